This is an optimization exercise on Yosys and OpenROAD, whose aim is small area and a short achievable clock period, not a production implementation. Where RTL was checked, it was by simulation tests only, not by an equivalence proof against the original. Order is by start time. A run may have started before the one above it ended, and the first run may already hold edits. Some runs may be left out. An edit can pass the tests and still lose a function that they never use. Function not checked in runs 4, 5, 8 to 12, 17 and 18: the RTL went through the layout flow alone. Power and IR drop assume default switching activity. No driver is modelled on the clock port, so clocking that relies on it looks cheaper here than on a real chip.

[flow/run.sh]
#!/bin/bash
# synth_recipe.tcl (not shown) runs the flow's synth.tcl, then flattens the netlist and writes it again
# the make line also repeats each setting of config.mk as NAME=value (left out here)
make -C /OpenROAD-flow-scripts/flow DESIGN_CONFIG=/design/flow/config.mk WORK_HOME=/design/flow/orfs CLKGATE_MAP_FILE= SYNTH_SCRIPT=/design/flow/synth_recipe.tcl finish
[flow/config.mk]
export PLATFORM = sky130hd
export DESIGN_NAME = l0_buffer_top
export DESIGN_NICKNAME = l0_buffer_top
export VERILOG_FILES = /design/flow/design.v
export SDC_FILE = /design/flow/constraint.sdc
export NUM_CORES = 4
export LEC_CHECK = 0
export CAP_MARGIN = 20
export CORE_MARGIN = 2
export CORE_UTILIZATION = 40
export SLEW_MARGIN = 20
[flow/constraint.sdc]
create_clock -name core_clock -period 3.8 [get_ports {clk_pll_200}]
set_input_delay 0.7600 -clock core_clock [delete_from_list [all_inputs] [get_ports {clk_pll_200}]]
set_output_delay 0.7600 -clock core_clock [all_outputs]
set_load 0.01 [all_outputs]
[flow/design.v]
package l0_buffer_pkg;
   typedef logic [32-1:0]    port_word_t;    
   typedef logic [5-1:0]   buf_count_t;    
   typedef logic [2-1:0] port_vec_t;     
   typedef enum logic [1:0] {
      RST_IDLE  = 2'd0,
      RST_HOLD  = 2'd1,
      RST_PULSE = 2'd2,
      RST_DONE  = 2'd3
   } rst_state_e;
   typedef enum logic [1:0] {EV_NONE = 2'd0, EV_SOB = 2'd1, EV_EOB = 2'd2} burst_event_e;
endpackage
`timescale 1ns/1ps
module reset_sequencer (
   input  logic clk_pll_200,
   input  logic reset,
   output logic soft_reset,
   output logic ready
);
   localparam int CNT_W = $clog2(32 + 16 + 1);
   l0_buffer_pkg::rst_state_e state;
   logic [CNT_W-1:0]          cnt;    
   always_ff @(posedge clk_pll_200) begin
      if (reset) begin
         state <= l0_buffer_pkg::RST_IDLE;
         cnt   <= '0;
      end else begin
         case (state)
            l0_buffer_pkg::RST_IDLE: begin
               state <= l0_buffer_pkg::RST_HOLD;
               cnt   <= CNT_W'(1);
            end
            l0_buffer_pkg::RST_HOLD: begin
               if (cnt == CNT_W'(32)) begin
                  state <= l0_buffer_pkg::RST_PULSE;
                  cnt   <= CNT_W'(1);
               end else begin
                  cnt <= cnt + CNT_W'(1);
               end
            end
            l0_buffer_pkg::RST_PULSE: begin
               if (cnt == CNT_W'(16)) begin
                  state <= l0_buffer_pkg::RST_DONE;    
                  cnt   <= '0;
               end else begin
                  cnt <= cnt + CNT_W'(1);
               end
            end
            default: begin
               state <= l0_buffer_pkg::RST_DONE;    
               cnt   <= '0;
            end
         endcase
      end
   end
   assign soft_reset = (state == l0_buffer_pkg::RST_PULSE);
   assign ready      = (state == l0_buffer_pkg::RST_DONE);
endmodule
`timescale 1ns/1ps
module burst_dispatcher (
   input  logic clk_pll_200,
   input  logic reset,
   input  logic soft_reset,
   input  logic flush,
   input  logic burst,
   output logic ecrst,
   output logic bcrst
);
   logic                        burst_q;    
   logic                        clear;
   l0_buffer_pkg::burst_event_e ev;
   assign clear = reset | soft_reset | flush;
   always_comb begin
      if (burst && !burst_q) begin
         ev = l0_buffer_pkg::EV_SOB;
      end else if (!burst && burst_q) begin
         ev = l0_buffer_pkg::EV_EOB;
      end else begin
         ev = l0_buffer_pkg::EV_NONE;
      end
   end
   always_ff @(posedge clk_pll_200) begin
      if (clear) begin
         burst_q <= 1'b0;
         ecrst   <= 1'b0;
         bcrst   <= 1'b0;
      end else begin
         burst_q <= burst;
         ecrst   <= (ev == l0_buffer_pkg::EV_SOB) || (ev == l0_buffer_pkg::EV_EOB);
         bcrst   <= (ev == l0_buffer_pkg::EV_SOB);    
      end
   end
endmodule
`timescale 1ns/1ps
module primitive_buffer (
   input  logic                      clk_pll_200,
   input  logic                      reset,
   input  logic                      soft_reset,
   input  logic                      flush,
   input  logic                      burst,
   input  logic                      wr_en,
   input  l0_buffer_pkg::port_word_t wr_data,
   input  logic                      rd_en,
   output l0_buffer_pkg::port_word_t rd_data,
   output logic                      empty,
   output logic                      full,
   output logic                      refill_req
);
   localparam int PTR_W = $clog2(16);
   l0_buffer_pkg::port_word_t  mem [16];
   logic [PTR_W-1:0]           wr_ptr;
   logic [PTR_W-1:0]           rd_ptr;
   l0_buffer_pkg::buf_count_t  count;
   logic                       clear;
   logic                       wr_ok;
   logic                       rd_ok;
   assign clear = reset | soft_reset | flush;
   assign wr_ok = wr_en & ~full;     
   assign rd_ok = rd_en & ~empty;    
   always_ff @(posedge clk_pll_200) begin
      if (wr_ok) begin
         mem[wr_ptr] <= wr_data;
      end
   end
   always_ff @(posedge clk_pll_200) begin
      if (clear) begin
         wr_ptr <= '0;
         rd_ptr <= '0;
         count  <= '0;
      end else begin
         if (wr_ok) begin
            wr_ptr <= wr_ptr + PTR_W'(1);    
         end
         if (rd_ok) begin
            rd_ptr <= rd_ptr + PTR_W'(1);
         end
         case ({wr_ok, rd_ok})
            2'b10:   count <= count + l0_buffer_pkg::buf_count_t'(1);
            2'b01:   count <= count - l0_buffer_pkg::buf_count_t'(1);
            default: count <= count;    
         endcase
      end
   end
   always_ff @(posedge clk_pll_200) begin
      if (clear) begin
         refill_req <= 1'b0;
      end else begin
         refill_req <= burst && (count < l0_buffer_pkg::buf_count_t'(4));
      end
   end
   assign rd_data = mem[rd_ptr];    
   assign empty   = (count == '0);
   assign full    = (count == l0_buffer_pkg::buf_count_t'(16));
endmodule
`timescale 1ns/1ps
module l0_buffer_top (
   input  logic                                          clk_pll_200,
   input  logic                                          reset,
   input  logic                                          burst,
   input  logic                                          flush,
   input  l0_buffer_pkg::port_vec_t                      wr_en,
   input  l0_buffer_pkg::port_word_t [2-1:0] wr_data,
   input  l0_buffer_pkg::port_vec_t                      rd_en,
   output l0_buffer_pkg::port_word_t [2-1:0] rd_data,
   output l0_buffer_pkg::port_vec_t                      empty,
   output l0_buffer_pkg::port_vec_t                      full,
   output l0_buffer_pkg::port_vec_t                      refill_req,
   output logic                                          ecrst,
   output logic                                          bcrst,
   output logic                                          ready
);
   logic soft_reset;    
   reset_sequencer u_reset_sequencer (
      .clk_pll_200 (clk_pll_200),
      .reset       (reset),
      .soft_reset  (soft_reset),
      .ready       (ready)
   );
   burst_dispatcher u_burst_dispatcher (
      .clk_pll_200 (clk_pll_200),
      .reset       (reset),
      .soft_reset  (soft_reset),
      .flush       (flush),
      .burst       (burst),
      .ecrst       (ecrst),
      .bcrst       (bcrst)
   );
   for (genvar p = 0; p < 2; p++) begin : g_port
      primitive_buffer u_buffer (
         .clk_pll_200 (clk_pll_200),
         .reset       (reset),
         .soft_reset  (soft_reset),
         .flush       (flush),
         .burst       (burst),         
         .wr_en       (wr_en[p]),
         .wr_data     (wr_data[p]),
         .rd_en       (rd_en[p]),
         .rd_data     (rd_data[p]),
         .empty       (empty[p]),
         .full        (full[p]),
         .refill_req  (refill_req[p])
      );
   end
endmodule
==> flow_metrics.py, run 1 <==
metrics = {
    "place": {
        "post-dp-hpwl_um": 47700,
        "dp.cells": 3335,
        "port_buffers": 144,
        "gp_congestion": 0.713,
    },
    "power_and_ir_drop": {
        "peakVddDrop_mv": 0.384,
        "powerDensity_mw_per_mm2": 495,
        "leakagePower_uw": 0.0150,
    },
    "cts": {
        "ctsHoldBuffers": 0,
        "cts_tree": "built",
        "path_clk_slew_ns": 0.06,
        "cts.sinks": 1071,
        "clock_latency_ns": 0.68,
        "cts_buffer_depth": 3,
        "cts_buffers": 107,
        "htreeDepth": 3,
        "cts_root_buf": "clkbuf_16",
    },
    "setup_path": {
        "cp_top_family": "buffers and inverters",
        "cp.required_ns": 3.04,
        "path_buf_inv": 2,
        "critPathArrivalTime_ns": 2.92,
        "crit_path_start_kind": "flip-flop",
        "cp_max_fo": 34,
        "crit_slowest_cell": "mux4_2",
        "critPathCaptureType": "primary output",
        "worstSetupPathType": "flip-flop to primary output",
        "slowest_delay_ns": 0.57,
        "crit_chain": "buf_12, mux4_2, a22oi_1, nand2_1, clkdlybuf4s50_1",
    },
    "floorplan": {
        "design.core.area_mm2": 0.101,
        "die_area_mm2": 0.104,
        "die_h_um": 323,
        "dieWidth_um": 323,
        "start_util": 0.402,
        "num_io_pins": 145,
        "rows": 117,
    },
    "detailed_routing": {
        "num_vias": 19157,
        "remaining_drc_errors": 0,
        "viasPerCell": 5.40,
        "drt_pass1_iterations": 6,
        "drt_iter0_drc": 1654,
        "antenna_left": 0,
        "wl_per_cell_um": 25.5,
        "wl_um": 90500,
    },
    "worst_hold_path": {
        "hold_class": "flip-flop to flip-flop",
    },
    "grt": {
        "grt_max_degree": 60,
        "track_usage": 0.176,
        "grt_pass1_wl_um": 134000,
        "antenna_found_initial": 11,
        "grt_overflow": 0,
        "grt_pass1_vias": 20502,
    },
    "synth": {
        "ys_top_cells_by_area": "edfxtp_1 76%, mux4_2 14%, a22oi_1 2.4%",
        "synth.distinct_cells": 43,
        "ys_seq_elements": 1071,
        "synth_cells": 1861,
        "synth_most_common_cell": "edfxtp_1",
        "async_flop_share": 0,
        "avgSynthCellArea_um2": 21.9,
        "synth-edff-count": 1024,
        "synth-seq-area-share": 0.778,
        "synth_top_area_share": 0.755,
        "netlist_top_cells_count": "1024 x edfxtp_1, 256 x mux4_2, 128 x a22oi_1",
        "syn-num-nets": 1954,
        "synth_top_area_cell": "edfxtp_1",
        "synth_warnings": 3,
        "synth_top_flop_cell": "edfxtp_1",
        "syn-cell-area_mm2": 0.0407,
    },
    "sta": {
        "slew_viol_final": 0,
        "setup-tns-final_ns": 0,
        "finClkSkew_ns": 0.0161,
        "worstMarginPinSlew_ns": 0.759,
        "post-route-period-util": 0.967,
        "fmax_mhz": 272,
        "finalSetupViolCount": 0,
        "period_needed_ns": 3.68,
        "hold_violations": 0,
        "relSlewSlack": 0.493,
    },
    "cells_and_area": {
        "final_cells": 3550,
        "layout.nets": 2188,
        "drive_above_1_share": 0.252,
        "nFillCells": 8309,
        "area_delta_synth_final_pct": 19.0,
    },
    "status": {
        "status": "complete, no violations",
    },
    "flow_run": {
        "drv_cap": 0,
    },
}
## power by group
group | total, uW | internal [uW] | switching [uW]
registers | 13000 | 13000 | 29.8
logic | 838 | 388 | 450
clock network | 10100 | 5770 | 4330
## final cells by class
| class | count | area, um2 | area share |
|---|---|---|---|
| clock inverters | 57 | 556 | 0.0115 |
| diodes | 3 | 7.51 | 0.000155 |
| multi-input cells | 665 | 8710 | 0.180 |
| clock buffers | 136 | 2810 | 0.0580 |
| inverters | 20 | 75.1 | 0.00155 |
| flip-flops and latches | 1071 | 31700 | 0.655 |
| repair buffers | 230 | 2860 | 0.0591 |
| well taps | 1368 | 1710 | 0.0353 |
## final timing paths
path	startpoint	endpoint	slack, ns	depth (start not counted)
setup / recovery	flip-flop	rd_data[61]	0.12	5
hold / removal	g_port[0].u_buffer.count[3]$_SDFFE_PP0P_	g_port[0].u_buffer.refill_req$_SDFF_PP0_	0.52	1
setup reg to reg	g_port[1].u_buffer.count[2]$_SDFFE_PP0P_	g_port[1].u_buffer.count[4]$_SDFFE_PP0P_	0.95	10
hold reg to reg	g_port[0].u_buffer.count[3]$_SDFFE_PP0P_	g_port[0].u_buffer.refill_req$_SDFF_PP0_	0.52	1
## logic make-up (layout without fill, tap and decap cells)
kind of cell             count (synthesis)  count (layout)  synth area share
adder cells (fa/ha/maj)                 21              21           0.00645
AO/OA/AOI/OAI                          153             153            0.0281
flip-flops                            1071            1071             0.778
multiplexers                           262             262             0.143
other                                    0               3                 0
XOR/XNOR                                26              26           0.00559
buffers and inverters                  125             443            0.0148
AND/OR/NAND/NOR                        203             203            0.0235
## flip-flops by register name (all words and copies together) (netlist names), named ones only
register                    count
u_reset_sequencer.cnt           6
u_burst_dispatcher.ecrst        1
u_burst_dispatcher.bcrst        1
g_port.u_buffer.wr_ptr          8
u_reset_sequencer.state         2
u_burst_dispatcher.burst_q      1
g_port.u_buffer.refill_req      2
g_port.u_buffer.count          10
g_port.u_buffer.rd_ptr          8
g_port.u_buffer.mem          1024
## timing repair
item                                    CTS  global route
endpoints found under the setup margin   14            29
pin swaps                                 0             0
endpoints found under the hold margin     0             0
setup buffers                             2            15
cloned                                    1             1
gates resized for setup                   3            17
## through the flow
stage | setup WS [ns] | hold slack, ns | util | total power [uW] | area, um2
finish | 0.125 | 0.519 | 0.478 | 24000 | 48400
global route | -0.00440 | 0.558 | 0.478 | 24800 | 48400
floorplan | -1.01 | 0.447 | - | 13700 | 40700
detailed placement | 0.343 | 0.497 | 0.442 | 14100 | 44700
global placement | 0.365 | 0.485 | 0.442 | 14100 | 44700
CTS | 0.00961 | 0.506 | 0.476 | 24200 | 48200
## routing by layer
layer / wire (um) / vias to the layer above / global-route usage
li1: - / 8269 / -
met1: 35300 / 10197 / 0.216
met2: 47900 / 529 / 0.314
met3: 4960 / 148 / 0.0317
met4: 2190 / 14 / 0.0555
met5: 82 / - / 0
## cell usage in the layout (no fill, tap or decap), types with 19 or more instances in the layout
| cell type | instances |
|---|---|
| mux4_2 | 256 |
| edfxtp_1 | 1024 |
| nand2_1 | 72 |
| clkbuf_16 | 109 |
| a22oi_1 | 122 |
| buf_4 | 29 |
| clkinv_1 | 21 |
| ha_1 | 21 |
| clkbuf_1 | 28 |
| nor2_1 | 41 |
| inv_1 | 19 |
| buf_12 | 48 |
| dfxtp_1 | 43 |
| clkdlybuf4s50_1 | 140 |
==> run 2, diff against run 1 <==
==> flow/design.v (replaced) <==
package l0_buffer_pkg;
   typedef logic [32-1:0]    port_word_t;    
   typedef logic [5-1:0]   buf_count_t;    
   typedef logic [2-1:0] port_vec_t;     
   typedef enum logic [1:0] {
      RST_IDLE  = 2'd0,
      RST_HOLD  = 2'd1,
      RST_PULSE = 2'd2,
      RST_DONE  = 2'd3
   } rst_state_e;
   typedef enum logic [1:0] {EV_NONE = 2'd0, EV_SOB = 2'd1, EV_EOB = 2'd2} burst_event_e;
endpackage
`timescale 1ns/1ps
module reset_sequencer (
   input  logic clk_pll_200,
   input  logic reset,
   output logic soft_reset,
   output logic ready
);
   localparam int CNT_W = $clog2(32 + 16 + 1);
   logic [CNT_W-1:0] cnt;    
   always_ff @(posedge clk_pll_200) begin
      if (reset) begin
         cnt        <= '0;
         soft_reset <= 1'b0;
         ready      <= 1'b0;
      end else begin
         if (!ready) begin
            cnt <= cnt + CNT_W'(1);
         end
         soft_reset <= (cnt >= CNT_W'(32)) &&
                       (cnt <  CNT_W'(32 + 16));
         ready      <= ready | (cnt == CNT_W'(32 + 16));
      end
   end
endmodule
`timescale 1ns/1ps
module burst_dispatcher (
   input  logic clk_pll_200,
   input  logic reset,
   input  logic soft_reset,
   input  logic flush,
   input  logic burst,
   output logic ecrst,
   output logic bcrst
);
   logic burst_q;    
   logic clear;
   assign clear = reset | soft_reset | flush;
   always_ff @(posedge clk_pll_200) begin
      if (clear) begin
         burst_q <= 1'b0;
         ecrst   <= 1'b0;
         bcrst   <= 1'b0;
      end else begin
         burst_q <= burst;
         ecrst   <= burst ^ burst_q;
         bcrst   <= burst & ~burst_q;
      end
   end
endmodule
`timescale 1ns/1ps
module primitive_buffer (
   input  logic                      clk_pll_200,
   input  logic                      reset,
   input  logic                      soft_reset,
   input  logic                      flush,
   input  logic                      burst,
   input  logic                      wr_en,
   input  l0_buffer_pkg::port_word_t wr_data,
   input  logic                      rd_en,
   output l0_buffer_pkg::port_word_t rd_data,
   output logic                      empty,
   output logic                      full,
   output logic                      refill_req
);
   localparam int MEM_D = 16 - 1;    
   localparam int PTR_W = $clog2(MEM_D);
   localparam int CNT_W = 5;
   l0_buffer_pkg::port_word_t  mem [MEM_D];
   l0_buffer_pkg::port_word_t  head;
   logic [PTR_W-1:0]           wr_ptr;
   logic [PTR_W-1:0]           rd_ptr;
   l0_buffer_pkg::buf_count_t  count;
   logic                       one;      
   logic                       lt4;      
   logic                       clear;
   logic                       wr_ok;
   logic                       rd_ok;
   logic                       mem_wr;
   logic                       mem_rd;
   l0_buffer_pkg::buf_count_t  count_nx;
   assign clear  = reset | soft_reset | flush;
   assign wr_ok  = wr_en & ~full;     
   assign rd_ok  = rd_en & ~empty;    
   assign mem_wr = wr_ok & ~empty & ~(one & rd_en);
   assign mem_rd = rd_en & ~empty & ~one;
   always_comb begin
      case ({wr_ok, rd_ok})
         2'b10:   count_nx = count + CNT_W'(1);
         2'b01:   count_nx = count - CNT_W'(1);
         default: count_nx = count;
      endcase
   end
   always_ff @(posedge clk_pll_200) begin
      if (mem_wr) begin
         mem[wr_ptr] <= wr_data;
      end
   end
   always_ff @(posedge clk_pll_200) begin
      if (rd_en | empty) begin
         if (empty | one) begin
            head <= wr_data;
         end else begin
            head <= mem[rd_ptr];
         end
      end
   end
   always_ff @(posedge clk_pll_200) begin
      if (clear) begin
         wr_ptr     <= '0;
         rd_ptr     <= '0;
         count      <= '0;
         empty      <= 1'b1;
         full       <= 1'b0;
         one        <= 1'b0;
         lt4        <= 1'b1;
         refill_req <= 1'b0;
      end else begin
         if (mem_wr) begin
            wr_ptr <= (wr_ptr == PTR_W'(MEM_D - 1)) ? '0 : wr_ptr + PTR_W'(1);
         end
         if (mem_rd) begin
            rd_ptr <= (rd_ptr == PTR_W'(MEM_D - 1)) ? '0 : rd_ptr + PTR_W'(1);
         end
         count      <= count_nx;
         empty      <= (count_nx == '0);
         full       <= (count_nx == CNT_W'(16));
         one        <= (count_nx == CNT_W'(1));
         lt4        <= (count_nx < CNT_W'(4));
         refill_req <= burst & lt4;
      end
   end
   assign rd_data = head;
endmodule
`timescale 1ns/1ps
module l0_buffer_top (
   input  logic                                 clk_pll_200,
   input  logic                                 reset,
   input  logic                                 burst,
   input  logic                                 flush,
   input  logic [2-1:0]             wr_en,
   input  logic [2*32-1:0]  wr_data,
   input  logic [2-1:0]             rd_en,
   output logic [2*32-1:0]  rd_data,
   output logic [2-1:0]             empty,
   output logic [2-1:0]             full,
   output logic [2-1:0]             refill_req,
   output logic                                 ecrst,
   output logic                                 bcrst,
   output logic                                 ready
);
   logic soft_reset;    
   reset_sequencer u_reset_sequencer (
      .clk_pll_200 (clk_pll_200),
      .reset       (reset),
      .soft_reset  (soft_reset),
      .ready       (ready)
   );
   burst_dispatcher u_burst_dispatcher (
      .clk_pll_200 (clk_pll_200),
      .reset       (reset),
      .soft_reset  (soft_reset),
      .flush       (flush),
      .burst       (burst),
      .ecrst       (ecrst),
      .bcrst       (bcrst)
   );
   for (genvar p = 0; p < 2; p++) begin : g_port
      primitive_buffer u_buffer (
         .clk_pll_200 (clk_pll_200),
         .reset       (reset),
         .soft_reset  (soft_reset),
         .flush       (flush),
         .burst       (burst),         
         .wr_en       (wr_en[p]),
         .wr_data     (wr_data[32*p +: 32]),
         .rd_en       (rd_en[p]),
         .rd_data     (rd_data[32*p +: 32]),
         .empty       (empty[p]),
         .full        (full[p]),
         .refill_req  (refill_req[p])
      );
   end
endmodule
==> flow_metrics.py, run 2 <==
metrics = {
    "status": {
        "status": "complete, no violations",
    },
    "grt": {
        "grtUsageMet2": 0.293,
        "use_met3": 0.0296,
        "grt_max_degree": 54,
        "use_met1": 0.222,
        "busiest_layer": "met2",
        "grt_pass1_vias": 21485,
        "grt_pass1_wl_um": 136000,
        "antenna_found_initial": 4,
        "track_usage": 0.170,
        "grt_overflow": 0,
    },
    "floorplan": {
        "design.core.area_mm2": 0.104,
        "die_area_mm2": 0.107,
        "dieWidth_um": 328,
        "die_h_um": 328,
        "rows": 118,
        "start_util": 0.404,
        "num_io_pins": 145,
    },
    "place": {
        "post-dp-hpwl_um": 51600,
        "placed_cell_area_mm2": 0.0456,
        "port_buffers": 144,
        "gp_congestion": 0.761,
        "dp.cells": 3587,
    },
    "synth": {
        "avgSynthCellArea_um2": 19.8,
        "synth_top_area_cell": "edfxtp_1",
        "synth-edff-count": 1024,
        "synth_most_common_cell": "edfxtp_1",
        "netlist_top_cells_count": "1024 x edfxtp_1, 197 x mux2i_1, 192 x mux4_2",
        "syn-num-nets": 2196,
        "synth_cells": 2113,
        "synth-seq-area-share": 0.760,
        "synth_top_area_share": 0.733,
        "ys_seq_elements": 1079,
        "ys_top_cells_by_area": "edfxtp_1 73%, mux4_2 10%, mux2i_1 4.7%",
        "async_flop_share": 0,
        "synth_warnings": 3,
        "synth_top_flop_cell": "edfxtp_1",
        "synth.distinct_cells": 59,
        "syn-cell-area_mm2": 0.0419,
    },
    "sta": {
        "worstMarginPinSlew_ns": 1.03,
        "period_needed_ns": 3.00,
        "hold_violations": 0,
        "slew_viol_final": 0,
        "post-route-period-util": 0.789,
        "fmax_mhz": 334,
        "finalSetupViolCount": 0,
        "finClkSkew_ns": 0.0641,
        "rsz0062_at_grt": "false",
        "whs_ns": 0.514,
        "relSlewSlack": 0.311,
    },
    "power_and_ir_drop": {
        "power.net_switching_uw": 5040,
        "pwr-share-seq": 0.538,
        "power_frac_comb": 0.039,
        "power_uw": 24600,
        "intPower_uw": 19500,
        "leakagePower_uw": 0.0150,
        "peakVddDrop_mv": 0.384,
        "p_sw_frac": 0.205,
        "clkPwrFrac": 0.422,
        "powerDensity_mw_per_mm2": 501,
    },
    "worst_hold_path": {
        "hold_class": "flip-flop to flip-flop",
        "min_from": "g_port[0].u_buffer.lt4$_SDFF_PP1_",
    },
    "setup_path": {
        "cp.depth": 10,
        "cp.required_ns": 4.37,
        "reg2regPathDepth": 9,
        "slowest_delay_ns": 0.61,
        "cp_top_family": "simple AND/OR/NAND/NOR gates",
        "crit_path_start_kind": "input port",
        "critPathArrivalTime_ns": 3.57,
        "crit_path_start": "rd_en[1]",
        "cp_max_fo": 7,
        "crit_chain": "clkdlybuf4s50_1, nor2b_1, ha_1, xor2_1, ha_1, o211ai_1, mux2_2, nor4_4, nor2_1, a211oi_1",
        "r2r_start": "g_port[0].u_buffer.full$_SDFF_PP0_",
        "rrSetupSlack_ns": 0.99,
        "path_buf_inv": 1,
        "critPathCaptureType": "flip-flop",
        "worstSetupPathType": "input port to flip-flop",
        "critPathCapture": "g_port[1].u_buffer.empty$_SDFF_PP1_",
        "reg2reg_to": "g_port[0].u_buffer.one$_SDFF_PP0_",
        "crit_slowest_cell": "clkdlybuf4s50_1",
        "crit_top_cell": "ha_1",
    },
    "cells_and_area": {
        "final_common_cell": "edfxtp_1",
        "top_register": "g_port.u_buffer.mem",
        "fin_util": 0.473,
        "largest_reg_flops": 960,
        "drive_above_1_share": 0.191,
        "reg_top3": "g_port.u_buffer.mem x960, g_port.u_buffer.head x64, g_port.u_buffer.count x10",
        "layout.nets": 2399,
        "final_area_mm2": 0.0491,
        "area_delta_synth_final_pct": 17.1,
        "final_cells": 3789,
        "final_cell_mix": "1024 x edfxtp_1, 197 x mux2i_1, 192 x mux4_2, 144 x clkdlybuf4s50_1, 107 x clkbuf_16",
    },
    "flow_run": {
        "drv_cap": 0,
    },
    "detailed_routing": {
        "viasPerCell": 5.40,
        "wl_um": 90900,
        "num_vias": 20474,
        "drt_pass1_iterations": 6,
        "remaining_drc_errors": 0,
        "antenna_left": 0,
        "wl_per_cell_um": 24.0,
        "drt_iter0_drc": 1718,
    },
    "cts": {
        "cts_root_buf": "clkbuf_16",
        "cts.repair.resized": 0,
        "cts_tree": "built",
        "ctsHoldBuffers": 0,
        "cts_buffer_depth": 3,
        "htreeDepth": 3,
        "cts_buffers": 107,
        "clock_latency_ns": 0.70,
        "path_clk_slew_ns": 0.06,
        "cts_setup_buffers": 0,
        "cts.sinks": 1079,
    },
}
## run 2: cell types whose count changed after synthesis, sizes merged, moves of 19 or more
cell | previous run | this run
mux2i | 6 | 197
o22ai | 0 | 64
mux4 | 256 | 192
o21ai | 3 | 76
a22oi | 128 | 1
a21o | 0 | 65
clkbuf | 38 | 57
## run 2: power groups by stage
stage          sequential (uW)  combinational (uW)  clock (uW)
2_1_floorplan            13500                 368           0
3_3_place_gp             13500                 957           0
3_5_place_dp             13500                 980           0
4_1_cts                  13200                 985       10600
5_1_grt                  13200                1050       11100
6_report                 13200                 969       10400
## run 2: per-stage QoR
stage	worst slack [ns]	TNS, ns
floorplan	-1.03	-98.95
global placement	0.334	0
detailed placement	0.175	0
CTS	0.867	0
global route	0.545	0
finish	0.802	0
## run 2: how the worst min path moves through the flow
stage	to	slack, ns	depth (start not counted)
2_1_floorplan	g_port[0].u_buffer.refill_req$_SDFF_PP0_	0.43	1
3_3_place_gp	u_reset_sequencer.soft_reset$_SDFF_PP0_	0.48	1
3_5_place_dp	g_port[0].u_buffer.refill_req$_SDFF_PP0_	0.51	1
4_1_cts	flip-flop	0.52	2
5_1_grt	g_port[0].u_buffer.refill_req$_SDFF_PP0_	0.53	1
6_report	g_port[0].u_buffer.refill_req$_SDFF_PP0_	0.51	1
## run 2: logic make-up (layout without fill, tap and decap cells)
kind of cell / Yosys count / after routing / synth area share
AOI/OAI and AO/OA: 262 / 262 / 0.0397
xor gates and xnor gates: 13 / 13 / 0.00272
adders and majority gates: 11 / 11 / 0.00328
buffers and inverters: 131 / 424 / 0.0175
DFF: 1079 / 1079 / 0.760
muxes: 391 / 391 / 0.151
other: 0 / 3 / 0
and+or+nand+nor: 226 / 226 / 0.0264
## run 2: metal layers
metal | vias to the layer above | part of all wire
met5 | - | 0.00029
met4 | 4 | 0.020
met3 | 143 | 0.050
met2 | 496 | 0.51
met1 | 10774 | 0.42
li1 | 9057 | -
## run 2: final cells by class
| type | instances | area (um2) |
|---|---|---|
| Timing Repair Buffer | 217 | 2310 |
| Inverter | 8 | 30.0 |
| Fill cell | 8511 | 54700 |
| Clock buffer | 126 | 2750 |
| Sequential cell | 1079 | 31900 |
| Tap cell | 1380 | 1730 |
| Antenna cell | 3 | 7.51 |
| Clock inverter | 73 | 758 |
| Multi-Input combinational cell | 903 | 9630 |
==> run 3, diff against run 2 <==
--- a/flow/design.v
+++ b/flow/design.v
@@ -79,6 +79,7 @@
    localparam int CNT_W = 5;
    l0_buffer_pkg::port_word_t  mem [MEM_D];
    l0_buffer_pkg::port_word_t  head;
+   l0_buffer_pkg::port_word_t  mem_q;
    logic [PTR_W-1:0]           wr_ptr;
    logic [PTR_W-1:0]           rd_ptr;
    l0_buffer_pkg::buf_count_t  count;
@@ -102,9 +103,17 @@
          default: count_nx = count;
       endcase
    end
-   always_ff @(posedge clk_pll_200) begin
-      if (mem_wr) begin
-         mem[wr_ptr] <= wr_data;
+   for (genvar i = 0; i < MEM_D; i++) begin : g_mem
+      always_ff @(posedge clk_pll_200) begin
+         if (wr_en & ~full & (wr_ptr == PTR_W'(i))) begin
+            mem[i] <= wr_data;
+         end
+      end
+   end
+   always_comb begin
+      mem_q = '0;
+      for (int i = 0; i < MEM_D; i++) begin
+         mem_q = mem_q | (mem[i] & {32{rd_ptr == PTR_W'(i)}});
       end
    end
    always_ff @(posedge clk_pll_200) begin
@@ -112,7 +121,7 @@
          if (empty | one) begin
             head <= wr_data;
          end else begin
-            head <= mem[rd_ptr];
+            head <= mem_q;
          end
       end
    end
==> flow_metrics.py, run 3 <==
metrics = {
    "cts": {
        "clock_latency_ns": 0.70,
        "cts_root_buf": "clkbuf_16",
        "ctsHoldBuffers": 0,
        "cts_buffer_depth": 3,
        "cts_buffers": 106,
        "path_clk_slew_ns": 0.06,
        "cts_setup_buffers": 0,
        "htreeDepth": 3,
        "cts.repair.resized": 0,
        "cts.sinks": 1071,
        "cts_tree": "built",
    },
    "synth": {
        "synth-seq-area-share": 0.753,
        "syn-cell-area_mm2": 0.0421,
        "synth_top_area_cell": "edfxtp_1",
        "netlist_top_cells_count": "1024 x edfxtp_1, 148 x nor2_1, 139 x a22oi_1",
        "synth_top_flop_cell": "edfxtp_1",
        "synth_most_common_cell": "edfxtp_1",
        "avgSynthCellArea_um2": 16.3,
        "synth_cells": 2579,
        "async_flop_share": 0,
        "synth.distinct_cells": 80,
        "ys_top_cells_by_area": "edfxtp_1 73%, a22oi_1 2.5%, mux2i_1 2.5%",
        "ys_seq_elements": 1071,
        "synth_top_area_share": 0.731,
        "synth_warnings": 4,
        "syn-num-nets": 2664,
        "synth-edff-count": 1024,
    },
    "power_and_ir_drop": {
        "power_uw": 24700,
        "leakagePower_uw": 0.0152,
        "powerDensity_mw_per_mm2": 500,
        "peakVddDrop_mv": 0.392,
        "power_frac_comb": 0.042,
        "power.net_switching_uw": 5220,
        "pwr-share-seq": 0.534,
        "intPower_uw": 19400,
        "clkPwrFrac": 0.425,
        "p_sw_frac": 0.211,
    },
    "cells_and_area": {
        "final_cell_mix": "1024 x edfxtp_1, 144 x clkdlybuf4s50_1, 139 x a22oi_1, 122 x nor2_1",
        "area_delta_synth_final_pct": 17.3,
        "final_cells": 4256,
        "layout.nets": 2868,
        "register_area_mm2": 0.0317,
        "nFillCells": 8853,
        "top_register": "g_port.u_buffer.mem",
        "reg_top3": "g_port.u_buffer.mem x960, g_port.u_buffer.head x64, g_port.u_buffer.count x10",
        "multiInputGateArea_mm2": 0.00963,
        "final_common_cell": "edfxtp_1",
        "drive_above_1_share": 0.142,
        "largest_reg_flops": 960,
    },
    "grt": {
        "track_usage": 0.238,
        "antenna_found_initial": 4,
        "grt_max_degree": 54,
        "grt_pass1_vias": 26251,
        "grt_overflow": 0,
        "grt_pass1_wl_um": 186000,
    },
    "worst_hold_path": {
        "min_from": "g_port[0].u_buffer.lt4$_SDFF_PP1_",
        "hold_class": "flip-flop to flip-flop",
    },
    "setup_path": {
        "cp.required_ns": 4.22,
        "cp_top_family": "compound AO/OA/AOI/OAI gates",
        "crit_chain": "inv_2, nand2_1, o22ai_1, a2111oi_0, a21oi_1",
        "r2r_start": "g_port[0].u_buffer.rd_ptr[3]$_SDFFE_PP0P_",
        "critPathCaptureType": "flip-flop",
        "critPathArrivalTime_ns": 3.46,
        "worstSetupPathType": "flip-flop to flip-flop",
        "crit_path_start": "g_port[0].u_buffer.rd_ptr[3]$_SDFFE_PP0P_",
        "crit_path_start_kind": "flip-flop",
        "slowest_delay_ns": 0.84,
        "path_buf_inv": 1,
        "cp_max_fo": 47,
        "crit_slowest_cell": "dfxtp_4",
    },
    "detailed_routing": {
        "remaining_drc_errors": 0,
        "antenna_left": 0,
        "met2_length_um": 58900,
        "highest_layer": "met5",
        "wl_per_cell_um": 30.5,
        "viasPerCell": 6.22,
        "drt_pass1_iterations": 6,
        "dr_wl_met3_um": 14700,
        "num_vias": 26464,
        "wl_met1_um": 51800,
        "drt_iter0_drc": 3728,
        "wl_um": 130000,
    },
    "sta": {
        "post-route-period-util": 0.798,
        "fmax_mhz": 330,
        "worstMarginPinSlew_ns": 1.15,
        "period_needed_ns": 3.03,
        "rsz0062_at_grt": "false",
        "relSlewSlack": 0.233,
        "setup-tns-final_ns": 0,
        "slew_viol_final": 0,
        "finalSetupViolCount": 0,
        "hold_violations": 0,
        "finClkSkew_ns": 0.0277,
    },
    "place": {
        "post-dp-hpwl_um": 74500,
        "gp_congestion": 0.854,
        "dp.cells": 4055,
        "port_buffers": 144,
    },
    "floorplan": {
        "dieWidth_um": 328,
        "die_area_mm2": 0.108,
        "rows": 118,
        "num_io_pins": 145,
        "start_util": 0.405,
        "die_h_um": 328,
        "design.core.area_mm2": 0.104,
    },
    "status": {
        "status": "complete, no violations",
    },
    "flow_run": {
        "drv_cap": 0,
    },
}
-- run 3: cell types whose count changed in the layout (fill, tap and decap cells not counted), sizes merged, moves of 54 or more --
| cell | before | now |
|---|---|---|
| a21o | 65 | 3 |
| a21oi | 22 | 77 |
| a22oi | 1 | 139 |
| a32oi | 0 | 59 |
| mux2 | 2 | 56 |
| mux2i | 197 | 103 |
| mux4 | 192 | 8 |
| nor2 | 45 | 151 |
-- run 3: worst paths after layout --
path | to | slack, ns | cells past startpoint
setup / recovery | g_port[0].u_buffer.head[20]$_DFFE_PP_ | 0.77 | 5
hold / removal | g_port[0].u_buffer.refill_req$_SDFF_PP0_ | 0.49 | 1
setup reg to reg | g_port[0].u_buffer.head[20]$_DFFE_PP_ | 0.77 | 5
hold reg to reg | g_port[0].u_buffer.refill_req$_SDFF_PP0_ | 0.49 | 1
-- run 3: power groups by stage --
stage	clock [uW]	combinational, uW	sequential (uW)
floorplan	0	351	13400
global placement	0	988	13400
detailed placement	0	1010	13400
CTS	10600	1010	13200
global route	11000	1090	13200
finish	10500	1020	13200
-- run 3: cell families (layout without fill, tap and decap cells) --
logic type	Yosys count	after routing	synth area share
simple gates	441	441	0.0498
other cells	0	3	0
fa+ha+maj	13	13	0.00422
flops	1071	1071	0.753
xor+xnor	12	12	0.00250
buf+inv	194	488	0.0244
compound gates	681	681	0.122
mux	167	167	0.0438
-- run 3: area by class of cell --
cell class,instances,share of cell area
Inverter,22,0.00167
Clock inverter,66,0.0137
Sequential cell,1071,0.643
Clock buffer,132,0.0564
Tap cell,1380,0.0350
Antenna cell,3,0.000152
Timing Repair Buffer,268,0.0549
Multi-Input combinational cell,1314,0.195
-- run 3: worst register-to-register path, cell delays in order, from the launching register on --
cell and delay, ns:
dfxtp_4 0.84, inv_2 0.42, nand2_1 0.57, o22ai_1 0.14, a2111oi_0 0.66, a21oi_1 0.14
-- run 3: per-stage QoR --
step | worst slack, ns | hold slack (ns) | util | instance area (um2)
final | 0.766 | 0.487 | 0.475 | 49300
after CTS | 0.865 | 0.478 | 0.475 | 49300
after detailed placement | 0.237 | 0.464 | 0.441 | 45900
after global placement | 0.343 | 0.459 | 0.441 | 45900
after global routing | 0.701 | 0.489 | 0.475 | 49300
after floorplan | 0.0533 | 0.429 | - | 42100
-- run 3: per-layer routing --
metal  vias up  track usage
met5         -            0
met4         4       0.0843
met3       285       0.0517
met2      1752        0.365
met1     13490        0.336
li1      10933            -
==> run 4, diff against run 3 <==
--- a/flow/design.v
+++ b/flow/design.v
@@ -74,38 +74,34 @@
    output logic                      full,
    output logic                      refill_req
 );
-   localparam int MEM_D = 16 - 1;    
+   localparam int DEPTH = 16;
+   localparam int MEM_D = DEPTH - 1;    
    localparam int PTR_W = $clog2(MEM_D);
-   localparam int CNT_W = 5;
    l0_buffer_pkg::port_word_t  mem [MEM_D];
    l0_buffer_pkg::port_word_t  head;
    l0_buffer_pkg::port_word_t  mem_q;
    logic [PTR_W-1:0]           wr_ptr;
-   logic [PTR_W-1:0]           rd_ptr;
-   l0_buffer_pkg::buf_count_t  count;
-   logic                       one;      
-   logic                       lt4;      
+   logic [MEM_D-1:0]           rd_sel;    
+   logic [DEPTH:1]             occ;       
    logic                       clear;
+   logic                       one;
    logic                       wr_ok;
    logic                       rd_ok;
+   logic                       inc;
+   logic                       dec;
    logic                       mem_wr;
    logic                       mem_rd;
-   l0_buffer_pkg::buf_count_t  count_nx;
    assign clear  = reset | soft_reset | flush;
-   assign wr_ok  = wr_en & ~full;     
-   assign rd_ok  = rd_en & ~empty;    
-   assign mem_wr = wr_ok & ~empty & ~(one & rd_en);
-   assign mem_rd = rd_en & ~empty & ~one;
-   always_comb begin
-      case ({wr_ok, rd_ok})
-         2'b10:   count_nx = count + CNT_W'(1);
-         2'b01:   count_nx = count - CNT_W'(1);
-         default: count_nx = count;
-      endcase
-   end
+   assign one    = occ[1] & ~occ[2];
+   assign wr_ok  = wr_en & ~occ[DEPTH];    
+   assign rd_ok  = rd_en & occ[1];         
+   assign inc    = wr_ok & ~rd_ok;
+   assign dec    = rd_ok & ~wr_ok;
+   assign mem_wr = wr_ok & occ[1] & ~(one & rd_en);
+   assign mem_rd = rd_en & occ[2];
    for (genvar i = 0; i < MEM_D; i++) begin : g_mem
       always_ff @(posedge clk_pll_200) begin
-         if (wr_en & ~full & (wr_ptr == PTR_W'(i))) begin
+         if (wr_en & ~occ[DEPTH] & (wr_ptr == PTR_W'(i))) begin
             mem[i] <= wr_data;
          end
       end
@@ -113,12 +109,12 @@
    always_comb begin
       mem_q = '0;
       for (int i = 0; i < MEM_D; i++) begin
-         mem_q = mem_q | (mem[i] & {32{rd_ptr == PTR_W'(i)}});
-      end
-   end
-   always_ff @(posedge clk_pll_200) begin
-      if (rd_en | empty) begin
-         if (empty | one) begin
+         mem_q = mem_q | (mem[i] & {32{rd_sel[i]}});
+      end
+   end
+   always_ff @(posedge clk_pll_200) begin
+      if (rd_en | ~occ[1]) begin
+         if (~occ[2]) begin
             head <= wr_data;
          end else begin
             head <= mem_q;
@@ -128,26 +124,26 @@
    always_ff @(posedge clk_pll_200) begin
       if (clear) begin
          wr_ptr     <= '0;
-         rd_ptr     <= '0;
-         count      <= '0;
+         rd_sel     <= MEM_D'(1);
+         occ        <= '0;
          empty      <= 1'b1;
          full       <= 1'b0;
-         one        <= 1'b0;
-         lt4        <= 1'b1;
          refill_req <= 1'b0;
       end else begin
          if (mem_wr) begin
             wr_ptr <= (wr_ptr == PTR_W'(MEM_D - 1)) ? '0 : wr_ptr + PTR_W'(1);
          end
          if (mem_rd) begin
-            rd_ptr <= (rd_ptr == PTR_W'(MEM_D - 1)) ? '0 : rd_ptr + PTR_W'(1);
-         end
-         count      <= count_nx;
-         empty      <= (count_nx == '0);
-         full       <= (count_nx == CNT_W'(16));
-         one        <= (count_nx == CNT_W'(1));
-         lt4        <= (count_nx < CNT_W'(4));
-         refill_req <= burst & lt4;
+            rd_sel <= {rd_sel[MEM_D-2:0], rd_sel[MEM_D-1]};
+         end
+         if (inc) begin
+            occ <= {occ[DEPTH-1:1], 1'b1};
+         end else if (dec) begin
+            occ <= {1'b0, occ[DEPTH:2]};
+         end
+         empty      <= inc ? 1'b0 : dec ? ~occ[2] : ~occ[1];
+         full       <= inc ? occ[DEPTH-1] : dec ? 1'b0 : occ[DEPTH];
+         refill_req <= burst & ~occ[4];
       end
    end
    assign rd_data = head;
==> flow/flow/run.sh (new file) <==
#!/bin/bash
# Standard layout, with the port buffers made from plain buffers.
set -euo pipefail
export BUFFER_PORTS_ARGS="-buffer_cell sky130_fd_sc_hd__buf_2"
bash standard.sh > standard.log 2>&1
==> flow/standard.sh (new file) <==
#!/bin/bash
# synth_recipe.tcl (not shown) runs the flow's synth.tcl, then flattens the netlist and writes it again
# the make line also repeats each setting of config.mk as NAME=value (left out here)
make -C /OpenROAD-flow-scripts/flow DESIGN_CONFIG=/design/flow/config.mk WORK_HOME=/design/flow/orfs CLKGATE_MAP_FILE= SYNTH_SCRIPT=/design/flow/synth_recipe.tcl "${@:-finish}"
--- a/flow/config.mk
+++ b/flow/config.mk
@@ -8,4 +8,6 @@
 export CAP_MARGIN = 20
 export CORE_MARGIN = 2
 export CORE_UTILIZATION = 40
+export SETUP_SLACK_MARGIN = 1.8
 export SLEW_MARGIN = 20
+export TNS_END_PERCENT = 100
removed: flow/run.sh
==> flow_metrics.py, run 4 <==
metrics = {
    "status": {
        "status": "complete, no violations",
    },
    "cts": {
        "cts_buffer_depth": 3,
        "clock_latency_ns": 0.71,
        "htreeDepth": 3,
        "cts.sinks": 1111,
        "cts_root_buf": "clkbuf_16",
        "path_clk_slew_ns": 0.06,
        "ctsHoldBuffers": 0,
        "cts_tree": "built",
        "cts_buffers": 109,
    },
    "place": {
        "gp_congestion": 0.782,
        "dp.cells": 3728,
        "post-dp-hpwl_um": 57300,
        "port_buffers": 144,
    },
    "setup_path": {
        "cp.depth": 1,
        "slowest_delay_ns": 0.50,
        "reg2regPathDepth": 4,
        "worstSetupPathType": "flip-flop to primary output",
        "critPathCaptureType": "primary output",
        "crit_slowest_cell": "edfxtp_1",
        "cp_top_family": "flip-flops",
        "cp.required_ns": 3.04,
        "cp_max_fo": 1,
        "crit_chain": "buf_6",
        "path_buf_inv": 1,
        "critPathArrivalTime_ns": 1.36,
        "crit_path_start_kind": "flip-flop",
    },
    "floorplan": {
        "dieWidth_um": 323,
        "rows": 116,
        "design.core.area_mm2": 0.100,
        "start_util": 0.405,
        "num_io_pins": 145,
        "die_area_mm2": 0.104,
        "die_h_um": 323,
    },
    "detailed_routing": {
        "drt_pass1_iterations": 5,
        "drt_iter0_drc": 2784,
        "remaining_drc_errors": 0,
        "viasPerCell": 5.84,
        "wl_um": 105000,
        "highest_layer": "met5",
        "wl_met1_um": 43200,
        "dr_wl_met3_um": 9930,
        "met2_length_um": 49300,
        "antenna_left": 0,
        "num_vias": 23236,
        "wl_per_cell_um": 26.4,
    },
    "worst_hold_path": {
        "hold_depth": 3,
        "hold_class": "input port to flip-flop",
    },
    "sta": {
        "rsz0062_at_grt": "true",
        "hold_violations": 0,
        "fmax_mhz": 472,
        "relSlewSlack": 0.271,
        "finClkSkew_ns": 0.0469,
        "whs_ns": 0.322,
        "finalSetupViolCount": 0,
        "slew_viol_final": 0,
        "setup-tns-final_ns": 0,
        "post-route-period-util": 0.557,
        "worstMarginPinSlew_ns": 1.09,
        "period_needed_ns": 2.12,
    },
    "synth": {
        "synth-seq-area-share": 0.800,
        "synth_top_area_cell": "edfxtp_1",
        "synth.distinct_cells": 45,
        "netlist_top_cells_count": "1024 x edfxtp_1, 194 x a22oi_1, 136 x clkbuf_1",
        "synth_warnings": 4,
        "ys_seq_elements": 1111,
        "syn-num-nets": 2404,
        "avgSynthCellArea_um2": 17.5,
        "synth_most_common_cell": "edfxtp_1",
        "synth_cells": 2325,
        "synth_top_flop_cell": "edfxtp_1",
        "async_flop_share": 0,
        "synth_top_area_share": 0.758,
        "ys_top_cells_by_area": "edfxtp_1 76%, dfxtp_1 4.3%, a22oi_1 3.6%",
        "syn-cell-area_mm2": 0.0406,
        "synth-edff-count": 1024,
    },
    "grt": {
        "grt_max_degree": 70,
        "grt_pass1_wl_um": 154000,
        "grt_pass1_vias": 23112,
        "antenna_found_initial": 13,
        "track_usage": 0.201,
        "grt_overflow": 0,
    },
    "cells_and_area": {
        "area_delta_synth_final_pct": 16.6,
        "final_common_cell": "edfxtp_1",
        "largest_reg_flops": 960,
        "top_register": "g_port.u_buffer.mem",
        "drive_above_1_share": 0.194,
        "final_cell_mix": "1024 x edfxtp_1, 194 x a22oi_1, 141 x buf_2, 128 x a22o_1, 128 x a221oi_1",
        "final_cells": 3978,
        "layout.nets": 2594,
        "reg_top3": "g_port.u_buffer.mem x960, g_port.u_buffer.head x64, g_port.u_buffer.occ x32",
    },
    "power_and_ir_drop": {
        "powerDensity_mw_per_mm2": 517,
        "leakagePower_uw": 0.0150,
        "peakVddDrop_mv": 0.382,
    },
    "flow_run": {
        "drv_cap": 0,
    },
}
-- run 4: changes by cell type after synthesis, moves of 50 or more --
cell      before  now
a22o_1        52  128
o21ai_0       55    5
a21boi_0       0   64
a221oi_1      30  128
clkbuf_1      46  136
and4_1         1   64
mux2i_1      103   29
buf_2         83   25
a32oi_1       59    0
a22oi_1      139  194
-- run 4: power breakdown --
group	switching (uW)	internal, uW
clock network	4560	5920
registers	32.5	13400
logic	358	144
total	4950	19500
-- run 4: cells by family (layout without fill, tap and decap cells) --
logic type	Yosys count	in the layout	synth area share
AOI/OAI and AO/OA	636	636	0.121
buffers and inverters	185	467	0.0189
adders and majority gates	7	7	0.00216
xor gates and xnor gates	4	4	0.000863
DFF	1111	1111	0.800
muxes	57	57	0.0149
and+or+nand+nor	325	327	0.0416
other	0	12	0
-- run 4: stage by stage --
step | total power [uW] | util | worst slack (ns) | instance area [um2]
2_1_floorplan | 13900 | - | 1.23 | 40900
3_3_place_gp | 14200 | 0.432 | 1.10 | 43300
3_5_place_dp | 14200 | 0.432 | 1.06 | 43300
4_1_cts | 24600 | 0.471 | 1.63 | 47200
5_1_grt | 25200 | 0.472 | 1.64 | 47300
6_report | 24500 | 0.472 | 1.68 | 47300
-- run 4: area by class of cell --
cell class              instances  area, um2
repair buffers                249       1840
well taps                    1357       1700
multi-input cells            1031       7700
diodes                         12       30.0
fillers                      8345      52900
inverters                      13       51.3
flip-flops and latches       1111      32500
clock buffers                 137       2880
clock inverters                68        608
-- run 4: final timing paths --
check,start,end,slack [ns]
worst max-delay path,g_port[1].u_buffer.head[2]$_DFFE_PP_,rd_data[34],1.68
worst min-delay path,burst,u_burst_dispatcher.burst_q$_SDFF_PP0_,0.32
worst max register to register,g_port[0].u_buffer.rd_sel[1]$_SDFFE_PP0P_,g_port[0].u_buffer.head[14]$_DFFE_PP_,1.77
worst min register to register,g_port[0].u_buffer.occ[4]$_SDFFE_PP0P_,g_port[0].u_buffer.refill_req$_SDFF_PP0_,0.48
-- run 4: layer usage --
metal,up-vias,GRT usage
li1,9945,-
met1,12015,0.285
met2,1129,0.313
met3,141,0.0386
met4,6,0.0649
met5,-,0
-- run 4: what timing repair did --
item	CTS	global route
cloned	2	0
endpoints found under the setup margin	982	357
setup buffers	29	2
resized for setup	49	20
pin swaps	10	1
hold endpoints to repair	0	0
==> run 5, diff against run 4 <==
==> flow/run.sh (new file) <==
#!/bin/bash
# synth_recipe.tcl (not shown) runs the flow's synth.tcl, then flattens the netlist and writes it again
# the make line also repeats each setting of config.mk as NAME=value (left out here)
make -C /OpenROAD-flow-scripts/flow DESIGN_CONFIG=/design/flow/config.mk WORK_HOME=/design/flow/orfs CLKGATE_MAP_FILE= SYNTH_SCRIPT=/design/flow/synth_recipe.tcl finish
removed: flow/flow/run.sh
removed: flow/standard.sh
==> flow_metrics.py, run 5 <==
metrics = {
    "status": {
        "status": "complete, no violations",
    },
    "grt": {
        "track_usage": 0.199,
        "grt_pass1_wl_um": 153000,
        "antenna_found_initial": 5,
        "grt_max_degree": 58,
        "grt_overflow": 0,
        "grt_pass1_vias": 22999,
    },
    "setup_path": {
        "rrSetupSlack_ns": 1.87,
        "crit_slowest_cell": "dfxtp_2",
        "path_buf_inv": 1,
        "cp_max_fo": 7,
        "crit_path_start_kind": "flip-flop",
        "crit_chain": "buf_2",
        "r2r_start": "g_port[1].u_buffer.rd_sel[13]$_SDFFE_PP0P_",
        "critPathArrivalTime_ns": 1.30,
        "reg2reg_to": "g_port[1].u_buffer.head[23]$_DFFE_PP_",
        "worstSetupPathType": "flip-flop to primary output",
        "cp.required_ns": 3.04,
        "critPathCaptureType": "primary output",
        "slowest_delay_ns": 0.39,
        "reg2regPathDepth": 4,
        "cp_top_family": "flip-flops",
    },
    "worst_hold_path": {
        "hold_class": "flip-flop to flip-flop",
        "holdPathEnd": "g_port[0].u_buffer.refill_req$_SDFF_PP0_",
        "hold_depth": 1,
        "min_from": "g_port[0].u_buffer.occ[4]$_SDFFE_PP0P_",
    },
    "sta": {
        "relSlewSlack": 0.361,
        "post-route-period-util": 0.541,
        "period_needed_ns": 2.06,
        "worstMarginPinSlew_ns": 0.959,
        "finalSetupViolCount": 0,
        "fmax_mhz": 486,
        "rsz0062_at_grt": "true",
        "slew_viol_final": 0,
        "hold_violations": 0,
        "setup-tns-final_ns": 0,
        "worst_slack_ns": 1.74,
        "finClkSkew_ns": 0.0282,
    },
    "detailed_routing": {
        "viasPerCell": 5.83,
        "antenna_left": 0,
        "wl_met1_um": 44400,
        "remaining_drc_errors": 0,
        "num_vias": 23069,
        "wl_per_cell_um": 26.5,
        "drt_iter0_drc": 2617,
        "wl_um": 105000,
        "drt_pass1_iterations": 7,
        "met2_length_um": 49300,
        "highest_layer": "met5",
        "dr_wl_met3_um": 9040,
    },
    "synth": {
        "synth-edff-count": 1024,
        "ys_seq_elements": 1111,
        "async_flop_share": 0,
        "ys_top_cells_by_area": "edfxtp_1 76%, dfxtp_1 4.3%, a22oi_1 3.6%",
        "synth_most_common_cell": "edfxtp_1",
        "synth.distinct_cells": 45,
        "syn-num-nets": 2404,
        "synth_top_area_share": 0.758,
        "synth_top_flop_cell": "edfxtp_1",
        "synth_warnings": 4,
        "synth_cells": 2325,
        "netlist_top_cells_count": "1024 x edfxtp_1, 194 x a22oi_1, 136 x clkbuf_1",
        "syn-cell-area_mm2": 0.0406,
        "avgSynthCellArea_um2": 17.5,
        "synth_top_area_cell": "edfxtp_1",
        "synth-seq-area-share": 0.800,
    },
    "cts": {
        "cts.sinks": 1111,
        "cts_root_buf": "clkbuf_16",
        "cts_tree": "built",
        "cts_buffer_depth": 3,
        "htreeDepth": 3,
        "path_clk_slew_ns": 0.06,
        "cts_buffers": 110,
        "ctsHoldBuffers": 0,
        "clock_latency_ns": 0.71,
    },
    "cells_and_area": {
        "fin_util": 0.475,
        "layout.nets": 2590,
        "largest_reg_flops": 960,
        "area_delta_synth_final_pct": 17.4,
        "final_cell_mix": "1024 x edfxtp_1, 194 x a22oi_1, 128 x a22o_1, 128 x a221oi_1, 112 x clkbuf_16",
        "drive_above_1_share": 0.164,
        "final_common_cell": "edfxtp_1",
        "reg_top3": "g_port.u_buffer.mem x960, g_port.u_buffer.head x64, g_port.u_buffer.occ x32",
        "top_register": "g_port.u_buffer.mem",
    },
    "floorplan": {
        "die_h_um": 323,
        "die_area_mm2": 0.104,
        "num_io_pins": 145,
        "rows": 116,
        "design.core.area_mm2": 0.100,
        "start_util": 0.405,
        "dieWidth_um": 323,
    },
    "power_and_ir_drop": {
        "power_uw": 24500,
        "peakVddDrop_mv": 0.356,
        "powerDensity_mw_per_mm2": 513,
        "leakagePower_uw": 0.0150,
    },
    "place": {
        "post-dp-hpwl_um": 57600,
        "dpl_worst_slack_ns": 0.682,
        "gp_congestion": 0.787,
        "port_buffers": 144,
    },
    "flow_run": {
        "drv_cap": 0,
    },
}
-- run 5: cell families after synthesis --
group | share of synthesized area
and+or+nand+nor | 0.0416
xor gates and xnor gates | 0.000863
DFF | 0.800
adders and majority gates | 0.00216
muxes | 0.0149
buffers and inverters | 0.0189
AOI/OAI and AO/OA | 0.121
-- run 5: cell type report --
type | instances | area (um2)
Clock buffer | 139 | 2860
Tap cell | 1357 | 1700
Inverter | 13 | 51.3
Timing Repair Buffer | 245 | 2200
Sequential cell | 1111 | 32500
Multi-Input combinational cell | 1030 | 7710
Antenna cell | 2 | 5.00
Fill cell | 8308 | 52600
Clock inverter | 62 | 606
-- run 5: power breakdown --
group,internal (uW),switching [uW],total (uW)
logic,195,370,565
clock network,5840,4590,10400
registers,13400,33.4,13500
total,19500,4990,24500
-- run 5: worst max path at each step --
stage | startpoint | end | slack [ns] | depth (start not counted)
2_1_floorplan | wr_en[1] | g_port[1].u_buffer.mem[0][0]$_DFFE_PP_ | 1.23 | 4
3_3_place_gp | wr_en[1] | g_port[1].u_buffer.occ[15]$_SDFFE_PP0P_ | 0.79 | 7
3_5_place_dp | wr_en[1] | g_port[1].u_buffer.occ[11]$_SDFFE_PP0P_ | 0.68 | 7
4_1_cts | u_reset_sequencer.ready$_SDFF_PP0_ | ready | 1.57 | 1
5_1_grt | u_reset_sequencer.ready$_SDFF_PP0_ | ready | 1.68 | 1
6_report | u_reset_sequencer.ready$_SDFF_PP0_ | ready | 1.74 | 1
-- run 5: routing by layer --
metal / track usage / up-vias
li1: - / 9906
met1: 0.284 / 11980
met2: 0.314 / 1037
met3: 0.0360 / 142
met4: 0.0533 / 4
met5: 0 / -
-- run 5: per-stage QoR --
step,std cells,instance area (um2),hold slack (ns)
5_1_grt,3958,47700,0.514
6_report,3959,47700,0.477
2_1_floorplan,2325,40900,0.420
3_5_place_dp,3740,44100,0.467
4_1_cts,3952,47500,0.481
3_3_place_gp,3740,44100,0.454
-- run 5: what timing repair did --
action	4_1_cts	5_1_grt
pin swaps	5	2
setup buffers	11	2
setup endpoints to repair	1029	597
gates resized for setup	348	23
gates cloned	0	3
==> run 6, diff against run 5 <==
--- a/flow/design.v
+++ b/flow/design.v
@@ -91,6 +91,9 @@
    logic                       dec;
    logic                       mem_wr;
    logic                       mem_rd;
+   logic                       head_ld;
+   logic                       head_wr;
+   logic                       head_mem;
    assign clear  = reset | soft_reset | flush;
    assign one    = occ[1] & ~occ[2];
    assign wr_ok  = wr_en & ~occ[DEPTH];    
@@ -112,14 +115,13 @@
          mem_q = mem_q | (mem[i] & {32{rd_sel[i]}});
       end
    end
-   always_ff @(posedge clk_pll_200) begin
-      if (rd_en | ~occ[1]) begin
-         if (~occ[2]) begin
-            head <= wr_data;
-         end else begin
-            head <= mem_q;
-         end
-      end
+   assign head_ld  = rd_en | ~occ[1];
+   assign head_wr  = head_ld & ~occ[2];
+   assign head_mem = head_ld & occ[2];
+   always_ff @(posedge clk_pll_200) begin
+      head <= ({32{head_wr}}  & wr_data)
+            | ({32{head_mem}} & mem_q)
+            | ({32{~head_ld}} & head);
    end
    always_ff @(posedge clk_pll_200) begin
       if (clear) begin
==> flow/flow/run.sh (new file) <==
#!/bin/bash
# Standard layout, with the port buffers made from plain buffers.
set -euo pipefail
export BUFFER_PORTS_ARGS="-buffer_cell sky130_fd_sc_hd__buf_2"
bash standard.sh > standard.log 2>&1
==> flow/standard.sh (new file) <==
#!/bin/bash
# synth_recipe.tcl (not shown) runs the flow's synth.tcl, then flattens the netlist and writes it again
# the make line also repeats each setting of config.mk as NAME=value (left out here)
make -C /OpenROAD-flow-scripts/flow DESIGN_CONFIG=/design/flow/config.mk WORK_HOME=/design/flow/orfs CLKGATE_MAP_FILE= SYNTH_SCRIPT=/design/flow/synth_recipe.tcl "${@:-finish}"
--- a/flow/config.mk
+++ b/flow/config.mk
@@ -7,7 +7,7 @@
 export LEC_CHECK = 0
 export CAP_MARGIN = 20
 export CORE_MARGIN = 2
-export CORE_UTILIZATION = 40
+export CORE_UTILIZATION = 65
 export SETUP_SLACK_MARGIN = 1.8
 export SLEW_MARGIN = 20
 export TNS_END_PERCENT = 100
removed: flow/run.sh
==> flow_metrics.py, run 6 <==
metrics = {
    "status": {
        "status": "complete, no violations",
    },
    "cells_and_area": {
        "largest_reg_flops": 960,
        "area_delta_synth_final_pct": 14.6,
        "final_cell_mix": "960 x edfxtp_1, 256 x a22o_1, 212 x nor2_1, 192 x a221oi_1, 144 x buf_2",
        "final_common_cell": "edfxtp_1",
        "drive_above_1_share": 0.178,
        "antenna_cells": 0,
        "top_register": "g_port.u_buffer.mem",
        "nFillCells": 3682,
        "layout.nets": 2733,
        "reg_top3": "g_port.u_buffer.mem x960, g_port.u_buffer.head x64, g_port.u_buffer.occ x32",
        "fin_util": 0.752,
    },
    "synth": {
        "ys_seq_elements": 1111,
        "ys_top_cells_by_area": "edfxtp_1 71%, dfxtp_1 7.5%, a22o_1 5.5%",
        "async_flop_share": 0,
        "syn-cell-area_mm2": 0.0404,
        "syn-num-nets": 2573,
        "synth_cells": 2494,
        "synth.distinct_cells": 38,
        "synth_most_common_cell": "edfxtp_1",
        "synth_warnings": 4,
        "synth_top_area_cell": "edfxtp_1",
        "synth-seq-area-share": 0.788,
        "avgSynthCellArea_um2": 16.2,
        "netlist_top_cells_count": "960 x edfxtp_1, 256 x a22o_1, 234 x nor2_1",
        "synth_top_flop_cell": "edfxtp_1",
        "synth_top_area_share": 0.713,
        "synth-edff-count": 960,
    },
    "detailed_routing": {
        "antenna_left": 0,
        "wl_per_cell_um": 26.6,
        "num_vias": 23188,
        "viasPerCell": 6.47,
        "remaining_drc_errors": 0,
        "wl_um": 95400,
        "drt_iter0_drc": 2215,
        "drt_pass1_iterations": 5,
    },
    "setup_path": {
        "cp.required_ns": 4.09,
        "crit_path_start_kind": "flip-flop",
        "crit_chain": "nand2b_4, or3_4, nor2_4, buf_4",
        "crit_slowest_cell": "buf_4",
        "reg2reg_to": "g_port[0].u_buffer.mem[1][8]$_DFFE_PP_",
        "cp.depth": 4,
        "critPathCaptureType": "flip-flop",
        "worstSetupPathType": "flip-flop to flip-flop",
        "critPathArrivalTime_ns": 2.24,
        "slowest_delay_ns": 0.49,
        "cp_max_fo": 32,
        "path_buf_inv": 1,
        "r2r_start": "g_port[0].u_buffer.occ[16]$_SDFFE_PP0P_",
        "cp_top_family": "simple AND/OR/NAND/NOR gates",
        "rrSetupSlack_ns": 1.84,
        "reg2regPathDepth": 4,
    },
    "worst_hold_path": {
        "holdPathEnd": "u_burst_dispatcher.ecrst$_SDFF_PP0_",
        "min_from": "burst",
        "hold_class": "input port to flip-flop",
        "hold_depth": 3,
    },
    "place": {
        "post-dp-hpwl_um": 52000,
        "dpl_worst_slack_ns": 1.17,
        "gp_congestion": 0.791,
        "port_buffers": 144,
    },
    "sta": {
        "period_needed_ns": 1.96,
        "rsz0062_at_grt": "true",
        "whs_ns": 0.389,
        "fmax_mhz": 511,
        "hold_violations": 0,
        "worst_slack_ns": 1.84,
        "post-route-period-util": 0.515,
        "slew_viol_final": 0,
        "worstMarginPinSlew_ns": 1.09,
        "finClkSkew_ns": 0.0206,
        "setup-tns-final_ns": 0,
        "finalSetupViolCount": 0,
        "relSlewSlack": 0.276,
    },
    "floorplan": {
        "die_h_um": 253,
        "die_area_mm2": 0.0642,
        "design.core.area_mm2": 0.0616,
        "num_io_pins": 145,
        "dieWidth_um": 253,
        "start_util": 0.656,
        "rows": 91,
    },
    "cts": {
        "ctsHoldBuffers": 0,
        "cts_root_buf": "clkbuf_16",
        "cts.sinks": 1111,
        "htreeDepth": 3,
        "path_clk_slew_ns": 0.06,
        "clock_latency_ns": 0.66,
        "cts_buffers": 104,
        "cts_buffer_depth": 3,
        "cts_tree": "built",
    },
    "grt": {
        "grt_max_degree": 65,
        "grt_pass1_wl_um": 141000,
        "antenna_found_initial": 4,
        "grt_pass1_vias": 22997,
        "track_usage": 0.300,
        "grt_overflow": 0,
    },
    "power_and_ir_drop": {
        "peakVddDrop_mv": 0.434,
        "powerDensity_mw_per_mm2": 526,
        "leakagePower_uw": 0.0154,
    },
    "flow_run": {
        "drv_cap": 0,
    },
}
-- run 6: cell count changes after synthesis, sizes merged, moves of 64 or more --
cell	delta
dfxtp	+64
and3	+67
and4	-64
a22oi	-130
nor2	+109
edfxtp	-64
a22o	+128
a221oi	+64
a21boi	-64
-- run 6: metrics by stage --
| step | cell area, um2 | total power, uW | instances |
|---|---|---|---|
| after floorplan | 40700 | 13900 | 2494 |
| after global placement | 42300 | 14100 | 3349 |
| after detailed placement | 42300 | 14200 | 3349 |
| after CTS | 46200 | 24500 | 3574 |
| after global routing | 46300 | 25000 | 3583 |
| final | 46300 | 24300 | 3583 |
-- run 6: cells by family (layout without fill, tap and decap cells) --
| logic type | after synthesis | in the layout | share of synthesized area |
|---|---|---|---|
| mux | 33 | 33 | 0.00824 |
| compound gates | 591 | 591 | 0.119 |
| simple gates | 550 | 556 | 0.0615 |
| fa+ha+maj | 7 | 7 | 0.00217 |
| flops | 1111 | 1111 | 0.788 |
| xor+xnor | 5 | 5 | 0.00108 |
| buf+inv | 197 | 443 | 0.0193 |
-- run 6: area by class of cell --
cell class / count / area (um2) / share of cell area
Clock buffer: 133 / 2850 / 0.0615
Tap cell: 837 / 1050 / 0.0226
Multi-Input combinational cell: 1192 / 8190 / 0.177
Inverter: 8 / 32.5 / 0.000703
Sequential cell: 1111 / 31900 / 0.689
Timing Repair Buffer: 237 / 1650 / 0.0357
Clock inverter: 65 / 636 / 0.0137
-- run 6: routing by layer --
| layer | vias up | part of all wire | track usage |
|---|---|---|---|
| met1 | 11790 | 0.37 | 0.376 |
| met4 | 8 | 0.029 | 0.0987 |
| met2 | 904 | 0.53 | 0.533 |
| met5 | - | 0.00050 | 0 |
| met3 | 178 | 0.070 | 0.0527 |
| li1 | 10308 | - | - |
-- run 6: how the worst max path moves through the flow --
stage	from	end	slack [ns]
after floorplan	wr_en[0]	g_port[0].u_buffer.mem[0][0]$_DFFE_PP_	1.28
after global placement	wr_en[1]	g_port[1].u_buffer.mem[10][11]$_DFFE_PP_	1.21
after detailed placement	wr_en[1]	g_port[1].u_buffer.mem[10][11]$_DFFE_PP_	1.17
after CTS	g_port[0].u_buffer.occ[16]$_SDFFE_PP0P_	g_port[0].u_buffer.mem[8][7]$_DFFE_PP_	1.70
after global routing	g_port[0].u_buffer.occ[16]$_SDFFE_PP0P_	g_port[0].u_buffer.mem[13][7]$_DFFE_PP_	1.79
final	g_port[0].u_buffer.occ[16]$_SDFFE_PP0P_	g_port[0].u_buffer.mem[1][8]$_DFFE_PP_	1.84
-- run 6: worst min-delay path, cell delays in order --
cell	delay, ns
buf_2	0.09
ha_1	0.12
nor2_1	0.04
-- run 6: repair_timing --
item,4_1_cts,5_1_grt
setup buffers,22,8
endpoints found under the setup margin,771,419
gates resized for setup,30,19
pin swaps,11,2
cloned,5,1
-- run 6: where the power goes --
group / switching [uW] / internal (uW)
registers: 47.6 / 13300
logic: 356 / 184
clock network: 4390 / 6050
total: 4790 / 19600
==> run 7, diff against run 6 <==
==> flow/run.sh (new file) <==
#!/bin/bash
# synth_recipe.tcl (not shown) runs the flow's synth.tcl, then flattens the netlist and writes it again
# the make line also repeats each setting of config.mk as NAME=value (left out here)
make -C /OpenROAD-flow-scripts/flow DESIGN_CONFIG=/design/flow/config.mk WORK_HOME=/design/flow/orfs CLKGATE_MAP_FILE= SYNTH_SCRIPT=/design/flow/synth_recipe.tcl finish
--- a/flow/config.mk
+++ b/flow/config.mk
@@ -8,6 +8,6 @@
 export CAP_MARGIN = 20
 export CORE_MARGIN = 2
 export CORE_UTILIZATION = 65
-export SETUP_SLACK_MARGIN = 1.8
+export SETUP_SLACK_MARGIN = 2.2
 export SLEW_MARGIN = 20
 export TNS_END_PERCENT = 100
removed: flow/flow/run.sh
removed: flow/standard.sh
==> flow_metrics.py, run 7 <==
metrics = {
    "grt": {
        "antenna_found_initial": 3,
        "grt_max_degree": 65,
        "track_usage": 0.378,
        "grt_pass1_vias": 26030,
        "grt_overflow": 0,
        "grt_pass1_wl_um": 173000,
    },
    "cts": {
        "cts_buffer_depth": 3,
        "cts_tree": "built",
        "clock_latency_ns": 0.70,
        "cts.sinks": 1111,
        "path_clk_slew_ns": 0.07,
        "cts_buffers": 104,
        "cts_root_buf": "clkbuf_16",
        "htreeDepth": 3,
    },
    "floorplan": {
        "design.core.area_mm2": 0.0616,
        "start_util": 0.656,
        "die_h_um": 253,
        "rows": 91,
        "die_area_mm2": 0.0642,
        "num_io_pins": 145,
        "dieWidth_um": 253,
    },
    "synth": {
        "synth_top_area_cell": "edfxtp_1",
        "synth-seq-area-share": 0.788,
        "ys_seq_elements": 1111,
        "synth_cells": 2494,
        "synth_warnings": 4,
        "syn-cell-area_mm2": 0.0404,
        "synth.distinct_cells": 38,
        "avgSynthCellArea_um2": 16.2,
        "ys_top_cells_by_area": "edfxtp_1 71%, dfxtp_1 7.5%, a22o_1 5.5%",
        "synth-edff-count": 960,
        "synth_top_flop_cell": "edfxtp_1",
        "async_flop_share": 0,
        "synth_most_common_cell": "edfxtp_1",
        "synth_top_area_share": 0.713,
        "syn-num-nets": 2573,
        "netlist_top_cells_count": "960 x edfxtp_1, 256 x a22o_1, 234 x nor2_1",
    },
    "sta": {
        "fmax_mhz": 514,
        "slew_viol_final": 0,
        "relSlewSlack": 0.441,
        "period_needed_ns": 1.95,
        "whs_ns": 0.479,
        "setup-tns-final_ns": 0,
        "rsz0062_at_grt": "true",
        "post-route-period-util": 0.512,
        "finClkSkew_ns": 0.0247,
        "worstMarginPinSlew_ns": 0.836,
        "hold_violations": 0,
        "finalSetupViolCount": 0,
    },
    "cells_and_area": {
        "drive_above_1_share": 0.305,
        "largest_reg_flops": 960,
        "final_cell_mix": "960 x edfxtp_1, 253 x a22o_1, 202 x nor2_1, 162 x buf_6, 136 x nand2_1",
        "nFillCells": 2334,
        "layout.nets": 3024,
        "fin_util": 0.876,
        "register_area_mm2": 0.0321,
        "final_common_cell": "edfxtp_1",
        "top_register": "g_port.u_buffer.mem",
        "area_delta_synth_final_pct": 33.5,
        "multiInputGateArea_mm2": 0.00918,
        "final_cells": 3877,
        "reg_top3": "g_port.u_buffer.mem x960, g_port.u_buffer.head x64, g_port.u_buffer.occ x32",
    },
    "setup_path": {
        "cp.required_ns": 3.04,
        "path_buf_inv": 1,
        "crit_chain": "buf_6",
        "crit_path_start_kind": "flip-flop",
        "cp_max_fo": 2,
        "cp_top_family": "flip-flops",
        "crit_slowest_cell": "dfxtp_4",
        "crit_path_start": "g_port[0].u_buffer.head[21]$_DFF_P_",
        "critPathArrivalTime_ns": 1.19,
        "worstSetupPathType": "flip-flop to primary output",
        "critPathCaptureType": "primary output",
        "slowest_delay_ns": 0.37,
        "r2r_start": "g_port[1].u_buffer.occ[16]$_SDFFE_PP0P_",
    },
    "detailed_routing": {
        "num_vias": 27821,
        "drt_iter0_drc": 3944,
        "viasPerCell": 7.18,
        "remaining_drc_errors": 0,
        "wl_per_cell_um": 35.5,
        "antenna_left": 0,
        "wl_um": 138000,
        "drt_pass1_iterations": 8,
    },
    "place": {
        "dp.cells": 3356,
        "port_buffers": 144,
        "post-dp-hpwl_um": 53300,
        "gp_congestion": 0.788,
    },
    "status": {
        "status": "complete, no violations",
    },
    "worst_hold_path": {
        "min_from": "g_port[1].u_buffer.head[0]$_DFF_P_",
        "hold_class": "flip-flop to flip-flop",
    },
    "power_and_ir_drop": {
        "powerDensity_mw_per_mm2": 468,
        "leakagePower_uw": 0.0185,
        "peakVddDrop_mv": 0.411,
    },
    "flow_run": {
        "drv_cap": 0,
    },
}
==> run 7: cell types whose count changed in the layout (fill, tap and decap cells not counted), moves of 65 or more <==
| cell | previous run | this run |
|---|---|---|
| a221oi_1 | 192 | 80 |
| a221oi_2 | 0 | 102 |
| buf_12 | 14 | 106 |
| buf_16 | 0 | 65 |
| buf_2 | 144 | 5 |
| buf_6 | 14 | 162 |
| clkdlybuf4s50_1 | 0 | 65 |
| dfxtp_1 | 121 | 49 |
==> run 7: layer usage <==
metal | share of wire | GRT usage
met3 | 0.12 | 0.0720
met5 | 0.000087 | 0
met2 | 0.48 | 0.635
met1 | 0.31 | 0.453
met4 | 0.097 | 0.235
==> run 7: logic make-up (layout without fill, tap and decap cells) <==
group	count (synthesis)	in the layout	synth area share
AO/OA/AOI/OAI	591	591	0.119
XOR/XNOR	5	5	0.00108
adder cells (fa/ha/maj)	7	7	0.00217
buffers and inverters	197	738	0.0193
flip-flops	1111	1111	0.788
multiplexers	33	33	0.00824
other	0	3	0
AND/OR/NAND/NOR	550	552	0.0615
==> run 7: report_power, final <==
part	internal [uW]	switching, uW	total [uW]
Sequential	13300	65.5	13400
Combinational	388	453	841
Clock	6270	4720	11000
==> run 7: layout make-up <==
| cell class | count | area share |
|---|---|---|
| tap | 837 | 0.0194 |
| inverter | 8 | 0.000696 |
| sequential | 1111 | 0.595 |
| clock inverter | 65 | 0.0138 |
| multi-input combinational | 1188 | 0.170 |
| antenna | 3 | 0.000139 |
| clock buffer | 133 | 0.0522 |
| timing repair buffer | 532 | 0.149 |
==> run 7: stage by stage <==
| step | total power (uW) | instance area, um2 | worst slack [ns] |
|---|---|---|---|
| finish | 25200 | 53900 | 1.85 |
| global route | 25700 | 53900 | 1.82 |
| CTS | 24900 | 51600 | 1.87 |
| detailed placement | 14300 | 43200 | 0.839 |
| global placement | 14200 | 43200 | 0.892 |
| floorplan | 13900 | 40700 | 1.28 |
==> run 7: final timing paths <==
kind,slack (ns),endpoint,cells past startpoint
hold / removal,0.48,g_port[1].u_buffer.head[0]$_DFF_P_,1
hold reg to reg,0.48,g_port[1].u_buffer.head[0]$_DFF_P_,1
setup / recovery,1.85,rd_data[21],1
setup reg to reg,1.86,g_port[1].u_buffer.occ[14]$_SDFFE_PP0P_,11
==> run 7: timing repair <==
action | in CTS | in global routing
gates cloned | 65 | 34
endpoints found under the setup margin | 1176 | 1088
setup buffers | 154 | 67
gates resized for setup | 820 | 172
pin swaps | 46 | 85
hold buffers | 0 | 0
==> run 8, diff against run 7 <==
--- a/flow/design.v
+++ b/flow/design.v
@@ -76,11 +76,10 @@
 );
    localparam int DEPTH = 16;
    localparam int MEM_D = DEPTH - 1;    
-   localparam int PTR_W = $clog2(MEM_D);
    l0_buffer_pkg::port_word_t  mem [MEM_D];
    l0_buffer_pkg::port_word_t  head;
    l0_buffer_pkg::port_word_t  mem_q;
-   logic [PTR_W-1:0]           wr_ptr;
+   logic [MEM_D-1:0]           wr_sel;    
    logic [MEM_D-1:0]           rd_sel;    
    logic [DEPTH:1]             occ;       
    logic                       clear;
@@ -104,7 +103,7 @@
    assign mem_rd = rd_en & occ[2];
    for (genvar i = 0; i < MEM_D; i++) begin : g_mem
       always_ff @(posedge clk_pll_200) begin
-         if (wr_en & ~occ[DEPTH] & (wr_ptr == PTR_W'(i))) begin
+         if (wr_en & ~occ[DEPTH] & wr_sel[i]) begin
             mem[i] <= wr_data;
          end
       end
@@ -125,7 +124,7 @@
    end
    always_ff @(posedge clk_pll_200) begin
       if (clear) begin
-         wr_ptr     <= '0;
+         wr_sel     <= MEM_D'(1);
          rd_sel     <= MEM_D'(1);
          occ        <= '0;
          empty      <= 1'b1;
@@ -133,7 +132,7 @@
          refill_req <= 1'b0;
       end else begin
          if (mem_wr) begin
-            wr_ptr <= (wr_ptr == PTR_W'(MEM_D - 1)) ? '0 : wr_ptr + PTR_W'(1);
+            wr_sel <= {wr_sel[MEM_D-2:0], wr_sel[MEM_D-1]};
          end
          if (mem_rd) begin
             rd_sel <= {rd_sel[MEM_D-2:0], rd_sel[MEM_D-1]};
--- a/flow/config.mk
+++ b/flow/config.mk
@@ -8,6 +8,8 @@
 export CAP_MARGIN = 20
 export CORE_MARGIN = 2
 export CORE_UTILIZATION = 65
-export SETUP_SLACK_MARGIN = 2.2
+export CTS_CLUSTER_DIAMETER = 50
+export CTS_CLUSTER_SIZE = 24
+export SETUP_SLACK_MARGIN = 1.8
 export SLEW_MARGIN = 20
 export TNS_END_PERCENT = 100
==> flow_metrics.py, run 8 <==
metrics = {
    "setup_path": {
        "cp_max_fo": 32,
        "path_buf_inv": 2,
        "crit_chain": "clkdlybuf4s50_1, nor2b_1, buf_4, and2_4",
        "cp_top_family": "simple AND/OR/NAND/NOR gates",
        "crit_slowest_cell": "and2_4",
        "r2r_start": "g_port[0].u_buffer.rd_sel[0]$_SDFFE_PP1P_",
        "cp.required_ns": 4.08,
        "critPathCaptureType": "flip-flop",
        "reg2reg_to": "g_port[0].u_buffer.head[26]$_DFF_P_",
        "reg2regPathDepth": 5,
        "critPathArrivalTime_ns": 2.27,
        "slowest_delay_ns": 0.63,
        "rrSetupSlack_ns": 1.82,
        "crit_path_start_kind": "input port",
        "worstSetupPathType": "input port to flip-flop",
    },
    "cells_and_area": {
        "area_delta_synth_final_pct": 12.9,
        "reg_top3": "g_port.u_buffer.mem x960, g_port.u_buffer.head x64, g_port.u_buffer.occ x32",
        "drive_above_1_share": 0.148,
        "final_cell_mix": "960 x edfxtp_1, 256 x a22o_1, 235 x nor2_1, 188 x a221oi_1, 135 x nand2_1",
        "top_register": "g_port.u_buffer.mem",
        "register_area_mm2": 0.0324,
        "nFillCells": 3869,
        "final_common_cell": "edfxtp_1",
        "layout.nets": 2715,
        "final_area_mm2": 0.0468,
        "multiInputGateArea_mm2": 0.00814,
        "antenna_cells": 0,
        "largest_reg_flops": 960,
    },
    "flow_run": {
        "drv_cap": 0,
    },
    "sta": {
        "relSlewSlack": 0.269,
        "post-route-period-util": 0.524,
        "fmax_mhz": 502,
        "finClkSkew_ns": 0.0413,
        "finalSetupViolCount": 0,
        "worst_slack_ns": 1.81,
        "rsz0062_at_grt": "true",
        "slew_viol_final": 0,
        "period_needed_ns": 1.99,
        "hold_violations": 0,
        "worstMarginPinSlew_ns": 1.10,
        "setup-tns-final_ns": 0,
    },
    "cts": {
        "cts_buffers": 88,
        "ctsHoldBuffers": 0,
        "clock_latency_ns": 0.67,
        "cts_tree": "built",
        "htreeDepth": 3,
        "cts_root_buf": "clkbuf_16",
        "cts_buffer_depth": 3,
        "cts.sinks": 1133,
        "path_clk_slew_ns": 0.08,
    },
    "grt": {
        "grt_pass1_wl_um": 144000,
        "track_usage": 0.296,
        "grt_pass1_vias": 23430,
        "antenna_found_initial": 4,
        "grt_overflow": 0,
        "grt_max_degree": 65,
    },
    "detailed_routing": {
        "antenna_left": 0,
        "wl_um": 97700,
        "viasPerCell": 6.59,
        "wl_met1_um": 37200,
        "highest_layer": "met5",
        "drt_iter0_drc": 2310,
        "dr_wl_met3_um": 7100,
        "remaining_drc_errors": 0,
        "wl_per_cell_um": 27.5,
        "drt_pass1_iterations": 6,
        "met2_length_um": 50600,
        "num_vias": 23434,
    },
    "place": {
        "post-dp-hpwl_um": 52100,
        "port_buffers": 144,
        "placed_cell_area_mm2": 0.0435,
        "gp_congestion": 0.763,
        "dpl_worst_slack_ns": 1.01,
    },
    "synth": {
        "synth_cells": 2528,
        "synth.distinct_cells": 33,
        "synth_most_common_cell": "edfxtp_1",
        "synth_top_area_cell": "edfxtp_1",
        "netlist_top_cells_count": "960 x edfxtp_1, 256 x a22o_1, 235 x nor2_1",
        "ys_top_cells_by_area": "edfxtp_1 69%, dfxtp_1 8.3%, a22o_1 5.4%",
        "ys_seq_elements": 1133,
        "synth_top_flop_cell": "edfxtp_1",
        "synth-edff-count": 960,
        "syn-cell-area_mm2": 0.0415,
        "async_flop_share": 0,
        "avgSynthCellArea_um2": 16.4,
        "synth_top_area_share": 0.695,
        "synth_warnings": 4,
        "syn-num-nets": 2607,
        "synth-seq-area-share": 0.778,
    },
    "floorplan": {
        "design.core.area_mm2": 0.0631,
        "die_area_mm2": 0.0659,
        "die_h_um": 257,
        "dieWidth_um": 257,
        "start_util": 0.658,
        "rows": 92,
        "num_io_pins": 145,
    },
    "power_and_ir_drop": {
        "powerDensity_mw_per_mm2": 520,
        "leakagePower_uw": 0.0156,
        "power_uw": 24400,
        "peakVddDrop_mv": 0.473,
    },
    "worst_hold_path": {
        "hold_class": "flip-flop to flip-flop",
        "hold_depth": 1,
        "min_from": "g_port[0].u_buffer.head[14]$_DFF_P_",
        "holdPathEnd": "g_port[0].u_buffer.head[14]$_DFF_P_",
    },
    "status": {
        "status": "complete, no violations",
    },
}
## run 8: changes by cell type in the layout (fill, tap and decap cells not counted), moves of 31 or more
cell,change
buf_6,-153
a221oi_1,+108
a221oi_2,-98
buf_12,-95
buf_16,-65
dfxtp_1,+56
clkbuf_16,-44
buf_4,-33
nor2_1,+33
nor2_4,-31
## run 8: worst max-delay path by stage
stage	from	end	slack (ns)	cells after the start
after global routing	wr_en[0]	g_port[0].u_buffer.mem[1][15]$_DFFE_PP_	1.78	4
after global placement	wr_en[1]	g_port[1].u_buffer.mem[13][10]$_DFFE_PP_	1.04	5
after detailed placement	reset	g_port[0].u_buffer.rd_sel[13]$_SDFFE_PP0P_	1.01	4
final	wr_en[0]	g_port[0].u_buffer.mem[1][15]$_DFFE_PP_	1.81	4
after CTS	g_port[0].u_buffer.head[27]$_DFF_P_	rd_data[27]	1.67	1
after floorplan	wr_en[1]	g_port[1].u_buffer.occ[10]$_SDFFE_PP0P_	1.76	10
## run 8: per-layer routing
metal | up-vias | GRT usage
li1 | 10293 | -
met2 | 983 | 0.520
met1 | 11941 | 0.382
met3 | 211 | 0.0431
met4 | 6 | 0.0985
met5 | - | 0
## run 8: power by group
part	internal (uW)	switching (uW)
combinational	243	353
sequential	13500	53.6
clock	5370	4790
## run 8: stage by stage
stage	std cells	utilization	hold WS, ns
global placement	3385	0.689	0.462
floorplan	2528	-	0.425
finish	3558	0.742	0.471
detailed placement	3385	0.689	0.466
global route	3558	0.742	0.494
CTS	3553	0.741	0.478
## run 8: cell type report
class                      instances  area share
multi-input combinational       1198       0.174
sequential                      1133       0.692
clock buffer                      94      0.0484
inverter                           8    0.000641
timing repair buffer             207      0.0413
clock inverter                    72      0.0212
tap                              846      0.0226
## run 8: cell families (layout without fill, tap and decap cells)
group,after synthesis,count (layout),share of synthesized area
muxes,61,61,0.0148
adders and majority gates,7,7,0.00211
DFF,1133,1133,0.778
xor gates and xnor gates,5,5,0.00106
buffers and inverters,197,381,0.0282
AOI/OAI and AO/OA,577,577,0.115
and+or+nand+nor,548,548,0.0608
## run 8: repair_timing
item,4_1_cts,5_1_grt
setup buffers,2,5
hold endpoints to repair,0,0
pin swaps,0,3
resized for setup,289,50
setup endpoints to repair,248,292
==> run 9, diff against run 8 <==
--- a/flow/config.mk
+++ b/flow/config.mk
@@ -8,8 +8,6 @@
 export CAP_MARGIN = 20
 export CORE_MARGIN = 2
 export CORE_UTILIZATION = 65
-export CTS_CLUSTER_DIAMETER = 50
-export CTS_CLUSTER_SIZE = 24
 export SETUP_SLACK_MARGIN = 1.8
 export SLEW_MARGIN = 20
 export TNS_END_PERCENT = 100
==> flow_metrics.py, run 9 <==
metrics = {
    "sta": {
        "period_needed_ns": 2.00,
        "whs_ns": 0.464,
        "finalSetupViolCount": 0,
        "worstMarginPinSlew_ns": 1.12,
        "finClkSkew_ns": 0.0167,
        "slew_viol_final": 0,
        "hold_violations": 0,
        "setup-tns-final_ns": 0,
        "rsz0062_at_grt": "true",
        "fmax_mhz": 500,
        "post-route-period-util": 0.527,
        "relSlewSlack": 0.251,
    },
    "setup_path": {
        "r2r_start": "g_port[0].u_buffer.rd_sel[0]$_SDFFE_PP1P_",
        "cp.required_ns": 4.08,
        "crit_path_start": "wr_en[0]",
        "critPathCaptureType": "flip-flop",
        "cp_max_fo": 32,
        "crit_path_start_kind": "input port",
        "critPathCapture": "g_port[0].u_buffer.mem[1][13]$_DFFE_PP_",
        "rrSetupSlack_ns": 1.85,
        "critPathArrivalTime_ns": 2.28,
        "reg2regPathDepth": 5,
        "worstSetupPathType": "input port to flip-flop",
        "reg2reg_to": "g_port[0].u_buffer.head[26]$_DFF_P_",
    },
    "floorplan": {
        "num_io_pins": 145,
        "start_util": 0.658,
        "die_h_um": 257,
        "rows": 92,
        "die_area_mm2": 0.0659,
        "design.core.area_mm2": 0.0631,
        "dieWidth_um": 257,
    },
    "cells_and_area": {
        "final_common_cell": "edfxtp_1",
        "largest_reg_flops": 960,
        "layout.nets": 2738,
        "fin_util": 0.745,
        "drive_above_1_share": 0.143,
        "final_cells": 3596,
        "top_register": "g_port.u_buffer.mem",
        "area_delta_synth_final_pct": 13.2,
        "antenna_cells": 0,
        "final_cell_mix": "960 x edfxtp_1, 256 x a22o_1, 235 x nor2_1, 187 x a221oi_1, 135 x nand2_1",
        "reg_top3": "g_port.u_buffer.mem x960, g_port.u_buffer.head x64, g_port.u_buffer.occ x32",
    },
    "power_and_ir_drop": {
        "powerDensity_mw_per_mm2": 529,
        "peakVddDrop_mv": 0.464,
        "power_uw": 24900,
        "leakagePower_uw": 0.0158,
    },
    "detailed_routing": {
        "drt_iter0_drc": 2385,
        "wl_um": 98600,
        "antenna_left": 0,
        "wl_per_cell_um": 27.4,
        "remaining_drc_errors": 0,
        "drt_pass1_iterations": 5,
        "num_vias": 23599,
        "viasPerCell": 6.56,
    },
    "grt": {
        "grt_overflow": 0,
        "grt_pass1_vias": 23659,
        "antenna_found_initial": 5,
        "grt_pass1_wl_um": 146000,
        "grt_max_degree": 65,
        "track_usage": 0.300,
    },
    "place": {
        "dp.cells": 3385,
        "post-dp-hpwl_um": 52100,
        "gp_congestion": 0.763,
        "port_buffers": 144,
    },
    "synth": {
        "synth-edff-count": 960,
        "avgSynthCellArea_um2": 16.4,
        "ys_top_cells_by_area": "edfxtp_1 69%, dfxtp_1 8.3%, a22o_1 5.4%",
        "async_flop_share": 0,
        "syn-cell-area_mm2": 0.0415,
        "ys_seq_elements": 1133,
        "synth_top_area_cell": "edfxtp_1",
        "syn-num-nets": 2607,
        "netlist_top_cells_count": "960 x edfxtp_1, 256 x a22o_1, 235 x nor2_1",
        "synth_top_flop_cell": "edfxtp_1",
        "synth_warnings": 4,
        "synth_cells": 2528,
        "synth.distinct_cells": 33,
        "synth_top_area_share": 0.695,
        "synth_most_common_cell": "edfxtp_1",
        "synth-seq-area-share": 0.778,
    },
    "cts": {
        "cts_buffer_depth": 3,
        "cts.sinks": 1133,
        "path_clk_slew_ns": 0.06,
        "cts_tree": "built",
        "ctsHoldBuffers": 0,
        "cts_root_buf": "clkbuf_16",
        "htreeDepth": 3,
        "clock_latency_ns": 0.66,
        "cts_buffers": 107,
    },
    "status": {
        "status": "complete, no violations",
    },
    "flow_run": {
        "drv_cap": 0,
    },
    "worst_hold_path": {
        "hold_class": "flip-flop to flip-flop",
    },
}
[run 9: logic make-up after synthesis]
group,Yosys count,share of synthesized area
adders and majority gates,7,0.00211
buffers and inverters,197,0.0282
AOI/OAI and AO/OA,577,0.115
and+or+nand+nor,548,0.0608
xor gates and xnor gates,5,0.00106
muxes,61,0.0148
DFF,1133,0.778
[run 9: worst min-delay path by stage]
| stage | startpoint | slack (ns) | endpoint | cells after the start |
|---|---|---|---|---|
| 2_1_floorplan | g_port[0].u_buffer.occ[4]$_SDFFE_PP0P_ | 0.42 | g_port[0].u_buffer.refill_req$_SDFF_PP0_ | 1 |
| 3_3_place_gp | g_port[1].u_buffer.occ[4]$_SDFFE_PP0P_ | 0.46 | g_port[1].u_buffer.refill_req$_SDFF_PP0_ | 1 |
| 3_5_place_dp | g_port[0].u_buffer.head[28]$_DFF_P_ | 0.47 | g_port[0].u_buffer.head[28]$_DFF_P_ | 1 |
| 4_1_cts | g_port[1].u_buffer.head[19]$_DFF_P_ | 0.48 | g_port[1].u_buffer.head[19]$_DFF_P_ | 1 |
| 5_1_grt | g_port[0].u_buffer.head[29]$_DFF_P_ | 0.49 | g_port[0].u_buffer.head[29]$_DFF_P_ | 1 |
| 6_report | g_port[0].u_buffer.head[14]$_DFF_P_ | 0.46 | g_port[0].u_buffer.head[14]$_DFF_P_ | 1 |
[run 9: routing by layer]
layer  GRT usage  vias to the layer above  part of all wire
li1            -                    10323                 -
met1       0.385                    11989              0.38
met2       0.523                     1042              0.52
met3      0.0476                      235             0.076
met4       0.103                       10             0.031
met5           0                        -           0.00049
[run 9: stage by stage]
stage,area (um2),setup slack (ns)
after global placement,43500,1.04
after global routing,47000,1.78
after detailed placement,43500,1.01
after CTS,47000,1.69
final,47000,1.80
after floorplan,41600,1.76
[run 9: area by class of cell]
type,instances,area (um2)
clock inverter,61,603
inverter,8,30.0
multi-input combinational,1198,8140
fill,3884,16100
tap,846,1060
timing repair buffer,211,1830
clock buffer,139,2920
sequential,1133,32400
[run 9: report_power, final]
part	switching (uW)	total, uW	internal (uW)	leakage, uW
registers	52.7	13600	13600	0.0101
logic	353	587	234	0.00390
clock network	4450	10700	6220	0.00175
total	4850	24900	20000	0.0158
[run 9: what timing repair did]
item	CTS	global route
hold endpoints to repair	0	0
setup buffers	3	8
endpoints found under the setup margin	237	237
pin swaps	1	3
resized for setup	297	47
[run 9: worst max-delay path, stage by stage]
cell and delay [ns]:
clkdlybuf4s50_1 0.44, nor2b_1 0.14, buf_4 0.26, and2_4 0.64
==> run 10, diff against run 9 <==
--- a/flow/design.v
+++ b/flow/design.v
@@ -78,7 +78,7 @@
    localparam int MEM_D = DEPTH - 1;    
    l0_buffer_pkg::port_word_t  mem [MEM_D];
    l0_buffer_pkg::port_word_t  head;
-   l0_buffer_pkg::port_word_t  mem_q;
+   l0_buffer_pkg::port_word_t  head_nx;
    logic [MEM_D-1:0]           wr_sel;    
    logic [MEM_D-1:0]           rd_sel;    
    logic [DEPTH:1]             occ;       
@@ -108,19 +108,18 @@
          end
       end
    end
-   always_comb begin
-      mem_q = '0;
-      for (int i = 0; i < MEM_D; i++) begin
-         mem_q = mem_q | (mem[i] & {32{rd_sel[i]}});
-      end
-   end
    assign head_ld  = rd_en | ~occ[1];
    assign head_wr  = head_ld & ~occ[2];
    assign head_mem = head_ld & occ[2];
-   always_ff @(posedge clk_pll_200) begin
-      head <= ({32{head_wr}}  & wr_data)
-            | ({32{head_mem}} & mem_q)
-            | ({32{~head_ld}} & head);
+   always_comb begin
+      head_nx = ({32{head_wr}}  & wr_data)
+              | ({32{~head_ld}} & head);
+      for (int i = 0; i < MEM_D; i++) begin
+         head_nx = head_nx | ({32{head_mem & rd_sel[i]}} & mem[i]);
+      end
+   end
+   always_ff @(posedge clk_pll_200) begin
+      head <= head_nx;
    end
    always_ff @(posedge clk_pll_200) begin
       if (clear) begin
==> flow/flow/run.sh (new file) <==
#!/bin/bash
# Standard synthesis, then the standard layout with plain buffers on the
# ports and without the delay-cell buffers in placement and timing repair.
set -euo pipefail
bash standard.sh synth > synth.log 2>&1
export BUFFER_PORTS_ARGS="-buffer_cell sky130_fd_sc_hd__buf_2"
export DONT_USE_CELLS="sky130_fd_sc_hd__clkdlybuf4s15_1 sky130_fd_sc_hd__clkdlybuf4s15_2 sky130_fd_sc_hd__clkdlybuf4s18_1 sky130_fd_sc_hd__clkdlybuf4s18_2 sky130_fd_sc_hd__clkdlybuf4s25_1 sky130_fd_sc_hd__clkdlybuf4s25_2 sky130_fd_sc_hd__clkdlybuf4s50_1 sky130_fd_sc_hd__clkdlybuf4s50_2"
bash standard.sh > layout.log 2>&1
==> flow/standard.sh (new file) <==
#!/bin/bash
# synth_recipe.tcl (not shown) runs the flow's synth.tcl, then flattens the netlist and writes it again
# the make line also repeats each setting of config.mk as NAME=value (left out here)
make -C /OpenROAD-flow-scripts/flow DESIGN_CONFIG=/design/flow/config.mk WORK_HOME=/design/flow/orfs CLKGATE_MAP_FILE= SYNTH_SCRIPT=/design/flow/synth_recipe.tcl "${@:-finish}"
--- a/flow/config.mk
+++ b/flow/config.mk
@@ -8,6 +8,8 @@
 export CAP_MARGIN = 20
 export CORE_MARGIN = 2
 export CORE_UTILIZATION = 65
-export SETUP_SLACK_MARGIN = 1.8
+export CTS_CLUSTER_DIAMETER = 50
+export CTS_CLUSTER_SIZE = 24
+export SETUP_SLACK_MARGIN = 1.85
 export SLEW_MARGIN = 20
 export TNS_END_PERCENT = 100
removed: flow/run.sh
==> flow_metrics.py, run 10 <==
metrics = {
    "setup_path": {
        "cp.required_ns": 4.34,
        "crit_path_start_kind": "flip-flop",
        "reg2regPathDepth": 5,
        "path_buf_inv": 1,
        "slowest_delay_ns": 0.88,
        "critPathArrivalTime_ns": 2.49,
        "r2r_start": "g_port[1].u_buffer.rd_sel[2]$_SDFFE_PP0P_",
        "rrSetupSlack_ns": 1.85,
        "crit_chain": "buf_4, a22oi_1, nand2_1, o21ai_0, o221ai_1",
        "reg2reg_to": "g_port[1].u_buffer.head[29]$_DFF_P_",
        "cp_max_fo": 14,
        "worstSetupPathType": "flip-flop to flip-flop",
        "crit_slowest_cell": "dfxtp_1",
        "cp_top_family": "flip-flops",
        "critPathCaptureType": "flip-flop",
    },
    "sta": {
        "relSlewSlack": 0.291,
        "post-route-period-util": 0.513,
        "setup-tns-final_ns": 0,
        "period_needed_ns": 1.95,
        "finalSetupViolCount": 0,
        "hold_violations": 0,
        "rsz0062_at_grt": "true",
        "fmax_mhz": 513,
        "finClkSkew_ns": 0.0273,
        "slew_viol_final": 0,
        "worstMarginPinSlew_ns": 1.06,
    },
    "power_and_ir_drop": {
        "peakVddDrop_mv": 0.485,
        "leakagePower_uw": 0.0150,
        "powerDensity_mw_per_mm2": 515,
    },
    "detailed_routing": {
        "drt_pass1_iterations": 18,
        "remaining_drc_errors": 0,
        "wl_um": 103000,
        "drt_iter0_drc": 2995,
        "wl_per_cell_um": 29.0,
        "dr_wl_met3_um": 9670,
        "wl_met1_um": 38800,
        "highest_layer": "met5",
        "antenna_left": 0,
        "met2_length_um": 51200,
        "num_vias": 23937,
        "viasPerCell": 6.73,
    },
    "cells_and_area": {
        "largest_reg_flops": 960,
        "multiInputGateArea_mm2": 0.00832,
        "drive_above_1_share": 0.183,
        "top_register": "g_port.u_buffer.mem",
        "reg_top3": "g_port.u_buffer.mem x960, g_port.u_buffer.head x64, g_port.u_buffer.occ x32",
        "register_area_mm2": 0.0324,
        "layout.nets": 2715,
        "area_delta_synth_final_pct": 12.0,
        "final_common_cell": "edfxtp_1",
        "nFillCells": 3879,
        "antenna_cells": 0,
        "final_cell_mix": "960 x edfxtp_1, 163 x a22oi_1, 141 x buf_2, 130 x dfxtp_1, 121 x nand2_1",
        "final_area_mm2": 0.0462,
    },
    "place": {
        "gp_congestion": 0.805,
        "port_buffers": 144,
        "placed_cell_area_mm2": 0.0429,
        "post-dp-hpwl_um": 56400,
    },
    "cts": {
        "ctsHoldBuffers": 0,
        "cts.sinks": 1133,
        "cts_root_buf": "clkbuf_16",
        "path_clk_slew_ns": 0.08,
        "clock_latency_ns": 0.66,
        "cts_tree": "built",
        "htreeDepth": 3,
        "cts_buffers": 87,
        "cts_buffer_depth": 3,
    },
    "grt": {
        "antenna_found_initial": 6,
        "grt_max_degree": 69,
        "track_usage": 0.314,
        "grt_pass1_wl_um": 151000,
        "grt_overflow": 0,
        "grt_pass1_vias": 23672,
    },
    "worst_hold_path": {
        "hold_class": "input port to flip-flop",
        "holdPathEnd": "u_burst_dispatcher.burst_q$_SDFF_PP0_",
        "hold_depth": 3,
        "min_from": "burst",
    },
    "synth": {
        "synth-edff-count": 960,
        "synth-seq-area-share": 0.782,
        "synth_top_area_cell": "edfxtp_1",
        "avgSynthCellArea_um2": 16.4,
        "synth_top_flop_cell": "edfxtp_1",
        "syn-num-nets": 2598,
        "syn-cell-area_mm2": 0.0413,
        "synth.distinct_cells": 43,
        "netlist_top_cells_count": "960 x edfxtp_1, 173 x dfxtp_1, 163 x a22oi_1",
        "synth_cells": 2519,
        "synth_top_area_share": 0.698,
        "async_flop_share": 0,
        "synth_most_common_cell": "edfxtp_1",
        "ys_top_cells_by_area": "edfxtp_1 70%, dfxtp_1 8.4%, a22oi_1 3.0%",
        "ys_seq_elements": 1133,
        "synth_warnings": 4,
    },
    "floorplan": {
        "num_io_pins": 145,
        "start_util": 0.656,
        "rows": 92,
        "die_h_um": 256,
        "dieWidth_um": 256,
        "design.core.area_mm2": 0.0630,
        "die_area_mm2": 0.0656,
    },
    "flow_run": {
        "drv_cap": 0,
    },
    "status": {
        "status": "complete, no violations",
    },
}
[run 10: area by class of cell]
cell class / count / share of cell area
flip-flops and latches: 1133 / 0.700
inverters: 8 / 0.000649
clock buffers: 95 / 0.0491
well taps: 846 / 0.0229
multi-input cells: 1187 / 0.180
repair buffers: 219 / 0.0293
clock inverters: 68 / 0.0180
[run 10: repair_timing]
action	4_1_cts	5_1_grt
cloned	1	0
setup buffers	1	5
resized for setup	58	24
setup endpoints to repair	696	195
pin swaps	0	1
[run 10: routing by layer]
layer,up-vias,GRT usage
met5,-,0
met4,10,0.114
met3,217,0.0540
met2,1244,0.519
met1,12098,0.425
li1,10368,-
[run 10: how the worst max path moves through the flow]
stage                                              start                                        to  depth (start not counted)
5_1_grt          g_port[1].u_buffer.occ[16]$_SDFFE_PP0P_  g_port[1].u_buffer.mem[14][20]$_DFFE_PP_                          4
4_1_cts          g_port[1].u_buffer.occ[16]$_SDFFE_PP0P_   g_port[1].u_buffer.mem[10][4]$_DFFE_PP_                          4
3_3_place_gp                                    rd_en[0]       g_port[0].u_buffer.head[24]$_DFF_P_                          5
6_report       g_port[1].u_buffer.rd_sel[2]$_SDFFE_PP0P_       g_port[1].u_buffer.head[29]$_DFF_P_                          5
2_1_floorplan                                   wr_en[1]   g_port[1].u_buffer.occ[10]$_SDFFE_PP0P_                         10
3_5_place_dp                                    rd_en[0]       g_port[0].u_buffer.head[21]$_DFF_P_                          5
[run 10: metrics by stage]
| stage | total power, uW | hold slack, ns | instances | utilization | setup slack, ns |
|---|---|---|---|---|---|
| after floorplan | 14100 | 0.425 | 2519 | - | 1.74 |
| after global placement | 14400 | 0.455 | 3386 | 0.682 | 0.986 |
| after detailed placement | 14400 | 0.472 | 3386 | 0.682 | 0.919 |
| after CTS | 23900 | 0.331 | 3551 | 0.733 | 1.80 |
| after global routing | 24400 | 0.387 | 3556 | 0.734 | 1.84 |
| final | 23800 | 0.357 | 3556 | 0.734 | 1.85 |
[run 10: cells by family after synthesis]
logic type	share of synthesized area
adder cells (fa/ha/maj)	0.00212
buffers and inverters	0.0210
multiplexers	0.0148
AND/OR/NAND/NOR	0.0524
AO/OA/AOI/OAI	0.127
flip-flops	0.782
XOR/XNOR	0.00106
[run 10: worst register-to-register path: cells and delay by family, from the launching register on]
kind,cells,cell delay (ns)
DFF,1,0.88
buffers and inverters,1,0.38
AOI/OAI and AO/OA,3,0.50
and+or+nand+nor,1,0.09
[run 10: where the power goes]
group	switching, uW	total [uW]	internal (uW)
sequential	59.0	13600	13500
clock	4740	9690	4950
combinational	348	517	169
total	5150	23800	18700
==> run 11, diff against run 10 <==
--- a/flow/design.v
+++ b/flow/design.v
@@ -76,74 +76,81 @@
 );
    localparam int DEPTH = 16;
    localparam int MEM_D = DEPTH - 1;    
+   localparam int PTR_W = $clog2(MEM_D);
+   localparam int CNT_W = 5;
    l0_buffer_pkg::port_word_t  mem [MEM_D];
    l0_buffer_pkg::port_word_t  head;
-   l0_buffer_pkg::port_word_t  head_nx;
-   logic [MEM_D-1:0]           wr_sel;    
+   l0_buffer_pkg::port_word_t  mem_q;
+   logic [PTR_W-1:0]           wr_ptr;
    logic [MEM_D-1:0]           rd_sel;    
-   logic [DEPTH:1]             occ;       
+   logic [CNT_W-1:0]           count;     
+   logic [CNT_W-1:0]           count_nx;
+   logic                       ge2;       
+   logic                       lt4;       
    logic                       clear;
-   logic                       one;
    logic                       wr_ok;
    logic                       rd_ok;
-   logic                       inc;
-   logic                       dec;
    logic                       mem_wr;
    logic                       mem_rd;
    logic                       head_ld;
    logic                       head_wr;
    logic                       head_mem;
    assign clear  = reset | soft_reset | flush;
-   assign one    = occ[1] & ~occ[2];
-   assign wr_ok  = wr_en & ~occ[DEPTH];    
-   assign rd_ok  = rd_en & occ[1];         
-   assign inc    = wr_ok & ~rd_ok;
-   assign dec    = rd_ok & ~wr_ok;
-   assign mem_wr = wr_ok & occ[1] & ~(one & rd_en);
-   assign mem_rd = rd_en & occ[2];
+   assign wr_ok  = wr_en & ~full;     
+   assign rd_ok  = rd_en & ~empty;    
+   assign mem_wr = wr_ok & ~empty & (ge2 | ~rd_en);
+   assign mem_rd = rd_en & ge2;
+   always_comb begin
+      case ({wr_ok, rd_ok})
+         2'b10:   count_nx = count + CNT_W'(1);
+         2'b01:   count_nx = count - CNT_W'(1);
+         default: count_nx = count;
+      endcase
+   end
    for (genvar i = 0; i < MEM_D; i++) begin : g_mem
       always_ff @(posedge clk_pll_200) begin
-         if (wr_en & ~occ[DEPTH] & wr_sel[i]) begin
+         if (wr_en & ~full & (wr_ptr == PTR_W'(i))) begin
             mem[i] <= wr_data;
          end
       end
    end
-   assign head_ld  = rd_en | ~occ[1];
-   assign head_wr  = head_ld & ~occ[2];
-   assign head_mem = head_ld & occ[2];
    always_comb begin
-      head_nx = ({32{head_wr}}  & wr_data)
-              | ({32{~head_ld}} & head);
+      mem_q = '0;
       for (int i = 0; i < MEM_D; i++) begin
-         head_nx = head_nx | ({32{head_mem & rd_sel[i]}} & mem[i]);
-      end
-   end
-   always_ff @(posedge clk_pll_200) begin
-      head <= head_nx;
+         mem_q = mem_q | (mem[i] & {32{rd_sel[i]}});
+      end
+   end
+   assign head_ld  = rd_en | empty;
+   assign head_wr  = head_ld & ~ge2;
+   assign head_mem = head_ld & ge2;
+   always_ff @(posedge clk_pll_200) begin
+      head <= ({32{head_wr}}  & wr_data)
+            | ({32{head_mem}} & mem_q)
+            | ({32{~head_ld}} & head);
    end
    always_ff @(posedge clk_pll_200) begin
       if (clear) begin
-         wr_sel     <= MEM_D'(1);
+         wr_ptr     <= '0;
          rd_sel     <= MEM_D'(1);
-         occ        <= '0;
+         count      <= '0;
          empty      <= 1'b1;
          full       <= 1'b0;
+         ge2        <= 1'b0;
+         lt4        <= 1'b1;
          refill_req <= 1'b0;
       end else begin
          if (mem_wr) begin
-            wr_sel <= {wr_sel[MEM_D-2:0], wr_sel[MEM_D-1]};
+            wr_ptr <= (wr_ptr == PTR_W'(MEM_D - 1)) ? '0 : wr_ptr + PTR_W'(1);
          end
          if (mem_rd) begin
             rd_sel <= {rd_sel[MEM_D-2:0], rd_sel[MEM_D-1]};
          end
-         if (inc) begin
-            occ <= {occ[DEPTH-1:1], 1'b1};
-         end else if (dec) begin
-            occ <= {1'b0, occ[DEPTH:2]};
-         end
-         empty      <= inc ? 1'b0 : dec ? ~occ[2] : ~occ[1];
-         full       <= inc ? occ[DEPTH-1] : dec ? 1'b0 : occ[DEPTH];
-         refill_req <= burst & ~occ[4];
+         count      <= count_nx;
+         empty      <= (count_nx == '0);
+         full       <= (count_nx == CNT_W'(DEPTH));
+         ge2        <= (count_nx >= CNT_W'(2));
+         lt4        <= (count_nx < CNT_W'(4));
+         refill_req <= burst & lt4;
       end
    end
    assign rd_data = head;
==> flow/flow/run.sh (replaced) <==
#!/bin/bash
# Standard synthesis, then the standard layout with plain buffers on the
# ports, without the delay-cell buffers in placement and timing repair, and
# a clock tree without dummy loads.
set -euo pipefail
bash standard.sh synth > synth.log 2>&1
export BUFFER_PORTS_ARGS="-buffer_cell sky130_fd_sc_hd__buf_2"
export DONT_USE_CELLS="sky130_fd_sc_hd__clkdlybuf4s15_1 sky130_fd_sc_hd__clkdlybuf4s15_2 sky130_fd_sc_hd__clkdlybuf4s18_1 sky130_fd_sc_hd__clkdlybuf4s18_2 sky130_fd_sc_hd__clkdlybuf4s25_1 sky130_fd_sc_hd__clkdlybuf4s25_2 sky130_fd_sc_hd__clkdlybuf4s50_1 sky130_fd_sc_hd__clkdlybuf4s50_2"
export CTS_ARGS="-sink_clustering_enable -repair_clock_nets -dont_use_dummy_load"
bash standard.sh > layout.log 2>&1
--- a/flow/config.mk
+++ b/flow/config.mk
@@ -8,8 +8,6 @@
 export CAP_MARGIN = 20
 export CORE_MARGIN = 2
 export CORE_UTILIZATION = 65
-export CTS_CLUSTER_DIAMETER = 50
-export CTS_CLUSTER_SIZE = 24
 export SETUP_SLACK_MARGIN = 1.85
 export SLEW_MARGIN = 20
 export TNS_END_PERCENT = 100
==> flow_metrics.py, run 11 <==
metrics = {
    "cells_and_area": {
        "final_common_cell": "edfxtp_1",
        "area_delta_synth_final_pct": 14.0,
        "top_register": "g_port.u_buffer.mem",
        "largest_reg_flops": 960,
        "drive_above_1_share": 0.189,
        "layout.nets": 2690,
        "final_cells": 3387,
        "fin_util": 0.748,
        "final_cell_mix": "960 x edfxtp_1, 200 x nand2_1, 195 x a22oi_1, 143 x buf_2, 129 x a22o_1",
        "reg_top3": "g_port.u_buffer.mem x960, g_port.u_buffer.head x64, g_port.u_buffer.rd_sel x30",
    },
    "synth": {
        "avgSynthCellArea_um2": 16.4,
        "ys_seq_elements": 1093,
        "synth_most_common_cell": "edfxtp_1",
        "syn-cell-area_mm2": 0.0395,
        "synth-edff-count": 960,
        "netlist_top_cells_count": "960 x edfxtp_1, 202 x nand2_1, 195 x a22oi_1",
        "synth_cells": 2408,
        "synth_top_area_cell": "edfxtp_1",
        "synth-seq-area-share": 0.796,
        "synth_top_flop_cell": "edfxtp_1",
        "syn-num-nets": 2493,
        "synth_warnings": 4,
        "synth_top_area_share": 0.729,
        "async_flop_share": 0,
        "ys_top_cells_by_area": "edfxtp_1 73%, dfxtp_1 6.7%, a22oi_1 3.7%",
        "synth.distinct_cells": 49,
    },
    "power_and_ir_drop": {
        "power_uw": 22800,
        "power_frac_comb": 0.037,
        "intPower_uw": 18300,
        "clkPwrFrac": 0.380,
        "powerDensity_mw_per_mm2": 506,
        "power.net_switching_uw": 4540,
        "leakagePower_uw": 0.0143,
        "peakVddDrop_mv": 0.458,
        "pwr-share-seq": 0.583,
        "p_sw_frac": 0.199,
    },
    "detailed_routing": {
        "wl_um": 101000,
        "viasPerCell": 6.91,
        "num_vias": 23421,
        "remaining_drc_errors": 0,
        "wl_per_cell_um": 29.7,
        "drt_iter0_drc": 2314,
        "drt_pass1_iterations": 5,
        "antenna_left": 0,
    },
    "setup_path": {
        "critPathArrivalTime_ns": 2.70,
        "cp.depth": 11,
        "rrSetupSlack_ns": 1.60,
        "reg2reg_to": "g_port[1].u_buffer.ge2$_SDFF_PP0_",
        "cp.required_ns": 4.30,
        "crit_top_cell": "ha_4",
        "path_buf_inv": 3,
        "crit_chain": "nor2b_4, inv_2, ha_4, buf_6, ha_4, buf_4, a21oi_4, and3_4, o21a_4, a21boi_2, o31a_1",
        "crit_path_start_kind": "flip-flop",
        "crit_slowest_cell": "dfxtp_2",
        "r2r_start": "g_port[1].u_buffer.full$_SDFF_PP0_",
        "critPathCaptureType": "flip-flop",
        "slowest_delay_ns": 0.33,
        "cp_max_fo": 4,
        "cp_top_family": "compound AO/OA/AOI/OAI gates",
        "worstSetupPathType": "flip-flop to flip-flop",
        "reg2regPathDepth": 11,
    },
    "place": {
        "post-dp-hpwl_um": 51600,
        "gp_congestion": 0.788,
        "dp.cells": 3234,
        "port_buffers": 144,
    },
    "cts": {
        "cts_tree": "built",
        "cts_root_buf": "clkbuf_16",
        "clock_latency_ns": 0.65,
        "cts_buffers": 104,
        "cts_buffer_depth": 3,
        "cts.sinks": 1093,
        "path_clk_slew_ns": 0.06,
        "htreeDepth": 3,
    },
    "floorplan": {
        "die_h_um": 251,
        "dieWidth_um": 251,
        "design.core.area_mm2": 0.0602,
        "num_io_pins": 145,
        "die_area_mm2": 0.0628,
        "start_util": 0.656,
        "rows": 90,
    },
    "sta": {
        "finClkSkew_ns": 0.0405,
        "whs_ns": 0.390,
        "setup-tns-final_ns": 0,
        "post-route-period-util": 0.579,
        "relSlewSlack": 0.326,
        "finalSetupViolCount": 0,
        "slew_viol_final": 0,
        "period_needed_ns": 2.20,
        "rsz0062_at_grt": "true",
        "fmax_mhz": 454,
        "hold_violations": 0,
        "worstMarginPinSlew_ns": 1.01,
    },
    "status": {
        "status": "complete, no violations",
    },
    "grt": {
        "grt_pass1_vias": 23403,
        "grt_max_degree": 65,
        "grt_overflow": 0,
        "grt_pass1_wl_um": 148000,
        "antenna_found_initial": 7,
        "track_usage": 0.322,
    },
    "flow_run": {
        "drv_cap": 0,
    },
    "worst_hold_path": {
        "min_from": "burst",
        "hold_class": "input port to flip-flop",
        "hold_depth": 2,
        "holdPathEnd": "u_burst_dispatcher.burst_q$_SDFF_PP0_",
    },
}
==> run 11: per-layer routing <==
layer / share of wire / global-route usage / vias to the layer above
met5: 0.00074 / 0 / -
met4: 0.034 / 0.124 / 12
met3: 0.089 / 0.0522 / 232
met2: 0.51 / 0.548 / 1243
met1: 0.37 / 0.421 / 11898
li1: - / - / 10036
==> run 11: logic make-up after synthesis <==
| family | count (synthesis) | share of synthesized area |
|---|---|---|
| AO/OA/AOI/OAI | 648 | 0.123 |
| XOR/XNOR | 14 | 0.00310 |
| adder cells (fa/ha/maj) | 13 | 0.00449 |
| buffers and inverters | 184 | 0.0191 |
| flip-flops | 1093 | 0.796 |
| multiplexers | 9 | 0.00234 |
| AND/OR/NAND/NOR | 447 | 0.0521 |
==> run 11: area by class of cell <==
| class | instances | area, um2 |
|---|---|---|
| repair buffers | 263 | 1940 |
| inverters | 12 | 47.5 |
| multi-input cells | 1131 | 7960 |
| flip-flops and latches | 1093 | 31600 |
| well taps | 782 | 978 |
| fillers | 3564 | 15200 |
| diodes | 2 | 5.00 |
| clock buffers | 104 | 2600 |
==> run 11: repair_timing <==
item / CTS / global route
endpoints found under the hold margin: 0 / 0
gates cloned: 0 / 0
hold buffers: 0 / 0
setup buffers: 36 / 11
setup endpoints to repair: 860 / 489
gates resized for setup: 74 / 58
pin swaps: 29 / 8
==> run 11: power by group through the flow <==
stage / registers [uW] / clock network (uW) / logic (uW)
finish: 13300 / 8670 / 843
CTS: 13300 / 8740 / 820
global placement: 13500 / 0 / 765
floorplan: 13600 / 0 / 350
global route: 13300 / 9190 / 915
detailed placement: 13600 / 0 / 787
==> run 11: worst max-delay path by stage <==
stage	from	end	slack [ns]
floorplan	wr_en[1]	g_port[1].u_buffer.mem[0][0]$_DFFE_PP_	1.17
global placement	rd_en[1]	g_port[1].u_buffer.full$_SDFF_PP0_	0.95
detailed placement	rd_en[1]	g_port[1].u_buffer.full$_SDFF_PP0_	0.88
CTS	g_port[1].u_buffer.empty$_SDFF_PP1_	g_port[1].u_buffer.full$_SDFF_PP0_	1.63
global route	g_port[1].u_buffer.empty$_SDFF_PP1_	g_port[1].u_buffer.full$_SDFF_PP0_	1.53
finish	g_port[1].u_buffer.full$_SDFF_PP0_	g_port[1].u_buffer.ge2$_SDFF_PP0_	1.60
==> run 11: metrics by stage <==
step	worst slack [ns]	cell area [um2]
after floorplan	1.17	39800
after global placement	0.950	41500
after detailed placement	0.883	41500
after CTS	1.63	44800
after global routing	1.53	45100
final	1.60	45100
==> run 12, diff against run 11 <==
--- a/flow/config.mk
+++ b/flow/config.mk
@@ -8,6 +8,6 @@
 export CAP_MARGIN = 20
 export CORE_MARGIN = 2
 export CORE_UTILIZATION = 65
-export SETUP_SLACK_MARGIN = 1.85
+export SETUP_SLACK_MARGIN = 1.5
 export SLEW_MARGIN = 20
 export TNS_END_PERCENT = 100
==> flow_metrics.py, run 12 <==
metrics = {
    "status": {
        "status": "complete, no violations",
    },
    "power_and_ir_drop": {
        "peakVddDrop_mv": 0.394,
        "powerDensity_mw_per_mm2": 511,
        "leakagePower_uw": 0.0141,
    },
    "sta": {
        "whs_ns": 0.382,
        "worstMarginPinSlew_ns": 1.25,
        "setup-tns-final_ns": 0,
        "fmax_mhz": 445,
        "slew_viol_final": 0,
        "worst_slack_ns": 1.55,
        "finClkSkew_ns": 0.0414,
        "rsz0062_at_grt": "true",
        "finalSetupViolCount": 0,
        "period_needed_ns": 2.25,
        "relSlewSlack": 0.168,
        "post-route-period-util": 0.591,
        "hold_violations": 0,
    },
    "synth": {
        "synth_cells": 2408,
        "synth_top_flop_cell": "edfxtp_1",
        "synth_most_common_cell": "edfxtp_1",
        "yosys.area_share.simple": 0.0521,
        "synthMuxAreaShare": 0.00234,
        "synth_warnings": 4,
        "syn-cell-area_mm2": 0.0395,
        "ys_top_cells_by_area": "edfxtp_1 73%, dfxtp_1 6.7%, a22oi_1 3.7%",
        "synthXorXnorAreaFrac": 0.00310,
        "synth_comb_area_leader": "compound AO/OA/AOI/OAI gates",
        "netlist_top_cells_count": "960 x edfxtp_1, 202 x nand2_1, 195 x a22oi_1",
        "synth_top_area_share": 0.729,
        "synth-seq-area-share": 0.796,
        "synth_compound_area_frac": 0.123,
        "synth.distinct_cells": 49,
        "synth-edff-count": 960,
        "ys_seq_elements": 1093,
        "avgSynthCellArea_um2": 16.4,
        "async_flop_share": 0,
        "synth_top_area_cell": "edfxtp_1",
        "syn-num-nets": 2493,
        "synthAdderAreaFrac": 0.00449,
    },
    "worst_hold_path": {
        "hold_class": "input port to flip-flop",
        "holdPathEnd": "u_burst_dispatcher.burst_q$_SDFF_PP0_",
        "min_from": "burst",
        "hold_depth": 2,
    },
    "place": {
        "gp_congestion": 0.780,
        "post-dp-hpwl_um": 52100,
        "dpl_worst_slack_ns": 0.912,
        "port_buffers": 144,
    },
    "detailed_routing": {
        "wl_per_cell_um": 29.2,
        "wl_um": 98300,
        "remaining_drc_errors": 0,
        "drt_iter0_drc": 2594,
        "antenna_left": 0,
        "num_vias": 23037,
        "viasPerCell": 6.84,
        "drt_pass1_iterations": 6,
    },
    "setup_path": {
        "r2r_start": "g_port[0].u_buffer.full$_SDFF_PP0_",
        "worstSetupPathType": "flip-flop to flip-flop",
        "cp.required_ns": 4.31,
        "reg2reg_to": "g_port[0].u_buffer.lt4$_SDFF_PP1_",
        "rrSetupSlack_ns": 1.55,
        "critPathArrivalTime_ns": 2.76,
        "crit_path_start_kind": "flip-flop",
        "critPathCaptureType": "flip-flop",
        "cp_max_fo": 7,
        "reg2regPathDepth": 8,
    },
    "cells_and_area": {
        "reg_top3": "g_port.u_buffer.mem x960, g_port.u_buffer.head x64, g_port.u_buffer.rd_sel x30",
        "final_cell_mix": "960 x edfxtp_1, 200 x nand2_1, 195 x a22oi_1, 144 x buf_2, 129 x a22o_1",
        "final_common_cell": "edfxtp_1",
        "drive_above_1_share": 0.166,
        "layout.nets": 2668,
        "fin_util": 0.737,
        "area_delta_synth_final_pct": 12.3,
        "largest_reg_flops": 960,
        "top_register": "g_port.u_buffer.mem",
    },
    "flow_run": {
        "drv_cap": 0,
    },
    "floorplan": {
        "rows": 90,
        "dieWidth_um": 251,
        "design.core.area_mm2": 0.0602,
        "die_area_mm2": 0.0628,
        "num_io_pins": 145,
        "start_util": 0.656,
        "die_h_um": 251,
    },
    "cts": {
        "htreeDepth": 3,
        "cts_root_buf": "clkbuf_16",
        "cts_buffers": 104,
        "cts_buffer_depth": 3,
        "cts_tree": "built",
        "path_clk_slew_ns": 0.06,
        "cts.sinks": 1093,
        "clock_latency_ns": 0.66,
    },
    "grt": {
        "grt_pass1_vias": 22823,
        "grt_overflow": 0,
        "grt_max_degree": 47,
        "track_usage": 0.314,
        "grt_pass1_wl_um": 144000,
        "antenna_found_initial": 8,
    },
}
[run 12: cell counts after synthesis]
No cell type changed its count.
[run 12: cell families after synthesis]
family,after synthesis
multiplexers,9
AND/OR/NAND/NOR,447
AO/OA/AOI/OAI,648
adder cells (fa/ha/maj),13
flip-flops,1093
buffers and inverters,184
XOR/XNOR,14
[run 12: through the flow]
step,area (um2),power (uW),cells
after floorplan,39900,13900,2408
after global placement,41500,14300,3231
after detailed placement,41500,14300,3231
after CTS,44300,22800,3349
after global routing,44400,23300,3367
final,44400,22700,3368
[run 12: worst max path at each step]
| stage | to | slack, ns | cells after the start | from |
|---|---|---|---|---|
| after global routing | g_port[1].u_buffer.empty$_SDFF_PP1_ | 1.43 | 9 | g_port[1].u_buffer.empty$_SDFF_PP1_ |
| final | g_port[0].u_buffer.lt4$_SDFF_PP1_ | 1.55 | 8 | g_port[0].u_buffer.full$_SDFF_PP0_ |
| after CTS | g_port[0].u_buffer.mem[13][30]$_DFFE_PP_ | 1.50 | 3 | g_port[0].u_buffer.wr_ptr[2]$_SDFFE_PP0P_ |
| after floorplan | g_port[1].u_buffer.mem[0][0]$_DFFE_PP_ | 1.17 | 4 | wr_en[1] |
| after detailed placement | g_port[1].u_buffer.full$_SDFF_PP0_ | 0.91 | 10 | rd_en[1] |
| after global placement | g_port[1].u_buffer.full$_SDFF_PP0_ | 0.96 | 10 | rd_en[1] |
[run 12: critical path, cell delays in order, from the launching register on]
cell	delay, ns
dfxtp_1	0.33
nor2b_4	0.14
inv_2	0.08
ha_4	0.20
ha_1	0.28
a21o_1	0.19
a21oi_2	0.17
mux2_2	0.39
a311o_1	0.35
[run 12: layout make-up]
class                   instances  area, um2
repair buffers                241       1570
fillers                      3596      15800
flip-flops and latches       1093      31500
inverters                      12       47.5
diodes                          5       12.5
clock buffers                 104       2600
well taps                     782        978
multi-input cells            1131       7700
[run 12: repair_timing]
item / 4_1_cts / 5_1_grt
setup buffers: 14 / 14
endpoints found under the setup margin: 47 / 88
hold buffers: 0 / 0
endpoints found under the hold margin: 0 / 0
gates resized for setup: 3 / 6
pin swaps: 4 / 7
[run 12: layer usage]
metal  vias to the layer above  track usage  wire, um
met5                         -            0        34
met4                         6        0.115      3190
met3                       205       0.0418      7890
met2                      1175        0.546     50300
met1                     11651        0.408     36900
li1                      10000            -         -
[run 12: power breakdown]
part	switching [uW]	internal [uW]	leakage (uW)
Clock	3850	4770	0.00128
Sequential	105	13200	0.00978
Combinational	504	278	0.00304
==> run 13, diff against run 12 <==
==> flow/design.v: back to that of run 6 <==
==> flow/flow/run.sh (replaced) <==
#!/bin/bash
# Standard synthesis, then the standard layout with plain buffers on the
# ports and without the delay-cell buffers in placement and timing repair.
set -euo pipefail
bash standard.sh synth > synth.log 2>&1
export BUFFER_PORTS_ARGS="-buffer_cell sky130_fd_sc_hd__buf_2"
export DONT_USE_CELLS="sky130_fd_sc_hd__clkdlybuf4s15_1 sky130_fd_sc_hd__clkdlybuf4s15_2 sky130_fd_sc_hd__clkdlybuf4s18_1 sky130_fd_sc_hd__clkdlybuf4s18_2 sky130_fd_sc_hd__clkdlybuf4s25_1 sky130_fd_sc_hd__clkdlybuf4s25_2 sky130_fd_sc_hd__clkdlybuf4s50_1 sky130_fd_sc_hd__clkdlybuf4s50_2"
bash standard.sh > layout.log 2>&1
--- a/flow/config.mk
+++ b/flow/config.mk
@@ -8,6 +8,8 @@
 export CAP_MARGIN = 20
 export CORE_MARGIN = 2
 export CORE_UTILIZATION = 65
-export SETUP_SLACK_MARGIN = 1.5
+export CTS_CLUSTER_DIAMETER = 50
+export CTS_CLUSTER_SIZE = 24
+export SETUP_SLACK_MARGIN = 1.85
 export SLEW_MARGIN = 20
 export TNS_END_PERCENT = 100
==> flow_metrics.py, run 13 <==
metrics = {
    "synth": {
        "async_flop_share": 0,
        "synth_top_area_cell": "edfxtp_1",
        "ys_top_cells_by_area": "edfxtp_1 71%, dfxtp_1 7.5%, a22o_1 5.5%",
        "ys_seq_elements": 1111,
        "synth_top_flop_cell": "edfxtp_1",
        "netlist_top_cells_count": "960 x edfxtp_1, 256 x a22o_1, 234 x nor2_1",
        "synth.distinct_cells": 38,
        "synth_top_area_share": 0.713,
        "synth-seq-area-share": 0.788,
        "syn-cell-area_mm2": 0.0404,
        "synth-edff-count": 960,
        "syn-num-nets": 2573,
        "synth_warnings": 4,
        "avgSynthCellArea_um2": 16.2,
        "synth_most_common_cell": "edfxtp_1",
        "synth_cells": 2494,
    },
    "cts": {
        "cts_root_buf": "clkbuf_16",
        "path_clk_slew_ns": 0.08,
        "cts_buffers": 89,
        "htreeDepth": 3,
        "cts.sinks": 1111,
        "cts_buffer_depth": 3,
        "cts_tree": "built",
        "clock_latency_ns": 0.67,
    },
    "setup_path": {
        "crit_path_start_kind": "flip-flop",
        "slowest_delay_ns": 0.40,
        "cp_max_fo": 2,
        "crit_chain": "buf_6",
        "cp.required_ns": 3.04,
        "crit_slowest_cell": "dfxtp_4",
        "cp_top_family": "flip-flops",
        "critPathArrivalTime_ns": 1.17,
        "worstSetupPathType": "flip-flop to primary output",
        "critPathCaptureType": "primary output",
        "path_buf_inv": 1,
    },
    "cells_and_area": {
        "area_delta_synth_final_pct": 14.5,
        "final_cell_mix": "960 x edfxtp_1, 256 x a22o_1, 212 x nor2_1, 186 x a221oi_1, 138 x nand2_1",
        "largest_reg_flops": 960,
        "drive_above_1_share": 0.189,
        "nFillCells": 3598,
        "final_common_cell": "edfxtp_1",
        "antenna_cells": 0,
        "top_register": "g_port.u_buffer.mem",
        "reg_top3": "g_port.u_buffer.mem x960, g_port.u_buffer.head x64, g_port.u_buffer.occ x32",
        "fin_util": 0.751,
        "layout.nets": 2740,
        "final_area_mm2": 0.0463,
    },
    "floorplan": {
        "die_area_mm2": 0.0642,
        "dieWidth_um": 253,
        "start_util": 0.656,
        "die_h_um": 253,
        "design.core.area_mm2": 0.0616,
        "rows": 91,
        "num_io_pins": 145,
    },
    "power_and_ir_drop": {
        "power.net_switching_uw": 5170,
        "leakagePower_uw": 0.0153,
        "p_sw_frac": 0.219,
        "powerDensity_mw_per_mm2": 510,
        "power_uw": 23600,
        "intPower_uw": 18400,
        "pwr-share-seq": 0.566,
        "peakVddDrop_mv": 0.553,
        "clkPwrFrac": 0.411,
        "power_frac_comb": 0.024,
    },
    "detailed_routing": {
        "num_vias": 23436,
        "wl_per_cell_um": 27.4,
        "viasPerCell": 6.56,
        "drt_iter0_drc": 2239,
        "drt_pass1_iterations": 5,
        "antenna_left": 0,
        "wl_um": 98000,
        "remaining_drc_errors": 0,
    },
    "sta": {
        "slew_viol_final": 0,
        "finClkSkew_ns": 0.0349,
        "setup-tns-final_ns": 0,
        "post-route-period-util": 0.508,
        "worstMarginPinSlew_ns": 1.00,
        "finalSetupViolCount": 0,
        "worst_slack_ns": 1.87,
        "fmax_mhz": 518,
        "period_needed_ns": 1.93,
        "hold_violations": 0,
        "rsz0062_at_grt": "true",
        "relSlewSlack": 0.329,
    },
    "status": {
        "status": "complete, no violations",
    },
    "place": {
        "port_buffers": 144,
        "placed_cell_area_mm2": 0.0424,
        "gp_congestion": 0.772,
        "post-dp-hpwl_um": 55000,
        "dpl_worst_slack_ns": 1.15,
    },
    "grt": {
        "antenna_found_initial": 3,
        "track_usage": 0.307,
        "grt_overflow": 0,
        "grt_pass1_wl_um": 145000,
        "grt_pass1_vias": 23152,
        "grt_max_degree": 38,
    },
    "worst_hold_path": {
        "hold_class": "input port to flip-flop",
    },
    "flow_run": {
        "drv_cap": 0,
    },
}
==> run 13: worst paths after layout <==
check                                                  from                                   endpoint  slack [ns]  cells past startpoint
setup reg to reg  g_port[1].u_buffer.rd_sel[1]$_SDFFE_PP0P_        g_port[1].u_buffer.head[15]$_DFF_P_        1.87                      4
hold reg to reg   g_port[0].u_buffer.rd_sel[8]$_SDFFE_PP0P_  g_port[0].u_buffer.rd_sel[9]$_SDFFE_PP0P_        0.47                      2
setup / recovery         g_port[1].u_buffer.head[6]$_DFF_P_                                rd_data[38]        1.87                      1
hold / removal                                        burst      u_burst_dispatcher.burst_q$_SDFF_PP0_        0.38                      3
==> run 13: repair_timing <==
| action | in CTS | in global routing |
|---|---|---|
| endpoints found under the setup margin | 914 | 244 |
| setup buffers | 32 | 14 |
| cloned | 5 | 0 |
| hold buffers | 0 | 0 |
| pin swaps | 19 | 4 |
| gates resized for setup | 59 | 27 |
==> run 13: layout make-up <==
class | instances | area [um2] | area share
multi-input cells | 1191 | 8230 | 0.178
well taps | 837 | 1050 | 0.0226
inverters | 8 | 32.5 | 0.000703
clock buffers | 97 | 2360 | 0.0511
repair buffers | 260 | 1900 | 0.0411
flip-flops and latches | 1111 | 31900 | 0.690
clock inverters | 69 | 785 | 0.0170
==> run 13: kinds of logic after synthesis <==
group / after synthesis / share of synthesized area
XOR/XNOR: 5 / 0.00108
adder cells (fa/ha/maj): 7 / 0.00217
buffers and inverters: 197 / 0.0193
AND/OR/NAND/NOR: 550 / 0.0615
multiplexers: 33 / 0.00824
AO/OA/AOI/OAI: 591 / 0.119
flip-flops: 1111 / 0.788
==> run 13: power groups by stage <==
stage                     registers (uW)  clock network (uW)  logic (uW)
after global placement             13600                   0         519
after detailed placement           13600                   0         540
final                              13400                9700         561
after floorplan                    13700                   0         220
after global routing               13400               10300         612
after CTS                          13400                9820         556
==> run 13: layer usage <==
metal / routed length [um] / track usage
met4: 2840 / 0.0979
met5: 45 / 0
met1: 37100 / 0.396
met2: 51100 / 0.539
met3: 6940 / 0.0494
==> run 13: per-stage QoR <==
stage | std cells | hold slack [ns]
after floorplan | 2494 | 0.425
after global placement | 3356 | 0.454
after detailed placement | 3356 | 0.460
after CTS | 3559 | 0.357
after global routing | 3573 | 0.412
final | 3573 | 0.378
==> run 14, diff against run 13 <==
--- a/flow/design.v
+++ b/flow/design.v
@@ -77,14 +77,17 @@
    localparam int DEPTH = 16;
    localparam int MEM_D = DEPTH - 1;    
    localparam int PTR_W = $clog2(MEM_D);
+   localparam int CNT_W = 5;
    l0_buffer_pkg::port_word_t  mem [MEM_D];
    l0_buffer_pkg::port_word_t  head;
    l0_buffer_pkg::port_word_t  mem_q;
    logic [PTR_W-1:0]           wr_ptr;
    logic [MEM_D-1:0]           rd_sel;    
-   logic [DEPTH:1]             occ;       
+   logic [CNT_W-1:0]           count;     
+   logic [CNT_W-1:0]           count_nx;
+   logic                       ge2;       
+   logic                       lt4;       
    logic                       clear;
-   logic                       one;
    logic                       wr_ok;
    logic                       rd_ok;
    logic                       inc;
@@ -95,16 +98,20 @@
    logic                       head_wr;
    logic                       head_mem;
    assign clear  = reset | soft_reset | flush;
-   assign one    = occ[1] & ~occ[2];
-   assign wr_ok  = wr_en & ~occ[DEPTH];    
-   assign rd_ok  = rd_en & occ[1];         
-   assign inc    = wr_ok & ~rd_ok;
-   assign dec    = rd_ok & ~wr_ok;
-   assign mem_wr = wr_ok & occ[1] & ~(one & rd_en);
-   assign mem_rd = rd_en & occ[2];
+   assign wr_ok  = wr_en & ~full;     
+   assign rd_ok  = rd_en & ~empty;    
+   assign mem_wr = wr_ok & ~empty & (ge2 | ~rd_en);
+   assign mem_rd = rd_en & ge2;
+   assign inc = wr_ok & ~rd_ok;
+   assign dec = rd_ok & ~wr_ok;
+   always_comb begin
+      count_nx = count;
+      if (inc) count_nx = count + CNT_W'(1);
+      if (dec) count_nx = count - CNT_W'(1);
+   end
    for (genvar i = 0; i < MEM_D; i++) begin : g_mem
       always_ff @(posedge clk_pll_200) begin
-         if (wr_en & ~occ[DEPTH] & (wr_ptr == PTR_W'(i))) begin
+         if (wr_en & ~full & (wr_ptr == PTR_W'(i))) begin
             mem[i] <= wr_data;
          end
       end
@@ -115,9 +122,9 @@
          mem_q = mem_q | (mem[i] & {32{rd_sel[i]}});
       end
    end
-   assign head_ld  = rd_en | ~occ[1];
-   assign head_wr  = head_ld & ~occ[2];
-   assign head_mem = head_ld & occ[2];
+   assign head_ld  = rd_en | empty;
+   assign head_wr  = head_ld & ~ge2;
+   assign head_mem = head_ld & ge2;
    always_ff @(posedge clk_pll_200) begin
       head <= ({32{head_wr}}  & wr_data)
             | ({32{head_mem}} & mem_q)
@@ -127,9 +134,11 @@
       if (clear) begin
          wr_ptr     <= '0;
          rd_sel     <= MEM_D'(1);
-         occ        <= '0;
+         count      <= '0;
          empty      <= 1'b1;
          full       <= 1'b0;
+         ge2        <= 1'b0;
+         lt4        <= 1'b1;
          refill_req <= 1'b0;
       end else begin
          if (mem_wr) begin
@@ -138,14 +147,13 @@
          if (mem_rd) begin
             rd_sel <= {rd_sel[MEM_D-2:0], rd_sel[MEM_D-1]};
          end
-         if (inc) begin
-            occ <= {occ[DEPTH-1:1], 1'b1};
-         end else if (dec) begin
-            occ <= {1'b0, occ[DEPTH:2]};
-         end
-         empty      <= inc ? 1'b0 : dec ? ~occ[2] : ~occ[1];
-         full       <= inc ? occ[DEPTH-1] : dec ? 1'b0 : occ[DEPTH];
-         refill_req <= burst & ~occ[4];
+         count      <= count_nx;
+         empty      <= inc ? 1'b0 : dec ? (count == CNT_W'(1)) : empty;
+         full       <= inc ? (count == CNT_W'(DEPTH - 1)) : dec ? 1'b0 : full;
+         ge2        <= inc ? ~empty : dec ? (count >= CNT_W'(3)) : ge2;
+         lt4        <= inc ? (count < CNT_W'(4 - 1)) :
+                       dec ? (count < CNT_W'(4 + 1)) : lt4;
+         refill_req <= burst & lt4;
       end
    end
    assign rd_data = head;
==> flow/flow/run.sh (replaced) <==
#!/bin/bash
# Standard synthesis, then the standard layout with plain buffers on the
# ports, without the delay-cell buffers in placement and timing repair, and
# a clock tree without dummy loads.
set -euo pipefail
bash standard.sh synth > synth.log 2>&1
export BUFFER_PORTS_ARGS="-buffer_cell sky130_fd_sc_hd__buf_2"
export DONT_USE_CELLS="sky130_fd_sc_hd__clkdlybuf4s15_1 sky130_fd_sc_hd__clkdlybuf4s15_2 sky130_fd_sc_hd__clkdlybuf4s18_1 sky130_fd_sc_hd__clkdlybuf4s18_2 sky130_fd_sc_hd__clkdlybuf4s25_1 sky130_fd_sc_hd__clkdlybuf4s25_2 sky130_fd_sc_hd__clkdlybuf4s50_1 sky130_fd_sc_hd__clkdlybuf4s50_2"
export CTS_ARGS="-sink_clustering_enable -repair_clock_nets -dont_use_dummy_load"
bash standard.sh > layout.log 2>&1
--- a/flow/config.mk
+++ b/flow/config.mk
@@ -8,8 +8,6 @@
 export CAP_MARGIN = 20
 export CORE_MARGIN = 2
 export CORE_UTILIZATION = 65
-export CTS_CLUSTER_DIAMETER = 50
-export CTS_CLUSTER_SIZE = 24
-export SETUP_SLACK_MARGIN = 1.85
+export SETUP_SLACK_MARGIN = 1.9
 export SLEW_MARGIN = 20
 export TNS_END_PERCENT = 100
==> flow_metrics.py, run 14 <==
metrics = {
    "detailed_routing": {
        "wl_per_cell_um": 29.6,
        "drt_pass1_iterations": 5,
        "wl_um": 102000,
        "viasPerCell": 6.81,
        "antenna_left": 0,
        "num_vias": 23333,
        "remaining_drc_errors": 0,
        "drt_iter0_drc": 2328,
    },
    "setup_path": {
        "worstSetupPathType": "flip-flop to primary output",
        "r2r_start": "g_port[0].u_buffer.full$_SDFFE_PP0P_",
        "cp_top_family": "flip-flops",
        "slowest_delay_ns": 0.39,
        "cp.required_ns": 3.04,
        "reg2reg_to": "g_port[0].u_buffer.mem[0][22]$_DFFE_PP_",
        "crit_path_start_kind": "flip-flop",
        "crit_chain": "buf_6",
        "path_buf_inv": 1,
        "rrSetupSlack_ns": 1.93,
        "critPathArrivalTime_ns": 1.14,
        "reg2regPathDepth": 4,
        "crit_slowest_cell": "dfxtp_4",
        "critPathCaptureType": "primary output",
        "cp_max_fo": 2,
    },
    "synth": {
        "synth_top_flop_cell": "edfxtp_1",
        "synth_most_common_cell": "edfxtp_1",
        "synth_warnings": 4,
        "async_flop_share": 0,
        "synth-seq-area-share": 0.774,
        "syn-cell-area_mm2": 0.0407,
        "synthAdderAreaFrac": 0.00461,
        "synth_comb_area_leader": "compound AO/OA/AOI/OAI gates",
        "synth_top_area_cell": "edfxtp_1",
        "netlist_top_cells_count": "960 x edfxtp_1, 256 x a22o_1, 181 x nor2_1",
        "avgSynthCellArea_um2": 16.8,
        "synth_top_area_share": 0.709,
        "synthMuxAreaShare": 0.00123,
        "synth-edff-count": 960,
        "ys_seq_elements": 1093,
        "synthXorXnorAreaFrac": 0.00237,
        "synth.distinct_cells": 45,
        "synth_compound_area_frac": 0.125,
        "synth_cells": 2418,
        "yosys.area_share.simple": 0.0589,
        "syn-num-nets": 2505,
        "ys_top_cells_by_area": "edfxtp_1 71%, dfxtp_1 6.5%, a22o_1 5.5%",
    },
    "place": {
        "gp_congestion": 0.845,
        "port_buffers": 144,
        "dpl_worst_slack_ns": 1.17,
        "post-dp-hpwl_um": 53700,
    },
    "worst_hold_path": {
        "min_from": "burst",
        "hold_depth": 2,
        "hold_class": "input port to flip-flop",
        "holdPathEnd": "u_burst_dispatcher.burst_q$_SDFF_PP0_",
    },
    "sta": {
        "fmax_mhz": 525,
        "post-route-period-util": 0.501,
        "finClkSkew_ns": 0.0467,
        "period_needed_ns": 1.90,
        "worst_slack_ns": 1.90,
        "slew_viol_final": 0,
        "setup-tns-final_ns": 0,
        "worstMarginPinSlew_ns": 1.06,
        "hold_violations": 0,
        "rsz0062_at_grt": "true",
        "whs_ns": 0.396,
        "finalSetupViolCount": 0,
        "relSlewSlack": 0.295,
    },
    "grt": {
        "busiest_layer": "met2",
        "use_met3": 0.0498,
        "use_met1": 0.419,
        "grt_overflow": 0,
        "track_usage": 0.319,
        "grt_max_degree": 65,
        "grtUsageMet2": 0.553,
        "grt_pass1_wl_um": 149000,
        "antenna_found_initial": 5,
        "grt_pass1_vias": 22919,
    },
    "cells_and_area": {
        "multiInputGateArea_mm2": 0.00818,
        "drive_above_1_share": 0.196,
        "register_area_mm2": 0.0316,
        "final_cell_mix": "960 x edfxtp_1, 256 x a22o_1, 159 x a221oi_1, 158 x nor2_1",
        "final_common_cell": "edfxtp_1",
        "top_register": "g_port.u_buffer.mem",
        "reg_top3": "g_port.u_buffer.mem x960, g_port.u_buffer.head x64, g_port.u_buffer.rd_sel x30",
        "nFillCells": 3829,
        "largest_reg_flops": 960,
        "layout.nets": 2677,
        "area_delta_synth_final_pct": 11.2,
    },
    "floorplan": {
        "die_area_mm2": 0.0646,
        "num_io_pins": 145,
        "design.core.area_mm2": 0.0618,
        "die_h_um": 254,
        "rows": 91,
        "dieWidth_um": 254,
        "start_util": 0.658,
    },
    "cts": {
        "cts_root_buf": "clkbuf_16",
        "htreeDepth": 3,
        "cts_tree": "built",
        "cts_buffers": 103,
        "cts.sinks": 1093,
        "path_clk_slew_ns": 0.06,
        "clock_latency_ns": 0.65,
        "cts_buffer_depth": 3,
        "ctsHoldBuffers": 0,
    },
    "power_and_ir_drop": {
        "powerDensity_mw_per_mm2": 498,
        "leakagePower_uw": 0.0148,
        "peakVddDrop_mv": 0.406,
    },
    "flow_run": {
        "drv_cap": 0,
    },
    "status": {
        "status": "complete, no violations",
    },
}
==> run 14: cell types whose count changed after synthesis, moves of 18 or more <==
cell	before	now
a221oi_2	0	31
mux2i_1	31	5
nor2_1	234	181
buf_6	1	75
a21oi_1	66	48
dfxtp_1	151	133
buf_2	9	41
clkbuf_1	164	53
a221oi_1	192	163
==> run 14: through the flow <==
step / cells / util / cell area, um2 / power [uW]
CTS: 3415 / 0.729 / 45100 / 22600
floorplan: 2418 / - / 40900 / 13800
detailed placement: 3291 / 0.681 / 42100 / 14100
global route: 3427 / 0.732 / 45200 / 23100
global placement: 3291 / 0.681 / 42100 / 14100
finish: 3427 / 0.732 / 45200 / 22500
==> run 14: report_power, final <==
group          internal, uW  switching, uW  leakage [uW]
clock                  4730           3920       0.00127
sequential            13200           72.5       0.00980
combinational           246            415       0.00375
total                 18100           4400        0.0148
==> run 14: final cells by class <==
type	count	share of cell area
well taps	837	0.0231
multi-input cells	1133	0.181
repair buffers	246	0.0391
diodes	2	0.000111
clock buffers	103	0.0570
flip-flops and latches	1093	0.699
inverters	13	0.00108
==> run 14: timing repair <==
action	in CTS	in global routing
pin swaps	6	4
endpoints found under the setup margin	890	364
gates resized for setup	75	38
setup buffers	21	10
==> run 14: worst max path at each step <==
stage / from / to / slack [ns] / cells past startpoint
floorplan: wr_en[0] / g_port[0].u_buffer.mem[0][0]$_DFFE_PP_ / 1.29 / 3
global placement: wr_en[0] / g_port[0].u_buffer.mem[8][14]$_DFFE_PP_ / 1.22 / 5
finish: g_port[1].u_buffer.head[4]$_DFF_P_ / rd_data[36] / 1.90 / 1
detailed placement: wr_en[1] / g_port[1].u_buffer.mem[5][5]$_DFFE_PP_ / 1.17 / 6
CTS: g_port[1].u_buffer.head[4]$_DFF_P_ / rd_data[36] / 1.88 / 1
global route: g_port[1].u_buffer.head[4]$_DFF_P_ / rd_data[36] / 1.89 / 1
==> run 14: worst reg2reg max path: cells and delay by family, from the launching register on <==
family | cells | cell delay (ns)
flip-flops | 1 | 0.33
AND/OR/NAND/NOR | 3 | 0.79
buffers and inverters | 1 | 0.38
==> run 14: logic make-up (layout without fill, tap and decap cells) <==
| kind of cell | Yosys count | count (layout) |
|---|---|---|
| and+or+nand+nor | 511 | 511 |
| xor gates and xnor gates | 11 | 11 |
| AOI/OAI and AO/OA | 591 | 591 |
| other | 0 | 2 |
| buffers and inverters | 192 | 362 |
| DFF | 1093 | 1093 |
| adders and majority gates | 15 | 15 |
| muxes | 5 | 5 |
==> run 14: metal layers <==
layer	wire, um	share of wire
met5	34	0.00033
met4	2560	0.025
met1	38200	0.38
met2	52400	0.52
met3	8320	0.082
==> run 15, diff against run 14 <==
--- a/flow/flow/run.sh
+++ b/flow/flow/run.sh
@@ -6,5 +6,5 @@
 bash standard.sh synth > synth.log 2>&1
 export BUFFER_PORTS_ARGS="-buffer_cell sky130_fd_sc_hd__buf_2"
 export DONT_USE_CELLS="sky130_fd_sc_hd__clkdlybuf4s15_1 sky130_fd_sc_hd__clkdlybuf4s15_2 sky130_fd_sc_hd__clkdlybuf4s18_1 sky130_fd_sc_hd__clkdlybuf4s18_2 sky130_fd_sc_hd__clkdlybuf4s25_1 sky130_fd_sc_hd__clkdlybuf4s25_2 sky130_fd_sc_hd__clkdlybuf4s50_1 sky130_fd_sc_hd__clkdlybuf4s50_2"
-export CTS_ARGS="-sink_clustering_enable -repair_clock_nets -dont_use_dummy_load"
+export CTS_ARGS="-sink_clustering_enable -repair_clock_nets -dont_use_dummy_load -sink_clustering_size 25 -sink_clustering_max_diameter 70"
 bash standard.sh > layout.log 2>&1
--- a/flow/config.mk
+++ b/flow/config.mk
@@ -7,7 +7,7 @@
 export LEC_CHECK = 0
 export CAP_MARGIN = 20
 export CORE_MARGIN = 2
-export CORE_UTILIZATION = 65
+export CORE_UTILIZATION = 72
 export SETUP_SLACK_MARGIN = 1.9
 export SLEW_MARGIN = 20
 export TNS_END_PERCENT = 100
==> flow_metrics.py, run 15 <==
metrics = {
    "status": {
        "status": "complete, no violations",
    },
    "sta": {
        "worstMarginPinSlew_ns": 1.09,
        "setup-tns-final_ns": 0,
        "finalSetupViolCount": 0,
        "rsz0062_at_grt": "true",
        "relSlewSlack": 0.275,
        "finClkSkew_ns": 0.0319,
        "post-route-period-util": 0.502,
        "hold_violations": 0,
        "slew_viol_final": 0,
        "period_needed_ns": 1.91,
        "fmax_mhz": 524,
    },
    "floorplan": {
        "start_util": 0.724,
        "rows": 87,
        "die_area_mm2": 0.0584,
        "design.core.area_mm2": 0.0562,
        "dieWidth_um": 242,
        "num_io_pins": 145,
        "die_h_um": 242,
    },
    "synth": {
        "synth.distinct_cells": 45,
        "netlist_top_cells_count": "960 x edfxtp_1, 256 x a22o_1, 181 x nor2_1",
        "synth_top_area_share": 0.709,
        "synth_top_area_cell": "edfxtp_1",
        "ys_top_cells_by_area": "edfxtp_1 71%, dfxtp_1 6.5%, a22o_1 5.5%",
        "synth_most_common_cell": "edfxtp_1",
        "syn-num-nets": 2505,
        "synth-seq-area-share": 0.774,
        "synth_warnings": 4,
        "synth_cells": 2418,
        "synth-edff-count": 960,
        "async_flop_share": 0,
        "avgSynthCellArea_um2": 16.8,
        "synth_top_flop_cell": "edfxtp_1",
        "ys_seq_elements": 1093,
        "syn-cell-area_mm2": 0.0407,
    },
    "place": {
        "gp_congestion": 0.842,
        "port_buffers": 144,
        "post-dp-hpwl_um": 54100,
        "dp.cells": 3204,
    },
    "detailed_routing": {
        "wl_um": 99500,
        "viasPerCell": 7.06,
        "wl_per_cell_um": 30.1,
        "drt_pass1_iterations": 6,
        "drt_iter0_drc": 2923,
        "num_vias": 23326,
        "remaining_drc_errors": 0,
        "antenna_left": 0,
    },
    "flow_run": {
        "drv_cap": 0,
    },
    "cells_and_area": {
        "largest_reg_flops": 960,
        "final_cell_mix": "960 x edfxtp_1, 256 x a22o_1, 161 x a221oi_1, 158 x nor2_1, 137 x nand2_1",
        "final_cells": 3302,
        "nFillCells": 3155,
        "top_register": "g_port.u_buffer.mem",
        "multiInputGateArea_mm2": 0.00818,
        "area_delta_synth_final_pct": 8.38,
        "reg_top3": "g_port.u_buffer.mem x960, g_port.u_buffer.head x64, g_port.u_buffer.rd_sel x30",
        "drive_above_1_share": 0.181,
        "fin_util": 0.785,
        "register_area_mm2": 0.0316,
        "layout.nets": 2633,
        "final_common_cell": "edfxtp_1",
    },
    "grt": {
        "grt_pass1_vias": 22820,
        "grt_max_degree": 54,
        "track_usage": 0.340,
        "antenna_found_initial": 4,
        "grt_pass1_wl_um": 146000,
        "grt_overflow": 0,
    },
    "cts": {
        "cts_root_buf": "clkbuf_16",
        "clock_latency_ns": 0.64,
        "cts_tree": "built",
        "path_clk_slew_ns": 0.09,
        "ctsHoldBuffers": 0,
        "cts_buffer_depth": 3,
        "htreeDepth": 2,
        "cts.sinks": 1093,
        "cts_buffers": 51,
    },
    "setup_path": {
        "crit_path_start": "g_port[1].u_buffer.head[3]$_DFF_P_",
        "crit_slowest_cell": "dfxtp_4",
        "r2r_start": "g_port[1].u_buffer.full$_SDFFE_PP0P_",
        "critPathArrivalTime_ns": 1.15,
        "crit_chain": "buf_6",
        "critPathCaptureType": "primary output",
        "crit_path_start_kind": "flip-flop",
        "path_buf_inv": 1,
        "reg2regPathDepth": 4,
        "cp.required_ns": 3.04,
        "cp.depth": 1,
        "worstSetupPathType": "flip-flop to primary output",
        "cp_max_fo": 2,
        "slowest_delay_ns": 0.40,
        "cp_top_family": "flip-flops",
    },
    "worst_hold_path": {
        "hold_class": "input port to flip-flop",
        "hold_depth": 2,
        "min_from": "burst",
    },
    "power_and_ir_drop": {
        "powerDensity_mw_per_mm2": 446,
        "peakVddDrop_mv": 0.450,
        "leakagePower_uw": 0.0143,
    },
}
[run 15: cells by family (layout without fill, tap and decap cells)]
kind of cell | Yosys count | in the layout | share of synthesized area
xor+xnor | 11 | 11 | 0.00237
flops | 1093 | 1093 | 0.774
other cells | 0 | 2 | 0
mux | 5 | 5 | 0.00123
compound gates | 591 | 591 | 0.125
buf+inv | 192 | 317 | 0.0337
simple gates | 511 | 512 | 0.0589
fa+ha+maj | 15 | 15 | 0.00461
[run 15: layout make-up]
type / instances / area share
well taps: 756 / 0.0215
inverters: 13 / 0.00111
clock buffers: 51 / 0.0290
multi-input cells: 1134 / 0.186
diodes: 2 / 0.000114
repair buffers: 253 / 0.0451
flip-flops and latches: 1093 / 0.718
[run 15: per-stage QoR]
stage / hold WS (ns) / setup WS, ns / cell area [um2] / power (uW)
after CTS: 0.363 / 1.88 / 44000 / 19700
after global routing: 0.397 / 1.88 / 44100 / 20100
after detailed placement: 0.458 / 1.13 / 42000 / 14100
after global placement: 0.456 / 1.19 / 42000 / 14100
after floorplan: 0.430 / 1.29 / 40900 / 13800
final: 0.395 / 1.89 / 44100 / 19700
[run 15: final timing paths]
kind	endpoint	slack, ns
worst max-delay path	rd_data[35]	1.89
worst min-delay path	u_burst_dispatcher.burst_q$_SDFF_PP0_	0.39
worst max register to register	g_port[1].u_buffer.mem[0][1]$_DFFE_PP_	1.91
worst min register to register	g_port[1].u_buffer.head[12]$_DFF_P_	0.47
[run 15: per-layer routing]
layer  track usage  share of wire  vias to the layer above
met5             0       0.000080                        -
met3        0.0387          0.089                      262
met1         0.443           0.35                    11716
met4         0.133          0.042                        2
met2         0.594           0.51                     1439
li1              -              -                     9907
[run 15: timing repair]
action	4_1_cts	5_1_grt
cloned	1	0
pin swaps	14	2
endpoints found under the setup margin	1003	172
gates resized for setup	87	35
setup buffers	39	5
[run 15: power breakdown]
group | switching (uW) | internal, uW | leakage, uW | total, uW
registers | 78.8 | 13100 | 0.00980 | 13200
clock network | 3380 | 2400 | 0.000628 | 5770
logic | 418 | 256 | 0.00383 | 674
total | 3870 | 15800 | 0.0143 | 19700
==> run 16, diff against run 15 <==
--- a/flow/config.mk
+++ b/flow/config.mk
@@ -7,7 +7,7 @@
 export LEC_CHECK = 0
 export CAP_MARGIN = 20
 export CORE_MARGIN = 2
-export CORE_UTILIZATION = 72
-export SETUP_SLACK_MARGIN = 1.9
+export CORE_UTILIZATION = 65
+export SETUP_SLACK_MARGIN = 2.0
 export SLEW_MARGIN = 20
 export TNS_END_PERCENT = 100
==> flow_metrics.py, run 16 <==
metrics = {
    "setup_path": {
        "critPathArrivalTime_ns": 1.15,
        "cp.required_ns": 3.04,
        "critPathCaptureType": "primary output",
        "crit_path_start_kind": "flip-flop",
        "worstSetupPathType": "flip-flop to primary output",
        "crit_path_start": "g_port[1].u_buffer.head[4]$_DFF_P_",
        "rrSetupSlack_ns": 1.99,
        "r2r_start": "g_port[1].u_buffer.rd_sel[8]$_SDFFE_PP0P_",
        "path_buf_inv": 1,
        "cp_max_fo": 2,
        "reg2reg_to": "g_port[1].u_buffer.head[5]$_DFF_P_",
        "slowest_delay_ns": 0.40,
        "crit_chain": "buf_6",
        "crit_slowest_cell": "dfxtp_4",
        "reg2regPathDepth": 5,
        "cp_top_family": "flip-flops",
    },
    "worst_hold_path": {
        "hold_depth": 2,
        "holdPathEnd": "u_burst_dispatcher.burst_q$_SDFF_PP0_",
        "min_from": "burst",
        "hold_class": "input port to flip-flop",
    },
    "synth": {
        "syn-cell-area_mm2": 0.0407,
        "synth_warnings": 4,
        "synth.distinct_cells": 45,
        "netlist_top_cells_count": "960 x edfxtp_1, 256 x a22o_1, 181 x nor2_1",
        "synth_most_common_cell": "edfxtp_1",
        "synth-edff-count": 960,
        "synth_top_area_share": 0.709,
        "ys_top_cells_by_area": "edfxtp_1 71%, dfxtp_1 6.5%, a22o_1 5.5%",
        "synth-seq-area-share": 0.774,
        "syn-num-nets": 2505,
        "synth_top_area_cell": "edfxtp_1",
        "avgSynthCellArea_um2": 16.8,
        "synth_top_flop_cell": "edfxtp_1",
        "synth_cells": 2418,
        "async_flop_share": 0,
        "ys_seq_elements": 1093,
    },
    "detailed_routing": {
        "wl_per_cell_um": 30.0,
        "antenna_left": 0,
        "viasPerCell": 6.78,
        "wl_um": 102000,
        "drt_iter0_drc": 2493,
        "drt_pass1_iterations": 5,
        "num_vias": 23102,
        "remaining_drc_errors": 0,
    },
    "place": {
        "dp.cells": 3291,
        "gp_congestion": 0.845,
        "port_buffers": 144,
        "post-dp-hpwl_um": 53700,
    },
    "sta": {
        "finClkSkew_ns": 0.0340,
        "fmax_mhz": 523,
        "period_needed_ns": 1.91,
        "relSlewSlack": 0.298,
        "whs_ns": 0.396,
        "setup-tns-final_ns": 0,
        "post-route-period-util": 0.503,
        "worstMarginPinSlew_ns": 1.05,
        "rsz0062_at_grt": "true",
        "finalSetupViolCount": 0,
        "hold_violations": 0,
        "slew_viol_final": 0,
    },
    "cells_and_area": {
        "antenna_cells": 0,
        "reg_top3": "g_port.u_buffer.mem x960, g_port.u_buffer.head x64, g_port.u_buffer.rd_sel x30",
        "final_cell_mix": "960 x edfxtp_1, 256 x a22o_1, 158 x nor2_1, 151 x a221oi_1, 137 x nand2_1",
        "final_cells": 3408,
        "drive_above_1_share": 0.211,
        "largest_reg_flops": 960,
        "fin_util": 0.728,
        "final_common_cell": "edfxtp_1",
        "top_register": "g_port.u_buffer.mem",
        "layout.nets": 2660,
        "area_delta_synth_final_pct": 10.7,
    },
    "floorplan": {
        "design.core.area_mm2": 0.0618,
        "die_h_um": 254,
        "num_io_pins": 145,
        "rows": 91,
        "die_area_mm2": 0.0646,
        "dieWidth_um": 254,
        "start_util": 0.658,
    },
    "grt": {
        "antenna_found_initial": 3,
        "grt_pass1_wl_um": 147000,
        "grt_overflow": 0,
        "grt_pass1_vias": 22738,
        "track_usage": 0.317,
        "grt_max_degree": 65,
    },
    "cts": {
        "cts.sinks": 1093,
        "cts_buffers": 53,
        "cts_root_buf": "clkbuf_16",
        "cts_tree": "built",
        "htreeDepth": 2,
        "path_clk_slew_ns": 0.09,
        "ctsHoldBuffers": 0,
        "clock_latency_ns": 0.64,
        "cts_buffer_depth": 3,
    },
    "power_and_ir_drop": {
        "pwr-share-seq": 0.664,
        "p_sw_frac": 0.198,
        "leakagePower_uw": 0.0146,
        "power_frac_comb": 0.039,
        "powerDensity_mw_per_mm2": 442,
        "peakVddDrop_mv": 0.482,
        "power.net_switching_uw": 3940,
        "intPower_uw": 16000,
        "clkPwrFrac": 0.296,
    },
    "status": {
        "status": "complete, no violations",
    },
    "flow_run": {
        "drv_cap": 0,
    },
}
[run 16: metrics by stage]
step	setup slack, ns	power [uW]	cell area, um2
after global routing	1.87	20400	45000
after detailed placement	1.17	14100	42100
final	1.89	19900	45000
after floorplan	1.29	13800	40900
after global placement	1.22	14100	42100
after CTS	1.87	20000	44700
[run 16: power by group through the flow]
stage                     Clock (uW)  Sequential [uW]  Combinational (uW)
after global placement             0            13500                 625
after detailed placement           0            13500                 644
after floorplan                    0            13500                 290
after global routing            6330            13200                 849
final                           5910            13200                 783
after CTS                       5960            13200                 760
[run 16: cell type report]
type,count,area [um2]
timing repair buffer,279,2640
multi-input combinational,1133,8270
sequential,1093,31700
clock buffer,53,1330
tap,837,1050
inverter,13,48.8
fill,3836,16800
[run 16: how the worst max path moves through the flow]
stage / endpoint / cells past startpoint / slack [ns]
2_1_floorplan: g_port[0].u_buffer.mem[0][0]$_DFFE_PP_ / 3 / 1.29
3_3_place_gp: g_port[0].u_buffer.mem[8][14]$_DFFE_PP_ / 5 / 1.22
3_5_place_dp: g_port[1].u_buffer.mem[5][5]$_DFFE_PP_ / 6 / 1.17
4_1_cts: rd_data[40] / 1 / 1.87
5_1_grt: rd_data[36] / 1 / 1.87
6_report: rd_data[36] / 1 / 1.89
[run 16: timing repair]
| item | 4_1_cts | 5_1_grt |
|---|---|---|
| gates cloned | 0 | 2 |
| pin swaps | 10 | 9 |
| setup buffers | 48 | 14 |
| setup endpoints to repair | 1064 | 456 |
| gates resized for setup | 232 | 47 |
[run 16: routing by layer]
| metal | vias up | routed length, um | GRT usage |
|---|---|---|---|
| met5 | - | 36 | 0 |
| met4 | 6 | 3450 | 0.110 |
| met3 | 198 | 8320 | 0.0436 |
| met2 | 1135 | 52300 | 0.555 |
| met1 | 11789 | 38100 | 0.414 |
| li1 | 9974 | - | - |
[run 16: worst reg2reg max path, cell delays in order (launching register included)]
cell and delay (ns):
dfxtp_2 0.50, buf_6 0.30, a22o_1 0.24, a221oi_1 0.28, nand4_1 0.21, a22o_1 0.22
[run 16: cell families after synthesis]
kind of cell | Yosys count | share of synthesized area
xor+xnor | 11 | 0.00237
mux | 5 | 0.00123
simple gates | 511 | 0.0589
fa+ha+maj | 15 | 0.00461
buf+inv | 192 | 0.0337
compound gates | 591 | 0.125
flops | 1093 | 0.774
==> run 17, diff against run 16 <==
--- a/flow/design.v
+++ b/flow/design.v
@@ -80,7 +80,7 @@
    localparam int CNT_W = 5;
    l0_buffer_pkg::port_word_t  mem [MEM_D];
    l0_buffer_pkg::port_word_t  head;
-   l0_buffer_pkg::port_word_t  mem_q;
+   l0_buffer_pkg::port_word_t  head_nx;
    logic [PTR_W-1:0]           wr_ptr;
    logic [MEM_D-1:0]           rd_sel;    
    logic [CNT_W-1:0]           count;     
@@ -116,19 +116,18 @@
          end
       end
    end
-   always_comb begin
-      mem_q = '0;
-      for (int i = 0; i < MEM_D; i++) begin
-         mem_q = mem_q | (mem[i] & {32{rd_sel[i]}});
-      end
-   end
    assign head_ld  = rd_en | empty;
    assign head_wr  = head_ld & ~ge2;
    assign head_mem = head_ld & ge2;
-   always_ff @(posedge clk_pll_200) begin
-      head <= ({32{head_wr}}  & wr_data)
-            | ({32{head_mem}} & mem_q)
-            | ({32{~head_ld}} & head);
+   always_comb begin
+      head_nx = ({32{head_wr}}  & wr_data)
+              | ({32{~head_ld}} & head);
+      for (int i = 0; i < MEM_D; i++) begin
+         head_nx = head_nx | ({32{head_mem & rd_sel[i]}} & mem[i]);
+      end
+   end
+   always_ff @(posedge clk_pll_200) begin
+      head <= head_nx;
    end
    always_ff @(posedge clk_pll_200) begin
       if (clear) begin
--- a/flow/config.mk
+++ b/flow/config.mk
@@ -8,6 +8,6 @@
 export CAP_MARGIN = 20
 export CORE_MARGIN = 2
 export CORE_UTILIZATION = 65
-export SETUP_SLACK_MARGIN = 2.0
+export SETUP_SLACK_MARGIN = 1.9
 export SLEW_MARGIN = 20
 export TNS_END_PERCENT = 100
==> flow_metrics.py, run 17 <==
metrics = {
    "flow_run": {
        "drv_cap": 0,
    },
    "cells_and_area": {
        "area_delta_synth_final_pct": 9.73,
        "final_common_cell": "edfxtp_1",
        "final_cells": 3357,
        "top_register": "g_port.u_buffer.mem",
        "reg_top3": "g_port.u_buffer.mem x960, g_port.u_buffer.head x64, g_port.u_buffer.rd_sel x30",
        "layout.nets": 2655,
        "drive_above_1_share": 0.177,
        "nFillCells": 3846,
        "largest_reg_flops": 960,
        "final_cell_mix": "960 x edfxtp_1, 211 x a22oi_1, 180 x nand2_1, 118 x buf_2, 113 x a22o_1",
    },
    "setup_path": {
        "crit_chain": "buf_6",
        "cp.required_ns": 3.04,
        "slowest_delay_ns": 0.38,
        "reg2regPathDepth": 5,
        "critPathArrivalTime_ns": 1.14,
        "cp_max_fo": 2,
        "cp_top_family": "flip-flops",
        "cp.depth": 1,
        "crit_path_start_kind": "flip-flop",
        "worstSetupPathType": "flip-flop to primary output",
        "critPathCaptureType": "primary output",
        "rrSetupSlack_ns": 1.94,
        "path_buf_inv": 1,
        "crit_slowest_cell": "dfxtp_4",
    },
    "cts": {
        "clock_latency_ns": 0.65,
        "htreeDepth": 2,
        "cts_buffer_depth": 3,
        "cts_tree": "built",
        "path_clk_slew_ns": 0.09,
        "cts_buffers": 53,
        "cts_root_buf": "clkbuf_16",
        "cts.sinks": 1093,
    },
    "detailed_routing": {
        "remaining_drc_errors": 0,
        "wl_um": 99500,
        "num_vias": 23089,
        "antenna_left": 0,
        "viasPerCell": 6.88,
        "drt_pass1_iterations": 6,
        "drt_iter0_drc": 2678,
        "wl_per_cell_um": 29.6,
    },
    "power_and_ir_drop": {
        "leakagePower_uw": 0.0141,
        "powerDensity_mw_per_mm2": 449,
        "peakVddDrop_mv": 0.444,
        "clkPwrFrac": 0.297,
        "power_frac_comb": 0.034,
        "power_uw": 19800,
        "intPower_uw": 15900,
        "p_sw_frac": 0.197,
        "pwr-share-seq": 0.669,
        "power.net_switching_uw": 3890,
    },
    "synth": {
        "ys_seq_elements": 1093,
        "syn-num-nets": 2531,
        "synth_top_area_cell": "edfxtp_1",
        "synth_cells": 2444,
        "synth.distinct_cells": 55,
        "synth_top_area_share": 0.719,
        "synth_top_flop_cell": "edfxtp_1",
        "synth-edff-count": 960,
        "syn-cell-area_mm2": 0.0401,
        "ys_top_cells_by_area": "edfxtp_1 72%, dfxtp_1 6.6%, a22oi_1 3.9%",
        "avgSynthCellArea_um2": 16.4,
        "netlist_top_cells_count": "960 x edfxtp_1, 211 x a22oi_1, 185 x nand2_1",
        "synth-seq-area-share": 0.785,
        "async_flop_share": 0,
        "synth_most_common_cell": "edfxtp_1",
        "synth_warnings": 4,
    },
    "grt": {
        "grt_max_degree": 54,
        "track_usage": 0.313,
        "antenna_found_initial": 5,
        "grt_pass1_vias": 22509,
        "grt_pass1_wl_um": 145000,
        "grt_overflow": 0,
    },
    "floorplan": {
        "die_h_um": 252,
        "die_area_mm2": 0.0637,
        "design.core.area_mm2": 0.0614,
        "dieWidth_um": 252,
        "start_util": 0.654,
        "rows": 91,
        "num_io_pins": 145,
    },
    "place": {
        "port_buffers": 144,
        "dp.cells": 3266,
        "post-dp-hpwl_um": 53700,
        "gp_congestion": 0.795,
    },
    "sta": {
        "rsz0062_at_grt": "true",
        "fmax_mhz": 525,
        "post-route-period-util": 0.501,
        "finClkSkew_ns": 0.0632,
        "period_needed_ns": 1.90,
        "slew_viol_final": 0,
        "worstMarginPinSlew_ns": 0.954,
        "setup-tns-final_ns": 0,
        "relSlewSlack": 0.364,
        "hold_violations": 0,
        "finalSetupViolCount": 0,
    },
    "worst_hold_path": {
        "hold_class": "input port to flip-flop",
        "hold_depth": 2,
    },
    "status": {
        "status": "complete, no violations",
    },
}
## run 17: cell count changes after synthesis, sizes merged, moves of 42 or more
cell	previous run	this run
a22oi	64	211
clkbuf	53	95
nand2	141	185
nor2	184	106
a221oi	194	97
a22o	256	113
## run 17: kinds of logic (layout without fill, tap and decap cells)
| group | Yosys count | after routing | synth area share |
|---|---|---|---|
| AOI/OAI and AO/OA | 643 | 643 | 0.126 |
| buffers and inverters | 195 | 315 | 0.0239 |
| muxes | 5 | 5 | 0.00125 |
| DFF | 1093 | 1093 | 0.785 |
| adders and majority gates | 15 | 15 | 0.00468 |
| xor gates and xnor gates | 11 | 11 | 0.00240 |
| other | 0 | 1 | 0 |
| and+or+nand+nor | 482 | 484 | 0.0563 |
## run 17: cell type report
cell class,count,area (um2),share of cell area
Inverter,13,51.3,0.00117
Timing Repair Buffer,249,1950,0.0443
Multi-Input combinational cell,1158,8060,0.183
Tap cell,790,988,0.0225
Sequential cell,1093,31600,0.719
Antenna cell,1,2.50,0.0000569
Clock buffer,53,1330,0.0301
## run 17: repair_timing
item / 4_1_cts / 5_1_grt
gates cloned: 2 / 0
pin swaps: 11 / 1
endpoints found under the setup margin: 1019 / 403
resized for setup: 95 / 64
setup buffers: 29 / 5
hold buffers: 0 / 0
## run 17: per-layer routing
metal	global-route usage	vias up	routed length, um
met5	0	-	36
met2	0.536	1149	50000
met1	0.417	11717	37600
li1	-	10021	-
met3	0.0489	194	8610
met4	0.0992	8	3300
## run 17: power by group through the flow
stage               combinational [uW]  sequential [uW]  clock (uW)
global route                       734            13200        6310
CTS                                652            13200        5940
global placement                   603            13500           0
floorplan                          269            13500           0
finish                             676            13200        5870
detailed placement                 624            13500           0
## run 17: final timing paths
check                                             from                               endpoint
max                g_port[0].u_buffer.head[28]$_DFF_P_                            rd_data[28]
min                                              burst  u_burst_dispatcher.burst_q$_SDFF_PP0_
max reg2reg  g_port[1].u_buffer.rd_sel[8]$_SDFFE_PP0P_    g_port[1].u_buffer.head[22]$_DFF_P_
min reg2reg        g_port[1].u_buffer.head[16]$_DFF_P_    g_port[1].u_buffer.head[16]$_DFF_P_
## run 17: per-stage QoR
stage,hold slack (ns),cell area [um2],setup WS (ns),utilization
6_report,0.396,44000,1.90,0.717
3_5_place_dp,0.434,41900,1.18,0.683
5_1_grt,0.379,44000,1.87,0.717
2_1_floorplan,0.431,40400,1.17,-
4_1_cts,0.361,43800,1.87,0.713
3_3_place_gp,0.431,41900,1.22,0.683
==> run 18, diff against run 17 <==
--- a/flow/config.mk
+++ b/flow/config.mk
@@ -8,6 +8,6 @@
 export CAP_MARGIN = 20
 export CORE_MARGIN = 2
 export CORE_UTILIZATION = 65
-export SETUP_SLACK_MARGIN = 1.9
+export SETUP_SLACK_MARGIN = 1.85
 export SLEW_MARGIN = 20
 export TNS_END_PERCENT = 100
==> flow_metrics.py, run 18 <==
metrics = {
    "floorplan": {
        "design.core.area_mm2": 0.0614,
        "num_io_pins": 145,
        "die_h_um": 252,
        "start_util": 0.654,
        "dieWidth_um": 252,
        "rows": 91,
        "die_area_mm2": 0.0637,
    },
    "synth": {
        "netlist_top_cells_count": "960 x edfxtp_1, 211 x a22oi_1, 185 x nand2_1",
        "synth_cells": 2444,
        "synth-edff-count": 960,
        "synth_top_flop_cell": "edfxtp_1",
        "avgSynthCellArea_um2": 16.4,
        "synth_top_area_share": 0.719,
        "yosys.area_share.simple": 0.0563,
        "ys_seq_elements": 1093,
        "synth_warnings": 4,
        "async_flop_share": 0,
        "ys_top_cells_by_area": "edfxtp_1 72%, dfxtp_1 6.6%, a22oi_1 3.9%",
        "syn-num-nets": 2531,
        "synth.distinct_cells": 55,
        "synthMuxAreaShare": 0.00125,
        "synth-seq-area-share": 0.785,
        "synth_top_area_cell": "edfxtp_1",
        "synth_most_common_cell": "edfxtp_1",
        "synth_comb_area_leader": "compound AO/OA/AOI/OAI gates",
        "synthAdderAreaFrac": 0.00468,
        "synth_compound_area_frac": 0.126,
        "synthXorXnorAreaFrac": 0.00240,
        "syn-cell-area_mm2": 0.0401,
    },
    "cts": {
        "cts.sinks": 1093,
        "htreeDepth": 2,
        "ctsHoldBuffers": 0,
        "cts_buffers": 53,
        "cts_root_buf": "clkbuf_16",
        "cts_buffer_depth": 3,
        "clock_latency_ns": 0.65,
        "cts_tree": "built",
        "path_clk_slew_ns": 0.09,
    },
    "cells_and_area": {
        "reg_top3": "g_port.u_buffer.mem x960, g_port.u_buffer.head x64, g_port.u_buffer.rd_sel x30",
        "layout.nets": 2650,
        "final_cell_mix": "960 x edfxtp_1, 211 x a22oi_1, 180 x nand2_1, 142 x buf_2, 113 x a22o_1",
        "drive_above_1_share": 0.159,
        "nFillCells": 3881,
        "final_common_cell": "edfxtp_1",
        "top_register": "g_port.u_buffer.mem",
        "area_delta_synth_final_pct": 9.01,
        "largest_reg_flops": 960,
    },
    "power_and_ir_drop": {
        "leakagePower_uw": 0.0140,
        "peakVddDrop_mv": 0.441,
        "powerDensity_mw_per_mm2": 451,
    },
    "grt": {
        "use_met3": 0.0477,
        "grt_overflow": 0,
        "grt_pass1_vias": 22450,
        "grtUsageMet2": 0.530,
        "antenna_found_initial": 8,
        "busiest_layer": "met2",
        "grt_max_degree": 54,
        "track_usage": 0.311,
        "grt_pass1_wl_um": 144000,
        "use_met1": 0.416,
    },
    "detailed_routing": {
        "wl_um": 98500,
        "viasPerCell": 6.84,
        "remaining_drc_errors": 0,
        "drt_pass1_iterations": 6,
        "antenna_left": 0,
        "num_vias": 22937,
        "drt_iter0_drc": 2476,
        "wl_per_cell_um": 29.4,
    },
    "sta": {
        "rsz0062_at_grt": "true",
        "hold_violations": 0,
        "worstMarginPinSlew_ns": 1.05,
        "setup-tns-final_ns": 0,
        "finalSetupViolCount": 0,
        "relSlewSlack": 0.298,
        "post-route-period-util": 0.503,
        "fmax_mhz": 523,
        "period_needed_ns": 1.91,
        "finClkSkew_ns": 0.0604,
        "slew_viol_final": 0,
        "worst_slack_ns": 1.89,
    },
    "setup_path": {
        "crit_slowest_cell": "dfxtp_2",
        "cp.required_ns": 3.04,
        "worstSetupPathType": "flip-flop to primary output",
        "cp.depth": 1,
        "cp_top_family": "flip-flops",
        "crit_path_start_kind": "flip-flop",
        "crit_chain": "buf_6",
        "path_buf_inv": 1,
        "critPathArrivalTime_ns": 1.15,
        "cp_max_fo": 2,
        "critPathCaptureType": "primary output",
        "slowest_delay_ns": 0.39,
        "reg2regPathDepth": 5,
    },
    "place": {
        "port_buffers": 144,
        "post-dp-hpwl_um": 53700,
        "gp_congestion": 0.795,
        "dpl_worst_slack_ns": 1.18,
    },
    "status": {
        "status": "complete, no violations",
    },
    "flow_run": {
        "drv_cap": 0,
    },
    "worst_hold_path": {
        "hold_depth": 2,
        "hold_class": "input port to flip-flop",
    },
}
run 18: changes by cell type in the layout (fill, tap and decap cells not counted), moves of 3 or more:
cell,previous run,this run
dfxtp_1,53,94
dfxtp_2,60,22
buf_2,118,142
buf_6,36,13
buf_4,74,71
dfxtp_4,20,17
run 18: where the power goes:
part	internal (uW)	switching, uW
logic	223	415
clock network	2480	3380
registers	13100	74.4
run 18: stage by stage:
step / cells / cell area (um2) / total power, uW / hold slack, ns / util
global placement: 3266 / 41900 / 14100 / 0.431 / 0.683
CTS: 3348 / 43600 / 19800 / 0.361 / 0.711
finish: 3353 / 43700 / 19700 / 0.399 / 0.713
detailed placement: 3266 / 41900 / 14100 / 0.434 / 0.683
floorplan: 2444 / 40400 / 13800 / 0.431 / -
global route: 3351 / 43700 / 20200 / 0.379 / 0.712
run 18: area by class of cell:
type                            count  area [um2]  share of cell area
Sequential cell                  1093       31600               0.722
Multi-Input combinational cell   1157        8020               0.183
Timing Repair Buffer              245        1750              0.0401
Clock buffer                       53        1330              0.0303
Tap cell                          790         988              0.0226
Inverter                           13        51.3             0.00117
Antenna cell                        2        5.00            0.000114
run 18: path summary, 6_finish.rpt:
check                                                              to  slack [ns]                                      start
worst max register to register    g_port[0].u_buffer.head[13]$_DFF_P_        1.90  g_port[0].u_buffer.rd_sel[1]$_SDFFE_PP0P_
worst max-delay path                                      rd_data[28]        1.89        g_port[0].u_buffer.head[28]$_DFF_P_
worst min register to register    g_port[1].u_buffer.head[15]$_DFF_P_        0.45        g_port[1].u_buffer.head[15]$_DFF_P_
worst min-delay path            u_burst_dispatcher.burst_q$_SDFF_PP0_        0.40                                      burst
run 18: what timing repair did:
| item | in CTS | in global routing |
|---|---|---|
| endpoints found under the hold margin | 0 | 0 |
| gates resized for setup | 49 | 27 |
| setup endpoints to repair | 937 | 255 |
| setup buffers | 28 | 2 |
| gates cloned | 1 | 0 |
| pin swaps | 10 | 0 |
run 18: kinds of logic (layout without fill, tap and decap cells):
logic type / Yosys count / count (layout)
mux: 5 / 5
buf+inv: 195 / 311
compound gates: 643 / 643
fa+ha+maj: 15 / 15
other cells: 0 / 2
flops: 1093 / 1093
xor+xnor: 11 / 11
simple gates: 482 / 483
run 18: per-layer routing:
layer | vias to the layer above | wire length (um)
met1 | 11583 | 37300
met2 | 1138 | 49600
met4 | 12 | 3420
li1 | 9999 | -
met5 | - | 72
met3 | 205 | 8120
==> run 19, diff against run 18 <==
--- a/flow/design.v
+++ b/flow/design.v
@@ -80,7 +80,7 @@
    localparam int CNT_W = 5;
    l0_buffer_pkg::port_word_t  mem [MEM_D];
    l0_buffer_pkg::port_word_t  head;
-   l0_buffer_pkg::port_word_t  head_nx;
+   l0_buffer_pkg::port_word_t  mem_q;
    logic [PTR_W-1:0]           wr_ptr;
    logic [MEM_D-1:0]           rd_sel;    
    logic [CNT_W-1:0]           count;     
@@ -116,18 +116,19 @@
          end
       end
    end
+   always_comb begin
+      mem_q = '0;
+      for (int i = 0; i < MEM_D; i++) begin
+         mem_q = mem_q | (mem[i] & {32{rd_sel[i]}});
+      end
+   end
    assign head_ld  = rd_en | empty;
    assign head_wr  = head_ld & ~ge2;
    assign head_mem = head_ld & ge2;
-   always_comb begin
-      head_nx = ({32{head_wr}}  & wr_data)
-              | ({32{~head_ld}} & head);
-      for (int i = 0; i < MEM_D; i++) begin
-         head_nx = head_nx | ({32{head_mem & rd_sel[i]}} & mem[i]);
-      end
-   end
-   always_ff @(posedge clk_pll_200) begin
-      head <= head_nx;
+   always_ff @(posedge clk_pll_200) begin
+      head <= ({32{head_wr}}  & wr_data)
+            | ({32{head_mem}} & mem_q)
+            | ({32{~head_ld}} & head);
    end
    always_ff @(posedge clk_pll_200) begin
       if (clear) begin
--- a/flow/config.mk
+++ b/flow/config.mk
@@ -8,6 +8,6 @@
 export CAP_MARGIN = 20
 export CORE_MARGIN = 2
 export CORE_UTILIZATION = 65
-export SETUP_SLACK_MARGIN = 1.85
+export SETUP_SLACK_MARGIN = 1.9
 export SLEW_MARGIN = 20
 export TNS_END_PERCENT = 100
==> flow_metrics.py, run 19 <==
metrics = {
    "sta": {
        "setup-tns-final_ns": 0,
        "period_needed_ns": 1.91,
        "rsz0062_at_grt": "true",
        "fmax_mhz": 523,
        "slew_viol_final": 0,
        "worstMarginPinSlew_ns": 1.06,
        "finClkSkew_ns": 0.0318,
        "relSlewSlack": 0.296,
        "hold_violations": 0,
        "post-route-period-util": 0.503,
        "finalSetupViolCount": 0,
    },
    "detailed_routing": {
        "met2_length_um": 51200,
        "dr_wl_met3_um": 7870,
        "wl_per_cell_um": 29.7,
        "remaining_drc_errors": 0,
        "wl_um": 100000,
        "highest_layer": "met5",
        "drt_pass1_iterations": 7,
        "num_vias": 22890,
        "drt_iter0_drc": 2382,
        "viasPerCell": 6.78,
        "antenna_left": 0,
        "wl_met1_um": 38000,
    },
    "cells_and_area": {
        "final_cell_mix": "960 x edfxtp_1, 256 x a22o_1, 159 x a221oi_1, 158 x nor2_1",
        "final_common_cell": "edfxtp_1",
        "drive_above_1_share": 0.184,
        "layout.nets": 2627,
        "final_area_mm2": 0.0440,
        "reg_top3": "g_port.u_buffer.mem x960, g_port.u_buffer.head x64, g_port.u_buffer.rd_sel x30",
        "top_register": "g_port.u_buffer.mem",
        "largest_reg_flops": 960,
        "fin_util": 0.712,
        "area_delta_synth_final_pct": 8.20,
    },
    "cts": {
        "cts_buffer_depth": 3,
        "clock_latency_ns": 0.64,
        "ctsHoldBuffers": 0,
        "cts_buffers": 53,
        "cts_root_buf": "clkbuf_16",
        "path_clk_slew_ns": 0.09,
        "cts_tree": "built",
        "cts.sinks": 1093,
        "htreeDepth": 2,
    },
    "setup_path": {
        "cp_max_fo": 2,
        "critPathArrivalTime_ns": 1.15,
        "critPathCaptureType": "primary output",
        "cp.required_ns": 3.04,
        "crit_path_start_kind": "flip-flop",
        "crit_chain": "buf_6",
        "crit_slowest_cell": "dfxtp_4",
        "path_buf_inv": 1,
        "cp_top_family": "flip-flops",
        "slowest_delay_ns": 0.40,
        "worstSetupPathType": "flip-flop to primary output",
    },
    "power_and_ir_drop": {
        "peakVddDrop_mv": 0.480,
        "intPower_uw": 15900,
        "clkPwrFrac": 0.298,
        "p_sw_frac": 0.197,
        "leakagePower_uw": 0.0142,
        "power.net_switching_uw": 3900,
        "power_frac_comb": 0.033,
        "powerDensity_mw_per_mm2": 449,
        "pwr-share-seq": 0.668,
    },
    "flow_run": {
        "drv_cap": 0,
    },
    "synth": {
        "synth.distinct_cells": 45,
        "synth-edff-count": 960,
        "avgSynthCellArea_um2": 16.8,
        "synth_top_flop_cell": "edfxtp_1",
        "syn-num-nets": 2505,
        "syn-cell-area_mm2": 0.0407,
        "synth_warnings": 4,
        "synth_cells": 2418,
        "synth-seq-area-share": 0.774,
        "synth_top_area_cell": "edfxtp_1",
        "synth_most_common_cell": "edfxtp_1",
        "synth_top_area_share": 0.709,
        "ys_top_cells_by_area": "edfxtp_1 71%, dfxtp_1 6.5%, a22o_1 5.5%",
        "async_flop_share": 0,
        "ys_seq_elements": 1093,
        "netlist_top_cells_count": "960 x edfxtp_1, 256 x a22o_1, 181 x nor2_1",
    },
    "floorplan": {
        "die_h_um": 254,
        "rows": 91,
        "die_area_mm2": 0.0646,
        "start_util": 0.658,
        "design.core.area_mm2": 0.0618,
        "num_io_pins": 145,
        "dieWidth_um": 254,
    },
    "status": {
        "status": "complete, no violations",
    },
    "grt": {
        "grt_max_degree": 65,
        "grt_pass1_wl_um": 146000,
        "grt_pass1_vias": 22431,
        "antenna_found_initial": 4,
        "track_usage": 0.314,
        "grt_overflow": 0,
    },
    "worst_hold_path": {
        "hold_class": "input port to flip-flop",
    },
    "place": {
        "placed_cell_area_mm2": 0.0421,
        "gp_congestion": 0.845,
        "post-dp-hpwl_um": 53700,
        "port_buffers": 144,
    },
}
## run 19: worst paths after layout
path	from	to	slack, ns	cells past startpoint
hold / removal	burst	u_burst_dispatcher.burst_q$_SDFF_PP0_	0.39	2
setup reg to reg	g_port[0].u_buffer.full$_SDFFE_PP0P_	g_port[0].u_buffer.mem[0][16]$_DFFE_PP_	1.93	4
setup / recovery	g_port[1].u_buffer.head[4]$_DFF_P_	rd_data[36]	1.89	1
hold reg to reg	g_port[0].u_buffer.rd_sel[9]$_SDFFE_PP0P_	g_port[0].u_buffer.rd_sel[10]$_SDFFE_PP0P_	0.46	2
## run 19: timing repair
item                       4_1_cts  5_1_grt
pin swaps                        6        2
setup endpoints to repair      875      418
resized for setup               70       57
setup buffers                   22        9
## run 19: logic make-up (layout without fill, tap and decap cells)
group / Yosys count / in the layout / share of synthesized area
xor gates and xnor gates: 11 / 11 / 0.00237
DFF: 1093 / 1093 / 0.774
other: 0 / 1 / 0
muxes: 5 / 5 / 0.00123
buffers and inverters: 192 / 312 / 0.0337
AOI/OAI and AO/OA: 591 / 591 / 0.125
adders and majority gates: 15 / 15 / 0.00461
and+or+nand+nor: 511 / 511 / 0.0589
## run 19: per-stage QoR
step	total power [uW]	setup slack, ns	cells	hold WS [ns]
2_1_floorplan	13800	1.29	2418	0.430
3_3_place_gp	14100	1.22	3291	0.450
3_5_place_dp	14100	1.17	3291	0.451
4_1_cts	19800	1.87	3366	0.370
5_1_grt	20300	1.87	3376	0.405
6_report	19800	1.89	3376	0.392
## run 19: routing by layer
layer,GRT usage,vias to the layer above
met1,0.413,11715
li1,-,9915
met3,0.0422,191
met5,0,-
met2,0.546,1063
met4,0.106,6
## run 19: final cells by class
| class | instances | area [um2] |
|---|---|---|
| flip-flops and latches | 1093 | 31600 |
| fillers | 3981 | 17800 |
| multi-input cells | 1133 | 8180 |
| repair buffers | 246 | 1770 |
| clock buffers | 53 | 1330 |
| well taps | 837 | 1050 |
| inverters | 13 | 48.8 |
| diodes | 1 | 2.50 |
## run 19: power groups by stage
stage | Clock (uW) | Sequential, uW | Combinational (uW)
after floorplan | 0 | 13500 | 290
after global placement | 0 | 13500 | 625
after detailed placement | 0 | 13500 | 644
after CTS | 5960 | 13200 | 660
after global routing | 6330 | 13200 | 726
final | 5900 | 13200 | 661
==> run 20, diff against run 19 <==
--- a/flow/config.mk
+++ b/flow/config.mk
@@ -5,9 +5,9 @@
 export SDC_FILE = /design/flow/constraint.sdc
 export NUM_CORES = 4
 export LEC_CHECK = 0
-export CAP_MARGIN = 20
+export CAP_MARGIN = 10
 export CORE_MARGIN = 2
 export CORE_UTILIZATION = 65
 export SETUP_SLACK_MARGIN = 1.9
-export SLEW_MARGIN = 20
+export SLEW_MARGIN = 10
 export TNS_END_PERCENT = 100
==> flow_metrics.py, run 20 <==
metrics = {
    "floorplan": {
        "start_util": 0.658,
        "design.core.area_mm2": 0.0618,
        "dieWidth_um": 254,
        "num_io_pins": 145,
        "die_h_um": 254,
        "die_area_mm2": 0.0646,
        "rows": 91,
    },
    "grt": {
        "grt_pass1_wl_um": 146000,
        "antenna_found_initial": 4,
        "grt_max_degree": 65,
        "track_usage": 0.314,
        "grt_overflow": 0,
        "grt_pass1_vias": 22431,
    },
    "cells_and_area": {
        "nFillCells": 3981,
        "largest_reg_flops": 960,
        "layout.nets": 2627,
        "final_common_cell": "edfxtp_1",
        "area_delta_synth_final_pct": 8.20,
        "top_register": "g_port.u_buffer.mem",
        "drive_above_1_share": 0.184,
        "final_cell_mix": "960 x edfxtp_1, 256 x a22o_1, 159 x a221oi_1, 158 x nor2_1",
        "reg_top3": "g_port.u_buffer.mem x960, g_port.u_buffer.head x64, g_port.u_buffer.rd_sel x30",
    },
    "synth": {
        "synth.distinct_cells": 45,
        "syn-cell-area_mm2": 0.0407,
        "synth-edff-count": 960,
        "synth_cells": 2418,
        "async_flop_share": 0,
        "synth_warnings": 4,
        "synth_top_area_cell": "edfxtp_1",
        "netlist_top_cells_count": "960 x edfxtp_1, 256 x a22o_1, 181 x nor2_1",
        "synth_top_area_share": 0.709,
        "ys_seq_elements": 1093,
        "synth_most_common_cell": "edfxtp_1",
        "avgSynthCellArea_um2": 16.8,
        "synth_top_flop_cell": "edfxtp_1",
        "ys_top_cells_by_area": "edfxtp_1 71%, dfxtp_1 6.5%, a22o_1 5.5%",
        "synth-seq-area-share": 0.774,
        "syn-num-nets": 2505,
    },
    "cts": {
        "cts.sinks": 1093,
        "htreeDepth": 2,
        "cts_tree": "built",
        "path_clk_slew_ns": 0.09,
        "cts_root_buf": "clkbuf_16",
        "cts_buffers": 53,
        "cts_buffer_depth": 3,
        "ctsHoldBuffers": 0,
        "clock_latency_ns": 0.64,
    },
    "sta": {
        "period_needed_ns": 1.91,
        "slew_viol_final": 0,
        "setup-tns-final_ns": 0,
        "post-route-period-util": 0.503,
        "relSlewSlack": 0.296,
        "finalSetupViolCount": 0,
        "fmax_mhz": 523,
        "hold_violations": 0,
        "worstMarginPinSlew_ns": 1.06,
        "rsz0062_at_grt": "true",
        "finClkSkew_ns": 0.0318,
        "whs_ns": 0.392,
    },
    "power_and_ir_drop": {
        "powerDensity_mw_per_mm2": 449,
        "leakagePower_uw": 0.0142,
        "peakVddDrop_mv": 0.480,
    },
    "detailed_routing": {
        "wl_um": 100000,
        "drt_iter0_drc": 2382,
        "num_vias": 22890,
        "antenna_left": 0,
        "wl_per_cell_um": 29.7,
        "viasPerCell": 6.78,
        "drt_pass1_iterations": 7,
        "remaining_drc_errors": 0,
    },
    "status": {
        "status": "complete, no violations",
    },
    "setup_path": {
        "critPathArrivalTime_ns": 1.15,
        "path_buf_inv": 1,
        "crit_path_start_kind": "flip-flop",
        "cp.required_ns": 3.04,
        "worstSetupPathType": "flip-flop to primary output",
        "slowest_delay_ns": 0.40,
        "crit_chain": "buf_6",
        "crit_slowest_cell": "dfxtp_4",
        "cp_max_fo": 2,
        "rrSetupSlack_ns": 1.93,
        "critPathCaptureType": "primary output",
        "cp_top_family": "flip-flops",
    },
    "worst_hold_path": {
        "hold_class": "input port to flip-flop",
    },
    "place": {
        "port_buffers": 144,
        "gp_congestion": 0.845,
        "post-dp-hpwl_um": 53700,
    },
    "flow_run": {
        "drv_cap": 0,
    },
}
-- run 20: cell counts after synthesis --
No cell type changed its count.
-- run 20: area by class of cell --
| cell class | instances | area [um2] | share of cell area |
|---|---|---|---|
| diodes | 1 | 2.50 | 0.0000569 |
| clock buffers | 53 | 1330 | 0.0301 |
| inverters | 13 | 48.8 | 0.00111 |
| multi-input cells | 1133 | 8180 | 0.186 |
| flip-flops and latches | 1093 | 31600 | 0.719 |
| well taps | 837 | 1050 | 0.0238 |
| repair buffers | 246 | 1770 | 0.0401 |
-- run 20: path summary, 6_finish.rpt --
path / startpoint / to / depth (start not counted)
hold / removal: burst / u_burst_dispatcher.burst_q$_SDFF_PP0_ / 2
setup reg to reg: g_port[0].u_buffer.full$_SDFFE_PP0P_ / g_port[0].u_buffer.mem[0][16]$_DFFE_PP_ / 4
setup / recovery: g_port[1].u_buffer.head[4]$_DFF_P_ / rd_data[36] / 1
hold reg to reg: g_port[0].u_buffer.rd_sel[9]$_SDFFE_PP0P_ / g_port[0].u_buffer.rd_sel[10]$_SDFFE_PP0P_ / 2
-- run 20: per-layer routing --
metal,part of all wire,vias to the layer above,GRT usage,wire [um]
met5,0.00034,-,0,34
met3,0.078,191,0.0422,7870
met2,0.51,1063,0.546,51200
met1,0.38,11715,0.413,38000
met4,0.032,6,0.106,3170
li1,-,9915,-,-
-- run 20: logic make-up after synthesis --
kind of cell    share of synthesized area
compound gates                      0.125
xor+xnor                          0.00237
fa+ha+maj                         0.00461
buf+inv                            0.0337
flops                               0.774
mux                               0.00123
simple gates                       0.0589
-- run 20: power by group --
part	switching, uW	total [uW]	internal [uW]
clock	3410	5900	2480
sequential	72.4	13200	13100
combinational	415	661	247
total	3900	19800	15900
-- run 20: timing repair --
item	in CTS	in global routing
gates resized for setup	70	57
pin swaps	6	2
setup buffers	22	9
setup endpoints to repair	875	418
-- run 20: stage by stage --
| stage | setup slack (ns) | instances | util | cell area, um2 | total power, uW |
|---|---|---|---|---|---|
| 2_1_floorplan | 1.29 | 2418 | - | 40900 | 13800 |
| 3_5_place_dp | 1.17 | 3291 | 0.681 | 42100 | 14100 |
| 4_1_cts | 1.87 | 3366 | 0.709 | 43800 | 19800 |
| 6_report | 1.89 | 3376 | 0.712 | 44000 | 19800 |
| 5_1_grt | 1.87 | 3376 | 0.712 | 44000 | 20300 |
| 3_3_place_gp | 1.22 | 3291 | 0.681 | 42100 | 14100 |
==> run 21, diff against run 20 <==
==> flow/flow/run.sh (replaced) <==
#!/bin/bash
# Standard synthesis, then the standard layout with plain buffers on the
# ports, without the delay-cell buffers in placement and timing repair, and
# a clock tree without dummy loads.
set -euo pipefail
bash standard.sh synth > synth.log 2>&1
export BUFFER_PORTS_ARGS="-buffer_cell sky130_fd_sc_hd__buf_1"
export DONT_USE_CELLS="sky130_fd_sc_hd__clkdlybuf4s15_1 sky130_fd_sc_hd__clkdlybuf4s15_2 sky130_fd_sc_hd__clkdlybuf4s18_1 sky130_fd_sc_hd__clkdlybuf4s18_2 sky130_fd_sc_hd__clkdlybuf4s25_1 sky130_fd_sc_hd__clkdlybuf4s25_2 sky130_fd_sc_hd__clkdlybuf4s50_1 sky130_fd_sc_hd__clkdlybuf4s50_2"
export CTS_ARGS="-sink_clustering_enable -repair_clock_nets -dont_use_dummy_load -sink_clustering_size 30 -sink_clustering_max_diameter 80"
bash standard.sh > layout.log 2>&1
--- a/flow/config.mk
+++ b/flow/config.mk
@@ -5,9 +5,10 @@
 export SDC_FILE = /design/flow/constraint.sdc
 export NUM_CORES = 4
 export LEC_CHECK = 0
-export CAP_MARGIN = 10
+export CAP_MARGIN = 20
 export CORE_MARGIN = 2
 export CORE_UTILIZATION = 65
+export PLACE_DENSITY = 0.75
 export SETUP_SLACK_MARGIN = 1.9
-export SLEW_MARGIN = 10
+export SLEW_MARGIN = 20
 export TNS_END_PERCENT = 100
==> flow_metrics.py, run 21 <==
metrics = {
    "synth": {
        "syn-num-nets": 2505,
        "ys_seq_elements": 1093,
        "avgSynthCellArea_um2": 16.8,
        "synth-edff-count": 960,
        "synth_warnings": 4,
        "synth_top_flop_cell": "edfxtp_1",
        "async_flop_share": 0,
        "synth.distinct_cells": 45,
        "synth_cells": 2418,
        "synth_top_area_cell": "edfxtp_1",
        "synth_top_area_share": 0.709,
        "syn-cell-area_mm2": 0.0407,
        "netlist_top_cells_count": "960 x edfxtp_1, 256 x a22o_1, 181 x nor2_1",
        "ys_top_cells_by_area": "edfxtp_1 71%, dfxtp_1 6.5%, a22o_1 5.5%",
        "synth_most_common_cell": "edfxtp_1",
        "synth-seq-area-share": 0.774,
    },
    "sta": {
        "hold_violations": 0,
        "worstMarginPinSlew_ns": 0.985,
        "rsz0062_at_grt": "true",
        "fmax_mhz": 528,
        "slew_viol_final": 0,
        "worst_slack_ns": 1.91,
        "relSlewSlack": 0.343,
        "post-route-period-util": 0.498,
        "finClkSkew_ns": 0.0574,
        "period_needed_ns": 1.89,
        "finalSetupViolCount": 0,
        "setup-tns-final_ns": 0,
    },
    "detailed_routing": {
        "met2_length_um": 51200,
        "wl_met1_um": 36100,
        "drt_pass1_iterations": 6,
        "drt_iter0_drc": 3257,
        "remaining_drc_errors": 0,
        "wl_per_cell_um": 29.7,
        "viasPerCell": 6.91,
        "antenna_left": 0,
        "highest_layer": "met5",
        "num_vias": 23378,
        "dr_wl_met3_um": 9260,
        "wl_um": 100000,
    },
    "cells_and_area": {
        "nFillCells": 3837,
        "fin_util": 0.709,
        "drive_above_1_share": 0.150,
        "final_common_cell": "edfxtp_1",
        "layout.nets": 2634,
        "final_cell_mix": "960 x edfxtp_1, 256 x a22o_1, 160 x a221oi_1, 158 x nor2_1, 137 x nand2_1",
        "area_delta_synth_final_pct": 7.84,
        "largest_reg_flops": 960,
        "reg_top3": "g_port.u_buffer.mem x960, g_port.u_buffer.head x64, g_port.u_buffer.rd_sel x30",
        "top_register": "g_port.u_buffer.mem",
    },
    "grt": {
        "track_usage": 0.312,
        "grt_pass1_wl_um": 147000,
        "antenna_found_initial": 3,
        "grt_pass1_vias": 23140,
        "grt_overflow": 0,
        "grt_max_degree": 62,
    },
    "floorplan": {
        "start_util": 0.658,
        "dieWidth_um": 254,
        "num_io_pins": 145,
        "design.core.area_mm2": 0.0618,
        "die_h_um": 254,
        "rows": 91,
        "die_area_mm2": 0.0646,
    },
    "power_and_ir_drop": {
        "peakVddDrop_mv": 0.427,
        "leakagePower_uw": 0.0139,
        "powerDensity_mw_per_mm2": 440,
    },
    "cts": {
        "cts_buffer_depth": 3,
        "cts.sinks": 1093,
        "clock_latency_ns": 0.64,
        "cts_tree": "built",
        "htreeDepth": 2,
        "path_clk_slew_ns": 0.11,
        "cts_buffers": 44,
        "cts_root_buf": "clkbuf_16",
    },
    "status": {
        "status": "complete, no violations",
    },
    "setup_path": {
        "path_buf_inv": 1,
        "crit_slowest_cell": "dfxtp_4",
        "critPathCaptureType": "primary output",
        "crit_chain": "buf_6",
        "cp_top_family": "flip-flops",
        "slowest_delay_ns": 0.40,
        "reg2regPathDepth": 5,
        "cp_max_fo": 2,
        "critPathArrivalTime_ns": 1.13,
        "crit_path_start_kind": "flip-flop",
        "worstSetupPathType": "flip-flop to primary output",
        "cp.depth": 1,
        "cp.required_ns": 3.04,
    },
    "place": {
        "gp_congestion": 0.839,
        "dpl_worst_slack_ns": 1.03,
        "post-dp-hpwl_um": 55300,
        "port_buffers": 144,
    },
    "flow_run": {
        "drv_cap": 0,
    },
    "worst_hold_path": {
        "hold_class": "input port to flip-flop",
        "hold_depth": 2,
    },
}
## run 21: logic make-up after synthesis
group	share of synthesized area
DFF	0.774
buffers and inverters	0.0337
AOI/OAI and AO/OA	0.125
adders and majority gates	0.00461
xor gates and xnor gates	0.00237
muxes	0.00123
and+or+nand+nor	0.0589
## run 21: area by class of cell
type	count	area, um2	area share
inverter	13	48.8	0.00111
multi-input combinational	1136	8220	0.187
antenna	1	2.50	0.0000571
timing repair buffer	259	1810	0.0412
tap	837	1050	0.0239
sequential	1093	31600	0.721
clock buffer	44	1100	0.0251
## run 21: layer usage
layer / track usage / up-vias
met2: 0.540 / 1372
met1: 0.407 / 11823
met5: 0 / -
met3: 0.0433 / 248
li1: - / 9931
met4: 0.123 / 4
## run 21: per-stage QoR
stage | cells | hold WS, ns | instance area [um2] | power, uW
finish | 3383 | 0.429 | 43900 | 19300
global route | 3382 | 0.423 | 43900 | 19800
CTS | 3372 | 0.405 | 43600 | 19300
detailed placement | 3290 | 0.458 | 41900 | 14100
global placement | 3290 | 0.458 | 41900 | 14100
floorplan | 2418 | 0.430 | 40900 | 13800
## run 21: repair_timing
item                                    CTS  global route
setup buffers                            35            10
endpoints found under the hold margin     0             0
resized for setup                       118            69
hold buffers                              0             0
pin swaps                                16             8
gates cloned                              3             0
endpoints found under the setup margin  936           381
## run 21: path summary, 6_finish.rpt
path                                             startpoint                                     to  slack (ns)
setup reg to reg  g_port[1].u_buffer.rd_sel[5]$_SDFFE_PP0P_     g_port[1].u_buffer.head[9]$_DFF_P_        1.92
hold / removal                                        burst  u_burst_dispatcher.burst_q$_SDFF_PP0_        0.43
hold reg to reg          g_port[1].u_buffer.head[6]$_DFF_P_     g_port[1].u_buffer.head[6]$_DFF_P_        0.48
setup / recovery        g_port[1].u_buffer.head[21]$_DFF_P_                            rd_data[53]        1.91
## run 21: where the power goes
group	switching, uW	leakage, uW	internal (uW)
clock	3320	0.000542	2090
combinational	423	0.00361	231
sequential	76.9	0.00980	13100
==> run 22, diff against run 21 <==
--- a/flow/config.mk
+++ b/flow/config.mk
@@ -8,7 +8,8 @@
 export CAP_MARGIN = 20
 export CORE_MARGIN = 2
 export CORE_UTILIZATION = 65
-export PLACE_DENSITY = 0.75
+export GPL_ROUTABILITY_DRIVEN = 0
+export PLACE_DENSITY = 0.68
 export SETUP_SLACK_MARGIN = 1.9
 export SLEW_MARGIN = 20
 export TNS_END_PERCENT = 100
==> flow_metrics.py, run 22 <==
metrics = {
    "sta": {
        "worstMarginPinSlew_ns": 1.13,
        "slew_viol_final": 0,
        "finalSetupViolCount": 0,
        "relSlewSlack": 0.247,
        "setup-tns-final_ns": 0,
        "hold_violations": 0,
        "period_needed_ns": 1.88,
        "rsz0062_at_grt": "true",
        "fmax_mhz": 533,
        "post-route-period-util": 0.494,
        "finClkSkew_ns": 0.0292,
    },
    "synth": {
        "netlist_top_cells_count": "960 x edfxtp_1, 256 x a22o_1, 181 x nor2_1",
        "synth_most_common_cell": "edfxtp_1",
        "synth_top_area_cell": "edfxtp_1",
        "ys_seq_elements": 1093,
        "syn-num-nets": 2505,
        "synth-edff-count": 960,
        "synth_top_flop_cell": "edfxtp_1",
        "synth_top_area_share": 0.709,
        "synth-seq-area-share": 0.774,
        "syn-cell-area_mm2": 0.0407,
        "synth.distinct_cells": 45,
        "ys_top_cells_by_area": "edfxtp_1 71%, dfxtp_1 6.5%, a22o_1 5.5%",
        "synth_cells": 2418,
        "synth_warnings": 4,
        "avgSynthCellArea_um2": 16.8,
        "async_flop_share": 0,
    },
    "worst_hold_path": {
        "holdPathEnd": "u_burst_dispatcher.burst_q$_SDFF_PP0_",
        "hold_class": "input port to flip-flop",
        "min_from": "burst",
        "hold_depth": 2,
    },
    "setup_path": {
        "cp_top_family": "flip-flops",
        "crit_chain": "buf_6",
        "crit_path_start_kind": "flip-flop",
        "path_buf_inv": 1,
        "cp.depth": 1,
        "critPathCaptureType": "primary output",
        "rrSetupSlack_ns": 1.94,
        "worstSetupPathType": "flip-flop to primary output",
        "reg2regPathDepth": 4,
        "cp_max_fo": 5,
        "crit_slowest_cell": "dfxtp_4",
        "slowest_delay_ns": 0.38,
        "critPathArrivalTime_ns": 1.12,
        "r2r_start": "g_port[0].u_buffer.rd_sel[2]$_SDFFE_PP0P_",
        "cp.required_ns": 3.04,
        "reg2reg_to": "g_port[0].u_buffer.head[13]$_DFF_P_",
    },
    "cells_and_area": {
        "final_common_cell": "edfxtp_1",
        "nFillCells": 3940,
        "drive_above_1_share": 0.139,
        "final_cells": 3349,
        "reg_top3": "g_port.u_buffer.mem x960, g_port.u_buffer.head x64, g_port.u_buffer.rd_sel x30",
        "top_register": "g_port.u_buffer.mem",
        "final_area_mm2": 0.0436,
        "antenna_cells": 0,
        "layout.nets": 2601,
        "area_delta_synth_final_pct": 7.19,
        "fin_util": 0.705,
        "final_cell_mix": "960 x edfxtp_1, 256 x a22o_1, 161 x a221oi_1, 158 x nor2_1, 137 x nand2_1",
        "largest_reg_flops": 960,
    },
    "floorplan": {
        "dieWidth_um": 254,
        "rows": 91,
        "die_h_um": 254,
        "design.core.area_mm2": 0.0618,
        "start_util": 0.658,
        "die_area_mm2": 0.0646,
        "num_io_pins": 145,
    },
    "detailed_routing": {
        "drt_iter0_drc": 2473,
        "remaining_drc_errors": 0,
        "antenna_left": 0,
        "viasPerCell": 6.83,
        "num_vias": 22880,
        "wl_per_cell_um": 29.6,
        "drt_pass1_iterations": 5,
        "wl_um": 99200,
    },
    "grt": {
        "grt_max_degree": 65,
        "track_usage": 0.309,
        "grt_overflow": 0,
        "grt_pass1_wl_um": 145000,
        "grt_pass1_vias": 22168,
        "antenna_found_initial": 3,
    },
    "cts": {
        "ctsHoldBuffers": 0,
        "cts_buffer_depth": 3,
        "cts_tree": "built",
        "cts_buffers": 44,
        "cts.sinks": 1093,
        "cts_root_buf": "clkbuf_16",
        "path_clk_slew_ns": 0.10,
        "clock_latency_ns": 0.62,
        "htreeDepth": 2,
    },
    "place": {
        "placed_cell_area_mm2": 0.0418,
        "post-dp-hpwl_um": 51900,
        "port_buffers": 144,
        "dp.cells": 3281,
    },
    "power_and_ir_drop": {
        "leakagePower_uw": 0.0138,
        "peakVddDrop_mv": 0.548,
        "powerDensity_mw_per_mm2": 442,
        "power_uw": 19300,
    },
    "flow_run": {
        "drv_cap": 0,
    },
    "status": {
        "status": "complete, no violations",
    },
}
-- run 22: worst max-delay path by stage --
stage / startpoint / to / slack, ns
after floorplan: wr_en[0] / g_port[0].u_buffer.mem[0][0]$_DFFE_PP_ / 1.29
final: g_port[1].u_buffer.empty$_SDFFE_PP1P_ / empty[1] / 1.92
after CTS: g_port[1].u_buffer.head[4]$_DFF_P_ / rd_data[36] / 1.84
after detailed placement: wr_en[1] / g_port[1].u_buffer.mem[4][6]$_DFFE_PP_ / 1.17
after global routing: g_port[1].u_buffer.empty$_SDFFE_PP1P_ / empty[1] / 1.89
after global placement: wr_en[1] / g_port[1].u_buffer.mem[4][6]$_DFFE_PP_ / 1.21
-- run 22: where the power goes --
group	internal (uW)	switching, uW
Clock	2090	3320
Sequential	13100	73.1
Combinational	236	418
-- run 22: what timing repair did --
action / CTS / global route
gates resized for setup: 127 / 75
endpoints found under the setup margin: 961 / 550
pin swaps: 7 / 2
setup buffers: 17 / 5
cloned: 2 / 0
hold endpoints to repair: 0 / 0
-- run 22: stage by stage --
step / setup WS, ns / hold WS, ns
after detailed placement: 1.17 / 0.456
final: 1.92 / 0.431
after global routing: 1.89 / 0.436
after CTS: 1.84 / 0.395
after global placement: 1.21 / 0.443
after floorplan: 1.29 / 0.430
-- run 22: layout make-up --
| cell class | instances | area, um2 | share of cell area |
|---|---|---|---|
| multi-input cells | 1135 | 8190 | 0.188 |
| inverters | 13 | 48.8 | 0.00112 |
| flip-flops and latches | 1093 | 31600 | 0.725 |
| well taps | 837 | 1050 | 0.0240 |
| clock buffers | 44 | 1100 | 0.0253 |
| repair buffers | 227 | 1590 | 0.0364 |
-- run 22: per-layer routing --
layer,wire length [um],GRT usage,share of wire
met2,50600,0.542,0.51
met1,38000,0.410,0.38
met3,7540,0.0375,0.076
met5,39,0,0.00039
met4,3010,0.0921,0.030
-- run 22: cell families after synthesis --
| logic type | after synthesis | synth area share |
|---|---|---|
| AND/OR/NAND/NOR | 511 | 0.0589 |
| flip-flops | 1093 | 0.774 |
| AO/OA/AOI/OAI | 591 | 0.125 |
| buffers and inverters | 192 | 0.0337 |
| adder cells (fa/ha/maj) | 15 | 0.00461 |
| multiplexers | 5 | 0.00123 |
| XOR/XNOR | 11 | 0.00237 |
==> run 23, diff against run 22 <==
--- a/flow/config.mk
+++ b/flow/config.mk
@@ -8,8 +8,6 @@
 export CAP_MARGIN = 20
 export CORE_MARGIN = 2
 export CORE_UTILIZATION = 65
-export GPL_ROUTABILITY_DRIVEN = 0
-export PLACE_DENSITY = 0.68
 export SETUP_SLACK_MARGIN = 1.9
 export SLEW_MARGIN = 20
 export TNS_END_PERCENT = 100
==> flow_metrics.py, run 23 <==
metrics = {
    "synth": {
        "synth-seq-area-share": 0.774,
        "avgSynthCellArea_um2": 16.8,
        "syn-cell-area_mm2": 0.0407,
        "synth-edff-count": 960,
        "synth_top_flop_cell": "edfxtp_1",
        "synth_top_area_cell": "edfxtp_1",
        "ys_seq_elements": 1093,
        "synth_warnings": 4,
        "synth_most_common_cell": "edfxtp_1",
        "synth_top_area_share": 0.709,
        "async_flop_share": 0,
        "ys_top_cells_by_area": "edfxtp_1 71%, dfxtp_1 6.5%, a22o_1 5.5%",
        "synth_cells": 2418,
        "synth.distinct_cells": 45,
        "netlist_top_cells_count": "960 x edfxtp_1, 256 x a22o_1, 181 x nor2_1",
        "syn-num-nets": 2505,
    },
    "setup_path": {
        "worstSetupPathType": "flip-flop to flip-flop",
        "critPathArrivalTime_ns": 2.19,
        "reg2regPathDepth": 4,
        "crit_path_start": "g_port[1].u_buffer.full$_SDFFE_PP0P_",
        "critPathCaptureType": "flip-flop",
        "reg2reg_to": "g_port[1].u_buffer.mem[0][17]$_DFFE_PP_",
        "critPathCapture": "g_port[1].u_buffer.mem[0][17]$_DFFE_PP_",
        "cp_max_fo": 32,
        "rrSetupSlack_ns": 1.91,
        "cp.required_ns": 4.09,
        "r2r_start": "g_port[1].u_buffer.full$_SDFFE_PP0P_",
        "crit_path_start_kind": "flip-flop",
    },
    "sta": {
        "worstMarginPinSlew_ns": 1.06,
        "rsz0062_at_grt": "true",
        "setup-tns-final_ns": 0,
        "fmax_mhz": 528,
        "period_needed_ns": 1.89,
        "hold_violations": 0,
        "slew_viol_final": 0,
        "relSlewSlack": 0.294,
        "post-route-period-util": 0.498,
        "finalSetupViolCount": 0,
        "finClkSkew_ns": 0.0340,
    },
    "cells_and_area": {
        "area_delta_synth_final_pct": 7.74,
        "largest_reg_flops": 960,
        "final_common_cell": "edfxtp_1",
        "reg_top3": "g_port.u_buffer.mem x960, g_port.u_buffer.head x64, g_port.u_buffer.rd_sel x30",
        "layout.nets": 2608,
        "final_cell_mix": "960 x edfxtp_1, 256 x a22o_1, 158 x nor2_1, 155 x a221oi_1, 137 x nand2_1",
        "fin_util": 0.709,
        "drive_above_1_share": 0.152,
        "top_register": "g_port.u_buffer.mem",
    },
    "grt": {
        "busiest_layer": "met2",
        "grt_overflow": 0,
        "use_met3": 0.0388,
        "antenna_found_initial": 3,
        "grt_pass1_vias": 21982,
        "grtUsageMet2": 0.540,
        "grt_max_degree": 65,
        "use_met1": 0.404,
        "track_usage": 0.306,
        "grt_pass1_wl_um": 143000,
    },
    "power_and_ir_drop": {
        "power_uw": 19200,
        "powerDensity_mw_per_mm2": 439,
        "peakVddDrop_mv": 0.513,
        "leakagePower_uw": 0.0139,
    },
    "detailed_routing": {
        "viasPerCell": 6.77,
        "wl_um": 99300,
        "drt_pass1_iterations": 5,
        "wl_per_cell_um": 29.6,
        "drt_iter0_drc": 2590,
        "num_vias": 22713,
        "antenna_left": 0,
        "remaining_drc_errors": 0,
    },
    "floorplan": {
        "rows": 91,
        "dieWidth_um": 254,
        "die_area_mm2": 0.0646,
        "num_io_pins": 145,
        "die_h_um": 254,
        "start_util": 0.658,
        "design.core.area_mm2": 0.0618,
    },
    "worst_hold_path": {
        "hold_class": "input port to flip-flop",
    },
    "cts": {
        "cts_buffer_depth": 3,
        "cts_buffers": 43,
        "ctsHoldBuffers": 0,
        "path_clk_slew_ns": 0.11,
        "clock_latency_ns": 0.64,
        "htreeDepth": 2,
        "cts.sinks": 1093,
        "cts_tree": "built",
        "cts_root_buf": "clkbuf_16",
    },
    "flow_run": {
        "drv_cap": 0,
    },
    "place": {
        "gp_congestion": 0.797,
        "post-dp-hpwl_um": 52800,
        "port_buffers": 144,
    },
    "status": {
        "status": "complete, no violations",
    },
}
## run 23: power by group
| part | total, uW | internal [uW] | leakage (uW) | switching, uW |
|---|---|---|---|---|
| Sequential | 13200 | 13100 | 0.00980 | 76.1 |
| Combinational | 661 | 246 | 0.00357 | 415 |
| Clock | 5350 | 2050 | 0.000530 | 3300 |
## run 23: kinds of logic (layout without fill, tap and decap cells)
logic type,after synthesis,after routing,synth area share
AOI/OAI and AO/OA,591,591,0.125
xor gates and xnor gates,11,11,0.00237
adders and majority gates,15,15,0.00461
buffers and inverters,192,292,0.0337
DFF,1093,1093,0.774
muxes,5,5,0.00123
other,0,1,0
and+or+nand+nor,511,512,0.0589
## run 23: area by class of cell
class | instances | area (um2)
clock buffer | 43 | 1080
inverter | 13 | 48.8
fill | 3974 | 18000
timing repair buffer | 236 | 1760
tap | 837 | 1050
antenna | 1 | 2.50
sequential | 1093 | 31700
multi-input combinational | 1134 | 8230
## run 23: metrics by stage
stage / setup WS, ns / hold slack (ns) / instance area [um2] / instances
floorplan: 1.29 / 0.430 / 40900 / 2418
global placement: 1.11 / 0.459 / 41900 / 3285
detailed placement: 1.10 / 0.461 / 41900 / 3285
CTS: 1.79 / 0.377 / 43400 / 3343
global route: 1.85 / 0.380 / 43800 / 3356
finish: 1.91 / 0.404 / 43800 / 3357
## run 23: how the worst min path moves through the flow
stage	slack [ns]	cells after the start	from	to
3_3_place_gp	0.46	1	g_port[0].u_buffer.head[24]$_DFF_P_	g_port[0].u_buffer.head[24]$_DFF_P_
6_report	0.40	2	burst	u_burst_dispatcher.burst_q$_SDFF_PP0_
5_1_grt	0.38	2	burst	u_burst_dispatcher.burst_q$_SDFF_PP0_
2_1_floorplan	0.43	2	g_port[0].u_buffer.lt4$_SDFFE_PP1P_	g_port[0].u_buffer.lt4$_SDFFE_PP1P_
3_5_place_dp	0.46	2	g_port[1].u_buffer.lt4$_SDFFE_PP1P_	g_port[1].u_buffer.lt4$_SDFFE_PP1P_
4_1_cts	0.38	2	burst	u_burst_dispatcher.burst_q$_SDFF_PP0_
## run 23: layer usage
metal | vias to the layer above | routed length [um]
met4 | 6 | 2650
met2 | 1086 | 51200
li1 | 9876 | -
met5 | - | 33
met3 | 168 | 7980
met1 | 11577 | 37300
## run 23: timing repair
action	4_1_cts	5_1_grt
endpoints found under the setup margin	1030	497
setup buffers	14	13
gates resized for setup	138	104
pin swaps	6	5
cloned	1	0
## run 23: critical path, stage by stage, from the launching register on
cell,delay (ns)
dfxtp_2,0.35
nand2b_4,0.18
or3_4,0.45
nor3_4,0.22
buf_12,0.31

afterwards: timing with drivers on the ports:
Ports are ideal in the flow. The routed layouts listed here were re-timed in OpenROAD. Step 1 assumes that a clkbuf_16 drives the clock port and a buf_2 every other input. Step 2, shift: input delay + t, output delay - t, t = (earliest + latest rising clock arrival at the registers) / 2. This alone moves slack from input paths to output paths. Three values: ideal ports, drivers, drivers and shift; two values: the first two.
run	shift t [ns]	setup slack, ns	cell pins on the clock port's net
run 1	0.742	0.125 / 0.060 / 0.357	1
run 2	0.730	0.802 / 0.829 / 0.098	1
run 3	0.749	0.766 / 0.766 / 0.222	1
run 4	0.756	1.683 / 1.619 / 1.285	1
run 5	0.763	1.743 / 1.675 / 1.159	1
run 6	0.718	1.843 / 1.785 / 1.320	1
run 7	0.754	1.854 / 1.787 / 1.201	1
run 8	0.716	1.809 / 1.752 / 1.135	1
run 9	0.718	1.798 / 1.760 / 1.116	1
run 10	0.709	1.852 / 1.806 / 1.278	1
run 11	0.696	1.599 / 1.599 / 0.947	1
run 12	0.710	1.553 / 1.553 / 0.953	1
run 13	0.710	1.870 / 1.809 / 1.429	1
run 14	0.698	1.896 / 1.828 / 1.430	1
run 15	0.690	1.891 / 1.827 / 1.437	1
run 16	0.686	1.889 / 1.823 / 1.532	1
run 17	0.689	1.896 / 1.829 / 1.439	1
run 18	0.689	1.889 / 1.822 / 1.367	1
run 19	0.687	1.888 / 1.820 / 1.450	1
run 20	0.687	1.888 / 1.820 / 1.450	1
run 21	0.668	1.906 / 1.845 / 1.377	1
run 22	0.674	1.924 / 1.858 / 1.416	1
run 23	0.683	1.906 / 1.845 / 1.423	1
After both steps every run listed still meets setup and hold. The setup slack of run 2, which loses most, moves by +0.027 ns with the drivers and by -0.704 ns with both steps.
